From an optimization exercise on the open Yosys and OpenROAD flow, aimed at small area; shortcuts taken in it are not production practice. Where RTL was checked, it was by simulation tests only, not by an equivalence proof against the original. Runs are listed by start time; runs that overlapped did not see each other's results, and the first one shown may already differ from the original design. The series may have gaps, and a smaller design here may also do less where the tests do not look. No functional check of the RTL was part of run 3. Power figures rest on the tool's default switching activity, not on a simulated workload.

--- flow/run.sh ---
#!/bin/bash
# synth_recipe.tcl (not shown) runs the flow's synth.tcl, then flattens the netlist and writes it again
# the make line also repeats each setting of config.mk as NAME=value (left out here)
make -C /OpenROAD-flow-scripts/flow DESIGN_CONFIG=/design/flow/config.mk WORK_HOME=/design/flow/orfs CLKGATE_MAP_FILE= SYNTH_SCRIPT=/design/flow/synth_recipe.tcl finish
--- flow/config.mk ---
export PLATFORM = sky130hd
export DESIGN_NAME = yreg_file
export DESIGN_NICKNAME = yreg_file
export VERILOG_FILES = /design/flow/design.v
export SDC_FILE = /design/flow/constraint.sdc
export NUM_CORES = 4
export LEC_CHECK = 0
export CAP_MARGIN = 20
export CORE_MARGIN = 2
export CORE_UTILIZATION = 40
export SLEW_MARGIN = 20
--- flow/constraint.sdc ---
create_clock -name core_clock -period 7.0 [get_ports {clk}]
set_input_delay 1.4000 -clock core_clock [delete_from_list [all_inputs] [get_ports {clk}]]
set_output_delay 1.4000 -clock core_clock [all_outputs]
set_load 0.01 [all_outputs]
--- flow/design.v ---
module yreg_file #(
  parameter int WIDTH = 32,
  parameter int ADDR  = 5
) (
  input  logic             clk,
  input  logic             rst,
  input  logic [ADDR-1:0]  rn1,
  input  logic [ADDR-1:0]  rn2,
  input  logic [ADDR-1:0]  wn,
  input  logic [WIDTH-1:0] d,
  input  logic             w,
  output logic [WIDTH-1:0] rd1,
  output logic [WIDTH-1:0] rd2
);
  localparam int N = 2 ** ADDR;
  logic [WIDTH-1:0] tree1 [1:2*N-1];
  logic [WIDTH-1:0] tree2 [1:2*N-1];
  logic wrActive;
  logic hit1;
  logic hit2;
  assign wrActive = w && (wn != '0);
  assign hit1     = !rst && wrActive && (wn == rn1);
  assign hit2     = !rst && wrActive && (wn == rn2);
  genvar i, lv, j;
  for (i = 0; i < N; i++) begin : gReg
    logic [WIDTH-1:0] q;
    if (i == 0) begin : gZero
      assign q = '0;
    end else begin : gFf
      always_ff @(posedge clk or posedge rst) begin
        if (rst) begin
          q <= '0;
        end else if (wrActive && (wn == ADDR'(i))) begin
          q <= d;
        end
      end
    end
    assign tree1[N+i] = q;
    assign tree2[N+i] = q;
  end
  for (lv = 0; lv < ADDR; lv++) begin : gLevel
    for (j = 0; j < (2 ** lv); j++) begin : gNode
      localparam int K = (2 ** lv) + j;
      assign tree1[K] = rn1[ADDR-1-lv] ? tree1[2*K+1] : tree1[2*K];
      assign tree2[K] = rn2[ADDR-1-lv] ? tree2[2*K+1] : tree2[2*K];
    end
  end
  assign rd1 = rst ? '0 : (hit1 ? d : tree1[1]);
  assign rd2 = rst ? '0 : (hit2 ? d : tree2[1]);
endmodule
==> metrics.md, run 1 <==
| Metric | Value |
|---|---|
| Share of cells above drive strength 1 | `0.3613` |
| Worst path bufs/invs | `3` |
| Gr ovfl total | `0` |
| Synth area leader | `dfrtp_1` |
| Register bit total from synthesis | `992` |
| Least-Margin Pin Slew | `1223 ps` |
| Core area | `0.1350 mm²` |
| Clock network fraction of total power | `0.350` |
| Psw | `0.004859 W` |
| Kind of cell adding the most delay to the critical path | `buffers and inverters` |
| Htree depth | `3` |
| First-pass GRT wire length | `269.4 mm` |
| Final wirelength | `184.3 mm` |
| Vias in the first global route | `38.03k` |
| Gr usage total | `0.2646` |
| Yosys top cell area share | `0.4578` |
| Sequential fraction of the synthesis area | `0.4578` |
| Clock Path Buffers | `3` |
| Final period utilization | `0.9735` |
| Area growth, synth to finish | `11.95%` |
| Initial antenna violation count | `10` |
| CTS Root Cell | `clkbuf_16` |
| Final Util | `0.4498` |
| Clock latency on the worst-skew pair | `740 ps` |
| CP Launch Point | `rn2[3]` |
| Fin worst setup slack | `185.4 ps` |
| Syn nets | `4335` |
| Port Buffers | `113` |
| Num CTS Buffers | `112` |
| Outcome | `finished clean` |
| Gpl congestion | `0.8711` |
| Beginning of the worst hold path | `gReg[4].q[27]$_DFFE_PP0P_` |
| Data arrival, critical path | `5410 ps` |
| Mapped cell area | `0.05422 mm²` |
| Internal power | `0.01212 W` |
| Hold_buf cts | `0` |
| Post-synth top flop | `dfrtp_1` |
| Max-Cap Viols | `0` |
| CTS tree | `done` |
| FP Rows | `135` |
| Top cells by area, synth | `dfrtp_1 (46%), mux2_2 (22%), mux2i_1 (12%)` |
| Die W | `372.2 µm` |
| Post-synth EDFFs | `0` |
| Reg-to-Reg Start | `gReg[4].q[29]$_DFFE_PP0P_` |
| Crit path kind | `in2out` |
| Peak VDD IR | `198.3 µV` |
| Crit path capture type | `primary output` |
| PD cells | `279.7 mW/mm²` |
| Vias per Instance | `6.220` |
| Post-synth ARST share | `1.000` |
| Worst path required time | `5600 ps` |
| Top cell by count, worst path | `clkdlybuf4s50_1` |
| Synth Instances | `4285` |
| Worst Skew | `0 ps` |
| Dpl ws | `337.6 ps` |
| Slew margin rel. | `0.1826` |
| DP Area | `0.05706 mm²` |
| Sink Count | `992` |
| R2r setup slk | `6170 ps` |
| Combinational share of power | `0.197` |
| Final setup violation count | `0` |
| Switch share | `0.2861` |
| Max incr delay on CP | `880 ps` |
| Sequential share of power | `0.453` |
| Clock-pin slew of the registers on the worst-case setup and hold paths | `50 ps` |
| Yosys warns | `3` |
| Vias | `37.96k` |
| Min-delay worst type | `reg2reg` |
| IO Pins | `114` |
| Fmax | `146.7 MHz` |
| Initial detailed-routing violation count | `3599` |
| Startpoint Class | `input port` |
| Routed Antenna Nets | `0` |
| Largest register FFs | `992` |
| Critical-path cell list | `clkdlybuf4s50_1 > nand2b_1 > buf_4 > or3_2 > o22ai_1 > nor3_1 > a311oi_1 > clkdlybuf4s50_1` |
| Largest Register | `gReg.q` |
| Hold Vio Cnt, Final | `0` |
| Mapped Avg Cell Area | `12.65 µm²` |
| HPWL Detailed | `112.7 mm` |
| RSZ-0062 raised after global routing | `no` |
| Largest regs | `gReg.q (992)` |
| Top fanout value on the critical path | `21` |
| LEAKAGE | `26.81 nW` |
| Largest net degree at the start of global routing | `185` |
| Postcts setup bufs | `0` |
| Design area | `0.06070 mm²` |
| Yosys cell types | `52` |
| Wire per inst | `30.20 µm` |
| DR pass1 iterations | `5` |
| Initial Utilization | `0.4018` |
| Fin crit period | `6815 ps` |
| Die H | `372.2 µm` |
| Post_cts resized | `0` |
| Count of final max-slew check failures | `0` |
| Slowest CP cell | `or3_2` |
| Die ar. | `0.1385 mm²` |
| Nets | `4276` |
| Drt drc | `0` |
area by class of cell:
class,instances,area [µm²]
repair buffers,265,2529
flip-flops and latches,992,24820
diodes,1,2.502
clock inverters,28,275.3
inverters,3,15.01
fillers,12316,74260
multi-input cells,2852,27410
well taps,1781,2228
clock buffers,181,3423
final timing paths:
path                                                    to  depth (start not counted)
worst max-delay path                                rd2[9]                          8
worst min-delay path             gReg[4].q[27]$_DFFE_PP0P_                          1
worst max register to register   gReg[4].q[29]$_DFFE_PP0P_                          1
worst min register to register   gReg[4].q[27]$_DFFE_PP0P_                          1
max in group asynchronous         gReg[3].q[8]$_DFFE_PP0P_                          6
min in group asynchronous       gReg[14].q[31]$_DFFE_PP0P_                          2
power by group through the flow:
| stage | combinational (W) | sequential, W | clock (W) |
|---|---|---|---|
| 2_1_floorplan | 0.00253 | 0.00755 | 0 |
| 3_3_place_gp | 0.00328 | 0.00771 | 0 |
| 3_5_place_dp | 0.00333 | 0.00777 | 0 |
| 4_1_cts | 0.00334 | 0.00767 | 0.00605 |
| 5_1_grt | 0.00359 | 0.00785 | 0.00628 |
| 6_report | 0.00334 | 0.00769 | 0.00595 |
kinds of logic (layout without fill, tap and decap cells):
family                    Yosys count  count (layout)  share of synthesized area
xor gates and xnor gates           10              10                   0.001615
muxes                            1829            1829                     0.3844
buffers and inverters             441             477                    0.04234
other                               0               1                          0
DFF                               992             992                     0.4578
and+or+nand+nor                   442             442                    0.04241
AOI/OAI and AO/OA                 571             571                    0.07148
layout by cell type (no fill, tap or decap), drive strengths merged, types with 3 or more instances in the layout:
master         count
clkdlybuf4s50     90
clkbuf           181
o22ai            315
nor4              19
mux2            1075
nand3              9
nand4bb            7
clkinv            18
nor2             134
and2               4
or3                5
a31oi              3
xnor2              8
a221oi            42
bufinv             3
nand4b            10
nand2             83
nor2b             31
nand2b             8
or4b               4
clkinvlp           4
or4               47
mux4              95
inv                6
dfrtp            992
o21ai             67
o22a               6
buf              175
a211oi            28
o221ai             6
nand4              4
mux2i            659
a2111oi           12
nor3              70
a22oi             33
a311oi            56
Yosys cell counts (all sizes together), types with 8 or more instances:
| master | number |
|---|---|
| a2111oi | 12 |
| a211oi | 28 |
| a221oi | 42 |
| a22oi | 33 |
| a311oi | 56 |
| buf | 273 |
| clkbuf | 165 |
| dfrtp | 992 |
| mux2 | 1075 |
| mux2i | 659 |
| mux4 | 95 |
| nand2 | 83 |
| nand2b | 8 |
| nand3 | 9 |
| nand4b | 10 |
| nor2 | 134 |
| nor2b | 31 |
| nor3 | 70 |
| nor4 | 19 |
| o21ai | 67 |
| o22ai | 315 |
| or4 | 47 |
| xnor2 | 8 |
per-stage QoR:
stage,setup TNS (ps),power (W),std cells,hold slack (ps)
floorplan,-8314480,0.01008,4285,477.1
global placement,0,0.01099,5890,486.4
detailed placement,0,0.01110,5892,505.3
CTS,0,0.01707,6101,517.3
global route,0,0.01772,6102,535.6
finish,0,0.01698,6103,513.4
metal layers:
metal / wire length [µm] / global-route usage / vias to the layer above
met1: 79950 / 0.3636 / 19919
li1: - / - / 16185
met5: 63 / 0 / -
met4: 8246 / 0.1095 / 12
met3: 13600 / 0.05630 / 410
met2: 82460 / 0.4050 / 1432
==> run 2: changes to the inputs <==
==> flow/design.v (replaced) <==
module yreg_file #(
  parameter int WIDTH = 32,
  parameter int ADDR  = 5
) (
  input  logic             clk,
  input  logic             rst,
  input  logic [ADDR-1:0]  rn1,
  input  logic [ADDR-1:0]  rn2,
  input  logic [ADDR-1:0]  wn,
  input  logic [WIDTH-1:0] d,
  input  logic             w,
  output logic [WIDTH-1:0] rd1,
  output logic [WIDTH-1:0] rd2
);
  localparam int N = 2 ** ADDR;
  logic [N-1:1] we;      
  logic [N-1:1] valid;   
  logic [N-1:1] sel1;    
  logic [N-1:1] sel2;    
  logic         hit1;    
  logic         hit2;    
  logic [WIDTH-1:0] q [1:N-1];
  assign hit1 = !rst && w && (wn != '0) && (wn == rn1);
  assign hit2 = !rst && w && (wn != '0) && (wn == rn2);
  genvar i;
  for (i = 1; i < N; i++) begin : gReg
    assign we[i] = w && (wn == ADDR'(i));
    always_ff @(posedge clk or posedge rst) begin
      if (rst) begin
        valid[i] <= 1'b0;
      end else if (we[i]) begin
        valid[i] <= 1'b1;
      end
    end
    always_ff @(posedge clk) begin
      if (we[i]) begin
        q[i] <= d;
      end
    end
    assign sel1[i] = !rst && valid[i] && !we[i] && (rn1 == ADDR'(i));
    assign sel2[i] = !rst && valid[i] && !we[i] && (rn2 == ADDR'(i));
  end
  always_comb begin
    rd1 = hit1 ? d : '0;
    rd2 = hit2 ? d : '0;
    for (int k = 1; k < N; k++) begin
      rd1 = rd1 | (sel1[k] ? q[k] : '0);
      rd2 = rd2 | (sel2[k] ? q[k] : '0);
    end
  end
endmodule
==> metrics.md, run 2 <==
| Metric | Value |
|---|---|
| Outcome | `finished clean` |
| DR pass1 iterations | `13 (+8)` |
| Yosys warns | `2 (-1)` |
| Drt drc | `0 (unchanged)` |
| LEAKAGE | `16.26 nW (-39%)` |
| First-pass GRT wire length | `305.0 mm (+13%)` |
| Clock Path Buffers | `3 (unchanged)` |
| Worst Skew | `0 ps (unchanged)` |
| Num CTS Buffers | `105 (-6.3%)` |
| Count leader, synth | `edfxtp_1` |
| Mapped Avg Cell Area | `15.05 µm² (+19%)` |
| Nets | `3205 (-25%)` |
| Synth area leader | `edfxtp_1` |
| Mapped cell area | `0.04385 mm² (-19%)` |
| Synth Instances | `2913 (-32%)` |
| Most common cell after layout, fill and taps aside | `edfxtp_1` |
| CTS Root Cell | `clkbuf_16` |
| Top fanout value on the critical path | `16 (-24%)` |
| Crit path capture type | `primary output` |
| Largest net degree at the start of global routing | `34 (-82%)` |
| Hold_buf cts | `0 (unchanged)` |
| Setup tns final | `0 ps (unchanged)` |
| Startpoint Class | `input port` |
| RSZ-0062 raised after global routing | `no` |
| Largest Register | `q` |
| Sequential fraction of the synthesis area | `0.6970 (+0.2392)` |
| Initial antenna violation count | `12 (+2)` |
| Gr usage total | `0.4009 (+0.1363)` |
| Hold Vio Cnt, Final | `0 (unchanged)` |
| Die W | `335.1 µm (-10%)` |
| Die ar. | `0.1123 mm² (-19%)` |
| Fmax | `145.8 MHz (-0.65%)` |
| IO Pins | `114 (unchanged)` |
| Htree depth | `3 (unchanged)` |
| Data arrival, critical path | `5460 ps (+50 ps)` |
| CTS tree | `done` |
| Gr ovfl total | `0 (unchanged)` |
| Initial Utilization | `0.4029 (+0.001087)` |
| Yosys cell types | `57 (+9.6%)` |
| Final period utilization | `0.9799 (+0.006415)` |
| Syn nets | `2963 (-32%)` |
| Peak VDD IR | `195.8 µV (-1.3%)` |
| Dpl cells | `4462 (-24%)` |
| Commonest cells post-synth | `edfxtp_1 (992), a22oi_1 (591), a221oi_1 (190)` |
| Post_cts resized | `0 (unchanged)` |
| Initial detailed-routing violation count | `9325 (+160%)` |
| Top cells by area, synth | `edfxtp_1 (68%), a22oi_1 (10%), a221oi_1 (3.8%)` |
| Final wirelength | `230.6 mm (+25%)` |
| Worst path required time | `5600 ps (about the same)` |
| Post-synth ARST share | `0.03030 (-0.9697)` |
| HPWL Detailed | `124.4 mm (+10%)` |
| FP Rows | `121 (-10%)` |
| Fill count | `9199 (-25%)` |
| Fin cells | `4662 (-24%)` |
| Count of final max-slew check failures | `0 (unchanged)` |
| Fin crit period | `6860 ps (+44.90 ps)` |
| Largest register FFs | `992 (unchanged)` |
| Vias per Instance | `8.038 (+29%)` |
| Slew margin rel. | `0.1483 (-0.03435)` |
| Yosys top cell area share | `0.6793 (+0.2215)` |
| Share of cells above drive strength 1 | `0.1617 (-0.1996)` |
| Most frequent cells in the layout | `edfxtp_1 (992), a22oi_1 (591), a221oi_1 (190)` |
| Largest regs | `q (992), valid (31)` |
| PD cells | `251.6 mW/mm² (-10%)` |
| Clock-pin slew of the registers on the worst-case setup and hold paths | `60 ps (about the same)` |
| Routed Antenna Nets | `0 (unchanged)` |
| Area growth, synth to finish | `20.39%` |
| Slowest CP cell | `nand4_1` |
| Wire per inst | `49.47 µm (+64%)` |
| Vias | `37.47k (-1.3%)` |
| Critical-path cell list | `clkdlybuf4s50_1 > nor2_2 > buf_4 > a211oi_1 > nand4_1 > buf_4 > o2111ai_1 > or4_1 > clkdlybuf4s50_1` |
| Die H | `335.1 µm (-10%)` |
| Clock latency on the worst-skew pair | `700 ps (-40 ps)` |
| Kind of cell adding the most delay to the critical path | `buffers and inverters` |
| Postcts setup bufs | `0 (unchanged)` |
| Core area | `0.1089 mm² (-19%)` |
| Least-Margin Pin Slew | `1275 ps (+51.41 ps)` |
| Gpl congestion | `0.9788 (+12%)` |
| Post-synth EDFFs | `992 (+992)` |
| Max-Cap Viols | `0 (unchanged)` |
| Worst path bufs/invs | `4 (+1)` |
| Sink Count | `1023 (+3.1%)` |
| Vias in the first global route | `35.01k (-8.0%)` |
| Crit path kind | `in2out` |
| Max incr delay on CP | `900 ps (+20 ps)` |
| Port Buffers | `113 (unchanged)` |
| Final setup violation count | `0 (unchanged)` |
| Min-delay worst type | `reg2reg` |
| Register bit total from synthesis | `1023 (+3.1%)` |
| Overall Power | `0.01328 W (-22%)` |
| Post-synth top flop | `edfxtp_1` |
==> run 2: changes by cell type in the layout (fill, tap and decap cells not counted), sizes merged, moves of 148 or more <==
cell	previous run	this run
mux2	1075	0
edfxtp	0	992
dfrtp	992	31
mux2i	659	0
a22oi	33	591
o22ai	315	0
a22o	0	176
a221oi	42	190
==> run 2: path summary, 6_finish.rpt <==
path                                       start                    end  slack, ps  depth (start not counted)
min reg2reg                valid[31]$_DFFE_PP0P_  valid[31]$_DFFE_PP0P_        530                          2
max reg2reg                valid[11]$_DFFE_PP0P_  valid[11]$_DFFE_PP0P_       6070                          1
max                                        wn[0]                 rd2[6]        140                          9
min                        valid[31]$_DFFE_PP0P_  valid[31]$_DFFE_PP0P_        530                          2
min in group asynchronous                    rst  valid[18]$_DFFE_PP0P_       1560                          2
max in group asynchronous                    rst   valid[1]$_DFFE_PP0P_       4620                          3
==> run 2: cell type report <==
cell class,instances,area (µm²),share of cell area
antenna,7,17.52,0.0003318
sequential,1023,30560,0.5789
multi-input combinational,1628,13030,0.2468
clock buffer,129,2781,0.05268
tap,1414,1769,0.03351
timing repair buffer,368,3911,0.07408
clock inverter,64,610.6,0.01157
inverter,29,108.9,0.002062
==> run 2: routing by layer <==
metal  global-route usage  vias to the layer above  wire (µm)
li1                     -                    13082          -
met1               0.5029                    18125      76440
met2               0.5633                     4867      93060
met3               0.1702                     1385      40410
met4               0.2661                       14      20590
met5                    0                        -        141
==> run 2: report_power, final <==
| group | leakage (nW) | internal (W) | total [W] | switching [W] |
|---|---|---|---|---|
| clock | 1.64 | 0.00319 | 0.00568 | 0.00249 |
| sequential | 9.22 | 0.00680 | 0.00685 | 0.0000501 |
| combinational | 5.41 | 0.000246 | 0.000756 | 0.000510 |
| total | 16.3 | 0.0102 | 0.0133 | 0.00305 |
==> run 2: logic make-up (layout without fill, tap and decap cells) <==
kind of cell / after synthesis / count (layout) / share of synthesized area
other: 0 / 7 / 0
AND/OR/NAND/NOR: 501 / 501 / 0.06434
buffers and inverters: 262 / 590 / 0.02765
AO/OA/AOI/OAI: 1117 / 1117 / 0.2091
flip-flops: 1023 / 1023 / 0.6970
XOR/XNOR: 10 / 10 / 0.001997
==> run 2: tightest hold or removal path: stages (launching register included) <==
cell,delay (ps)
dfrtp_1,340
inv_1,80
o21ai_0,70
==> run 2: stage by stage <==
| stage | util | area [µm²] | setup WS, ps | hold WS (ps) |
|---|---|---|---|---|
| after floorplan | - | 43850 | 680.7 | 453.5 |
| after global placement | 0.4532 | 49340 | 104.7 | 502.7 |
| after detailed placement | 0.4537 | 49390 | 324.3 | 510.9 |
| after CTS | 0.4849 | 52780 | 283.4 | 525.4 |
| after global routing | 0.4849 | 52780 | 146.2 | 547.1 |
| final | 0.4850 | 52800 | 140.4 | 527.8 |
==> run 3: changes to the inputs <==
--- a/flow/design.v
+++ b/flow/design.v
@@ -40,12 +40,52 @@
     assign sel1[i] = !rst && valid[i] && !we[i] && (rn1 == ADDR'(i));
     assign sel2[i] = !rst && valid[i] && !we[i] && (rn2 == ADDR'(i));
   end
-  always_comb begin
-    rd1 = hit1 ? d : '0;
-    rd2 = hit2 ? d : '0;
-    for (int k = 1; k < N; k++) begin
-      rd1 = rd1 | (sel1[k] ? q[k] : '0);
-      rd2 = rd2 | (sel2[k] ? q[k] : '0);
+  localparam int G = (N + 2) / 3;    
+  logic [N-1:0] s1, s2;
+  logic [WIDTH-1:0] x [0:N-1];
+  assign s1 = {sel1, hit1};
+  assign s2 = {sel2, hit2};
+  assign x[0] = d;
+  for (i = 1; i < N; i++) begin : gX
+    assign x[i] = q[i];
+  end
+  genvar b, g;
+  for (b = 0; b < WIDTH; b++) begin : gBit
+    logic [G-1:0] n1, n2;
+    for (g = 0; g < G; g++) begin : gGrp
+      if (3 * g + 2 < N) begin : g3
+        yreg_aoi222 u1 (.a0(s1[3*g]), .b0(x[3*g][b]), .a1(s1[3*g+1]), .b1(x[3*g+1][b]),
+                        .a2(s1[3*g+2]), .b2(x[3*g+2][b]), .y(n1[g]));
+        yreg_aoi222 u2 (.a0(s2[3*g]), .b0(x[3*g][b]), .a1(s2[3*g+1]), .b1(x[3*g+1][b]),
+                        .a2(s2[3*g+2]), .b2(x[3*g+2][b]), .y(n2[g]));
+      end else begin : g2
+        yreg_aoi22 u1 (.a0(s1[3*g]), .b0(x[3*g][b]), .a1(s1[3*g+1]), .b1(x[3*g+1][b]),
+                       .y(n1[g]));
+        yreg_aoi22 u2 (.a0(s2[3*g]), .b0(x[3*g][b]), .a1(s2[3*g+1]), .b1(x[3*g+1][b]),
+                       .y(n2[g]));
+      end
     end
+    yreg_nand #(.W(G)) u1 (.a(n1), .y(rd1[b]));
+    yreg_nand #(.W(G)) u2 (.a(n2), .y(rd2[b]));
   end
 endmodule
+module yreg_aoi222 (
+  input  logic a0, b0, a1, b1, a2, b2,
+  output logic y
+);
+  assign y = !((a0 && b0) || (a1 && b1) || (a2 && b2));
+endmodule
+module yreg_aoi22 (
+  input  logic a0, b0, a1, b1,
+  output logic y
+);
+  assign y = !((a0 && b0) || (a1 && b1));
+endmodule
+module yreg_nand #(
+  parameter int W = 11
+) (
+  input  logic [W-1:0] a,
+  output logic         y
+);
+  assign y = !(&a);
+endmodule
--- a/flow/config.mk
+++ b/flow/config.mk
@@ -7,5 +7,8 @@
 export LEC_CHECK = 0
 export CAP_MARGIN = 20
 export CORE_MARGIN = 2
-export CORE_UTILIZATION = 40
+export CORE_UTILIZATION = 65
+export CTS_BUF_LIST = sky130_fd_sc_hd__clkbuf_4 sky130_fd_sc_hd__clkbuf_8
 export SLEW_MARGIN = 20
+export SYNTH_HIERARCHICAL = 1
+export SYNTH_MINIMUM_KEEP_SIZE = 0
==> metrics.md, run 3 <==
| Metric | Value |
|---|---|
| CTS tree | `done` |
| DR pass1 iterations | `14 (+1)` |
| LEAKAGE | `14.95 nW (-8.1%)` |
| Critical-path cell list | `clkdlybuf4s50_1 > or2_1 > o21ai_0 > nor3_2 > buf_4 > a222oi_1 > nand3_1 > or3_1 > clkdlybuf4s50_1` |
| Switch share | `0.2259 (-0.003656)` |
| Register bit total from synthesis | `1023 (unchanged)` |
| Clock Path Buffers | `3 (unchanged)` |
| Drt drc | `0 (unchanged)` |
| Worst path required time | `5600 ps (about the same)` |
| Yosys top cell area share | `0.7333 (+0.05398)` |
| Worst Skew | `0 ps (unchanged)` |
| Count of final max-slew check failures | `0 (unchanged)` |
| Outcome | `finished clean` |
| Nets | `2677 (-16%)` |
| Synth area leader | `edfxtp_1` |
| Clock-pin slew of the registers on the worst-case setup and hold paths | `60 ps (about the same)` |
| Min-delay worst type | `reg2reg` |
| Most frequent cells in the layout | `edfxtp_1 (992), a222oi_1 (640), clkbuf_8 (177)` |
| Sink Count | `1023 (unchanged)` |
| PD cells | `264.7 mW/mm² (+5.2%)` |
| Fin crit period | `6927 ps (+67.15 ps)` |
| First-pass GRT wire length | `217.9 mm (-29%)` |
| Slowest CP cell | `or2_1` |
| RSZ-0062 raised after global routing | `no` |
| Yosys cell types | `33 (-42%)` |
| Fmax | `144.4 MHz (-0.97%)` |
| Sequential share of power | `0.546 (+0.031)` |
| Postcts setup bufs | `0 (unchanged)` |
| Slew margin rel. | `0.1808 (+0.03248)` |
| Max-Cap Viols | `0 (unchanged)` |
| Top cell by count, worst path | `clkdlybuf4s50_1` |
| Top fanout value on the critical path | `22 (+6)` |
| Core area | `0.06171 mm² (-43%)` |
| Max incr delay on CP | `820 ps (-80 ps)` |
| Commonest cells post-synth | `edfxtp_1 (992), a222oi_1 (640), nand4_1 (129)` |
| Largest regs | `q (992), valid (31)` |
| Wire per inst | `44.18 µm (-11%)` |
| Final setup violation count | `0 (unchanged)` |
| Largest net degree at the start of global routing | `37 (+8.8%)` |
| Vias | `32.22k (-14%)` |
| Hold Vio Cnt, Final | `0 (unchanged)` |
| Die H | `254 µm (-24%)` |
| DP Area | `0.04446 mm² (-10%)` |
| Final period utilization | `0.9895 (+0.009592)` |
| Peak VDD IR | `245.1 µV (+25%)` |
| Htree depth | `4 (+1)` |
| Hold_buf cts | `0 (unchanged)` |
| Least-Margin Pin Slew | `1226 ps (-48.60 ps)` |
| Design area | `0.04766 mm² (-9.7%)` |
| Mapped Avg Cell Area | `18.24 µm² (+21%)` |
| Overall Power | `0.01261 W (-5.0%)` |
| Initial antenna violation count | `10 (-2)` |
| Count leader, synth | `edfxtp_1` |
| Largest Register | `q` |
| Die W | `254 µm (-24%)` |
| Die ar. | `0.06452 mm² (-43%)` |
| Routed Antenna Nets | `0 (unchanged)` |
| Internal power | `0.009764 W (-4.6%)` |
| Vias in the first global route | `31.66k (-9.6%)` |
| Combinational share of power | `0.054 (-0.003)` |
| Startpoint Class | `input port` |
| IO Pins | `114 (unchanged)` |
| Crit path kind | `in2out` |
| Clock network fraction of total power | `0.400 (-0.028)` |
| Hold WS | `465.1 ps (-62.77 ps)` |
| HPWL Detailed | `83.29 mm (-33%)` |
| Crit path capture type | `primary output` |
| Most common cell after layout, fill and taps aside | `edfxtp_1` |
| Syn nets | `2277 (-23%)` |
| Data arrival, critical path | `5530 ps (+70 ps)` |
| Vias per Instance | `8.955 (+11%)` |
| Setup tns final | `0 ps (unchanged)` |
| Port Buffers | `113 (unchanged)` |
| Synth Instances | `2227 (-24%)` |
| Final wirelength | `159.0 mm (-31%)` |
| Initial detailed-routing violation count | `9135 (-2.0%)` |
| Mapped cell area | `0.04063 mm² (-7.4%)` |
| Largest register FFs | `992 (unchanged)` |
| Initial Utilization | `0.6583 (+0.2554)` |
| Top cells by area, synth | `edfxtp_1 (73%), a222oi_1 (16%), nand4_1 (2.0%)` |
| Sequential fraction of the synthesis area | `0.7523 (+0.05538)` |
| Final Util | `0.7723 (+0.2873)` |
| Gr ovfl total | `0 (unchanged)` |
| Share of cells above drive strength 1 | `0.2167 (+0.05502)` |
| CTS Root Cell | `clkbuf_8` |
| Yosys warns | `11 (+9)` |
| Psw | `0.002849 W (-6.5%)` |
| Post-synth ARST share | `0.03030 (unchanged)` |
| Gr usage total | `0.4918 (+0.09084)` |
| Clock latency on the worst-skew pair | `820 ps (+120 ps)` |
| FP Rows | `91 (-25%)` |
| Post_cts resized | `0 (unchanged)` |
| Post-synth EDFFs | `992 (unchanged)` |
| Num CTS Buffers | `160 (+52%)` |
| Area growth, synth to finish | `17.32%` |
| Post-synth top flop | `edfxtp_1` |
| Gpl congestion | `0.9484 (-3.1%)` |
run 3: cell type report:
cell class                 count  area, µm²
antenna                        6      15.01
clock buffer                 232       2849
clock inverter                58      354.1
fill                        3613      14050
inverter                       1      3.754
multi-input combinational   1181      10520
sequential                  1023      30560
tap                          837       1047
timing repair buffer         260       2302
run 3: per-module statistics from Yosys, one instance, submodules excluded, excerpt:
module,flops+latches,cells inside,copies in the design
yreg_aoi22,0,1,64
yreg_aoi222,0,1,640
yreg_file,1023,1267,1
run 3: worst paths after layout:
kind / start / to / slack (ps) / cells after the start
setup / recovery: wn[1] / rd1[18] / 70 / 9
hold / removal: valid[19]$_DFFE_PP0P_ / valid[19]$_DFFE_PP0P_ / 470 / 1
setup reg to reg: valid[6]$_DFFE_PP0P_ / valid[6]$_DFFE_PP0P_ / 6180 / 1
hold reg to reg: valid[19]$_DFFE_PP0P_ / valid[19]$_DFFE_PP0P_ / 470 / 1
max in group asynchronous: rst / valid[25]$_DFFE_PP0P_ / 5570 / 3
min in group asynchronous: rst / valid[5]$_DFFE_PP0P_ / 1220 / 3
run 3: logic make-up after synthesis:
family / count (synthesis) / share of synthesized area
and+or+nand+nor: 435 / 0.06095
AOI/OAI and AO/OA: 736 / 0.1817
xor gates and xnor gates: 10 / 0.002156
buffers and inverters: 23 / 0.002864
DFF: 1023 / 0.7523
run 3: power by group through the flow:
stage	clock (W)	sequential, W	combinational, W
final	0.00504	0.00689	0.000685
after floorplan	0	0.00700	0.000256
after detailed placement	0	0.00701	0.000653
after global routing	0.00528	0.00689	0.000700
after CTS	0.00501	0.00688	0.000655
after global placement	0	0.00700	0.000636
run 3: metrics by stage:
| step | instances | setup WS (ps) |
|---|---|---|
| final | 3598 | 73.30 |
| after floorplan | 2227 | 136.0 |
| after global routing | 3593 | 91.27 |
| after CTS | 3592 | 382.5 |
| after global placement | 3302 | 425.4 |
| after detailed placement | 3302 | 376.1 |
run 3: layer usage:
layer	vias to the layer above	share of wire	global-route usage	routed length, µm
met5	-	0.0013	0.008494	206
met4	14	0.073	0.2945	11680
met3	937	0.21	0.2609	33670
met2	3984	0.41	0.6754	64900
met1	15442	0.31	0.6174	48510
li1	11844	-	-	-
run 3: critical path: cells and delay by family:
| kind | cells | cell delay (ps) |
|---|---|---|
| AOI/OAI and AO/OA | 2 | 560 |
| buffers and inverters | 3 | 1720 |
| and+or+nand+nor | 4 | 1810 |
==> run 4: changes to the inputs <==
--- a/flow/design.v
+++ b/flow/design.v
@@ -51,22 +51,17 @@
   end
   genvar b, g;
   for (b = 0; b < WIDTH; b++) begin : gBit
-    logic [G-1:0] n1, n2;
-    for (g = 0; g < G; g++) begin : gGrp
-      if (3 * g + 2 < N) begin : g3
-        yreg_aoi222 u1 (.a0(s1[3*g]), .b0(x[3*g][b]), .a1(s1[3*g+1]), .b1(x[3*g+1][b]),
-                        .a2(s1[3*g+2]), .b2(x[3*g+2][b]), .y(n1[g]));
-        yreg_aoi222 u2 (.a0(s2[3*g]), .b0(x[3*g][b]), .a1(s2[3*g+1]), .b1(x[3*g+1][b]),
-                        .a2(s2[3*g+2]), .b2(x[3*g+2][b]), .y(n2[g]));
-      end else begin : g2
-        yreg_aoi22 u1 (.a0(s1[3*g]), .b0(x[3*g][b]), .a1(s1[3*g+1]), .b1(x[3*g+1][b]),
-                       .y(n1[g]));
-        yreg_aoi22 u2 (.a0(s2[3*g]), .b0(x[3*g][b]), .a1(s2[3*g+1]), .b1(x[3*g+1][b]),
-                       .y(n2[g]));
-      end
+    logic [G-2:0] n1, n2;
+    for (g = 0; g < G - 1; g++) begin : gGrp
+      yreg_aoi222 u1 (.a0(s1[3*g]), .b0(x[3*g][b]), .a1(s1[3*g+1]), .b1(x[3*g+1][b]),
+                      .a2(s1[3*g+2]), .b2(x[3*g+2][b]), .y(n1[g]));
+      yreg_aoi222 u2 (.a0(s2[3*g]), .b0(x[3*g][b]), .a1(s2[3*g+1]), .b1(x[3*g+1][b]),
+                      .a2(s2[3*g+2]), .b2(x[3*g+2][b]), .y(n2[g]));
     end
-    yreg_nand #(.W(G)) u1 (.a(n1), .y(rd1[b]));
-    yreg_nand #(.W(G)) u2 (.a(n2), .y(rd2[b]));
+    yreg_fin #(.W(G-1)) u1 (.n(n1), .a0(s1[N-2]), .b0(x[N-2][b]), .a1(s1[N-1]), .b1(x[N-1][b]),
+                            .y(rd1[b]));
+    yreg_fin #(.W(G-1)) u2 (.n(n2), .a0(s2[N-2]), .b0(x[N-2][b]), .a1(s2[N-1]), .b1(x[N-1][b]),
+                            .y(rd2[b]));
   end
 endmodule
 module yreg_aoi222 (
@@ -75,17 +70,12 @@
 );
   assign y = !((a0 && b0) || (a1 && b1) || (a2 && b2));
 endmodule
-module yreg_aoi22 (
-  input  logic a0, b0, a1, b1,
-  output logic y
-);
-  assign y = !((a0 && b0) || (a1 && b1));
-endmodule
-module yreg_nand #(
-  parameter int W = 11
+module yreg_fin #(
+  parameter int W = 10
 ) (
-  input  logic [W-1:0] a,
+  input  logic [W-1:0] n,
+  input  logic         a0, b0, a1, b1,
   output logic         y
 );
-  assign y = !(&a);
+  assign y = !(&n) || (a0 && b0) || (a1 && b1);
 endmodule
==> flow/flow/run.sh (new file) <==
#!/bin/bash
# The standard flow (standard synthesis unchanged), with three layout changes:
#  - ports are buffered with buf_2 instead of the slow delay buffer the
#    resizer picks by default;
#  - CTS clusters up to 24 sinks per leaf buffer, uses clkbuf_8/16 and
#    inserts no dummy loads.
set -uo pipefail
bash standard.sh \
  "BUFFER_PORTS_ARGS=-buffer_cell sky130_fd_sc_hd__buf_2" \
  "CTS_ARGS=-sink_clustering_enable -repair_clock_nets -dont_use_dummy_load -buf_list {sky130_fd_sc_hd__clkbuf_8 sky130_fd_sc_hd__clkbuf_16} -sink_clustering_size 24 -sink_clustering_max_diameter 80" \
  finish > standard_flow.log 2>&1
==> flow/standard.sh (new file) <==
#!/bin/bash
# synth_recipe.tcl (not shown) runs the flow's synth.tcl, then flattens the netlist and writes it again
# the make line also repeats each setting of config.mk as NAME=value (left out here)
make -C /OpenROAD-flow-scripts/flow DESIGN_CONFIG=/design/flow/config.mk WORK_HOME=/design/flow/orfs CLKGATE_MAP_FILE= SYNTH_SCRIPT=/design/flow/synth_recipe.tcl "${@:-finish}"
--- a/flow/config.mk
+++ b/flow/config.mk
@@ -8,7 +8,6 @@
 export CAP_MARGIN = 20
 export CORE_MARGIN = 2
 export CORE_UTILIZATION = 65
-export CTS_BUF_LIST = sky130_fd_sc_hd__clkbuf_4 sky130_fd_sc_hd__clkbuf_8
 export SLEW_MARGIN = 20
 export SYNTH_HIERARCHICAL = 1
 export SYNTH_MINIMUM_KEEP_SIZE = 0
removed: flow/run.sh
==> metrics.md, run 4 <==
| Metric | Value |
|---|---|
| Fill count | `3862 (+6.9%)` |
| Register bit total from synthesis | `1023 (unchanged)` |
| Postcts setup bufs | `0 (unchanged)` |
| Max-Cap Viols | `0 (unchanged)` |
| Largest family of logic cells by synthesized area | `compound AO/OA/AOI/OAI gates` |
| Reg-to-reg endpoint | `valid[27]$_DFFE_PP0P_` |
| Synth Instances | `2227 (unchanged)` |
| First-pass GRT wire length | `197.8 mm (-9.2%)` |
| Initial detailed-routing violation count | `7711 (-16%)` |
| Commonest cells post-synth | `edfxtp_1 (992), a222oi_1 (640), nand4_1 (129)` |
| Post-synth top flop | `edfxtp_1` |
| Peak VDD IR | `271.7 µV (+11%)` |
| DR pass1 iterations | `13 (-1)` |
| R2r worst-path depth | `1 (unchanged)` |
| Initial antenna violation count | `8 (-2)` |
| Vias in the first global route | `28.76k (-9.2%)` |
| Final wirelength | `142.0 mm (-11%)` |
| Most common cell after layout, fill and taps aside | `edfxtp_1` |
| Post-synthesis mux area share | `0 (unchanged)` |
| R2r setup slk | `6190 ps (about the same)` |
| Simple-Gate Fraction of Synth Area | `0.06686 (+0.005913)` |
| Gr ovfl total | `0 (unchanged)` |
| HPWL Detailed | `78.21 mm (-6.1%)` |
| Port Buffers | `113 (unchanged)` |
| Hold_buf cts | `0 (unchanged)` |
| Clock-pin slew of the registers on the worst-case setup and hold paths | `80 ps (+20 ps)` |
| Post-synth EDFFs | `992 (unchanged)` |
| Htree depth | `2 (-2)` |
| Num CTS Buffers | `49 (-69%)` |
| Largest register FFs | `992 (unchanged)` |
| Drt drc | `0 (unchanged)` |
| PD cells | `236.9 mW/mm² (-10%)` |
| Post-synth ARST share | `0.03030 (unchanged)` |
| Vias per Instance | `8.993 (+0.42%)` |
| Post-synthesis adder-cell area fraction | `0 (unchanged)` |
| Fin crit period | `6348 ps (-578.8 ps)` |
| Least-Margin Pin Slew | `1117 ps (-109.4 ps)` |
| Initial Utilization | `0.6583 (unchanged)` |
| Yosys cell types | `34 (+3.0%)` |
| Xor-xnor portion of the synthesized cell area | `0.002156 (unchanged)` |
| RSZ-0062 raised after global routing | `no` |
| Sink Count | `1023 (unchanged)` |
| Top fanout value on the critical path | `32 (+45%)` |
| Post-synthesis compound-gate area fraction | `0.1758 (-0.005913)` |
| Data arrival, critical path | `4950 ps (-580 ps)` |
| Top cells by area, synth | `edfxtp_1 (73%), a222oi_1 (16%), nand4_1 (2.0%)` |
| Die W | `254 µm (unchanged)` |
| Count leader, synth | `edfxtp_1` |
| Nets | `2522 (-5.8%)` |
| Synth area leader | `edfxtp_1` |
| Yosys top cell area share | `0.7333 (unchanged)` |
| Final setup violation count | `0 (unchanged)` |
| Mapped cell area | `0.04063 mm² (unchanged)` |
| Die H | `254 µm (unchanged)` |
| Largest net degree at the start of global routing | `34 (-8.1%)` |
| Syn nets | `2277 (unchanged)` |
| Share of cells above drive strength 1 | `0.1806 (-0.03613)` |
| Gr usage total | `0.4354 (-0.05636)` |
| FP Rows | `91 (unchanged)` |
| Reg-to-Reg Start | `valid[27]$_DFFE_PP0P_` |
| Post_cts resized | `0 (unchanged)` |
| Sequential fraction of the synthesis area | `0.7523 (unchanged)` |
| Die ar. | `0.06452 mm² (unchanged)` |
| Wire per inst | `42.90 µm (-2.9%)` |
| CTS tree | `done` |
| Crit path kind | `in2out` |
| Fmax | `157.5 MHz (+9.1%)` |
| Min-delay worst type | `reg2reg` |
| Crit path capture type | `primary output` |
| Outcome | `finished clean` |
| Startpoint Class | `input port` |
| IO Pins | `114 (unchanged)` |
| Gpl congestion | `0.9631 (+1.5%)` |
| Largest regs | `q (992), valid (31)` |
| Routed Antenna Nets | `0 (unchanged)` |
| Clock latency on the worst-skew pair | `620 ps (-200 ps)` |
| Setup tns final | `0 ps (unchanged)` |
| LEAKAGE | `13.88 nW (-7.2%)` |
| Hold EP | `valid[26]$_DFFE_PP0P_` |
| Vias | `29.76k (-7.6%)` |
| Clock Path Buffers | `3 (unchanged)` |
| Slew margin rel. | `0.2557 (+0.07489)` |
| Hold Vio Cnt, Final | `0 (unchanged)` |
| Yosys warns | `11 (unchanged)` |
| Largest Register | `q` |
| CTS Root Cell | `clkbuf_16` |
| Core area | `0.06171 mm² (unchanged)` |
| Worst Skew | `0 ps (unchanged)` |
| Mapped Avg Cell Area | `18.24 µm² (unchanged)` |
| Count of final max-slew check failures | `0 (unchanged)` |
| Most frequent cells in the layout | `edfxtp_1 (992), a222oi_1 (640), nand4_1 (129)` |
| Hold path cells | `1 (unchanged)` |
| Area growth, synth to finish | `9.976%` |
| Final period utilization | `0.9068 (-0.08268)` |
| Worst path required time | `5600 ps (about the same)` |
| Overall Power | `0.01058 W (-16%)` |
| Beginning of the worst hold path | `valid[26]$_DFFE_PP0P_` |
==> run 4: cell count changes after synthesis, sizes merged <==
cell	previous run	this run
nand2	12	76
nand3	71	7
or4	0	64
a22o	0	64
or3	69	5
a22oi	64	0
==> run 4: where the power goes <==
part           leakage (nW)  internal [W]  switching (W)  total (W)
clock                 0.604       0.00125        0.00181    0.00306
combinational          3.98      0.000199       0.000450   0.000649
sequential             9.29       0.00682      0.0000557    0.00688
==> run 4: per-module statistics from Yosys (local to each module, per instance), excerpt <==
module       cells inside  times used
yreg_file            1267           1
yreg_aoi222             1         640
==> run 4: worst max-delay path by stage <==
stage,slack [ps],endpoint,from
4_1_cts,800,rd1[16],wn[2]
5_1_grt,630,rd1[22],wn[2]
3_5_place_dp,810,rd1[16],wn[2]
2_1_floorplan,220,rd2[0],rst
3_3_place_gp,850,rd2[16],wn[2]
6_report,650,rd1[16],wn[2]
==> run 4: worst max-delay path, stage by stage <==
cell and delay (ps):
buf_2 170, nand4b_1 690, o21ai_0 630, nor3_2 80, buf_4 330, a222oi_1 490, nand4_1 360, or4_4 590
buf_2 160
==> run 4: cells by family (layout without fill, tap and decap cells) <==
kind of cell	count (synthesis)	count (layout)
flip-flops	1023	1023
AND/OR/NAND/NOR	435	435
other	0	2
buffers and inverters	23	266
XOR/XNOR	10	10
AO/OA/AOI/OAI	736	736
==> run 4: cell type report <==
class	instances	area [µm²]	share of cell area
Antenna cell	2	5.005	0.0001120
Clock buffer	49	1226	0.02744
Inverter	1	3.754	0.00008401
Multi-Input combinational cell	1181	10490	0.2349
Sequential cell	1023	30560	0.6841
Tap cell	837	1047	0.02344
Timing Repair Buffer	216	1339	0.02997
==> run 4: per-layer routing <==
metal	routed length (µm)	track usage
met2	62570	0.6497
met1	45260	0.5815
met5	55	0
met4	7960	0.1953
met3	26110	0.1553
==> run 4: metrics by stage <==
step | area, µm² | util | setup WS [ps] | std cells | hold slack (ps)
after global routing | 44680 | 0.7240 | 626.8 | 3309 | 479.2
final | 44680 | 0.7240 | 652.1 | 3309 | 469.4
after detailed placement | 43450 | 0.7040 | 805.8 | 3258 | 445.1
after floorplan | 40630 | - | 215.3 | 2227 | 426.5
after global placement | 43450 | 0.7040 | 850.2 | 3258 | 443.7
after CTS | 44670 | 0.7239 | 803.2 | 3307 | 466.0
==> run 5: changes to the inputs <==
--- a/flow/design.v
+++ b/flow/design.v
@@ -58,10 +58,17 @@
       yreg_aoi222 u2 (.a0(s2[3*g]), .b0(x[3*g][b]), .a1(s2[3*g+1]), .b1(x[3*g+1][b]),
                       .a2(s2[3*g+2]), .b2(x[3*g+2][b]), .y(n2[g]));
     end
-    yreg_fin #(.W(G-1)) u1 (.n(n1), .a0(s1[N-2]), .b0(x[N-2][b]), .a1(s1[N-1]), .b1(x[N-1][b]),
-                            .y(rd1[b]));
-    yreg_fin #(.W(G-1)) u2 (.n(n2), .a0(s2[N-2]), .b0(x[N-2][b]), .a1(s2[N-1]), .b1(x[N-1][b]),
-                            .y(rd2[b]));
+    logic [2:0] p1, p2;
+    yreg_nand4 u1a (.a(n1[3:0]), .y(p1[0]));
+    yreg_nand4 u1b (.a(n1[7:4]), .y(p1[1]));
+    yreg_nand4 u2a (.a(n2[3:0]), .y(p2[0]));
+    yreg_nand4 u2b (.a(n2[7:4]), .y(p2[1]));
+    yreg_last u1c (.n0(n1[8]), .n1(n1[9]), .a0(s1[N-2]), .b0(x[N-2][b]),
+                   .a1(s1[N-1]), .b1(x[N-1][b]), .y(p1[2]));
+    yreg_last u2c (.n0(n2[8]), .n1(n2[9]), .a0(s2[N-2]), .b0(x[N-2][b]),
+                   .a1(s2[N-1]), .b1(x[N-1][b]), .y(p2[2]));
+    yreg_or3 u1d (.a(p1), .y(rd1[b]));
+    yreg_or3 u2d (.a(p2), .y(rd2[b]));
   end
 endmodule
 module yreg_aoi222 (
@@ -70,12 +77,21 @@
 );
   assign y = !((a0 && b0) || (a1 && b1) || (a2 && b2));
 endmodule
-module yreg_fin #(
-  parameter int W = 10
-) (
-  input  logic [W-1:0] n,
-  input  logic         a0, b0, a1, b1,
-  output logic         y
+module yreg_nand4 (
+  input  logic [3:0] a,
+  output logic       y
 );
-  assign y = !(&n) || (a0 && b0) || (a1 && b1);
+  assign y = !(&a);
 endmodule
+module yreg_last (
+  input  logic n0, n1, a0, b0, a1, b1,
+  output logic y
+);
+  assign y = !(n0 && n1 && !((a0 && b0) || (a1 && b1)));
+endmodule
+module yreg_or3 (
+  input  logic [2:0] a,
+  output logic       y
+);
+  assign y = |a;
+endmodule
==> metrics.md, run 5 <==
| Metric | Value |
|---|---|
| Crit path kind | `in2out` |
| HPWL Detailed | `88.17 mm (+13%)` |
| Gr ovfl total | `0 (unchanged)` |
| Clock Path Buffers | `3 (unchanged)` |
| Top fanout value on the critical path | `32 (unchanged)` |
| Die ar. | `0.06402 mm² (-0.77%)` |
| Slowest CP cell | `a222oi_1` |
| Die H | `253.0 µm (-0.39%)` |
| Most common cell after layout, fill and taps aside | `edfxtp_1` |
| Most frequent cells in the layout | `edfxtp_1 (992), a222oi_1 (640), buf_4 (134)` |
| Post-synth top flop | `edfxtp_1` |
| Gpl congestion | `0.9589 (-0.44%)` |
| Worst Skew | `0 ps (unchanged)` |
| Largest Register | `q` |
| Peak VDD IR | `229.0 µV (-16%)` |
| Hold EP | `valid[12]$_DFFE_PP0P_` |
| Min-delay worst type | `reg2reg` |
| CP Launch Point | `rst` |
| Routed Antenna Nets | `0 (unchanged)` |
| Area growth, synth to finish | `10.51%` |
| DR pass1 iterations | `14 (+1)` |
| Core area | `0.06148 mm² (-0.37%)` |
| Htree depth | `2 (unchanged)` |
| Count of final max-slew check failures | `0 (unchanged)` |
| Wire per inst | `43.07 µm (+0.41%)` |
| Fmax | `164.1 MHz (+4.2%)` |
| Reg-to-Reg Start | `valid[21]$_DFFE_PP0P_` |
| Critical-path cell list | `buf_2 > inv_1 > buf_4 > nand3_1 > nor3_2 > buf_4 > a222oi_1 > nand4_1 > or3_1 > buf_2` |
| Yosys warns | `11 (unchanged)` |
| Initial antenna violation count | `7 (-1)` |
| Vias per Instance | `9.122 (+1.4%)` |
| Clock-pin slew of the registers on the worst-case setup and hold paths | `80 ps (about the same)` |
| Commonest cells post-synth | `edfxtp_1 (992), a222oi_1 (640), nand4_1 (129)` |
| Largest register FFs | `992 (unchanged)` |
| Clock latency on the worst-skew pair | `590 ps (-30 ps)` |
| Final setup violation count | `0 (unchanged)` |
| Count leader, synth | `edfxtp_1` |
| Outcome | `finished clean` |
| IO Pins | `114 (unchanged)` |
| Largest net degree at the start of global routing | `34 (unchanged)` |
| Num CTS Buffers | `49 (unchanged)` |
| Sequential fraction of the synthesis area | `0.7583 (+0.005979)` |
| Mapped Avg Cell Area | `18.10 µm² (-0.79%)` |
| Final wirelength | `141.9 mm (about the same)` |
| Gr usage total | `0.4404 (+0.004993)` |
| Data arrival, critical path | `4690 ps (-260 ps)` |
| Vias | `30.05k (+0.97%)` |
| FP Rows | `91 (unchanged)` |
| Nets | `2553 (+1.2%)` |
| Least-Margin Pin Slew | `1118 ps (+1.096 ps)` |
| Port Buffers | `113 (unchanged)` |
| Hold_buf cts | `0 (unchanged)` |
| Worst path bufs/invs | `5 (+2)` |
| R2r worst-path depth | `1 (unchanged)` |
| Max incr delay on CP | `670 ps (-20 ps)` |
| Beginning of the worst hold path | `valid[12]$_DFFE_PP0P_` |
| Synth Instances | `2227 (unchanged)` |
| Mapped cell area | `0.04030 mm² (-0.79%)` |
| Reg-to-reg endpoint | `valid[21]$_DFFE_PP0P_` |
| First-pass GRT wire length | `199.4 mm (+0.81%)` |
| Hold path cells | `1 (unchanged)` |
| Crit path capture type | `primary output` |
| Setup tns final | `0 ps (unchanged)` |
| Dpl ws | `1049 ps (+243.3 ps)` |
| Fin crit period | `6093 ps (-255.1 ps)` |
| Yosys cell types | `33 (-2.9%)` |
| Top cells by area, synth | `edfxtp_1 (74%), a222oi_1 (16%), nand4_1 (2.0%)` |
| RSZ-0062 raised after global routing | `no` |
| Sink Count | `1023 (unchanged)` |
| Fill count | `3798 (-1.7%)` |
| Syn nets | `2277 (unchanged)` |
| Post-synth EDFFs | `992 (unchanged)` |
| Worst path required time | `5600 ps (about the same)` |
| Synth area leader | `edfxtp_1` |
| R2r setup slk | `6180 ps (about the same)` |
| Share of cells above drive strength 1 | `0.1651 (-0.01543)` |
| Initial detailed-routing violation count | `8026 (+4.1%)` |
| Kind of cell adding the most delay to the critical path | `buffers and inverters` |
| Die W | `253.0 µm (-0.39%)` |
| Hold Vio Cnt, Final | `0 (unchanged)` |
| CTS Root Cell | `clkbuf_16` |
| Final period utilization | `0.8704 (-0.03644)` |
| Initial Utilization | `0.6555 (-0.002771)` |
| Post_cts resized | `0 (unchanged)` |
| Drt drc | `0 (unchanged)` |
| Vias in the first global route | `29.24k (+1.7%)` |
| Yosys top cell area share | `0.7391 (+0.005827)` |
| LEAKAGE | `13.84 nW (-0.29%)` |
| CTS tree | `done` |
| Fin worst setup slack | `907.2 ps (+255.1 ps)` |
| Largest regs | `q (992), valid (31)` |
| Max-Cap Viols | `0 (unchanged)` |
| PD cells | `235.9 mW/mm² (-0.43%)` |
| Startpoint Class | `input port` |
| Register bit total from synthesis | `1023 (unchanged)` |
| Slew margin rel. | `0.2509 (-0.004790)` |
| Postcts setup bufs | `0 (unchanged)` |
| Post-synth ARST share | `0.03030 (unchanged)` |
[run 5: cell types whose count changed after synthesis]
cell	previous run	this run
a22o_1	64	0
a22oi_1	0	64
nand2_1	75	11
nand3_1	7	71
or3_1	5	69
or4_4	64	0
[run 5: final cells by class]
cell class,count,area (µm²),share of cell area
repair buffers,247,1572,0.03528
clock buffers,49,1226,0.02753
well taps,790,988.4,0.02219
flip-flops and latches,1023,30560,0.6862
inverters,1,3.754,0.00008427
multi-input cells,1181,10180,0.2285
diodes,3,7.507,0.0001685
[run 5: worst max-delay path by stage]
stage / slack (ps) / cells after the start / end
after detailed placement: 1050 / 10 / rd2[12]
after CTS: 1030 / 10 / rd2[12]
after global placement: 1090 / 10 / rd2[12]
after global routing: 860 / 9 / rd1[4]
after floorplan: 170 / 6 / rd2[0]
final: 910 / 10 / rd2[12]
[run 5: kinds of logic (layout without fill, tap and decap cells)]
logic type | count (synthesis) | in the layout | synth area share
AO/OA/AOI/OAI | 736 | 736 | 0.1752
flip-flops | 1023 | 1023 | 0.7583
buffers and inverters | 23 | 297 | 0.002887
AND/OR/NAND/NOR | 435 | 435 | 0.06143
other | 0 | 3 | 0
XOR/XNOR | 10 | 10 | 0.002173
[run 5: report_power, final]
part	total [W]	leakage, nW	switching, W	internal, W
clock network	0.00304	0.604	0.00179	0.00125
registers	0.00688	9.29	0.0000568	0.00682
logic	0.000593	3.94	0.000425	0.000168
total	0.0105	13.8	0.00227	0.00824
[run 5: routing by layer]
| metal | global-route usage | part of all wire |
|---|---|---|
| met1 | 0.5533 | 0.32 |
| met2 | 0.6579 | 0.44 |
| met3 | 0.1653 | 0.17 |
| met4 | 0.2634 | 0.071 |
| met5 | 0 | 0.00025 |
[run 5: stage by stage]
stage,cell area [µm²],total power (W),hold WS (ps),utilization,cells
final,44540,0.01051,473.4,0.7244,3294
after global routing,44540,0.01072,485.6,0.7243,3292
after CTS,44520,0.01047,470.9,0.7241,3290
after detailed placement,43290,0.007578,448.9,0.7041,3241
after global placement,43290,0.007558,440.5,0.7041,3241
after floorplan,40300,0.007246,426.5,-,2227
[run 5: per-module statistics from Yosys, one instance, submodules excluded]
module / flops+latches / cell area [µm²]
yreg_or3: 0 / 6.256
yreg_nand4: 0 / 6.256
yreg_last: 0 / 12.51
yreg_file: 1023 / 31900
yreg_aoi222: 0 / 10.01
==> run 6: changes to the inputs <==
==> flow/flow/run.sh (replaced) <==
#!/bin/bash
# The standard flow (standard synthesis unchanged), with these layout changes:
#  - ports are buffered with buf_2 instead of the slow delay buffer the
#    resizer picks by default;
#  - CTS clusters up to 24 sinks per leaf buffer, uses clkbuf_8/16 and
#    inserts no dummy loads;
#  - after global routing, cells off the critical paths are downsized
#    (repair_timing -recover_power 100).
set -uo pipefail
bash standard.sh \
  "BUFFER_PORTS_ARGS=-buffer_cell sky130_fd_sc_hd__buf_2" \
  "CTS_ARGS=-sink_clustering_enable -repair_clock_nets -dont_use_dummy_load -buf_list {sky130_fd_sc_hd__clkbuf_8 sky130_fd_sc_hd__clkbuf_16} -sink_clustering_size 24 -sink_clustering_max_diameter 80" \
  RECOVER_POWER=100 \
  finish > standard_flow.log 2>&1
--- a/flow/config.mk
+++ b/flow/config.mk
@@ -7,7 +7,7 @@
 export LEC_CHECK = 0
 export CAP_MARGIN = 20
 export CORE_MARGIN = 2
-export CORE_UTILIZATION = 65
+export CORE_UTILIZATION = 55
 export SLEW_MARGIN = 20
 export SYNTH_HIERARCHICAL = 1
 export SYNTH_MINIMUM_KEEP_SIZE = 0
==> metrics.md, run 6 <==
| Metric | Value |
|---|---|
| FP Rows | `99 (+8.8%)` |
| Max-Cap Viols | `53 (+53)` |
| Clock latency on the worst-skew pair | `640 ps (+50 ps)` |
| Htree depth | `2 (unchanged)` |
| Gr usage total | `0.3952 (-0.04525)` |
| Top cells by area, synth | `edfxtp_1 (74%), a222oi_1 (16%), nand4_1 (2.0%)` |
| Multi-input logic area | `0.01011 mm² (-0.63%)` |
| HPWL Detailed | `81.48 mm (-7.6%)` |
| Register bit total from synthesis | `1023 (unchanged)` |
| Min-delay worst type | `reg2reg` |
| Yosys cell types | `33 (unchanged)` |
| Combinational share of power | `0.056 (about the same)` |
| Design area | `0.04435 mm² (-0.43%)` |
| CTS tree | `done` |
| Yosys warns | `11 (unchanged)` |
| Final setup violation count | `0 (unchanged)` |
| Mapped Avg Cell Area | `18.10 µm² (unchanged)` |
| Synth area leader | `edfxtp_1` |
| Clock Path Buffers | `3 (unchanged)` |
| Share of cells above drive strength 1 | `0.1029 (-0.06223)` |
| Worst Skew | `0 ps (unchanged)` |
| Switch share | `0.2206 (+0.004611)` |
| Largest register FFs | `992 (unchanged)` |
| Reg-to-reg endpoint | `valid[31]$_DFFE_PP0P_` |
| Reg-to-Reg Start | `valid[31]$_DFFE_PP0P_` |
| Worst path required time | `5600 ps (about the same)` |
| Top fanout value on the critical path | `23 (-28%)` |
| Mapped cell area | `0.04030 mm² (unchanged)` |
| Psw | `0.002343 W (+3.2%)` |
| Fill count | `5357 (+41%)` |
| Initial detailed-routing violation count | `7457 (-7.1%)` |
| Startpoint Class | `input port` |
| DR pass1 iterations | `10 (-4)` |
| Vias in the first global route | `28.57k (-2.3%)` |
| Synth Instances | `2227 (unchanged)` |
| PD cells | `239.5 mW/mm² (+1.5%)` |
| Yosys top cell area share | `0.7391 (unchanged)` |
| R2r worst-path depth | `1 (unchanged)` |
| Sequential share of power | `0.648 (-0.006)` |
| Clock network fraction of total power | `0.295 (+0.006)` |
| Layout check faults | `max-capacitance violations, max-slew violations` |
| First-pass GRT wire length | `207.4 mm (+4.0%)` |
| Most frequent cells in the layout | `edfxtp_1 (992), a222oi_1 (640), nand4_1 (129)` |
| Post_cts resized | `0 (unchanged)` |
| Drt drc | `0 (unchanged)` |
| Wire per inst | `44.04 µm (+2.2%)` |
| Syn nets | `2277 (unchanged)` |
| Sequential fraction of the synthesis area | `0.7583 (unchanged)` |
| Fin cells | `3444 (+4.6%)` |
| Hold EP | `valid[26]$_DFFE_PP0P_` |
| Post-synth ARST share | `0.03030 (unchanged)` |
| Count of final max-slew check failures | `1544 (+1544)` |
| Least-Margin Pin Slew | `3453 ps (+2335 ps)` |
| Fmax | `153.3 MHz (-6.6%)` |
| Nets | `2530 (-0.90%)` |
| Beginning of the worst hold path | `valid[26]$_DFFE_PP0P_` |
| Largest Register | `q` |
| Core area | `0.07271 mm² (+18%)` |
| Hold_buf cts | `0 (unchanged)` |
| RSZ-0062 raised after global routing | `no` |
| Hold WS | `464.7 ps (-8.757 ps)` |
| Outcome | `finished with violations` |
| Num CTS Buffers | `51 (+4.1%)` |
| Setup tns final | `0 ps (unchanged)` |
| Crit path kind | `in2out` |
| Post-synth top flop | `edfxtp_1` |
| Fin crit period | `6522 ps (+429.3 ps)` |
| Clock-pin slew of the registers on the worst-case setup and hold paths | `70 ps (about the same)` |
| Post-synth EDFFs | `992 (unchanged)` |
| Initial antenna violation count | `16 (+9)` |
| Count leader, synth | `edfxtp_1` |
| Reg area | `0.03056 mm² (unchanged)` |
| Routed Antenna Nets | `0 (unchanged)` |
| Die ar. | `0.07546 mm² (+18%)` |
| Die W | `274.7 µm (+8.6%)` |
| LEAKAGE | `13.27 nW (-4.1%)` |
| Vias | `29.54k (-1.7%)` |
| Largest regs | `q (992), valid (31)` |
| Internal power | `0.008277 W (+0.48%)` |
| DP Area | `0.04337 mm² (+0.18%)` |
| Area growth, synth to finish | `10.03%` |
| Data arrival, critical path | `5120 ps (+430 ps)` |
| Gr ovfl total | `0 (unchanged)` |
| IO Pins | `114 (unchanged)` |
| R2r setup slk | `6170 ps (about the same)` |
| Crit path capture type | `primary output` |
| Dpl cells | `3386 (+4.5%)` |
| Port Buffers | `113 (unchanged)` |
| Postcts setup bufs | `0 (unchanged)` |
| Final wirelength | `151.7 mm (+6.9%)` |
| Sink Count | `1023 (unchanged)` |
| Commonest cells post-synth | `edfxtp_1 (992), a222oi_1 (640), nand4_1 (129)` |
| Final period utilization | `0.9317 (+0.06133)` |
| Gpl congestion | `0.9318 (-2.8%)` |
| Vias per Instance | `8.577 (-6.0%)` |
| Initial Utilization | `0.5543 (-0.1012)` |
| Most common cell after layout, fill and taps aside | `edfxtp_1` |
| Largest net degree at the start of global routing | `34 (unchanged)` |
| Hold path cells | `1 (unchanged)` |
| Peak VDD IR | `240.0 µV (+4.8%)` |
| CTS Root Cell | `clkbuf_16` |
| Slew margin rel. | `-1.302 (-1.553)` |
| Die H | `274.7 µm (+8.6%)` |
| Hold Vio Cnt, Final | `0 (unchanged)` |
## run 6: Yosys stat by module, one instance, submodules excluded
| module | area, µm² | flip-flops and latches | times used | cells |
|---|---|---|---|---|
| yreg_aoi222 | 10.01 | 0 | 640 | 1 |
| yreg_last | 12.51 | 0 | 64 | 2 |
| yreg_file | 31900 | 1023 | 1 | 1267 |
| yreg_or3 | 6.256 | 0 | 64 | 1 |
| yreg_nand4 | 6.256 | 0 | 128 | 1 |
## run 6: area by class of cell
class | count | share of cell area
sequential | 1023 | 0.6892
tap | 959 | 0.02706
timing repair buffer | 222 | 0.02641
inverter | 1 | 0.00008464
clock buffer | 51 | 0.02878
multi-input combinational | 1181 | 0.2281
antenna | 7 | 0.0003950
## run 6: worst max-delay path, stage by stage
cell and delay (ps):
clkbuf_1 230, nand2b_1 720, o21ai_0 390, nor3_2 1080, buf_4 560, a222oi_1 170, nand3_1 150, or3_1 210
clkbuf_1 170
## run 6: power by group through the flow
stage,combinational [W],sequential (W),clock [W]
detailed placement,0.000595,0.00701,0
global placement,0.000584,0.00700,0
CTS,0.000597,0.00687,0.00314
global route,0.000624,0.00689,0.00335
floorplan,0.000252,0.00699,0
finish,0.000599,0.00688,0.00314
## run 6: cells by family after synthesis
family          share of synthesized area
compound gates                     0.1752
xor+xnor                         0.002173
buf+inv                          0.002887
flops                              0.7583
simple gates                      0.06143
## run 6: metal layers
| metal | share of wire | wire (µm) | GRT usage |
|---|---|---|---|
| met3 | 0.16 | 24790 | 0.1293 |
| met5 | 0.0016 | 244 | 0.01629 |
| met1 | 0.34 | 52230 | 0.5308 |
| met2 | 0.44 | 66430 | 0.5880 |
| met4 | 0.053 | 7970 | 0.1835 |
## run 6: worst max-delay path by stage
stage	endpoint	cells past startpoint	start	slack (ps)
floorplan	rd2[0]	6	rst	170
global placement	rd2[11]	9	wn[2]	1030
detailed placement	rd1[18]	9	wn[2]	940
CTS	rd1[18]	9	wn[2]	940
global route	rd2[2]	9	wn[0]	460
finish	rd2[9]	9	wn[0]	480
## run 6: through the flow
| stage | worst slack [ps] | util | power, W |
|---|---|---|---|
| floorplan | 172.3 | - | 0.007246 |
| global placement | 1030 | 0.5963 | 0.007587 |
| detailed placement | 944.7 | 0.5965 | 0.007605 |
| CTS | 944.9 | 0.6140 | 0.01061 |
| global route | 456.0 | 0.6098 | 0.01087 |
| finish | 477.9 | 0.6099 | 0.01062 |
==> run 7: changes to the inputs <==
--- a/flow/design.v
+++ b/flow/design.v
@@ -22,9 +22,24 @@
   logic [WIDTH-1:0] q [1:N-1];
   assign hit1 = !rst && w && (wn != '0) && (wn == rn1);
   assign hit2 = !rst && w && (wn != '0) && (wn == rn2);
+  localparam int LO = (ADDR + 1) / 2;
+  localparam int HI = ADDR - LO;
+  logic [2**LO-1:0] l1, l2, lw;
+  logic [2**HI-1:0] h1, h2, hw;
+  logic [N-1:1]     rdy;   
+  for (genvar k = 0; k < 2**LO; k++) begin : gLo
+    assign l1[k] = (rn1[LO-1:0] == LO'(k));
+    assign l2[k] = (rn2[LO-1:0] == LO'(k));
+    assign lw[k] = (wn[LO-1:0] == LO'(k));
+  end
+  for (genvar k = 0; k < 2**HI; k++) begin : gHi
+    assign h1[k] = (rn1[ADDR-1:LO] == HI'(k));
+    assign h2[k] = (rn2[ADDR-1:LO] == HI'(k));
+    assign hw[k] = w && (wn[ADDR-1:LO] == HI'(k));
+  end
   genvar i;
   for (i = 1; i < N; i++) begin : gReg
-    assign we[i] = w && (wn == ADDR'(i));
+    yreg_and2 uWe (.a(hw[i >> LO]), .b(lw[i % (2**LO)]), .y(we[i]));
     always_ff @(posedge clk or posedge rst) begin
       if (rst) begin
         valid[i] <= 1'b0;
@@ -37,8 +52,9 @@
         q[i] <= d;
       end
     end
-    assign sel1[i] = !rst && valid[i] && !we[i] && (rn1 == ADDR'(i));
-    assign sel2[i] = !rst && valid[i] && !we[i] && (rn2 == ADDR'(i));
+    assign rdy[i] = !rst && valid[i] && !we[i];
+    yreg_and3 uS1 (.a(h1[i >> LO]), .b(l1[i % (2**LO)]), .c(rdy[i]), .y(sel1[i]));
+    yreg_and3 uS2 (.a(h2[i >> LO]), .b(l2[i % (2**LO)]), .c(rdy[i]), .y(sel2[i]));
   end
   localparam int G = (N + 2) / 3;    
   logic [N-1:0] s1, s2;
@@ -95,3 +111,15 @@
 );
   assign y = |a;
 endmodule
+module yreg_and2 (
+  input  logic a, b,
+  output logic y
+);
+  assign y = a && b;
+endmodule
+module yreg_and3 (
+  input  logic a, b, c,
+  output logic y
+);
+  assign y = a && b && c;
+endmodule
==> metrics.md, run 7 <==
| Metric | Value |
|---|---|
| Data arrival, critical path | `5210 ps (+90 ps)` |
| Sequential fraction of the synthesis area | `0.7548 (-0.003491)` |
| Post-synth top flop | `edfxtp_1` |
| Yosys cell types | `28 (-15%)` |
| Largest Register | `q` |
| CTS tree | `done` |
| Clock-pin slew of the registers on the worst-case setup and hold paths | `50 ps (-20 ps)` |
| Post_cts resized | `0 (unchanged)` |
| Reg-to-reg endpoint | `valid[17]$_DFFE_PP0P_` |
| Sink Count | `1023 (unchanged)` |
| Design area | `0.04373 mm² (-1.4%)` |
| Crit path capture type | `primary output` |
| Reg-to-Reg Start | `valid[17]$_DFFE_PP0P_` |
| RSZ-0062 raised after global routing | `no` |
| First-pass GRT wire length | `198.5 mm (-4.3%)` |
| Min-delay worst type | `reg2reg` |
| Synth Instances | `2210 (-0.76%)` |
| Htree depth | `2 (unchanged)` |
| Gpl congestion | `0.9794 (+5.1%)` |
| CP Launch Point | `wn[2]` |
| Register bit total from synthesis | `1023 (unchanged)` |
| Yosys top cell area share | `0.7357 (-0.003403)` |
| R2r setup slk | `6190 ps (+20 ps)` |
| Post-synth EDFFs | `992 (unchanged)` |
| Top cells by area, synth | `edfxtp_1 (74%), a222oi_1 (16%), nand4_1 (2.0%)` |
| Max-Cap Viols | `57 (+7.5%)` |
| DR pass1 iterations | `13 (+3)` |
| Overall Power | `0.01057 W (-0.44%)` |
| Count of final max-slew check failures | `1896 (+23%)` |
| Fill count | `5460 (+1.9%)` |
| Share of cells above drive strength 1 | `0.08733 (-0.01557)` |
| Postcts setup bufs | `0 (unchanged)` |
| R2r worst-path depth | `1 (unchanged)` |
| Fin crit period | `6605 ps (+83.08 ps)` |
| Least-Margin Pin Slew | `3089 ps (-364.2 ps)` |
| Die H | `275.3 µm (+0.23%)` |
| Fmax | `151.4 MHz (-1.3%)` |
| Vias in the first global route | `27.51k (-3.7%)` |
| Initial antenna violation count | `21 (+5)` |
| Commonest cells post-synth | `edfxtp_1 (992), a222oi_1 (640), nand4_1 (130)` |
| Setup tns final | `0 ps (unchanged)` |
| IO Pins | `114 (unchanged)` |
| Gr ovfl total | `0 (unchanged)` |
| Clock latency on the worst-skew pair | `620 ps (-20 ps)` |
| LEAKAGE | `13.39 nW (+0.93%)` |
| Routed Antenna Nets | `0 (unchanged)` |
| Vias per Instance | `8.586 (+0.10%)` |
| Largest register FFs | `992 (unchanged)` |
| Die ar. | `0.07581 mm² (+0.46%)` |
| Final wirelength | `143.7 mm (-5.3%)` |
| Drt drc | `0 (unchanged)` |
| Layout check faults | `max-capacitance violations, max-slew violations` |
| FP Rows | `99 (unchanged)` |
| HPWL Detailed | `80.29 mm (-1.5%)` |
| Worst path required time | `5600 ps (about the same)` |
| Count leader, synth | `edfxtp_1` |
| Die W | `275.3 µm (+0.23%)` |
| Mapped Avg Cell Area | `18.32 µm² (+1.2%)` |
| Clock Path Buffers | `3 (unchanged)` |
| Final period utilization | `0.9436 (+0.01187)` |
| Syn nets | `2260 (-0.75%)` |
| Hold path cells | `1 (unchanged)` |
| Startpoint Class | `input port` |
| Yosys warns | `11 (unchanged)` |
| Most common cell after layout, fill and taps aside | `edfxtp_1` |
| Hold Vio Cnt, Final | `0 (unchanged)` |
| Largest net degree at the start of global routing | `34 (unchanged)` |
| Final Util | `0.5994 (-0.01047)` |
| Top fanout value on the critical path | `23 (unchanged)` |
| Slew margin rel. | `-1.059 (+0.2428)` |
| Initial detailed-routing violation count | `7501 (+0.59%)` |
| Largest regs | `q (992), valid (31)` |
| Wire per inst | `42.53 µm (-3.4%)` |
| Peak VDD IR | `237.8 µV (-0.90%)` |
| Outcome | `finished with violations` |
| Initial Utilization | `0.5550 (+0.0006730)` |
| Core area | `0.07296 mm² (+0.34%)` |
| DP Area | `0.04271 mm² (-1.5%)` |
| Mapped cell area | `0.04049 mm² (+0.46%)` |
| Vias | `29.00k (-1.8%)` |
| Worst Skew | `0 ps (unchanged)` |
| Crit path kind | `in2out` |
| Num CTS Buffers | `51 (unchanged)` |
| Post-synth ARST share | `0.03030 (unchanged)` |
| CTS Root Cell | `clkbuf_16` |
| PD cells | `241.8 mW/mm² (+0.96%)` |
| Synth area leader | `edfxtp_1` |
| Hold_buf cts | `0 (unchanged)` |
| Port Buffers | `113 (unchanged)` |
| Gr usage total | `0.3710 (-0.02418)` |
| Most frequent cells in the layout | `edfxtp_1 (992), a222oi_1 (640), clkbuf_1 (132)` |
| Setup crit end | `rd2[27]` |
| Area growth, synth to finish | `8.009%` |
| Nets | `2468 (-2.5%)` |
| Final setup violation count | `0 (unchanged)` |
## run 7: cell count changes after synthesis, sizes merged, moves of 8 or more
cell	change
and2	+33
and3	+66
and3b	+8
nand2	-8
nor2	-36
nor3	-58
nor3b	+42
o21ai	-31
## run 7: power by group
group	internal (W)	switching, W
clock network	0.00130	0.00182
registers	0.00683	0.0000498
logic	0.000156	0.000416
## run 7: layer usage
layer  routed length, µm  global-route usage  vias up
li1                    -                   -    11262
met1               51140              0.5321    14656
met2               63920              0.5569     2685
met3               23200             0.09578      389
met4                5328              0.1275       10
met5                  69                   0        -
## run 7: worst max-delay path: stages
cell	delay [ps]
clkbuf_1	230
nor3b_1	740
and2_2	300
nor3b_1	60
and3_2	520
clkbuf_1	390
a222oi_1	530
nand4_1	340
or3_1	490
clkbuf_1	150
## run 7: final cells by class
type | count | area (µm²) | area share
Antenna cell | 3 | 7.507 | 0.0001717
Inverter | 1 | 3.754 | 0.00008583
Timing Repair Buffer | 170 | 733.2 | 0.01676
Tap cell | 959 | 1200 | 0.02744
Multi-Input combinational cell | 1171 | 9950 | 0.2275
Clock buffer | 51 | 1276 | 0.02918
Sequential cell | 1023 | 30560 | 0.6989
## run 7: logic make-up (layout without fill, tap and decap cells)
group,count (synthesis),after routing,synth area share
other cells,0,3,0
flops,1023,1023,0.7548
buf+inv,16,222,0.002379
compound gates,704,704,0.1701
xor+xnor,10,10,0.002163
simple gates,457,457,0.07055
## run 7: worst min path at each step
stage / start / to / slack (ps)
final: valid[25]$_DFFE_PP0P_ / valid[25]$_DFFE_PP0P_ / 460
after global routing: valid[26]$_DFFE_PP0P_ / valid[26]$_DFFE_PP0P_ / 490
after CTS: valid[25]$_DFFE_PP0P_ / valid[25]$_DFFE_PP0P_ / 460
after detailed placement: valid[25]$_DFFE_PP0P_ / valid[25]$_DFFE_PP0P_ / 440
after global placement: valid[18]$_DFFE_PP0P_ / valid[18]$_DFFE_PP0P_ / 440
after floorplan: valid[10]$_DFFE_PP0P_ / valid[10]$_DFFE_PP0P_ / 430
## run 7: stage by stage
stage,hold slack (ps),worst slack (ps),instances
finish,456.5,394.8,3378
global route,486.0,378.9,3375
CTS,457.4,773.4,3375
detailed placement,444.6,790.8,3324
global placement,442.5,894.0,3324
floorplan,430.4,1270,2210
## run 7: per-module statistics from Yosys (local to each module, per instance)
module       copies in the design  flip-flops and latches  area, µm²
yreg_file                       1                    1023      31500
yreg_last                      64                       0      12.51
yreg_aoi222                   640                       0      10.01
yreg_and2                      31                       0      6.256
yreg_and3                      62                       0      6.256
yreg_nand4                    128                       0      6.256
yreg_or3                       64                       0      6.256
==> run 8: changes to the inputs <==
==> flow/flow/run.sh (replaced) <==
#!/bin/bash
# The standard flow (standard synthesis unchanged), with three layout changes:
#  - ports are buffered with buf_2 instead of the slow delay buffer the
#    resizer picks by default;
#  - CTS clusters up to 24 sinks per leaf buffer, uses clkbuf_8/16 and
#    inserts no dummy loads.
set -uo pipefail
bash standard.sh \
  "BUFFER_PORTS_ARGS=-buffer_cell sky130_fd_sc_hd__buf_2" \
  "CTS_ARGS=-sink_clustering_enable -repair_clock_nets -dont_use_dummy_load -buf_list {sky130_fd_sc_hd__clkbuf_8 sky130_fd_sc_hd__clkbuf_16} -sink_clustering_size 24 -sink_clustering_max_diameter 80" \
  finish > standard_flow.log 2>&1
--- a/flow/config.mk
+++ b/flow/config.mk
@@ -7,7 +7,7 @@
 export LEC_CHECK = 0
 export CAP_MARGIN = 20
 export CORE_MARGIN = 2
-export CORE_UTILIZATION = 55
+export CORE_UTILIZATION = 65
 export SLEW_MARGIN = 20
 export SYNTH_HIERARCHICAL = 1
 export SYNTH_MINIMUM_KEEP_SIZE = 0
==> metrics.md, run 8 <==
| Metric | Value |
|---|---|
| Count leader, synth | `edfxtp_1` |
| Crit path capture type | `primary output` |
| Nets | `2499 (+1.3%)` |
| Vias per Instance | `9.155 (+6.6%)` |
| Sink Count | `1023 (unchanged)` |
| Simple-Gate Fraction of Synth Area | `0.07055 (unchanged)` |
| Vias in the first global route | `28.67k (+4.2%)` |
| Largest regs | `q (992), valid (31)` |
| Grt met3 use | `0.1666 (+0.07087)` |
| Sequential fraction of the synthesis area | `0.7548 (unchanged)` |
| DR pass1 iterations | `16 (+3)` |
| Initial antenna violation count | `15 (-29%)` |
| Gr ovfl total | `0 (unchanged)` |
| Overall Power | `0.01051 W (-0.62%)` |
| Post_cts resized | `0 (unchanged)` |
| Startpoint Class | `input port` |
| Final wirelength | `144.5 mm (+0.55%)` |
| Initial detailed-routing violation count | `8182 (+9.1%)` |
| Vias | `30.12k (+3.9%)` |
| Mapped cell area | `0.04049 mm² (unchanged)` |
| Max-Cap Viols | `0 (-100%)` |
| Clock Path Buffers | `3 (unchanged)` |
| Post-synthesis mux area share | `0 (unchanged)` |
| Final setup violation count | `0 (unchanged)` |
| Slew margin rel. | `0.1946 (+1.254)` |
| Share of cells above drive strength 1 | `0.1377 (+0.05039)` |
| Setup tns final | `0 ps (unchanged)` |
| Most common cell after layout, fill and taps aside | `edfxtp_1` |
| Die H | `253.6 µm (-7.9%)` |
| Num CTS Buffers | `49 (-3.9%)` |
| Yosys cell types | `28 (unchanged)` |
| First-pass GRT wire length | `201.1 mm (+1.3%)` |
| Syn nets | `2260 (unchanged)` |
| Register bit total from synthesis | `1023 (unchanged)` |
| Yosys warns | `11 (unchanged)` |
| CTS tree | `done` |
| Fin cells | `3290 (-2.6%)` |
| Postcts setup bufs | `0 (unchanged)` |
| Data arrival, critical path | `5130 ps (-80 ps)` |
| Top cells by area, synth | `edfxtp_1 (74%), a222oi_1 (16%), nand4_1 (2.0%)` |
| Post-synthesis adder-cell area fraction | `0 (unchanged)` |
| HPWL Detailed | `80.23 mm (about the same)` |
| Peak VDD IR | `287.5 µV (+21%)` |
| Dpl cells | `3235 (-2.7%)` |
| Synth area leader | `edfxtp_1` |
| Met2 Resource Use GR | `0.6544 (+0.09754)` |
| Drt drc | `0 (unchanged)` |
| Core area | `0.06160 mm² (-16%)` |
| RSZ-0062 raised after global routing | `no` |
| Die W | `253.6 µm (-7.9%)` |
| Largest register FFs | `992 (unchanged)` |
| Wire per inst | `43.91 µm (+3.2%)` |
| Crit path kind | `in2out` |
| Post-synth ARST share | `0.03030 (unchanged)` |
| Hold Vio Cnt, Final | `0 (unchanged)` |
| Hold_buf cts | `0 (unchanged)` |
| Gr usage total | `0.4451 (+0.07413)` |
| Mapped Avg Cell Area | `18.32 µm² (unchanged)` |
| Largest family of logic cells by synthesized area | `compound AO/OA/AOI/OAI gates` |
| Most frequent cells in the layout | `edfxtp_1 (992), a222oi_1 (640), nand4_1 (130)` |
| Clock latency on the worst-skew pair | `600 ps (-20 ps)` |
| Min-delay worst type | `reg2reg` |
| Area growth, synth to finish | `8.699%` |
| IO Pins | `114 (unchanged)` |
| Worst Skew | `0 ps (unchanged)` |
| Synth Instances | `2210 (unchanged)` |
| Largest Register | `q` |
| Post-synth EDFFs | `992 (unchanged)` |
| CTS Root Cell | `clkbuf_16` |
| Fin crit period | `6530 ps (-75.34 ps)` |
| Initial Utilization | `0.6574 (+0.1024)` |
| Most used routing layer in global routing | `met2` |
| Fill count | `3856 (-29%)` |
| Met1 usage | `0.6038 (+0.07164)` |
| PD cells | `238.7 mW/mm² (-1.2%)` |
| Worst path required time | `5600 ps (about the same)` |
| Top fanout value on the critical path | `19 (-17%)` |
| Post-synthesis compound-gate area fraction | `0.1701 (unchanged)` |
| Gpl congestion | `0.9990 (+2.0%)` |
| Die ar. | `0.06431 mm² (-15%)` |
| Final period utilization | `0.9328 (-0.01076)` |
| Fmax | `153.1 MHz (+1.2%)` |
| Htree depth | `2 (unchanged)` |
| Routed Antenna Nets | `0 (unchanged)` |
| Largest net degree at the start of global routing | `34 (unchanged)` |
| Commonest cells post-synth | `edfxtp_1 (992), a222oi_1 (640), nand4_1 (130)` |
| Yosys top cell area share | `0.7357 (unchanged)` |
| Post-synth top flop | `edfxtp_1` |
| FP Rows | `91 (-8.1%)` |
| Outcome | `finished clean` |
| Port Buffers | `113 (unchanged)` |
| Clock-pin slew of the registers on the worst-case setup and hold paths | `60 ps (about the same)` |
| Xor-xnor portion of the synthesized cell area | `0.002163 (unchanged)` |
| Count of final max-slew check failures | `0 (-100%)` |
| LEAKAGE | `14.07 nW (+5.1%)` |
| Least-Margin Pin Slew | `1208 ps (-1881 ps)` |
-- run 8: final timing paths --
kind / cells past startpoint / from / slack (ps) / endpoint
worst min-delay path: 1 / valid[6]$_DFFE_PP0P_ / 460 / valid[6]$_DFFE_PP0P_
min in group asynchronous: 2 / rst / 1100 / valid[7]$_DFFE_PP0P_
worst max register to register: 1 / valid[8]$_DFFE_PP0P_ / 6190 / valid[8]$_DFFE_PP0P_
worst min register to register: 1 / valid[6]$_DFFE_PP0P_ / 460 / valid[6]$_DFFE_PP0P_
worst max-delay path: 10 / wn[3] / 470 / rd2[26]
max in group asynchronous: 3 / rst / 5110 / valid[6]$_DFFE_PP0P_
-- run 8: logic make-up after synthesis --
| group | count (synthesis) |
|---|---|
| flip-flops | 1023 |
| buffers and inverters | 16 |
| AO/OA/AOI/OAI | 704 |
| XOR/XNOR | 10 |
| AND/OR/NAND/NOR | 457 |
-- run 8: area by class of cell --
| class | instances | area (µm²) | share of cell area |
|---|---|---|---|
| well taps | 837 | 1047 | 0.02379 |
| diodes | 6 | 15.01 | 0.0003411 |
| flip-flops and latches | 1023 | 30560 | 0.6944 |
| clock buffers | 49 | 1226 | 0.02786 |
| inverters | 1 | 3.754 | 0.00008528 |
| multi-input cells | 1171 | 9903 | 0.2250 |
| repair buffers | 203 | 1254 | 0.02848 |
-- run 8: where the power goes --
part	leakage (nW)	switching [W]	total, W	internal, W
Sequential	9.29	0.0000520	0.00687	0.00682
Clock	0.604	0.00180	0.00305	0.00125
Combinational	4.18	0.000411	0.000586	0.000175
-- run 8: stage by stage --
step                      hold WS, ps  instance area [µm²]    util  worst slack [ps]
after floorplan                 430.4                40490       -              1270
after global placement          443.9                42770  0.6944             725.7
after detailed placement        446.4                42770  0.6944             746.2
after CTS                       467.2                44000  0.7143             730.8
after global routing            478.9                44000  0.7143             473.0
final                           465.0                44010  0.7145             470.1
-- run 8: per-layer routing --
layer | share of wire | vias up
met5 | 0.00035 | -
met4 | 0.047 | 8
met3 | 0.19 | 576
met2 | 0.44 | 3420
met1 | 0.32 | 14773
li1 | - | 11343
-- run 8: worst max-delay path, stage by stage --
cell and delay (ps):
buf_2 150, nor3b_1 730, and2_2 290, nor3b_1 60, and3_1 600, buf_4 410, a222oi_1 430, nand4_1 370
or3_1 500, buf_2 170
-- run 8: Yosys stat by module, one instance, submodules excluded --
module | area [µm²] | flip-flops and latches | cells | times used
yreg_file | 31500 | 1023 | 1157 | 1
yreg_and2 | 6.256 | 0 | 1 | 31
yreg_and3 | 6.256 | 0 | 1 | 62
yreg_or3 | 6.256 | 0 | 1 | 64
yreg_nand4 | 6.256 | 0 | 1 | 128
yreg_last | 12.51 | 0 | 2 | 64
yreg_aoi222 | 10.01 | 0 | 1 | 640
==> run 9: changes to the inputs <==
--- a/flow/design.v
+++ b/flow/design.v
@@ -52,7 +52,7 @@
         q[i] <= d;
       end
     end
-    assign rdy[i] = !rst && valid[i] && !we[i];
+    assign rdy[i] = valid[i] && !we[i];
     yreg_and3 uS1 (.a(h1[i >> LO]), .b(l1[i % (2**LO)]), .c(rdy[i]), .y(sel1[i]));
     yreg_and3 uS2 (.a(h2[i >> LO]), .b(l2[i % (2**LO)]), .c(rdy[i]), .y(sel2[i]));
   end
--- a/flow/config.mk
+++ b/flow/config.mk
@@ -7,7 +7,7 @@
 export LEC_CHECK = 0
 export CAP_MARGIN = 20
 export CORE_MARGIN = 2
-export CORE_UTILIZATION = 65
+export CORE_UTILIZATION = 75
 export SLEW_MARGIN = 20
 export SYNTH_HIERARCHICAL = 1
 export SYNTH_MINIMUM_KEEP_SIZE = 0
==> metrics.md, run 9 <==
| Metric | Value |
|---|---|
| Startpoint Class | `input port` |
| Nets | `2500 (+0.040%)` |
| Largest Register | `q` |
| Peak VDD IR | `307.7 µV (+7.0%)` |
| Dpl ws | `951.1 ps (+204.9 ps)` |
| Crit path capture type | `primary output` |
| Gpl congestion | `0.9594 (-4.0%)` |
| Num CTS Buffers | `49 (unchanged)` |
| Commonest cells post-synth | `edfxtp_1 (992), a222oi_1 (640), nand4_1 (130)` |
| Hold_buf cts | `0 (unchanged)` |
| CTS Root Cell | `clkbuf_16` |
| Synth Instances | `2206 (-0.18%)` |
| Yosys top cell area share | `0.7367 (+0.001047)` |
| Post-synth ARST share | `0.03030 (unchanged)` |
| Initial antenna violation count | `14 (-1)` |
| Most frequent cells in the layout | `edfxtp_1 (992), a222oi_1 (640), nand4_1 (130)` |
| Min-delay worst type | `reg2reg` |
| PD cells | `244.5 mW/mm² (+2.4%)` |
| CTS tree | `done` |
| Final wirelength | `154.9 mm (+7.2%)` |
| Slew margin rel. | `0.1173 (-0.07733)` |
| Mapped cell area | `0.04043 mm² (-0.14%)` |
| LEAKAGE | `14.00 nW (-0.47%)` |
| Die H | `236.2 µm (-6.9%)` |
| Vias per Instance | `10.05 (+9.7%)` |
| Gr ovfl total | `0 (unchanged)` |
| Core area | `0.05360 mm² (-13%)` |
| Htree depth | `2 (unchanged)` |
| Largest register FFs | `992 (unchanged)` |
| Count of final max-slew check failures | `0 (unchanged)` |
| Postcts setup bufs | `0 (unchanged)` |
| Yosys cell types | `28 (unchanged)` |
| Hold Vio Cnt, Final | `0 (unchanged)` |
| Mapped Avg Cell Area | `18.33 µm² (about the same)` |
| Vias | `31.64k (+5.1%)` |
| Simple-Gate Fraction of Synth Area | `0.06969 (-0.0008589)` |
| Initial Utilization | `0.7543 (+0.09699)` |
| Wire per inst | `49.16 µm (+12%)` |
| Max-Cap Viols | `0 (unchanged)` |
| Outcome | `finished clean` |
| IO Pins | `114 (unchanged)` |
| Register bit total from synthesis | `1023 (unchanged)` |
| HPWL Detailed | `79.16 mm (-1.3%)` |
| Post-synthesis mux area share | `0 (unchanged)` |
| Die ar. | `0.05579 mm² (-13%)` |
| Setup tns final | `0 ps (unchanged)` |
| Fmax | `161.0 MHz (+5.2%)` |
| Vias in the first global route | `30.84k (+7.6%)` |
| FP Rows | `85 (-6.6%)` |
| Post_cts resized | `0 (unchanged)` |
| Port Buffers | `113 (unchanged)` |
| Post-synthesis adder-cell area fraction | `0 (unchanged)` |
| RSZ-0062 raised after global routing | `no` |
| Least-Margin Pin Slew | `1324 ps (+116.0 ps)` |
| Data arrival, critical path | `4810 ps (-320 ps)` |
| Top fanout value on the critical path | `18 (-1)` |
| Clock latency on the worst-skew pair | `630 ps (+30 ps)` |
| Initial detailed-routing violation count | `10.06k (+23%)` |
| Routed Antenna Nets | `0 (unchanged)` |
| Count leader, synth | `edfxtp_1` |
| Die W | `236.2 µm (-6.9%)` |
| Fin worst setup slack | `790.1 ps (+319.9 ps)` |
| Drt drc | `0 (unchanged)` |
| Sink Count | `1023 (unchanged)` |
| Clock Path Buffers | `3 (unchanged)` |
| First-pass GRT wire length | `212.6 mm (+5.7%)` |
| Synth area leader | `edfxtp_1` |
| Most common cell after layout, fill and taps aside | `edfxtp_1` |
| Top cells by area, synth | `edfxtp_1 (74%), a222oi_1 (16%), nand4_1 (2.0%)` |
| Xor-xnor portion of the synthesized cell area | `0.002166 (+0.000003079)` |
| Final period utilization | `0.8871 (-0.04570)` |
| Largest family of logic cells by synthesized area | `compound AO/OA/AOI/OAI gates` |
| Worst path required time | `5600 ps (about the same)` |
| Share of cells above drive strength 1 | `0.1426 (+0.004846)` |
| Clock-pin slew of the registers on the worst-case setup and hold paths | `70 ps (about the same)` |
| Syn nets | `2256 (-0.18%)` |
| Area growth, synth to finish | `8.426%` |
| Post-synth EDFFs | `992 (unchanged)` |
| Crit path kind | `in2out` |
| Yosys warns | `11 (unchanged)` |
| Post-synth top flop | `edfxtp_1` |
| Gr usage total | `0.5493 (+0.1042)` |
| Largest regs | `q (992), valid (31)` |
| Largest net degree at the start of global routing | `34 (unchanged)` |
| Fin crit period | `6210 ps (-319.9 ps)` |
| Worst Skew | `0 ps (unchanged)` |
| Sequential fraction of the synthesis area | `0.7559 (+0.001074)` |
| Final setup violation count | `0 (unchanged)` |
| Post-synthesis compound-gate area fraction | `0.1703 (+0.0002421)` |
| DR pass1 iterations | `20 (+4)` |
[run 9: final timing paths]
| check | slack [ps] | from | to | depth (start not counted) |
|---|---|---|---|---|
| max reg2reg | 6160 | valid[6]$_DFFE_PP0P_ | valid[6]$_DFFE_PP0P_ | 1 |
| min reg2reg | 470 | valid[7]$_DFFE_PP0P_ | valid[7]$_DFFE_PP0P_ | 1 |
| max in group asynchronous | 5820 | rst | valid[17]$_DFFE_PP0P_ | 3 |
| min | 470 | valid[7]$_DFFE_PP0P_ | valid[7]$_DFFE_PP0P_ | 1 |
| max | 790 | wn[4] | rd1[0] | 11 |
| min in group asynchronous | 860 | rst | valid[23]$_DFFE_PP0P_ | 3 |
[run 9: power by group]
| group | switching (W) | internal, W | leakage (nW) | total, W |
|---|---|---|---|---|
| clock network | 0.00181 | 0.00125 | 0.604 | 0.00306 |
| registers | 0.0000589 | 0.00682 | 9.29 | 0.00688 |
| logic | 0.000540 | 0.000245 | 4.11 | 0.000784 |
[run 9: metrics by stage]
step           total power, W  hold WS (ps)    util  area, µm²  cells
2_1_floorplan        0.007338         430.8       -      40430   2206
3_3_place_gp         0.007702         443.3  0.7940      42560   3095
3_5_place_dp         0.007730         444.7  0.7941      42560   3095
4_1_cts               0.01059         464.7  0.8170      43790   3144
5_1_grt               0.01084         477.2  0.8176      43830   3144
6_report              0.01072         468.2  0.8179      43840   3150
[run 9: cell families (layout without fill, tap and decap cells)]
group           after synthesis  after routing
buf+inv                      12            254
simple gates                457            457
other cells                   0              6
compound gates              704            704
flops                      1023           1023
xor+xnor                     10             10
[run 9: routing by layer]
metal	track usage	wire length [µm]	up-vias
li1	-	-	11299
met1	0.6490	42080	14659
met2	0.7532	62850	4442
met3	0.3231	35070	1225
met4	0.3797	14620	19
met5	0.02684	243	-
[run 9: area by class of cell]
class	count	area (µm²)
sequential	1023	30560
multi-input combinational	1171	9912
fill	2679	9761
timing repair buffer	204	1249
clock buffer	49	1226
tap	696	870.8
antenna	6	15.01
inverter	1	3.754
[run 9: critical path: stages]
cell and delay, ps:
buf_2 180, nand2_1 70, nor2_1 560, and2_2 280, nor2b_1 60, and3_1 530
buf_4 430, a222oi_1 420, nand4_1 220, or3_1 470, buf_2 170
[run 9: Yosys stat by module (local to each module, per instance)]
module	copies in the design	cell area, µm²	flops+latches	cells
yreg_file	1	31440	1023	1153
yreg_last	64	12.51	0	2
yreg_aoi222	640	10.01	0	1
yreg_and2	31	6.256	0	1
yreg_and3	62	6.256	0	1
yreg_nand4	128	6.256	0	1
yreg_or3	64	6.256	0	1
==> run 10: changes to the inputs <==
==> flow/flow/run.sh (replaced) <==
#!/bin/bash
# The standard flow (standard synthesis unchanged), with these layout changes:
#  - ports are buffered with buf_2 instead of the slow delay buffer the
#    resizer picks by default, and output-port buffers (which only drive
#    the port load) are then set to buf_1 before repair_design
#    (flow/pre_resize.tcl);
#  - CTS clusters up to 16 sinks per clkbuf_8 leaf buffer and inserts no
#    dummy loads.
# The full make output is written to standard_flow.log.
set -uo pipefail
bash standard.sh \
  "BUFFER_PORTS_ARGS=-buffer_cell sky130_fd_sc_hd__buf_2" \
  "PRE_RESIZE_TCL=$PWD/flow/pre_resize.tcl" \
  "CTS_ARGS=-sink_clustering_enable -repair_clock_nets -dont_use_dummy_load -buf_list {sky130_fd_sc_hd__clkbuf_8} -sink_clustering_size 16 -sink_clustering_max_diameter 60" \
  finish > standard_flow.log 2>&1
==> flow/flow/pre_resize.tcl (new file) <==
# Output ports only drive the fixed port load, so their buffers can be the
# smallest buffer; repair_design below re-sizes any that turn out too weak.
set block [ord::get_db_block]
set small [[ord::get_db] findMaster sky130_fd_sc_hd__buf_1]
set n 0
foreach bterm [$block getBTerms] {
  if {[$bterm getIoType] ne "OUTPUT"} { continue }
  set net [$bterm getNet]
  if {$net eq "NULL"} { continue }
  foreach iterm [$net getITerms] {
    if {![$iterm isOutputSignal]} { continue }
    set inst [$iterm getInst]
    if {[[$inst getMaster] getName] eq "sky130_fd_sc_hd__buf_2"} {
      $inst swapMaster $small
      incr n
    }
  }
}
puts "pre_resize: $n output buffers set to buf_1"
--- a/flow/config.mk
+++ b/flow/config.mk
@@ -7,7 +7,7 @@
 export LEC_CHECK = 0
 export CAP_MARGIN = 20
 export CORE_MARGIN = 2
-export CORE_UTILIZATION = 75
+export CORE_UTILIZATION = 65
 export SLEW_MARGIN = 20
 export SYNTH_HIERARCHICAL = 1
 export SYNTH_MINIMUM_KEEP_SIZE = 0
==> metrics.md, run 10 <==
| Metric | Value |
|---|---|
| Most common cell after layout, fill and taps aside | `edfxtp_1` |
| Hold Vio Cnt, Final | `0 (unchanged)` |
| Switch share | `0.2290 (+0.004531)` |
| FP Rows | `91 (+7.1%)` |
| Slowest CP cell | `nor3b_1` |
| LEAKAGE | `13.36 nW (-4.6%)` |
| Mapped cell area | `0.04043 mm² (unchanged)` |
| Fmax | `160.5 MHz (-0.33%)` |
| Outcome | `finished clean` |
| Gr usage total | `0.4510 (-0.09830)` |
| Clock Path Buffers | `3 (unchanged)` |
| Psw | `0.002378 W (-1.2%)` |
| CTS tree | `done` |
| Yosys top cell area share | `0.7367 (unchanged)` |
| Hold EP | `valid[22]$_DFFE_PP0P_` |
| Worst path bufs/invs | `2 (-1)` |
| Gr ovfl total | `0 (unchanged)` |
| Hold path cells | `1 (unchanged)` |
| Top cells by area, synth | `edfxtp_1 (74%), a222oi_1 (16%), nand4_1 (2.0%)` |
| Core area | `0.06160 mm² (+15%)` |
| IO Pins | `114 (unchanged)` |
| Kind of cell adding the most delay to the critical path | `simple AND/OR/NAND/NOR gates` |
| Largest regs | `q (992), valid (31)` |
| Overall Power | `0.01038 W (-3.2%)` |
| Count of final max-slew check failures | `0 (unchanged)` |
| Die W | `253.4 µm (+7.3%)` |
| First-pass GRT wire length | `201.0 mm (-5.5%)` |
| Beginning of the worst hold path | `valid[22]$_DFFE_PP0P_` |
| Post_cts resized | `0 (unchanged)` |
| Synth area leader | `edfxtp_1` |
| Final period utilization | `0.8901 (+0.002969)` |
| Hold_buf cts | `0 (unchanged)` |
| Critical-path cell list | `buf_2 > nor3b_1 > and2_2 > nor2b_1 > and3_2 > a222oi_1 > nand4_1 > or3_1 > buf_1` |
| Sequential share of power | `0.662 (+0.020)` |
| PD cells | `239.1 mW/mm² (-2.2%)` |
| R2r setup slk | `6130 ps (-30 ps)` |
| Sink Count | `1023 (unchanged)` |
| Worst Skew | `0 ps (unchanged)` |
| Initial Utilization | `0.6564 (-0.09793)` |
| Crit path kind | `in2out` |
| DR pass1 iterations | `13 (-35%)` |
| Num CTS Buffers | `75 (+53%)` |
| Vias per Instance | `9.156 (-8.9%)` |
| Top fanout value on the critical path | `32 (+14)` |
| Vias in the first global route | `29.12k (-5.6%)` |
| Max incr delay on CP | `630 ps (+70 ps)` |
| Final Util | `0.7049 (-0.1130)` |
| Post-synth EDFFs | `992 (unchanged)` |
| Syn nets | `2256 (unchanged)` |
| Nets | `2470 (-1.2%)` |
| Clock network fraction of total power | `0.265 (-0.020)` |
| Post-synth ARST share | `0.03030 (unchanged)` |
| Routed Antenna Nets | `0 (unchanged)` |
| Internal power | `0.008005 W (-3.7%)` |
| Data arrival, critical path | `4830 ps (+20 ps)` |
| Clock latency on the worst-skew pair | `670 ps (+40 ps)` |
| Synth Instances | `2206 (unchanged)` |
| Max-Cap Viols | `0 (unchanged)` |
| Yosys cell types | `28 (unchanged)` |
| Final setup violation count | `0 (unchanged)` |
| Die ar. | `0.06422 mm² (+15%)` |
| Fin crit period | `6231 ps (+20.78 ps)` |
| Mapped Avg Cell Area | `18.33 µm² (unchanged)` |
| Post-synth top flop | `edfxtp_1` |
| Drt drc | `0 (unchanged)` |
| Crit path capture type | `primary output` |
| Postcts setup bufs | `0 (unchanged)` |
| Worst path required time | `5600 ps (about the same)` |
| Reg-to-Reg Start | `valid[4]$_DFFE_PP0P_` |
| Reg-to-reg endpoint | `valid[4]$_DFFE_PP0P_` |
| Least-Margin Pin Slew | `1369 ps (+45.06 ps)` |
| Wire per inst | `44.22 µm (-10%)` |
| HPWL Detailed | `74.11 mm (-6.4%)` |
| Commonest cells post-synth | `edfxtp_1 (992), a222oi_1 (640), nand4_1 (130)` |
| Initial antenna violation count | `12 (-2)` |
| Gpl congestion | `0.9152 (-4.6%)` |
| Area growth, synth to finish | `7.383%` |
| Share of cells above drive strength 1 | `0.1199 (-0.02263)` |
| R2r worst-path depth | `1 (unchanged)` |
| Sequential fraction of the synthesis area | `0.7559 (unchanged)` |
| Peak VDD IR | `204.0 µV (-34%)` |
| Largest register FFs | `992 (unchanged)` |
| Port Buffers | `113 (unchanged)` |
| Die H | `253.4 µm (+7.3%)` |
| Min-delay worst type | `reg2reg` |
| Combinational share of power | `0.072 (about the same)` |
| Register bit total from synthesis | `1023 (unchanged)` |
| Initial detailed-routing violation count | `8752 (-13%)` |
| Count leader, synth | `edfxtp_1` |
| CTS Root Cell | `clkbuf_8` |
| RSZ-0062 raised after global routing | `no` |
| Slew margin rel. | `0.08723 (-0.03004)` |
| Clock-pin slew of the registers on the worst-case setup and hold paths | `50 ps (-20 ps)` |
| Setup tns final | `0 ps (unchanged)` |
| Largest net degree at the start of global routing | `34 (unchanged)` |
| Yosys warns | `11 (unchanged)` |
| Final wirelength | `144.2 mm (-6.9%)` |
| Htree depth | `3 (+1)` |
| Largest Register | `q` |
| Startpoint Class | `input port` |
| Vias | `29.86k (-5.6%)` |
| Most frequent cells in the layout | `edfxtp_1 (992), a222oi_1 (640), nand4_1 (130)` |
[run 10: changes by cell type in the layout (fill, tap and decap cells not counted), moves of 21 or more]
cell,previous run,this run
buf_4,91,35
and3_2,19,40
buf_2,113,49
and3_1,38,3
clkbuf_8,0,75
buf_1,0,64
clkbuf_16,49,0
[run 10: final cells by class]
cell class	instances	area, µm²
multi-input cells	1171	10010
well taps	837	1047
repair buffers	148	748.2
diodes	6	15.01
flip-flops and latches	1023	30560
fillers	4011	18180
inverters	1	3.754
clock buffers	75	1032
[run 10: worst max-delay path by stage]
stage          startpoint  endpoint  slack, ps  cells after the start
2_1_floorplan       wn[3]    rd1[0]       1300                      8
5_1_grt             wn[1]   rd2[24]        850                      9
6_report            wn[1]   rd2[24]        770                      9
3_5_place_dp        wn[1]   rd1[24]       1120                      9
4_1_cts             wn[1]   rd1[24]       1090                      9
3_3_place_gp        wn[1]   rd1[24]       1120                      9
[run 10: kinds of logic after synthesis]
family                    synth area share
DFF                                 0.7559
AOI/OAI and AO/OA                   0.1703
and+or+nand+nor                    0.06969
buffers and inverters             0.001918
xor gates and xnor gates          0.002166
[run 10: power groups by stage]
stage          clock network (W)  logic (W)  registers (W)
6_report                 0.00275   0.000752        0.00688
5_1_grt                  0.00293   0.000769        0.00689
4_1_cts                  0.00276   0.000698        0.00687
3_5_place_dp                   0   0.000696        0.00701
3_3_place_gp                   0   0.000697        0.00700
2_1_floorplan                  0   0.000347        0.00699
[run 10: metrics by stage]
stage	hold slack (ps)	setup WS (ps)	cells	instance area (µm²)
after floorplan	430.8	1298	2206	40430
after global placement	443.3	1120	3180	42370
after detailed placement	445.5	1120	3180	42290
after CTS	457.6	1090	3255	43320
after global routing	487.2	849.5	3259	43410
final	461.2	769.3	3261	43420
[run 10: Yosys stat by module (local to each module, per instance)]
module	area (µm²)	flip-flops and latches
yreg_file	31440	1023
yreg_last	12.51	0
yreg_aoi222	10.01	0
yreg_and2	6.256	0
yreg_and3	6.256	0
yreg_nand4	6.256	0
yreg_or3	6.256	0
[run 10: layer usage]
layer | vias up | wire [µm] | part of all wire | global-route usage
li1 | 11232 | - | - | -
met1 | 14634 | 45990 | 0.32 | 0.5626
met3 | 699 | 25910 | 0.18 | 0.2059
met2 | 3277 | 63540 | 0.44 | 0.6607
met4 | 15 | 8565 | 0.059 | 0.2411
met5 | - | 202 | 0.0014 | 0.01853
==> run 11: changes to the inputs <==
--- a/flow/flow/run.sh
+++ b/flow/flow/run.sh
@@ -1,8 +1,8 @@
 #!/bin/bash
 # The standard flow (standard synthesis unchanged), with these layout changes:
 #  - ports are buffered with buf_2 instead of the slow delay buffer the
-#    resizer picks by default, and output-port buffers (which only drive
-#    the port load) are then set to buf_1 before repair_design
+#    resizer picks by default, and the port buffers are then set to buf_1
+#    just before repair_design, which re-sizes any that are too weak
 #    (flow/pre_resize.tcl);
 #  - CTS clusters up to 16 sinks per clkbuf_8 leaf buffer and inserts no
 #    dummy loads.
==> flow/flow/pre_resize.tcl (replaced) <==
# Runs just before repair_design in the resize step. The port buffers that
# buffer_ports inserted (buf_2) are set to the smallest buffer, buf_1:
# output-port buffers only drive the fixed port load, and input-port
# buffers that turn out too weak are re-sized or buffered by repair_design.
# The clock port has no port buffer; CTS buffers it.
set block [ord::get_db_block]
set small [[ord::get_db] findMaster sky130_fd_sc_hd__buf_1]
set n 0
foreach bterm [$block getBTerms] {
  set io [$bterm getIoType]
  if {$io ne "OUTPUT" && $io ne "INPUT"} { continue }
  if {[$bterm getSigType] eq "CLOCK"} { continue }
  set net [$bterm getNet]
  if {$net eq "NULL"} { continue }
  foreach iterm [$net getITerms] {
    if {$io eq "OUTPUT" && ![$iterm isOutputSignal]} { continue }
    if {$io eq "INPUT" && ![$iterm isInputSignal]} { continue }
    set inst [$iterm getInst]
    if {[[$inst getMaster] getName] eq "sky130_fd_sc_hd__buf_2"} {
      $inst swapMaster $small
      incr n
    }
  }
}
puts "pre_resize: $n port buffers set to buf_1"
==> metrics.md, run 11 <==
| Metric | Value |
|---|---|
| Clock Path Buffers | `3 (unchanged)` |
| Initial antenna violation count | `9 (-3)` |
| Initial detailed-routing violation count | `8537 (-2.5%)` |
| Setup tns final | `0 ps (unchanged)` |
| Largest register FFs | `992 (unchanged)` |
| Least-Margin Pin Slew | `1315 ps (-54.19 ps)` |
| Die ar. | `0.06422 mm² (unchanged)` |
| Clock-pin slew of the registers on the worst-case setup and hold paths | `100 ps (+50 ps)` |
| Largest Register | `q` |
| Gpl congestion | `0.9152 (unchanged)` |
| Grt met3 use | `0.1996 (-0.006271)` |
| Die W | `253.4 µm (unchanged)` |
| Post-synth ARST share | `0.03030 (unchanged)` |
| Hold WS | `466.9 ps (+5.716 ps)` |
| Fin worst setup slack | `534.3 ps (-235.0 ps)` |
| CTS tree | `done` |
| Wire per inst | `44.44 µm (+0.49%)` |
| Mapped cell area | `0.04043 mm² (unchanged)` |
| LEAKAGE | `13.33 nW (-0.25%)` |
| Max-Cap Viols | `0 (unchanged)` |
| Crit path capture type | `primary output` |
| Top cells by area, synth | `edfxtp_1 (74%), a222oi_1 (16%), nand4_1 (2.0%)` |
| Top fanout value on the critical path | `32 (unchanged)` |
| Worst Skew | `0 ps (unchanged)` |
| Peak VDD IR | `192.9 µV (-5.5%)` |
| Yosys top cell area share | `0.7367 (unchanged)` |
| Count leader, synth | `edfxtp_1` |
| Largest regs | `q (992), valid (31)` |
| Share of cells above drive strength 1 | `0.1129 (-0.007077)` |
| Yosys cell types | `28 (unchanged)` |
| Count of final max-slew check failures | `0 (unchanged)` |
| IO Pins | `114 (unchanged)` |
| Initial Utilization | `0.6564 (unchanged)` |
| Largest net degree at the start of global routing | `34 (unchanged)` |
| Nets | `2471 (+0.040%)` |
| Most common cell after layout, fill and taps aside | `edfxtp_1` |
| Synth Instances | `2206 (unchanged)` |
| PD cells | `239.6 mW/mm² (+0.21%)` |
| Mapped Avg Cell Area | `18.33 µm² (unchanged)` |
| Final wirelength | `145.0 mm (+0.55%)` |
| Fmax | `154.7 MHz (-3.6%)` |
| Most used routing layer in global routing | `met2` |
| Min-delay worst type | `reg2reg` |
| Port Buffers | `113 (unchanged)` |
| Fill count | `4061 (+1.2%)` |
| Postcts setup bufs | `0 (unchanged)` |
| Post_cts resized | `0 (unchanged)` |
| Most frequent cells in the layout | `edfxtp_1 (992), a222oi_1 (640), nand4_1 (130)` |
| RSZ-0062 raised after global routing | `no` |
| Sequential fraction of the synthesis area | `0.7559 (unchanged)` |
| Clock latency on the worst-skew pair | `670 ps (about the same)` |
| Worst path required time | `5600 ps (about the same)` |
| Startpoint Class | `input port` |
| FP Rows | `91 (unchanged)` |
| Met2 Resource Use GR | `0.6565 (-0.004227)` |
| Routed Antenna Nets | `0 (unchanged)` |
| Dpl ws | `889.6 ps (-230.7 ps)` |
| Register bit total from synthesis | `1023 (unchanged)` |
| Final setup violation count | `0 (unchanged)` |
| Outcome | `finished clean` |
| Sink Count | `1023 (unchanged)` |
| Drt drc | `0 (unchanged)` |
| Commonest cells post-synth | `edfxtp_1 (992), a222oi_1 (640), nand4_1 (130)` |
| Data arrival, critical path | `5070 ps (+240 ps)` |
| Overall Power | `0.01040 W (+0.17%)` |
| Vias per Instance | `9.183 (+0.30%)` |
| Crit path kind | `in2out` |
| Hold_buf cts | `0 (unchanged)` |
| Slew margin rel. | `0.1234 (+0.03613)` |
| Num CTS Buffers | `74 (-1.3%)` |
| Synth area leader | `edfxtp_1` |
| CTS Root Cell | `clkbuf_8` |
| HPWL Detailed | `74.36 mm (+0.34%)` |
| Hold Vio Cnt, Final | `0 (unchanged)` |
| Syn nets | `2256 (unchanged)` |
| Fin crit period | `6466 ps (+235.0 ps)` |
| Core area | `0.06160 mm² (unchanged)` |
| Gr usage total | `0.4531 (+0.002064)` |
| Htree depth | `3 (unchanged)` |
| Post-synth top flop | `edfxtp_1` |
| Post-synth EDFFs | `992 (unchanged)` |
| First-pass GRT wire length | `202.7 mm (+0.83%)` |
| Yosys warns | `11 (unchanged)` |
| Area growth, synth to finish | `7.349% (about the same)` |
| Vias | `29.97k (+0.36%)` |
| Met1 usage | `0.5691 (+0.006497)` |
| Gr ovfl total | `0 (unchanged)` |
| Vias in the first global route | `29.27k (+0.51%)` |
| Die H | `253.4 µm (unchanged)` |
| DR pass1 iterations | `14 (+1)` |
| Final period utilization | `0.9237 (+0.03357)` |
[run 11: critical path, cell delays in order]
cell	delay, ps
buf_1	380
nor3b_1	690
and2_2	290
nor2b_1	70
and3_2	650
a222oi_1	560
nand4_1	310
or3_1	520
buf_1	170
[run 11: logic make-up after synthesis]
family,share of synthesized area
flip-flops,0.7559
AO/OA/AOI/OAI,0.1703
AND/OR/NAND/NOR,0.06969
buffers and inverters,0.001918
XOR/XNOR,0.002166
[run 11: Yosys stat by module (local to each module, per instance)]
module | flops+latches | cell area, µm²
yreg_and2 | 0 | 6.256
yreg_and3 | 0 | 6.256
yreg_aoi222 | 0 | 10.01
yreg_file | 1023 | 31440
yreg_last | 0 | 12.51
yreg_nand4 | 0 | 6.256
yreg_or3 | 0 | 6.256
[run 11: path summary, 6_finish.rpt]
| check | from | end | slack (ps) | cells after the start |
|---|---|---|---|---|
| setup / recovery | wn[1] | rd1[24] | 530 | 9 |
| setup reg to reg | valid[4]$_DFFE_PP0P_ | valid[4]$_DFFE_PP0P_ | 6140 | 1 |
| hold / removal | valid[12]$_DFFE_PP0P_ | valid[12]$_DFFE_PP0P_ | 470 | 1 |
| min in group asynchronous | rst | valid[22]$_DFFE_PP0P_ | 830 | 3 |
| hold reg to reg | valid[12]$_DFFE_PP0P_ | valid[12]$_DFFE_PP0P_ | 470 | 1 |
| max in group asynchronous | rst | valid[30]$_DFFE_PP0P_ | 5840 | 3 |
[run 11: layout make-up]
type / count / area, µm² / share of cell area
antenna: 7 / 17.52 / 0.0004036
clock buffer: 74 / 1018 / 0.02346
inverter: 1 / 3.754 / 0.00008648
multi-input combinational: 1171 / 9997 / 0.2303
sequential: 1023 / 30560 / 0.7042
tap: 837 / 1047 / 0.02413
timing repair buffer: 150 / 757.0 / 0.01744
[run 11: layer usage]
metal	vias to the layer above	part of all wire
li1	11235	-
met1	14634	0.32
met2	3384	0.44
met3	700	0.18
met4	12	0.062
met5	-	0.00079
[run 11: report_power, final]
group / internal (W) / total, W / switching [W] / leakage (nW)
combinational: 0.000220 / 0.000754 / 0.000534 / 3.51
clock: 0.000952 / 0.00277 / 0.00182 / 0.532
sequential: 0.00682 / 0.00688 / 0.0000574 / 9.29
[run 11: stage by stage]
step | std cells | cell area, µm² | util
detailed placement | 3181 | 42250 | 0.6859
CTS | 3255 | 43270 | 0.7024
global route | 3259 | 43400 | 0.7045
finish | 3263 | 43410 | 0.7047
global placement | 3180 | 42370 | 0.6878
floorplan | 2206 | 40430 | -
==> run 12: changes to the inputs <==
--- a/flow/design.v
+++ b/flow/design.v
@@ -32,9 +32,12 @@
     assign l2[k] = (rn2[LO-1:0] == LO'(k));
     assign lw[k] = (wn[LO-1:0] == LO'(k));
   end
+  logic same1, same2;
+  assign same1 = w && (wn == rn1);
+  assign same2 = w && (wn == rn2);
   for (genvar k = 0; k < 2**HI; k++) begin : gHi
-    assign h1[k] = (rn1[ADDR-1:LO] == HI'(k));
-    assign h2[k] = (rn2[ADDR-1:LO] == HI'(k));
+    assign h1[k] = !same1 && (rn1[ADDR-1:LO] == HI'(k));
+    assign h2[k] = !same2 && (rn2[ADDR-1:LO] == HI'(k));
     assign hw[k] = w && (wn[ADDR-1:LO] == HI'(k));
   end
   genvar i;
@@ -52,7 +55,7 @@
         q[i] <= d;
       end
     end
-    assign rdy[i] = valid[i] && !we[i];
+    assign rdy[i] = valid[i];
     yreg_and3 uS1 (.a(h1[i >> LO]), .b(l1[i % (2**LO)]), .c(rdy[i]), .y(sel1[i]));
     yreg_and3 uS2 (.a(h2[i >> LO]), .b(l2[i % (2**LO)]), .c(rdy[i]), .y(sel2[i]));
   end
--- a/flow/flow/run.sh
+++ b/flow/flow/run.sh
@@ -1,5 +1,7 @@
 #!/bin/bash
 # The standard flow (standard synthesis unchanged), with these layout changes:
+#  - before global placement, AND gates with a fanout over 20 (the register
+#    select and write strobes) get the x2 drive (flow/pre_place.tcl);
 #  - ports are buffered with buf_2 instead of the slow delay buffer the
 #    resizer picks by default, and the port buffers are then set to buf_1
 #    just before repair_design, which re-sizes any that are too weak
@@ -10,6 +12,7 @@
 set -uo pipefail
 bash standard.sh \
   "BUFFER_PORTS_ARGS=-buffer_cell sky130_fd_sc_hd__buf_2" \
+  "PRE_GLOBAL_PLACE_TCL=$PWD/flow/pre_place.tcl" \
   "PRE_RESIZE_TCL=$PWD/flow/pre_resize.tcl" \
   "CTS_ARGS=-sink_clustering_enable -repair_clock_nets -dont_use_dummy_load -buf_list {sky130_fd_sc_hd__clkbuf_8} -sink_clustering_size 16 -sink_clustering_max_diameter 60" \
   finish > standard_flow.log 2>&1
==> flow/flow/pre_place.tcl (new file) <==
# Register select and write strobe gates each drive a full row of WIDTH
# cells; give AND gates with such a fanout the x2 drive up front, so that
# repair sizes rather than buffers them.
set block [ord::get_db_block]
set db [ord::get_db]
set map [dict create \
  sky130_fd_sc_hd__and3_1 sky130_fd_sc_hd__and3_2 \
  sky130_fd_sc_hd__and2_1 sky130_fd_sc_hd__and2_2 \
  sky130_fd_sc_hd__and2_0 sky130_fd_sc_hd__and2_2]
set n 0
foreach inst [$block getInsts] {
  set m [[$inst getMaster] getName]
  if {![dict exists $map $m]} { continue }
  set out [$inst findITerm X]
  if {$out eq "NULL"} { continue }
  set net [$out getNet]
  if {$net eq "NULL"} { continue }
  if {[llength [$net getITerms]] < 21} { continue }
  $inst swapMaster [$db findMaster [dict get $map $m]]
  incr n
}
puts "pre_gpl_size: $n high-fanout AND gates set to x2"
==> metrics.md, run 12 <==
| Metric | Value |
|---|---|
| Outcome | `finished clean` |
| First-pass GRT wire length | `194.0 mm (-4.3%)` |
| Setup tns final | `0 ps (unchanged)` |
| Top cells by area, synth | `edfxtp_1 (74%), a222oi_1 (16%), nand4_1 (2.0%)` |
| Largest register FFs | `992 (unchanged)` |
| Reg-to-Reg Start | `valid[20]$_DFFE_PP0P_` |
| Top cell by count, worst path | `buf_1` |
| Post_cts resized | `0 (unchanged)` |
| Die H | `252.9 µm (-0.21%)` |
| Data arrival, critical path | `5070 ps (about the same)` |
| Routed Antenna Nets | `0 (unchanged)` |
| Area growth, synth to finish | `7.048%` |
| Top fanout value on the critical path | `32 (unchanged)` |
| Clock Path Buffers | `3 (unchanged)` |
| Initial antenna violation count | `18 (+9)` |
| Sink Count | `1023 (unchanged)` |
| RSZ-0062 raised after global routing | `no` |
| Vias | `29.43k (-1.8%)` |
| CTS Root Cell | `clkbuf_8` |
| Gpl congestion | `0.9960 (+8.8%)` |
| Commonest cells post-synth | `edfxtp_1 (992), a222oi_1 (640), nand4_1 (128)` |
| Nets | `2447 (-0.97%)` |
| Critical-path cell list | `buf_1 > xor2_1 > nor4_4 > a311oi_1 > and3_2 > a222oi_1 > nand4_1 > or3_1 > buf_1` |
| Reg-to-reg endpoint | `valid[20]$_DFFE_PP0P_` |
| Hold_buf cts | `0 (unchanged)` |
| Share of cells above drive strength 1 | `0.1127 (-0.0001217)` |
| Fmax | `154.5 MHz (-0.11%)` |
| CTS tree | `done` |
| Vias per Instance | `9.226 (+0.46%)` |
| Crit path capture type | `primary output` |
| M1 WL | `46.54 mm (-0.75%)` |
| Design area | `0.04310 mm² (-0.70%)` |
| Most common cell after layout, fill and taps aside | `edfxtp_1` |
| Worst Skew | `0 ps (unchanged)` |
| Largest net degree at the start of global routing | `34 (unchanged)` |
| Post-synth ARST share | `0.03030 (unchanged)` |
| Post-synth EDFFs | `992 (unchanged)` |
| Synth area leader | `edfxtp_1` |
| Yosys top cell area share | `0.7398 (+0.003091)` |
| Final wirelength | `140.8 mm (-2.9%)` |
| Syn nets | `2232 (-1.1%)` |
| Least-Margin Pin Slew | `1217 ps (-97.64 ps)` |
| Levels on crit path | `9 (unchanged)` |
| Peak VDD IR | `220.7 µV (+14%)` |
| Initial Utilization | `0.6549 (-0.001532)` |
| Sequential fraction of the synthesis area | `0.7591 (+0.003171)` |
| Worst path bufs/invs | `2 (unchanged)` |
| Final period utilization | `0.9247 (+0.001038)` |
| Multi-input logic area | `0.009747 mm² (-2.5%)` |
| Num CTS Buffers | `74 (unchanged)` |
| Overall Power | `0.01037 W (-0.25%)` |
| Port Buffers | `113 (unchanged)` |
| Max incr delay on CP | `1020 ps (+330 ps)` |
| IO Pins | `114 (unchanged)` |
| Postcts setup bufs | `0 (unchanged)` |
| Met2 routed WL | `61.21 mm (-3.2%)` |
| Die W | `252.9 µm (-0.21%)` |
| Dpl ws | `763.5 ps (-126.0 ps)` |
| R2r setup slk | `6160 ps (+20 ps)` |
| Most frequent cells in the layout | `edfxtp_1 (992), a222oi_1 (640), nand4_1 (128)` |
| Top Metal Used | `met5` |
| Fin crit period | `6473 ps (+7.268 ps)` |
| Slew margin rel. | `0.1884 (+0.06509)` |
| Clock latency on the worst-skew pair | `670 ps (about the same)` |
| Vias in the first global route | `27.44k (-6.2%)` |
| Core area | `0.06148 mm² (-0.18%)` |
| Yosys warns | `11 (unchanged)` |
| Setup crit end | `rd2[24]` |
| Max-Cap Viols | `0 (unchanged)` |
| Count leader, synth | `edfxtp_1` |
| Fill count | `3941 (-3.0%)` |
| Final setup violation count | `0 (unchanged)` |
| Mapped cell area | `0.04026 mm² (-0.42%)` |
| Met3 wire length | `27.56 mm (+6.8%)` |
| Largest regs | `q (992), valid (31)` |
| LEAKAGE | `13.30 nW (-0.21%)` |
| HPWL Detailed | `80.79 mm (+8.6%)` |
| Initial detailed-routing violation count | `8949 (+4.8%)` |
| Register bit total from synthesis | `1023 (unchanged)` |
| PD cells | `240.7 mW/mm² (+0.45%)` |
| Reg area | `0.03056 mm² (unchanged)` |
| Gr ovfl total | `0 (unchanged)` |
| Mapped Avg Cell Area | `18.45 µm² (+0.68%)` |
| Kind of cell adding the most delay to the critical path | `simple AND/OR/NAND/NOR gates` |
| Die ar. | `0.06395 mm² (-0.41%)` |
| Clock-pin slew of the registers on the worst-case setup and hold paths | `90 ps (about the same)` |
| Worst path required time | `5600 ps (about the same)` |
| Gr usage total | `0.4315 (-0.02157)` |
| Hold path cells | `1 (unchanged)` |
| Synth Instances | `2182 (-1.1%)` |
| Largest Register | `q` |
| R2r worst-path depth | `1 (unchanged)` |
| CP Launch Point | `wn[0]` |
| Count of final max-slew check failures | `0 (unchanged)` |
| Hold Vio Cnt, Final | `0 (unchanged)` |
| Post-synth top flop | `edfxtp_1` |
| Startpoint Class | `input port` |
| Slowest CP cell | `and3_2` |
| Yosys cell types | `32 (+14%)` |
| DP Area | `0.04207 mm² (-0.43%)` |
| DR pass1 iterations | `11 (-3)` |
| Wire per inst | `44.13 µm (-0.68%)` |
| Fin worst setup slack | `527.0 ps (-7.268 ps)` |
| Min-delay worst type | `reg2reg` |
| Htree depth | `3 (unchanged)` |
| Drt drc | `0 (unchanged)` |
| FP Rows | `91 (unchanged)` |
| Crit path kind | `in2out` |
[run 12: kinds of logic after synthesis]
kind of cell / Yosys count / synth area share
buffers and inverters: 14 / 0.001833
and+or+nand+nor: 422 / 0.06439
AOI/OAI and AO/OA: 713 / 0.1725
DFF: 1023 / 0.7591
xor gates and xnor gates: 10 / 0.002175
[run 12: area by class of cell]
| cell class | instances | share of cell area |
|---|---|---|
| multi-input cells | 1145 | 0.2261 |
| diodes | 5 | 0.0002903 |
| flip-flops and latches | 1023 | 0.7091 |
| well taps | 790 | 0.02293 |
| repair buffers | 150 | 0.01765 |
| inverters | 3 | 0.0002613 |
| clock buffers | 74 | 0.02363 |
[run 12: how the worst min path moves through the flow]
stage                                startpoint               endpoint  slack [ps]
after floorplan           valid[10]$_DFFE_PP0P_  valid[10]$_DFFE_PP0P_         450
after CTS                 valid[11]$_DFFE_PP0P_  valid[11]$_DFFE_PP0P_         490
after detailed placement  valid[11]$_DFFE_PP0P_  valid[11]$_DFFE_PP0P_         470
final                     valid[24]$_DFFE_PP0P_  valid[24]$_DFFE_PP0P_         490
after global placement    valid[25]$_DFFE_PP0P_  valid[25]$_DFFE_PP0P_         460
after global routing      valid[29]$_DFFE_PP0P_  valid[29]$_DFFE_PP0P_         520
[run 12: layer usage]
| layer | track usage | up-vias |
|---|---|---|
| li1 | - | 11162 |
| met3 | 0.1563 | 465 |
| met4 | 0.1393 | 16 |
| met5 | 0.01467 | - |
| met1 | 0.6094 | 14451 |
| met2 | 0.6314 | 3336 |
[run 12: where the power goes]
part / internal (W) / switching, W / total, W
Clock: 0.000952 / 0.00178 / 0.00274
Combinational: 0.000202 / 0.000555 / 0.000756
Sequential: 0.00682 / 0.0000619 / 0.00688
Total: 0.00797 / 0.00240 / 0.0104
[run 12: per-stage QoR]
stage          instances    util  hold slack, ps
2_1_floorplan       2182       -           447.9
3_3_place_gp        3109  0.6853           460.4
3_5_place_dp        3111  0.6842           466.4
4_1_cts             3185  0.7007           488.0
5_1_grt             3187  0.7009           520.6
6_report            3190  0.7010           488.3
[run 12: per-module statistics from Yosys (local to each module, per instance), a selection]
module / flip-flops and latches / cells inside / times used / area [µm²]
yreg_last: 0 / 2 / 64 / 12.51
yreg_nand4: 0 / 1 / 128 / 6.256
yreg_and3: 0 / 1 / 62 / 6.256
yreg_and2: 0 / 1 / 31 / 6.256
yreg_file: 1023 / 1129 / 1 / 31270
yreg_or3: 0 / 1 / 64 / 6.256
==> run 13: changes to the inputs <==
--- a/flow/flow/run.sh
+++ b/flow/flow/run.sh
@@ -1,7 +1,5 @@
 #!/bin/bash
 # The standard flow (standard synthesis unchanged), with these layout changes:
-#  - before global placement, AND gates with a fanout over 20 (the register
-#    select and write strobes) get the x2 drive (flow/pre_place.tcl);
 #  - ports are buffered with buf_2 instead of the slow delay buffer the
 #    resizer picks by default, and the port buffers are then set to buf_1
 #    just before repair_design, which re-sizes any that are too weak
--- a/flow/flow/pre_place.tcl
+++ b/flow/flow/pre_place.tcl
@@ -5,8 +5,8 @@
 set db [ord::get_db]
 set map [dict create \
   sky130_fd_sc_hd__and3_1 sky130_fd_sc_hd__and3_2 \
-  sky130_fd_sc_hd__and2_1 sky130_fd_sc_hd__and2_2 \
-  sky130_fd_sc_hd__and2_0 sky130_fd_sc_hd__and2_2]
+  sky130_fd_sc_hd__and2_1 sky130_fd_sc_hd__and2_4 \
+  sky130_fd_sc_hd__and2_0 sky130_fd_sc_hd__and2_4]
 set n 0
 foreach inst [$block getInsts] {
   set m [[$inst getMaster] getName]
@@ -19,4 +19,4 @@
   $inst swapMaster [$db findMaster [dict get $map $m]]
   incr n
 }
-puts "pre_gpl_size: $n high-fanout AND gates set to x2"
+puts "pre_gpl_size: $n high-fanout AND gates upsized"
--- a/flow/config.mk
+++ b/flow/config.mk
@@ -8,6 +8,7 @@
 export CAP_MARGIN = 20
 export CORE_MARGIN = 2
 export CORE_UTILIZATION = 65
+export GPL_TIMING_DRIVEN = 0
 export SLEW_MARGIN = 20
 export SYNTH_HIERARCHICAL = 1
 export SYNTH_MINIMUM_KEEP_SIZE = 0
==> metrics.md, run 13 <==
| Metric | Value |
|---|---|
| Outcome | `finished clean` |
| Gpl congestion | `0.9759 (-2.0%)` |
| RSZ-0062 raised after global routing | `no` |
| Gr usage total | `0.4125 (-0.01903)` |
| Startpoint Class | `input port` |
| LEAKAGE | `13.14 nW (-1.2%)` |
| Initial Utilization | `0.6549 (unchanged)` |
| Count leader, synth | `edfxtp_1` |
| Core area | `0.06148 mm² (unchanged)` |
| Worst path bufs/invs | `2 (unchanged)` |
| Hold Vio Cnt, Final | `0 (unchanged)` |
| Min-delay worst type | `reg2reg` |
| Max-Cap Viols | `0 (unchanged)` |
| Hold_buf cts | `0 (unchanged)` |
| Post-synth EDFFs | `992 (unchanged)` |
| Routed Antenna Nets | `0 (unchanged)` |
| Largest net degree at the start of global routing | `34 (unchanged)` |
| Kind of cell adding the most delay to the critical path | `simple AND/OR/NAND/NOR gates` |
| Commonest cells post-synth | `edfxtp_1 (992), a222oi_1 (640), nand4_1 (128)` |
| Syn nets | `2232 (unchanged)` |
| Most common cell after layout, fill and taps aside | `edfxtp_1` |
| CTS tree | `done` |
| First-pass GRT wire length | `184.8 mm (-4.8%)` |
| Final wirelength | `135.1 mm (-4.0%)` |
| Register bit total from synthesis | `1023 (unchanged)` |
| Fin cells | `3151 (-1.2%)` |
| Initial detailed-routing violation count | `8259 (-7.7%)` |
| Area growth, synth to finish | `6.473%` |
| Vias per Instance | `9.065 (-1.7%)` |
| Share of cells above drive strength 1 | `0.1021 (-0.01062)` |
| Top fanout value on the critical path | `32 (unchanged)` |
| Max incr delay on CP | `1090 ps (+70 ps)` |
| Largest Register | `q` |
| Yosys cell types | `32 (unchanged)` |
| Die ar. | `0.06395 mm² (unchanged)` |
| IO Pins | `114 (unchanged)` |
| Most frequent cells in the layout | `edfxtp_1 (992), a222oi_1 (640), nand4_1 (128)` |
| Final period utilization | `0.9387 (+0.01400)` |
| Overall Power | `0.01036 W (-0.11%)` |
| Gr ovfl total | `0 (unchanged)` |
| Setup tns final | `0 ps (unchanged)` |
| Worst Skew | `0 ps (unchanged)` |
| Post-synth top flop | `edfxtp_1` |
| Initial antenna violation count | `14 (-4)` |
| Die W | `252.9 µm (unchanged)` |
| Count of final max-slew check failures | `0 (unchanged)` |
| Post-synth ARST share | `0.03030 (unchanged)` |
| Top cells by area, synth | `edfxtp_1 (74%), a222oi_1 (16%), nand4_1 (2.0%)` |
| DP Area | `0.04184 mm² (-0.54%)` |
| Drt drc | `0 (unchanged)` |
| Post_cts resized | `0 (unchanged)` |
| Fill count | `4001 (+1.5%)` |
| Num CTS Buffers | `74 (unchanged)` |
| Mapped Avg Cell Area | `18.45 µm² (unchanged)` |
| HPWL Detailed | `72.39 mm (-10%)` |
| Design area | `0.04287 mm² (-0.54%)` |
| Clock latency on the worst-skew pair | `680 ps (about the same)` |
| Nets | `2412 (-1.4%)` |
| FP Rows | `91 (unchanged)` |
| Slowest CP cell | `and3_2` |
| Sink Count | `1023 (unchanged)` |
| Port Buffers | `102 (-9.7%)` |
| Yosys top cell area share | `0.7398 (unchanged)` |
| Worst path required time | `5600 ps (about the same)` |
| Mapped cell area | `0.04026 mm² (unchanged)` |
| Vias | `28.57k (-2.9%)` |
| Clock Path Buffers | `3 (unchanged)` |
| DR pass1 iterations | `12 (+1)` |
| Die H | `252.9 µm (unchanged)` |
| Yosys warns | `11 (unchanged)` |
| Slew margin rel. | `0.1829 (-0.005521)` |
| Postcts setup bufs | `0 (unchanged)` |
| Least-Margin Pin Slew | `1223 ps (+5.637 ps)` |
| PD cells | `241.7 mW/mm² (+0.43%)` |
| Final setup violation count | `0 (unchanged)` |
| Htree depth | `3 (unchanged)` |
| Vias in the first global route | `27.03k (-1.5%)` |
| Wire per inst | `42.89 µm (-2.8%)` |
| Peak VDD IR | `222.8 µV (+0.93%)` |
| Dpl cells | `3076 (-1.1%)` |
| Synth area leader | `edfxtp_1` |
| CTS Root Cell | `clkbuf_8` |
| Largest register FFs | `992 (unchanged)` |
| Critical-path cell list | `buf_1 > xor2_1 > nor4_4 > a311oi_1 > and3_2 > a222oi_1 > nand4_1 > or3_1 > buf_1` |
| Clock-pin slew of the registers on the worst-case setup and hold paths | `40 ps (-50 ps)` |
| Crit path kind | `in2out` |
| Sequential fraction of the synthesis area | `0.7591 (unchanged)` |
| Largest regs | `q (992), valid (31)` |
| Top cell by count, worst path | `buf_1` |
| Data arrival, critical path | `5170 ps (+100 ps)` |
| Synth Instances | `2182 (unchanged)` |
| Crit path capture type | `primary output` |
| Fmax | `152.2 MHz (-1.5%)` |
| Fin crit period | `6571 ps (+97.98 ps)` |
==> run 13: cell counts after synthesis <==
Identical to the previous run, type by type.
==> run 13: cell type report <==
cell class | instances | area, µm² | share of cell area
clock buffers | 74 | 1018 | 0.02376
repair buffers | 104 | 442.9 | 0.01033
diodes | 1 | 2.502 | 0.00005837
well taps | 790 | 988.4 | 0.02306
flip-flops and latches | 1023 | 30560 | 0.7129
inverters | 3 | 11.26 | 0.0002627
plain buffers | 11 | 52.55 | 0.001226
multi-input cells | 1145 | 9791 | 0.2284
==> run 13: path summary, 6_finish.rpt <==
path,cells past startpoint,slack [ps],to,startpoint
worst max-delay path,9,430,rd2[0],wn[2]
worst min-delay path,1,480,valid[19]$_DFFE_PP0P_,valid[19]$_DFFE_PP0P_
worst max register to register,1,6170,valid[31]$_DFFE_PP0P_,valid[31]$_DFFE_PP0P_
worst min register to register,1,480,valid[19]$_DFFE_PP0P_,valid[19]$_DFFE_PP0P_
max in group asynchronous,2,5640,valid[19]$_DFFE_PP0P_,rst
min in group asynchronous,2,830,valid[30]$_DFFE_PP0P_,rst
==> run 13: metrics by stage <==
stage                 util  setup slack, ps  hold slack, ps
floorplan                -             1959           447.9
global placement    0.6818            833.6           458.5
detailed placement  0.6805            571.4           465.5
CTS                 0.6971            555.8           486.9
global route        0.6973            259.1           508.9
finish              0.6973            429.0           481.0
==> run 13: where the power goes <==
group / total, W / internal, W / switching (W)
logic: 0.000736 / 0.000200 / 0.000536
clock network: 0.00275 / 0.000953 / 0.00180
registers: 0.00688 / 0.00682 / 0.0000593
total: 0.0104 / 0.00797 / 0.00239
==> run 13: metal layers <==
| layer | global-route usage | wire [µm] | vias up |
|---|---|---|---|
| met2 | 0.6125 | 60020 | 2954 |
| met1 | 0.5739 | 44680 | 14058 |
| met3 | 0.1267 | 24470 | 455 |
| li1 | - | - | 11090 |
| met4 | 0.1736 | 5913 | 8 |
| met5 | 0 | 49 | - |
==> run 13: cells by family (layout without fill, tap and decap cells) <==
logic type | Yosys count | in the layout | share of synthesized area
buffers and inverters | 14 | 192 | 0.001833
DFF | 1023 | 1023 | 0.7591
xor gates and xnor gates | 10 | 10 | 0.002175
other | 0 | 1 | 0
and+or+nand+nor | 422 | 422 | 0.06439
AOI/OAI and AO/OA | 713 | 713 | 0.1725
==> run 13: Yosys stat by module, one instance, submodules excluded <==
module,flip-flops and latches,copies in the design,cells inside
yreg_aoi222,0,640,1
yreg_and2,0,31,1
yreg_or3,0,64,1
yreg_file,1023,1,1129
yreg_last,0,64,2
yreg_and3,0,62,1
yreg_nand4,0,128,1
==> run 14: changes to the inputs <==
--- a/flow/flow/pre_place.tcl
+++ b/flow/flow/pre_place.tcl
@@ -1,6 +1,6 @@
 # Register select and write strobe gates each drive a full row of WIDTH
-# cells; give AND gates with such a fanout the x2 drive up front, so that
-# repair sizes rather than buffers them.
+# cells; give AND gates with such a fanout more drive up front (and3 x2,
+# and2 x4), so that repair sizes rather than buffers them.
 set block [ord::get_db_block]
 set db [ord::get_db]
 set map [dict create \
--- a/flow/config.mk
+++ b/flow/config.mk
@@ -5,10 +5,10 @@
 export SDC_FILE = /design/flow/constraint.sdc
 export NUM_CORES = 4
 export LEC_CHECK = 0
-export CAP_MARGIN = 20
+export CAP_MARGIN = 5
 export CORE_MARGIN = 2
 export CORE_UTILIZATION = 65
 export GPL_TIMING_DRIVEN = 0
-export SLEW_MARGIN = 20
+export SLEW_MARGIN = 5
 export SYNTH_HIERARCHICAL = 1
 export SYNTH_MINIMUM_KEEP_SIZE = 0
==> metrics.md, run 14 <==
| Metric | Value |
|---|---|
| Design area | `0.04284 mm² (about the same)` |
| Largest register FFs | `992 (unchanged)` |
| Drt drc | `0 (unchanged)` |
| PD cells | `241.7 mW/mm² (about the same)` |
| Count leader, synth | `edfxtp_1` |
| RSZ-0062 raised after global routing | `no` |
| Crit path kind | `in2out` |
| Met3 wire length | `24.33 mm (-0.57%)` |
| Count of final max-slew check failures | `0 (unchanged)` |
| Slew margin rel. | `0.1935 (+0.01054)` |
| Die W | `252.9 µm (unchanged)` |
| Final wirelength | `135.1 mm (about the same)` |
| Hold Vio Cnt, Final | `0 (unchanged)` |
| Reg area | `0.03056 mm² (unchanged)` |
| Top cells by area, synth | `edfxtp_1 (74%), a222oi_1 (16%), nand4_1 (2.0%)` |
| Met2 routed WL | `59.98 mm (about the same)` |
| Die H | `252.9 µm (unchanged)` |
| Data arrival, critical path | `5260 ps (+90 ps)` |
| Mapped cell area | `0.04026 mm² (unchanged)` |
| M1 WL | `45.13 mm (+1.0%)` |
| Port Buffers | `102 (unchanged)` |
| HPWL Detailed | `72.33 mm (about the same)` |
| Clock-pin slew of the registers on the worst-case setup and hold paths | `40 ps (about the same)` |
| Hold path cells | `1 (unchanged)` |
| Initial detailed-routing violation count | `8578 (+3.9%)` |
| Fmax | `150.2 MHz (-1.3%)` |
| Sequential fraction of the synthesis area | `0.7591 (unchanged)` |
| Routed Antenna Nets | `0 (unchanged)` |
| Post_cts resized | `0 (unchanged)` |
| Worst path required time | `5600 ps (about the same)` |
| Syn nets | `2232 (unchanged)` |
| Initial antenna violation count | `14 (unchanged)` |
| Reg-to-reg endpoint | `valid[9]$_DFFE_PP0P_` |
| CTS Root Cell | `clkbuf_8` |
| Clock network fraction of total power | `0.265 (about the same)` |
| Hold_buf cts | `0 (unchanged)` |
| Final period utilization | `0.9508 (+0.01209)` |
| Die ar. | `0.06395 mm² (unchanged)` |
| Share of cells above drive strength 1 | `0.1018 (-0.0003375)` |
| Postcts setup bufs | `0 (unchanged)` |
| Worst Skew | `0 ps (unchanged)` |
| Num CTS Buffers | `74 (unchanged)` |
| Commonest cells post-synth | `edfxtp_1 (992), a222oi_1 (640), nand4_1 (128)` |
| Post-synth top flop | `edfxtp_1` |
| Htree depth | `3 (unchanged)` |
| Reg-to-Reg Start | `valid[9]$_DFFE_PP0P_` |
| Final setup violation count | `0 (unchanged)` |
| Max-Cap Viols | `0 (unchanged)` |
| Yosys cell types | `32 (unchanged)` |
| First-pass GRT wire length | `184.3 mm (-0.27%)` |
| Nets | `2410 (-0.083%)` |
| Least-Margin Pin Slew | `1202 ps (-21.30 ps)` |
| Multi-input logic area | `0.009784 mm² (about the same)` |
| Crit path capture type | `primary output` |
| Vias | `28.53k (-0.12%)` |
| Gr usage total | `0.4118 (-0.0006745)` |
| Largest regs | `q (992), valid (31)` |
| Synth area leader | `edfxtp_1` |
| FP Rows | `91 (unchanged)` |
| Hold EP | `valid[20]$_DFFE_PP0P_` |
| R2r worst-path depth | `1 (unchanged)` |
| Area growth, synth to finish | `6.407% (about the same)` |
| Outcome | `finished clean` |
| Wire per inst | `42.89 µm (about the same)` |
| Sink Count | `1023 (unchanged)` |
| CP Launch Point | `wn[0]` |
| Peak VDD IR | `216.3 µV (-2.9%)` |
| Internal power | `0.007973 W (about the same)` |
| Switch share | `0.2301 (-0.0006024)` |
| Most common cell after layout, fill and taps aside | `edfxtp_1` |
| Vias per Instance | `9.061 (about the same)` |
| Clock Path Buffers | `3 (unchanged)` |
| Post-synth EDFFs | `992 (unchanged)` |
| Gpl congestion | `0.9759 (unchanged)` |
| LEAKAGE | `13.14 nW (about the same)` |
| Top Metal Used | `met5` |
| Yosys warns | `11 (unchanged)` |
| Beginning of the worst hold path | `valid[20]$_DFFE_PP0P_` |
| Top fanout value on the critical path | `32 (unchanged)` |
| Largest net degree at the start of global routing | `34 (unchanged)` |
| Core area | `0.06148 mm² (unchanged)` |
| Synth Instances | `2182 (unchanged)` |
| Setup tns final | `0 ps (unchanged)` |
| Largest Register | `q` |
| Vias in the first global route | `26.72k (-1.1%)` |
| CTS tree | `done` |
| Sequential share of power | `0.664 (about the same)` |
| Min-delay worst type | `reg2reg` |
| Initial Utilization | `0.6549 (unchanged)` |
| DP Area | `0.04179 mm² (-0.13%)` |
| Register bit total from synthesis | `1023 (unchanged)` |
| Yosys top cell area share | `0.7398 (unchanged)` |
| Combinational share of power | `0.071 (about the same)` |
| Startpoint Class | `input port` |
| Gr ovfl total | `0 (unchanged)` |
| Psw | `0.002383 W (-0.34%)` |
| DR pass1 iterations | `12 (unchanged)` |
| Clock latency on the worst-skew pair | `670 ps (about the same)` |
| Mapped Avg Cell Area | `18.45 µm² (unchanged)` |
| Overall Power | `0.01036 W (about the same)` |
| R2r setup slk | `6170 ps (about the same)` |
| Fill count | `4004 (+0.075%)` |
| Fin crit period | `6656 ps (+84.64 ps)` |
| IO Pins | `114 (unchanged)` |
| Post-synth ARST share | `0.03030 (unchanged)` |
| Most frequent cells in the layout | `edfxtp_1 (992), a222oi_1 (640), nand4_1 (128)` |
==> run 14: final cells by class <==
| cell class | instances | area share |
|---|---|---|
| diodes | 1 | 0.00005841 |
| multi-input cells | 1145 | 0.2284 |
| repair buffers | 102 | 0.009871 |
| inverters | 3 | 0.0002628 |
| plain buffers | 11 | 0.001227 |
| flip-flops and latches | 1023 | 0.7134 |
| clock buffers | 74 | 0.02377 |
| well taps | 790 | 0.02307 |
==> run 14: modules after synthesis (local to each module, per instance) <==
module       copies in the design  area [µm²]  cells inside  flip-flops and latches
yreg_nand4                    128       6.256             1                       0
yreg_aoi222                   640       10.01             1                       0
yreg_and2                      31       6.256             1                       0
yreg_last                      64       12.51             2                       0
yreg_and3                      62       6.256             1                       0
yreg_file                       1       31270          1129                    1023
yreg_or3                       64       6.256             1                       0
==> run 14: cell families (layout without fill, tap and decap cells) <==
family                    after synthesis  count (layout)  synth area share
DFF                                  1023            1023            0.7591
AOI/OAI and AO/OA                     713             713            0.1725
xor gates and xnor gates               10              10          0.002175
buffers and inverters                  14             190          0.001833
other                                   0               1                 0
and+or+nand+nor                       422             422           0.06439
==> run 14: layer usage <==
metal | GRT usage | vias up
met3 | 0.1208 | 424
met2 | 0.6119 | 2955
met4 | 0.1647 | 10
li1 | - | 11081
met5 | 0 | -
met1 | 0.5806 | 14062
==> run 14: worst max-delay path by stage <==
stage               to  slack [ps]  cells past startpoint
2_1_floorplan   rd2[0]        1960                      8
3_3_place_gp   rd1[11]         830                      9
3_5_place_dp   rd1[16]         560                      9
4_1_cts        rd1[16]         560                      9
5_1_grt         rd1[0]         260                      9
6_report       rd1[11]         340                      9
==> run 14: power groups by stage <==
stage                     clock network (W)  registers (W)  logic, W
final                               0.00274        0.00688  0.000733
after global routing                0.00293        0.00689  0.000745
after CTS                           0.00274        0.00688  0.000690
after detailed placement                  0        0.00702  0.000688
after global placement                    0        0.00700  0.000694
after floorplan                           0        0.00700  0.000321
==> run 14: metrics by stage <==
step	util	cells	hold slack [ps]	setup slack, ps
6_report	0.6968	3149	483.6	344.4
5_1_grt	0.6968	3149	504.8	255.9
4_1_cts	0.6962	3148	485.5	563.5
3_5_place_dp	0.6796	3074	468.4	562.0
3_3_place_gp	0.6818	3074	458.5	833.6
2_1_floorplan	-	2182	447.9	1959
==> run 14: critical path, cell delays in order <==
cell and delay, ps:
buf_1 310, xor2_1 290, nor4_4 100, a311oi_1 980
and3_2 1090, a222oi_1 280, nand4_1 270, or3_1 290
buf_1 180

static timing again, ports no longer ideal:
How much do the figures lean on ideal ports? The routed layouts below were timed once more, with nothing changed but the port constraints.
Step 1 assumes that a clkbuf_16 drives the clock port and a buf_2 every other input.
Step 2 times the ports against the registers' clock, not the clock port: input delays grow and output delays shrink by t, the midpoint of the rising clock arrivals with the driver on.
a / b / c = ideal ports / drivers / drivers and shift; a / b = the first two.
run | shift t [ns] | setup slack, ns | clock arrival spread, ns | slew at the worst register clock pin (ns) | worst slew at a driven data input, ns | slew violations
run 1 | 0.811 | 0.185 / 0.107 / 0.107 | 0.035 / 0.035 | 0.06 / 0.06 | 0.17 | 0 / 0
run 2 | 0.780 | 0.140 / 0.113 / 0.113 | 0.029 / 0.028 | 0.07 / 0.07 | 0.15 | 0 / 0
run 3 | 0.874 | 0.073 / 0.049 / 0.049 | 0.038 / 0.038 | 0.07 / 0.07 | 0.16 | 0 / 0
run 4 | 0.685 | 0.652 / 0.628 / 0.628 | 0.080 / 0.079 | 0.10 / 0.10 | 0.10 | 0 / 0
run 5 | 0.684 | 0.907 / 0.840 / 0.840 | 0.056 / 0.056 | 0.10 / 0.10 | 0.14 | 0 / 0
run 6 | 0.698 | 0.478 / 0.445 / 0.445 | 0.050 / 0.050 | 0.10 / 0.10 | 0.08 | 1544 / 1545
run 7 | 0.691 | 0.395 / 0.370 / 0.370 | 0.059 / 0.060 | 0.10 / 0.10 | 0.08 | 1896 / 1930
run 8 | 0.685 | 0.470 / 0.451 / 0.451 | 0.055 / 0.055 | 0.10 / 0.10 | 0.12 | 0 / 0
run 9 | 0.691 | 0.790 / 0.743 / 0.743 | 0.048 / 0.048 | 0.10 / 0.10 | 0.19 | 0 / 0
run 10 | 0.750 | 0.769 / 0.745 / 0.745 | 0.099 / 0.099 | 0.11 / 0.11 | 0.15 | 0 / 0
run 11 | 0.758 | 0.534 / 0.508 / 0.508 | 0.066 / 0.066 | 0.11 / 0.11 | 0.17 | 0 / 0
run 12 | 0.738 | 0.527 / 0.500 / 0.500 | 0.063 / 0.063 | 0.11 / 0.11 | 0.09 | 0 / 0
run 13 | 0.742 | 0.429 / 0.402 / 0.402 | 0.082 / 0.081 | 0.11 / 0.11 | 0.07 | 0 / 0
run 14 | 0.744 | 0.344 / 0.319 / 0.319 | 0.091 / 0.091 | 0.11 / 0.11 | 0.08 | 0 / 0
The drivers bring new slew violations in run 6 and run 7. The setup slack of run 1, which loses most, moves by -0.078 ns with the drivers and by -0.078 ns with both steps.
